Source: an optimization exercise on an open RTL-to-GDS flow (aim: small area). Production flows keep margins and buffers that such runs may drop. Function was checked by simulation only, so behaviour that the tests miss may differ from the original. Order is by start time. A run may have started before the one above it ended, and the first run may already hold edits. Not every run is shown, and edits may drop behaviour that the tests do not exercise.

--- flow/config.mk ---
export PLATFORM = sky130hd
export DESIGN_NAME = xgmii_pktgen
export DESIGN_NICKNAME = xgmii_pktgen
export VERILOG_FILES = /design/flow/design.v
export SDC_FILE = /design/flow/constraint.sdc
export NUM_CORES = 4
export LEC_CHECK = 0
export CAP_MARGIN = 20
export CORE_MARGIN = 2
export CORE_UTILIZATION = 40
export SLEW_MARGIN = 20
--- flow/constraint.sdc ---
create_clock -name core_clock -period 6.4 [get_ports {Clk}]
set_input_delay 1.2800 -clock core_clock [delete_from_list [all_inputs] [get_ports {Clk}]]
set_output_delay 1.2800 -clock core_clock [all_outputs]
set_load 0.01 [all_outputs]
--- flow/design.v ---
`default_nettype none
package pktgen_pkg;
    typedef enum logic {
        MODE_FIXED = 1'b0,
        MODE_INC   = 1'b1
    } field_mode_t;
    typedef enum logic [2:0] {
        ST_IDLE,
        ST_SOP,
        ST_HDR,
        ST_VAL,
        ST_GAP
    } builder_state_t;
    typedef struct packed {
        logic [16-1:0]  len;
        logic [48-1:0]  dmac;
        logic [48-1:0]  smac;
        logic [32-1:0]   dip;
        logic [32-1:0]   sip;
        logic [16-1:0] dp;
        logic [16-1:0] sp;
        field_mode_t            len_mode;
        field_mode_t            dmac_mode;
        field_mode_t            smac_mode;
        field_mode_t            dip_mode;
        field_mode_t            sip_mode;
        field_mode_t            dp_mode;
        field_mode_t            sp_mode;
    } gen_cfg_t;
    typedef struct packed {
        logic [16-1:0]  len;
        logic [48-1:0]  dmac;
        logic [48-1:0]  smac;
        logic [32-1:0]   dip;
        logic [32-1:0]   sip;
        logic [16-1:0] dp;
        logic [16-1:0] sp;
    } frame_hdr_t;
    typedef struct packed {
        logic                   valid;
        logic                   sof;
        logic                   eof;
        logic [64-1:0] data;
        logic [3-1:0]  mod;
    } frame_word_t;
    typedef struct packed {
        logic [64-1:0] txd;
        logic [8-1:0] txc;
    } xgmii_t;
endpackage
`default_nettype wire
`timescale 1ns/1ns
`default_nettype none
module field_sequencer (
    input  wire logic                 Clk,
    input  wire logic                 Reset,
    input  wire logic                 gen_en,
    input  wire pktgen_pkg::gen_cfg_t cfg,
    input  wire logic                 frame_start,
    output pktgen_pkg::frame_hdr_t    hdr
);
    logic [31:0]           frame_idx;
    logic [16-1:0] len_inc;
    pktgen_pkg::frame_hdr_t            hdr_nxt;
    function automatic [48-1:0] resolve(
        input                        mode,
        input logic [48-1:0] base,
        input logic [31:0]           idx
    );
        if (mode == pktgen_pkg::MODE_INC) begin
            resolve = base + {16'd0, idx};
        end else begin
            resolve = base;
        end
    endfunction
    always_ff @(posedge Clk or posedge Reset) begin
        if (Reset) begin
            frame_idx <= '0;
            len_inc   <= 16'd64;
        end else if (!gen_en) begin
            frame_idx <= '0;
            len_inc   <= 16'd64;
        end else if (frame_start) begin
            frame_idx <= frame_idx + 32'd1;
            if (len_inc == 16'd2048) begin
                len_inc <= 16'd64;
            end else begin
                len_inc <= len_inc + 16'd1;
            end
        end
    end
    always_comb begin
        if (cfg.len_mode == pktgen_pkg::MODE_INC) begin
            hdr_nxt.len = len_inc;
        end else begin
            hdr_nxt.len = cfg.len;
        end
        hdr_nxt.dmac = resolve(cfg.dmac_mode, cfg.dmac, frame_idx);
        hdr_nxt.smac = resolve(cfg.smac_mode, cfg.smac, frame_idx);
        hdr_nxt.dip  = 32'(resolve(cfg.dip_mode, {16'd0, cfg.dip}, frame_idx));
        hdr_nxt.sip  = 32'(resolve(cfg.sip_mode, {16'd0, cfg.sip}, frame_idx));
        hdr_nxt.dp   = 16'(resolve(cfg.dp_mode, {32'd0, cfg.dp}, frame_idx));
        hdr_nxt.sp   = 16'(resolve(cfg.sp_mode, {32'd0, cfg.sp}, frame_idx));
    end
    always_ff @(posedge Clk) begin
        hdr <= hdr_nxt;
    end
endmodule
`default_nettype wire
`timescale 1ns/1ns
`default_nettype none
module frame_builder (
    input  wire logic                   Clk,
    input  wire logic                   Reset,
    input  wire logic                   gen_en,
    input  wire logic [31:0]            gen_num,
    input  wire logic [15:0]            idle_len,
    input  wire pktgen_pkg::frame_hdr_t hdr,
    output logic                        frame_start,
    output pktgen_pkg::frame_word_t     fw,
    output logic                        tx_done
);
    pktgen_pkg::builder_state_t         state;
    pktgen_pkg::frame_hdr_t             hdr_q;
    logic [31:0]            frame_no;
    logic [31:0]            frame_cnt;
    logic [15:0]            word_idx;
    logic [15:0]            last_idx;
    logic [16:0]            gap_cnt;
    logic [16:0]            gap_end;
    logic                   start_ok;
    logic [64-1:0] word_data;
    assign start_ok    = gen_en && ((gen_num == 32'd0) || (frame_cnt < gen_num));
    assign frame_start = (state == pktgen_pkg::ST_IDLE) && start_ok;
    assign tx_done     = (state == pktgen_pkg::ST_IDLE) && !start_ok;
    assign last_idx = {3'b000, hdr_q.len[15:3]} + {15'd0, |hdr_q.len[2:0]} - 16'd1;
    assign gap_end  = {1'b0, idle_len} + 17'd1;
    always_ff @(posedge Clk) begin
        if (frame_start) begin
            hdr_q    <= hdr;
            frame_no <= frame_cnt;
        end
    end
    always_comb begin
        case (word_idx)
            16'd1: word_data = {hdr_q.smac[31:0], 16'h0800, 8'h45, 8'h00};
            16'd2: word_data = {hdr_q.len - 16'd18, 16'h0000, 3'b010, 13'd0,
                                8'd64, 8'd6};
            16'd3: word_data = {16'h0000, hdr_q.sip, hdr_q.dip[31:16]};
            16'd4: word_data = {hdr_q.dip[15:0], hdr_q.sp, hdr_q.dp, word_idx};
            default: word_data = {frame_no, 16'd0, word_idx};
        endcase
    end
    always_ff @(posedge Clk or posedge Reset) begin
        if (Reset) begin
            state     <= pktgen_pkg::ST_IDLE;
            fw        <= '0;
            word_idx  <= '0;
            gap_cnt   <= '0;
            frame_cnt <= '0;
        end else begin
            fw.valid <= 1'b0;
            fw.sof   <= 1'b0;
            fw.eof   <= 1'b0;
            fw.mod   <= '0;
            if (!gen_en) begin
                frame_cnt <= '0;
            end
            case (state)
                pktgen_pkg::ST_IDLE: begin
                    if (start_ok) begin
                        fw.valid  <= 1'b1;
                        fw.sof    <= 1'b1;
                        fw.data   <= {hdr.dmac, hdr.smac[47:32]};
                        word_idx  <= 16'd1;
                        frame_cnt <= frame_cnt + 32'd1;
                        state     <= pktgen_pkg::ST_SOP;
                    end
                end
                pktgen_pkg::ST_SOP: begin
                    fw.valid <= 1'b1;
                    fw.data  <= word_data;
                    word_idx <= word_idx + 16'd1;
                    state    <= pktgen_pkg::ST_HDR;
                end
                pktgen_pkg::ST_HDR: begin
                    fw.valid <= 1'b1;
                    fw.data  <= word_data;
                    word_idx <= word_idx + 16'd1;
                    if (word_idx == 16'd4) begin
                        state <= pktgen_pkg::ST_VAL;
                    end
                end
                pktgen_pkg::ST_VAL: begin
                    fw.valid <= 1'b1;
                    fw.data  <= word_data;
                    if (word_idx == last_idx) begin
                        fw.eof  <= 1'b1;
                        fw.mod  <= hdr_q.len[2:0];
                        gap_cnt <= '0;
                        state   <= pktgen_pkg::ST_GAP;
                    end else begin
                        word_idx <= word_idx + 16'd1;
                    end
                end
                pktgen_pkg::ST_GAP: begin
                    if (gap_cnt == gap_end) begin
                        state <= pktgen_pkg::ST_IDLE;
                    end else begin
                        gap_cnt <= gap_cnt + 17'd1;
                    end
                end
                default: begin
                    state <= pktgen_pkg::ST_IDLE;
                end
            endcase
        end
    end
endmodule
`default_nettype wire
`timescale 1ns/1ns
`default_nettype none
module xgmii_encoder (
    input  wire logic                    Clk,
    input  wire logic                    Reset,
    input  wire pktgen_pkg::frame_word_t fw,
    output pktgen_pkg::xgmii_t           xgmii
);
    pktgen_pkg::frame_word_t            d1;
    logic                   term_pend;
    logic [64-1:0] lane_data;
    logic [8-1:0] lane_ctrl;
    always_comb begin
        lane_ctrl = '0;
        for (int j = 0; j < 8; j++) begin
            lane_data[8*j +: 8] = d1.data[63-8*j -: 8];
        end
        if (d1.eof && (d1.mod != 3'd0)) begin
            lane_ctrl = 8'hFF << d1.mod;
            for (int j = 0; j < 8; j++) begin
                if (j == int'(d1.mod)) begin
                    lane_data[8*j +: 8] = 8'hFD;
                end else if (j > int'(d1.mod)) begin
                    lane_data[8*j +: 8] = 8'h07;
                end
            end
        end
    end
    always_ff @(posedge Clk or posedge Reset) begin
        if (Reset) begin
            d1        <= '0;
            term_pend <= 1'b0;
            xgmii.txd <= {8{8'h07}};
            xgmii.txc <= 8'hFF;
        end else begin
            d1        <= fw;
            term_pend <= d1.valid && d1.eof && (d1.mod == 3'd0);
            if (d1.valid) begin
                xgmii.txd <= lane_data;
                xgmii.txc <= lane_ctrl;
            end else if (fw.valid && fw.sof) begin
                xgmii.txd <= {8'hD5, {6{8'h55}}, 8'hFB};
                xgmii.txc <= 8'h01;
            end else if (term_pend) begin
                xgmii.txd <= {{7{8'h07}}, 8'hFD};
                xgmii.txc <= 8'hFF;
            end else begin
                xgmii.txd <= {8{8'h07}};
                xgmii.txc <= 8'hFF;
            end
        end
    end
endmodule
`default_nettype wire
`timescale 1ns/1ns
`default_nettype none
module xgmii_pktgen (
    input  wire logic        Clk,
    input  wire logic        Reset,
    input  wire logic        gen_en,
    input  wire logic [31:0] gen_num,
    input  wire logic [15:0] idle_len,
    input  wire logic [15:0] cfg_len,
    input  wire logic [47:0] cfg_dmac,
    input  wire logic [47:0] cfg_smac,
    input  wire logic [31:0] cfg_dip,
    input  wire logic [31:0] cfg_sip,
    input  wire logic [15:0] cfg_dp,
    input  wire logic [15:0] cfg_sp,
    input  wire logic [6:0]  cfg_mode,
    output wire logic [63:0] txd,
    output wire logic [7:0]  txc,
    output wire logic        tx_done
);
    pktgen_pkg::gen_cfg_t    cfg;
    pktgen_pkg::xgmii_t      xgmii;
    pktgen_pkg::frame_hdr_t  hdr;
    pktgen_pkg::frame_word_t fw;
    logic        frame_start;
    assign cfg   = {cfg_len, cfg_dmac, cfg_smac, cfg_dip, cfg_sip, cfg_dp, cfg_sp, cfg_mode};
    assign txd   = xgmii.txd;
    assign txc   = xgmii.txc;
    field_sequencer u_field_sequencer (
        .Clk         (Clk),
        .Reset       (Reset),
        .gen_en      (gen_en),
        .cfg         (cfg),
        .frame_start (frame_start),
        .hdr         (hdr)
    );
    frame_builder u_frame_builder (
        .Clk         (Clk),
        .Reset       (Reset),
        .gen_en      (gen_en),
        .gen_num     (gen_num),
        .idle_len    (idle_len),
        .hdr         (hdr),
        .frame_start (frame_start),
        .fw          (fw),
        .tx_done     (tx_done)
    );
    xgmii_encoder u_xgmii_encoder (
        .Clk   (Clk),
        .Reset (Reset),
        .fw    (fw),
        .xgmii (xgmii)
    );
endmodule
`default_nettype wire
--- flow/run.sh ---
#!/bin/bash
# synth_recipe.tcl (not shown) runs the flow's synth.tcl, then flattens the netlist and writes it again
# the make line also repeats each setting of config.mk as NAME=value (left out here)
make -C /OpenROAD-flow-scripts/flow DESIGN_CONFIG=/design/flow/config.mk WORK_HOME=/design/flow/orfs CLKGATE_MAP_FILE= SYNTH_SCRIPT=/design/flow/synth_recipe.tcl finish
==> flow_summary.json, run 1 <==
{
  "setup_viol": 0,
  "arrival_ns": 4.16,
  "r2r_setup_slack_ns": 1.40,
  "synth.distinct_cells": 85,
  "grt_max_degree": 114,
  "drive_gt1_frac": 0.0978,
  "rows": 110,
  "syn_area_sq_um": 36000,
  "ff_latch_area_sq_um": 17700,
  "setup_tns_ns": 0,
  "pin_count": 339,
  "max_slew_margin": 0.250,
  "async_flop_share": 0.461,
  "rsz0062_at_grt": "no",
  "post-route-period-util": 0.850,
  "die_area_sq_um": 92400,
  "die_w_microns": 304,
  "design_area_sq_um": 43400,
  "grt-ovfl-total": 0,
  "setup_ws_ns": 0.960,
  "yosysWarnings": 3,
  "cts-root-buf": "clkbuf_16",
  "synth_edf_count": 176,
  "syn_inst": 3514,
  "grt_pass1_vias": 26700,
  "grtUsageMet1": 0.339,
  "dpl.hpwl_microns": 85600,
  "viasPerCell": 5.50,
  "drtPass1Iterations": 7,
  "multi_input_area_sq_um": 17300,
  "drv_slew": 0,
  "synth_ff_type": "dfrtp_1",
  "clockBufferDepth": 3,
  "antenna_found_initial": 24,
  "met2_usage": 0.376,
  "wl_microns": 114000,
  "ant_nets": 0,
  "criticalPathCategory": "in -> out",
  "cts_resized": 0,
  "tritoncts": "built",
  "cp_max_fo": 2,
  "cts_hold_buf": 0,
  "pre_cts_slack_ns": 0.958,
  "finalClockSkew_ns": 0.0267,
  "min_period_ns": 5.44,
  "busiest_layer": "met2",
  "grt_pass1_wl_microns": 169000,
  "seq_area_frac_synth": 0.492,
  "detail_route.wl_per_cell_microns": 22.4,
  "start_kind": "input port",
  "syn_area_per_cell_sq_um": 10.2,
  "cap_violations": 0,
  "h-tree-depth": 3,
  "grt_use_total": 0.241,
  "clk_latency_ns": 0.63,
  "clock-sinks": 712,
  "min_path_type": "reg -> reg",
  "postCtsSetupRepairBufs": 0,
  "die_h_microns": 304,
  "required_ns": 5.12,
  "grt_use_met3": 0.0413,
  "placed_area_sq_um": 40800,
  "hold_violations": 0,
  "endpoint_kind": "primary output",
  "io_buffers": 338,
  "clkTransAtPathRegs_ns": 0.06,
  "nFillCells": 8279,
  "fp.coreArea_sq_um": 89600,
  "syn-num-nets": 3987,
  "initial_utilization": 0.402,
  "drc": 0,
  "syn_to_final_growth_pct": 20.7,
  "status": "finished clean",
  "tightest_slew_ns": 1.12,
  "gp_congestion": 0.930,
  "cts_buffers": 77,
  "max_freq_mhz": 184,
  "synth-seq-cells": 712,
  "first_iter_violations": 2491,
  "via_count": 28000,
  "nNetsFinal": 4314
}
[area by class of cell]
class                      instances  area share
inverter                         143      0.0126
tap                             1176      0.0339
antenna                           10    0.000576
clock inverter                    45      0.0120
multi-input combinational       2521       0.398
clock buffer                      97      0.0480
sequential                       712       0.408
timing repair buffer             386      0.0877
[metrics by stage]
step                cells  hold WS (ns)  utilization
floorplan            3514         0.331            -
global placement     4938         0.337        0.455
detailed placement   4938         0.340        0.455
CTS                  5080         0.354        0.484
global route         5088         0.366        0.485
finish               5090         0.354        0.485
[synth_stat cells, drive strengths merged, types with 29 or more instances]
library cell  number  area (sq um)
nand2b            34           213
xor2             109           955
a211oi            30           238
dfxtp            208          4160
mux2             120          1350
nand3             78           390
o21a              33           248
xnor2            186          1630
dfstp             33           867
a21oi            254          1270
edfxtp           176          5290
inv              139           522
dfrtp            295          7380
nand2            277          1040
nand4             50           313
nor2             277          1040
nor4              33           219
nor2b             29           181
nor3              64           320
a21o              96           721
clkbuf           122           458
ha               201          2510
o21ai            223          1120
or3               40           255
and3              49           307
a222oi            29           290
[worst max-delay path: stages]
cell	delay, ns
clkdlybuf4s50_1	0.48
inv_1	0.06
ha_1	0.31
a21o_1	0.16
a21o_1	0.17
a21o_1	0.20
a221o_1	0.35
a21oi_1	0.11
o21ai_0	0.14
a211oi_1	0.30
nor2_1	0.09
clkdlybuf4s50_1	0.50
[path summary, 6_finish.rpt]
path                            depth (start not counted)                                 start                                     end
worst max-delay path                                   12                            gen_num[9]                                 tx_done
worst min-delay path                                    0       u_frame_builder.fw[2]$_DFF_PP0_         u_xgmii_encoder.d1[2]$_DFF_PP0_
worst max register to register                         14  u_frame_builder.hdr_q[193]$_DFFE_PP_  u_frame_builder.gap_cnt[0]$_DFFE_PP0P_
worst min register to register                          0       u_frame_builder.fw[2]$_DFF_PP0_         u_xgmii_encoder.d1[2]$_DFF_PP0_
max in group asynchronous                               3                                 Reset     u_xgmii_encoder.xgmii[51]$_DFF_PP0_
min in group asynchronous                               2                                 Reset       u_frame_builder.fw[7]$_DFFE_PP0P_
[layout by cell type (no fill, tap or decap), types with 22 or more instances in the layout]
master	n
dfstp_2	33
o21a_1	33
nand2_1	277
a21oi_1	253
a222oi_1	29
or3_1	39
o31ai_1	22
nand2b_1	34
nand3_1	78
clkbuf_16	78
nor2_1	275
dfrtp_1	295
and2_1	24
a31o_2	25
inv_1	138
o21ai_0	220
nor3_1	64
nand4_1	50
a21o_1	96
nor2b_1	29
nor4_1	30
buf_4	42
and3_1	49
edfxtp_1	176
ha_1	201
mux2_2	120
dfxtp_1	208
xnor2_1	186
a211oi_1	29
clkdlybuf4s50_1	336
xor2_1	109
[metal layers]
| metal | vias to the layer above | share of wire |
|---|---|---|
| met4 | 22 | 0.030 |
| met5 | - | 0.0013 |
| met3 | 153 | 0.064 |
| met2 | 903 | 0.45 |
| met1 | 13500 | 0.46 |
| li1 | 13400 | - |
[registers in the layout, summed over array words and instances, names as in the netlist, 17 cells and up]
name	count
u_frame_builder.hdr_q	144
u_frame_builder.gap_cnt	17
u_xgmii_encoder.xgmii	72
u_xgmii_encoder.d1	69
u_frame_builder.fw	70
u_frame_builder.frame_cnt	32
u_field_sequencer.hdr	208
u_field_sequencer.frame_idx	32
u_frame_builder.frame_no	32
[kinds of logic (layout without fill, tap and decap cells)]
group	Yosys count	in the layout	share of synthesized area
adder cells (fa/ha/maj)	207	207	0.0732
flip-flops	712	712	0.492
multiplexers	132	132	0.0409
XOR/XNOR	296	296	0.0724
AO/OA/AOI/OAI	869	869	0.155
other	0	10	0
buffers and inverters	281	671	0.0301
AND/OR/NAND/NOR	1017	1017	0.137
Power of run 1 is not shown: the default activity estimate is doubtful for this run.
==> inputs of run 2 (changes only) <==
==> flow/design.v (replaced) <==
`timescale 1ns/1ns
`default_nettype none
module xgmii_pktgen (
    input  wire logic        Clk,
    input  wire logic        Reset,
    input  wire logic        gen_en,
    input  wire logic [31:0] gen_num,
    input  wire logic [15:0] idle_len,
    input  wire logic [15:0] cfg_len,
    input  wire logic [47:0] cfg_dmac,
    input  wire logic [47:0] cfg_smac,
    input  wire logic [31:0] cfg_dip,
    input  wire logic [31:0] cfg_sip,
    input  wire logic [15:0] cfg_dp,
    input  wire logic [15:0] cfg_sp,
    input  wire logic [6:0]  cfg_mode,
    output logic      [63:0] txd,
    output logic      [7:0]  txc,
    output wire logic        tx_done
);
    localparam logic [2:0] ST_IDLE = 3'd0;
    localparam logic [2:0] ST_PRE  = 3'd1;
    localparam logic [2:0] ST_SOF  = 3'd2;
    localparam logic [2:0] ST_DATA = 3'd3;
    localparam logic [2:0] ST_GAP  = 3'd4;
    logic [2:0]  st;
    logic        fresh;
    logic [31:0] k;
    logic [10:0] ll;
    logic [15:0] cnt;
    logic        eofr;
    logic        termr;
    logic [2:0]  modr;
    logic [31:0] k_inc;
    logic [15:0] cnt_inc;
    logic        start_ok;
    logic        fs;
    logic [10:0] lm1;
    logic        last_next;
    assign k_inc    = k + 32'd1;
    assign cnt_inc  = cnt + 16'd1;
    assign start_ok = gen_en && (fresh || (gen_num == 32'd0) || (k_inc != gen_num));
    assign fs       = (st == ST_IDLE) && start_ok;
    assign tx_done  = (st == ST_IDLE) && !start_ok;
    assign lm1       = cfg_mode[6] ? ll : (cfg_len[10:0] - 11'd1);
    assign last_next = (cnt_inc[7:0] == lm1[10:3]);
    always_ff @(posedge Clk or posedge Reset) begin
        if (Reset) begin
            st    <= ST_IDLE;
            fresh <= 1'b1;
            eofr  <= 1'b0;
            termr <= 1'b0;
        end else begin
            eofr  <= 1'b0;
            termr <= eofr && (modr == 3'd0);
            if (!gen_en) begin
                fresh <= 1'b1;
            end
            case (st)
                ST_IDLE: begin
                    if (start_ok) begin
                        fresh <= 1'b0;
                        st    <= ST_PRE;
                    end
                end
                ST_PRE: begin
                    st <= ST_SOF;
                end
                ST_SOF: begin
                    st <= ST_DATA;
                end
                ST_DATA: begin
                    if (last_next) begin
                        eofr <= 1'b1;
                        st   <= (idle_len == 16'd0) ? ST_IDLE : ST_GAP;
                    end
                end
                ST_GAP: begin
                    if (eofr ? (idle_len == 16'd1) : (cnt == idle_len)) begin
                        st <= ST_IDLE;
                    end
                end
                default: begin
                    st <= ST_IDLE;
                end
            endcase
        end
    end
    always_ff @(posedge Clk) begin
        if (fs) begin
            k  <= fresh ? 32'd0 : k_inc;
            ll <= (fresh || (ll == 11'd2047)) ? 11'd63 : (ll + 11'd1);
        end
        if (st == ST_DATA && last_next) begin
            modr <= lm1[2:0] + 3'd1;
        end
        if (st == ST_SOF) begin
            cnt <= 16'd0;
        end else if (st == ST_GAP && eofr) begin
            cnt <= 16'd2;
        end else begin
            cnt <= cnt_inc;
        end
    end
    logic [47:0] dmac_r, smac_r;
    logic [31:0] dip_r, sip_r;
    logic [15:0] dp_r, sp_r, len18;
    logic [63:0] word;
    assign dmac_r = cfg_dmac + (cfg_mode[5] ? {16'd0, k} : 48'd0);
    assign smac_r = cfg_smac + (cfg_mode[4] ? {16'd0, k} : 48'd0);
    assign dip_r  = cfg_dip + (cfg_mode[3] ? k : 32'd0);
    assign sip_r  = cfg_sip + (cfg_mode[2] ? k : 32'd0);
    assign dp_r   = cfg_dp + (cfg_mode[1] ? k[15:0] : 16'd0);
    assign sp_r   = cfg_sp + (cfg_mode[0] ? k[15:0] : 16'd0);
    assign len18  = {5'd0, lm1} - 16'd17;
    always_comb begin
        case (cnt)
            16'd0:   word = {dmac_r, smac_r[47:32]};
            16'd1:   word = {smac_r[31:0], 16'h0800, 8'h45, 8'h00};
            16'd2:   word = {len18, 16'h0000, 16'h4000, 8'h40, 8'h06};
            16'd3:   word = {16'h0000, sip_r, dip_r[31:16]};
            16'd4:   word = {dip_r[15:0], sp_r, dp_r, 16'd4};
            default: word = {k, 16'd0, cnt};
        endcase
    end
    always_comb begin
        txd = {8{8'h07}};
        txc = 8'hFF;
        if (st == ST_SOF) begin
            txd = {8'hD5, {6{8'h55}}, 8'hFB};
            txc = 8'h01;
        end else if (st == ST_DATA || eofr) begin
            txc = 8'h00;
            for (int j = 0; j < 8; j++) begin
                txd[8*j +: 8] = word[63-8*j -: 8];
            end
            if (eofr && (modr != 3'd0)) begin
                txc = 8'hFF << modr;
                for (int j = 0; j < 8; j++) begin
                    if (j == int'(modr)) begin
                        txd[8*j +: 8] = 8'hFD;
                    end else if (j > int'(modr)) begin
                        txd[8*j +: 8] = 8'h07;
                    end
                end
            end
        end else if (termr) begin
            txd = {{7{8'h07}}, 8'hFD};
        end
    end
endmodule
`default_nettype wire
==> run 2 against run 1 <==
  * Utilization up 8.0 points
  * Via count down 20%
  * Clock-buffer cell count down 87
  * Worst setup slack worse by 0.89 ns
  * Synthesized cell count down 30%
  * Wire length down 23%
  * Sequential share of layout area down 33 points
  * Critical path depth up 6
  * Critical path type unchanged
==> flow_summary.json, run 2 <==
{
  "status": "finished clean",
  "grt_use_total": 0.372,
  "crit_start": "cfg_mode[5]",
  "synth_common_cells": "221 x nor2_1, 210 x nand2_1, 186 x a21oi_1, 177 x and2_1, 166 x o21ai_0",
  "max_freq_mhz": 158,
  "async_flop_share": 0.0882,
  "tightest_slew_ns": 1.06,
  "pin_count": 339,
  "ant_nets": 0,
  "final_cell_mix": "332 x buf_4, 286 x clkdlybuf4s50_1, 220 x nor2_1",
  "synth_simple_gate_area_share": 0.299,
  "grt_max_degree": 44,
  "io_buffers": 333,
  "cp_max_fo": 7,
  "drv_slew": 0,
  "die_h_microns": 214,
  "rsz0062_at_grt": "yes",
  "synth-seq-cells": 68,
  "antenna_found_initial": 12,
  "synth_edf_count": 46,
  "multi_input_area_sq_um": 15300,
  "viasPerCell": 6.17,
  "largest_reg_flops": 32,
  "synth_fa_ha_area_frac": 0.124,
  "cts_hold_buf": 0,
  "clk_latency_ns": 0.36,
  "whs_ns": 0.569,
  "top_regs": "k: 32 flops, cnt: 16 flops, ll: 11 flops",
  "largest_register": "k",
  "finalClockSkew_ns": 0.0179,
  "die_area_sq_um": 45600,
  "cts-root-buf": "clkbuf_16",
  "detail_route.wl_per_cell_microns": 24.3,
  "clock-sinks": 68,
  "grt_pass1_wl_microns": 126000,
  "via_count": 22300,
  "final_common_cell": "buf_4",
  "synth.area.top_cells": "ha_1 12%, edfxtp_1 7.9%, and2_1 6.3%",
  "required_ns": 5.12,
  "initial_utilization": 0.406,
  "synth_compound_area_frac": 0.288,
  "grt_pass1_vias": 20600,
  "tritoncts": "built",
  "synth-xor-area-share": 0.129,
  "nFillCells": 4219,
  "drc": 0,
  "cap_violations": 0,
  "gp_congestion": 1.03,
  "grt-ovfl-total": 0,
  "start_kind": "input port",
  "syn_area_per_cell_sq_um": 7.12,
  "synth.distinct_cells": 102,
  "syn_area_sq_um": 17600,
  "max_slew_margin": 0.296,
  "setup_viol": 0,
  "min-delay-start": "cnt[0]$_SDFF_PP0_",
  "min_path_type": "reg -> reg",
  "yosys.area.top_type": "ha_1",
  "netlist.area_leader.share": 0.117,
  "rows": 76,
  "fp.coreArea_sq_um": 43300,
  "h-tree-depth": 3,
  "seq_area_frac_synth": 0.105,
  "arrival_ns": 5.05,
  "cts_buffers": 9,
  "wl_microns": 87900,
  "criticalPathCategory": "in -> out",
  "yosysWarnings": 1,
  "synth_comb_area_leader": "simple AND/OR/NAND/NOR gates",
  "yosysMostFrequentCell": "nor2_1",
  "syn_to_final_growth_pct": 39.1,
  "min_period_ns": 6.33,
  "endpoint_kind": "primary output",
  "syn_inst": 2467,
  "synth_ff_type": "edfxtp_1",
  "syn-num-nets": 2904,
  "drive_gt1_frac": 0.156,
  "hold_violations": 0,
  "dpl.hpwl_microns": 72300,
  "first_iter_violations": 2599,
  "clockBufferDepth": 2,
  "muxShareOfSynthArea": 0.00940,
  "ff_latch_area_sq_um": 1850,
  "clkTransAtPathRegs_ns": 0.07,
  "r2r_start": "k[2]$_SDFFCE_PP0P_",
  "die_w_microns": 214,
  "post-route-period-util": 0.989,
  "drtPass1Iterations": 6,
  "nNetsFinal": 3455
}
## run 2: cell types whose count changed after synthesis, sizes merged, moves of 43 or more
cell,delta
a21o,-47
a21oi,-68
and2,+153
dfrtp,-290
dfxtp,-192
edfxtp,-130
inv,-70
mux2,-116
nand2,-67
nor2,-55
o21ai,-43
xnor2,-64
## run 2: critical path: stages
cell and delay [ns]:
clkdlybuf4s50_1 0.42, buf_6 0.16, and2_1 0.17, ha_1 0.20, buf_4 0.14, a211oi_2 0.21
buf_4 0.15, o211a_1 0.19, o31a_1 0.18, nor3b_2 0.17, buf_4 0.17, o211ai_4 0.10
o2111a_4 0.35, buf_4 0.15, o2111ai_1 0.20, xor2_1 0.26, o211ai_1 0.20, dlygate4sd2_1 0.33
## run 2: metrics by stage
| step | util | TNS (ns) | worst slack [ns] | cells | cell area [sq um] |
|---|---|---|---|---|---|
| 3_3_place_gp | 0.546 | -4.96 | -0.298 | 3585 | 23600 |
| 4_1_cts | 0.557 | -0.0568 | -0.0464 | 3604 | 24100 |
| 2_1_floorplan | - | 0 | 1.11 | 2467 | 17600 |
| 5_1_grt | 0.565 | -0.0458 | -0.0225 | 3614 | 24400 |
| 6_report | 0.565 | 0 | 0.0688 | 3616 | 24400 |
| 3_5_place_dp | 0.547 | -6.13 | -0.315 | 3585 | 23600 |
## run 2: layout make-up
class,instances,area share
Multi-Input combinational cell,2198,0.626
Antenna cell,8,0.000819
Sequential cell,68,0.0758
Tap cell,585,0.0299
Clock buffer,10,0.0102
Timing Repair Buffer,672,0.244
Inverter,69,0.0106
Clock inverter,6,0.00184
## run 2: repair_timing
action	CTS	global route
gates resized for setup	58	94
setup buffers	3	4
endpoints found under the hold margin	0	0
pin swaps	17	33
endpoints found under the setup margin	42	47
## run 2: cell families after synthesis
logic type,after synthesis
compound gates,761
buf+inv,201
fa+ha+maj,171
xor+xnor,234
simple gates,1016
mux,16
flops,68
## run 2: final timing paths
path,cells past startpoint,to,slack [ns]
min reg2reg,1,cnt[0]$_SDFF_PP0_,0.57
min,1,cnt[0]$_SDFF_PP0_,0.57
max in group asynchronous,2,fresh$_DFF_PP1_,4.94
max,18,txd[3],0.07
min in group asynchronous,2,st[2]$_DFFE_PP0P_,1.17
max reg2reg,11,k[5]$_SDFFCE_PP0P_,1.57
## run 2: metal layers
metal  part of all wire  routed length [microns]  up-vias  global-route usage
met5                  0                        0        -                   0
met4              0.034                     2980        0               0.130
met3               0.10                     8990      151              0.0536
met2               0.42                    36800     1205               0.552
met1               0.44                    39100    10700               0.547
li1                   -                        -    10300                   -
Power of run 2 is not shown: the default activity estimate is doubtful for this run.
==> inputs of run 3 (changes only) <==
==> flow/design.v (replaced) <==
`timescale 1ns/1ns
`default_nettype none
module xgmii_pktgen (
    input  wire logic        Clk,
    input  wire logic        Reset,
    input  wire logic        gen_en,
    input  wire logic [31:0] gen_num,
    input  wire logic [15:0] idle_len,
    input  wire logic [15:0] cfg_len,
    input  wire logic [47:0] cfg_dmac,
    input  wire logic [47:0] cfg_smac,
    input  wire logic [31:0] cfg_dip,
    input  wire logic [31:0] cfg_sip,
    input  wire logic [15:0] cfg_dp,
    input  wire logic [15:0] cfg_sp,
    input  wire logic [6:0]  cfg_mode,
    output logic      [63:0] txd,
    output logic      [7:0]  txc,
    output wire logic        tx_done
);
    logic q_idle, q_pre, q_sof, q_w1, q_w2, q_w3, q_w4, q_pay, q_gap;
    logic        fresh;
    logic [31:0] k;
    logic [10:0] ll;
    logic [15:0] cnt;
    logic        tpend;
    logic        c_smac, c_dip;
    logic        eqr;
    logic [31:0] k_inc;
    logic [10:0] ll_inc;
    logic [15:0] cnt_inc;
    logic        start_ok;
    logic        fs;
    logic [10:0] lm1;
    logic        last;
    logic [2:0]  mod;
    assign cnt_inc  = cnt + 16'd1;
    assign start_ok = gen_en && (fresh || (gen_num == 32'd0) || !eqr);
    assign fs       = q_idle && start_ok;
    assign tx_done  = q_idle && !start_ok;
    assign lm1  = cfg_mode[6] ? ll : (cfg_len[10:0] - 11'd1);
    assign last = q_pay && (cnt[7:0] == lm1[10:3]);
    assign mod  = lm1[2:0] + 3'd1;
    always_ff @(posedge Clk or posedge Reset) begin
        if (Reset) begin
            q_idle <= 1'b1;
            q_pre  <= 1'b0;
            q_sof  <= 1'b0;
            q_w1   <= 1'b0;
            q_w2   <= 1'b0;
            q_w3   <= 1'b0;
            q_w4   <= 1'b0;
            q_pay  <= 1'b0;
            q_gap  <= 1'b0;
            fresh  <= 1'b1;
            tpend  <= 1'b0;
        end else begin
            tpend <= last && (mod == 3'd0);
            if (!gen_en) begin
                fresh <= 1'b1;
            end else if (fs) begin
                fresh <= 1'b0;
            end
            q_idle <= (q_idle && !start_ok) || (last && (idle_len == 16'd0))
                   || (q_gap && (cnt == idle_len));
            q_pre  <= fs;
            q_sof  <= q_pre;
            q_w1   <= q_sof;
            q_w2   <= q_w1;
            q_w3   <= q_w2;
            q_w4   <= q_w3;
            q_pay  <= q_w4 || (q_pay && !last);
            q_gap  <= (last && (idle_len != 16'd0)) || (q_gap && (cnt != idle_len));
        end
    end
    always_ff @(posedge Clk) begin
        if (fs) begin
            k  <= fresh ? 32'd0 : k_inc;
            ll <= (fresh || (ll == 11'd2047)) ? 11'd63 : ll_inc;
        end
        if (q_pre) begin
            cnt <= 16'd0;
        end else if (last) begin
            cnt <= 16'd1;
        end else begin
            cnt <= cnt_inc;
        end
    end
    logic s0, s1, s2, s3, s4, sp, si, spl;
    logic [15:0] kH, kL;
    logic [15:0] xH, xM, xL, yH, yM, yL, sH, sM, sL;
    logic        xLM, yLM, xMH, cLM, cMH, cH;
    logic [15:0] xB, yB, sB, oB;
    logic        cB;
    logic [63:0] word;
    assign sp  = q_pre;
    assign si  = q_idle;
    assign s0  = q_sof;
    assign s1  = q_w1;
    assign s2  = q_w2;
    assign s3  = q_w3;
    assign s4  = q_w4;
    assign spl = !(s0 || s1 || s2 || s3 || s4 || sp);
    assign kH  = k[31:16];
    assign kL  = k[15:0];
    always_comb begin
        xH = ({16{s0}} & cfg_dmac[47:32])       | ({16{s1 || sp}} & cfg_smac[31:16])
           | ({16{s2}} & {5'd0, lm1})           | ({16{s4}} & cfg_dip[15:0]);
        xM = ({16{s0}} & cfg_dmac[31:16])       | ({16{s1 || sp}} & cfg_smac[15:0])
           | ({16{s3}} & cfg_sip[31:16])        | ({16{s4}} & cfg_sp)
           | ({16{s2}} & cfg_dip[15:0]);
        xL = ({16{s0}} & cfg_dmac[15:0])        | ({16{s1}} & 16'h0800)
           | ({16{s2}} & 16'h4000)              | ({16{s3}} & cfg_sip[15:0])
           | ({16{s4}} & cfg_dp)                | ({16{sp}} & kL)
           | ({16{si}} & {5'd0, ll});
        yH = ({16{(s1 || sp) && cfg_mode[4]}} & kH) | ({16{s2}} & 16'hFFEF)
           | ({16{s4 && cfg_mode[3]}} & kL)         | ({16{spl}} & kH);
        yM = ({16{s0 && cfg_mode[5]}} & kH)         | ({16{(s1 || sp) && cfg_mode[4]}} & kL)
           | ({16{s3 && cfg_mode[2]}} & kH)         | ({16{s4 && cfg_mode[0]}} & kL)
           | ({16{s2 && cfg_mode[3]}} & kL)         | ({16{spl}} & kL);
        yL = ({16{s0 && cfg_mode[5]}} & kL)         | ({16{s3 && cfg_mode[2]}} & kL)
           | ({16{s4 && cfg_mode[1]}} & kL);
    end
    assign xLM = !(s4 || sp);
    assign yLM = si;
    assign xMH = !(s2 || s3 || s4);
    assign {cH, sH, cMH, sM, cLM, sL} = {1'b0, xH, xMH, xM, xLM, xL}
                                      + {1'b0, yH, 1'b0, yM, yLM, yL}
                                      + {50'd0, si || sp};
    assign xB = ({16{s0}} & cfg_smac[47:32]) | ({16{s3}} & cfg_dip[31:16]);
    assign yB = ((s3 && cfg_mode[3]) || sp) ? kH : 16'd0;
    assign cB = s0 ? c_smac : (s3 ? c_dip : (&kL));
    assign sB = xB + yB + {15'd0, cB};
    always_comb begin
        if (s0 || s3)  oB = sB;
        else if (s1)   oB = 16'h4500;
        else if (s2)   oB = 16'h4006;
        else if (s4)   oB = 16'h0004;
        else           oB = cnt;
    end
    assign word   = {sH, sM & {16{!s2}}, sL, oB};
    assign k_inc  = {sH, sM};
    assign ll_inc = sL[10:0];
    always_ff @(posedge Clk) begin
        if (sp) begin
            c_smac <= cH;
            eqr    <= ({sB, sL} == gen_num);
        end
        if (s2) begin
            c_dip  <= cMH;
        end
    end
    always_ff @(posedge Clk or posedge Reset) begin
        if (Reset) begin
            txd <= {8{8'h07}};
            txc <= 8'hFF;
        end else begin
            txd <= {8{8'h07}};
            txc <= 8'hFF;
            if (q_pre) begin
                txd <= {8'hD5, {6{8'h55}}, 8'hFB};
                txc <= 8'h01;
            end else if (q_sof || q_w1 || q_w2 || q_w3 || q_w4 || q_pay) begin
                txc <= 8'h00;
                for (int j = 0; j < 8; j++) begin
                    txd[8*j +: 8] <= word[63-8*j -: 8];
                end
                if (last && (mod != 3'd0)) begin
                    txc <= 8'hFF << mod;
                    for (int j = 0; j < 8; j++) begin
                        if (j == int'(mod)) begin
                            txd[8*j +: 8] <= 8'hFD;
                        end else if (j > int'(mod)) begin
                            txd[8*j +: 8] <= 8'h07;
                        end
                    end
                end
            end else if (tpend) begin
                txd <= {{7{8'h07}}, 8'hFD};
            end
        end
    end
endmodule
`default_nettype wire
==> run 3 against run 2 <==
  * Still clean on timing, DRC and antenna
  * Fmax is 12% higher
  * Global-route usage is 3.7 points lower
  * Wire length fell by 35%
  * Utilization down 1.7 points
  * Synthesized area shrank 29%
  * Critical path depth fell by 2
  * Worst setup slack improved by 0.68 ns
  * Hold slack lost 0.038 ns
  * Register-to-register slack lost 0.55 ns
  * Clock skew shrank 0.0060 ns
  * First-iteration DRC count is 43% lower
  * Via count decreased by 39%
==> flow_summary.json, run 3 <==
{
  "clock-sinks": 145,
  "crit_chain": "clkdlybuf4s50_1 -> a22o_1 -> a21o_1 -> nand2_1 -> fa_1 -> fa_1 -> xor2_1 -> xor2_1 -> nand3_1 -> a211oi_1 -> o2111ai_1 -> nor4_1 -> nand4_1 -> or4_1 -> nor4_1 -> and4_1",
  "required_ns": 6.71,
  "synth.distinct_cells": 78,
  "crit_buf_inv": 1,
  "final_cell_mix": "333 x clkdlybuf4s50_1, 142 x nor2_1, 119 x nand2_1",
  "synth.area.top_cells": "edfxtp_1 11%, dfrtp_1 9.8%, dfstp_2 7.1%",
  "hold_violations": 0,
  "synth-seq-cells": 145,
  "h-tree-depth": 4,
  "io_buffers": 333,
  "min_period_ns": 5.65,
  "die_w_microns": 181,
  "clkTransAtPathRegs_ns": 0.07,
  "top_regs": "txd: 64 flops, k: 32 flops, cnt: 16 flops",
  "utilization": 0.548,
  "cts_buffers": 17,
  "postCtsSetupRepairBufs": 0,
  "nFillCells": 2912,
  "clockBufferDepth": 2,
  "fp.coreArea_sq_um": 30700,
  "yosysWarnings": 1,
  "worstSetupEndpoint": "eqr$_DFFE_PP_",
  "ant_nets": 0,
  "place_inst": 2162,
  "max_freq_mhz": 177,
  "dpl.hpwl_microns": 45300,
  "rr_endpoint": "eqr$_DFFE_PP_",
  "cts-root-buf": "clkbuf_16",
  "tightest_slew_ns": 0.890,
  "layout.cells.non_filler": 2195,
  "grt-ovfl-total": 0,
  "status": "finished clean",
  "rows": 64,
  "grt_max_degree": 54,
  "cap_violations": 0,
  "grt_pass1_wl_microns": 82400,
  "async_flop_share": 0.572,
  "drc": 0,
  "nNetsFinal": 2123,
  "final_common_cell": "clkdlybuf4s50_1",
  "r2r_cells": 18,
  "crit_cells": 16,
  "start_kind": "input port",
  "detail_route.wl_per_cell_microns": 25.8,
  "grt_pass1_vias": 13400,
  "syn_to_final_growth_pct": 34.3,
  "via_count": 13700,
  "setup_viol": 0,
  "gp_congestion": 0.944,
  "grt_use_total": 0.336,
  "r2r_start": "k[10]$_SDFFCE_PP0P_",
  "syn_inst": 1499,
  "syn_area_per_cell_sq_um": 8.36,
  "initial_utilization": 0.408,
  "setup_tns_ns": 0,
  "die_area_sq_um": 32800,
  "synth_common_cells": "143 x nor2_1, 119 x nand2_1, 103 x a21oi_1, 88 x clkbuf_1, 78 x xnor2_1",
  "largest_reg_flops": 64,
  "netlist.area_leader.share": 0.110,
  "cp_max_fo": 16,
  "wl_microns": 56700,
  "yosysMostFrequentCell": "nor2_1",
  "yosys.area.top_type": "edfxtp_1",
  "finalClockSkew_ns": 0.0118,
  "cts_hold_buf": 0,
  "first_iter_violations": 1488,
  "tritoncts": "built",
  "pin_count": 339,
  "synth_edf_count": 46,
  "arrival_ns": 5.96,
  "drtPass1Iterations": 6,
  "post-route-period-util": 0.883,
  "seq_area_frac_synth": 0.305,
  "drive_gt1_frac": 0.0740,
  "rsz0062_at_grt": "no",
  "syn-num-nets": 1837,
  "clk_latency_ns": 0.45,
  "min_path_type": "reg -> reg",
  "r2r_setup_slack_ns": 1.02,
  "crit_start": "cfg_mode[5]",
  "drv_slew": 0,
  "synth_ff_type": "dfrtp_1",
  "endpoint_kind": "flop",
  "viasPerCell": 6.24,
  "max_slew_margin": 0.407,
  "largest_register": "txd",
  "cp_slowest_cell": "or4_1",
  "antenna_found_initial": 2,
  "cp_top_family": "simple AND/OR/NAND/NOR gates",
  "max_stage_delay_ns": 0.60,
  "criticalPathCategory": "in -> reg",
  "die_h_microns": 181,
  "syn_area_sq_um": 12500,
  "cts_resized": 0
}
## run 3: per-layer routing
layer	GRT usage	part of all wire	wire (microns)
met1	0.434	0.42	23700
met2	0.564	0.46	26300
met3	0.0605	0.082	4680
met4	0.119	0.036	2030
met5	0	0	0
## run 3: cell families (layout without fill, tap and decap cells)
| group | Yosys count | after routing | synth area share |
|---|---|---|---|
| muxes | 3 | 3 | 0.00260 |
| and+or+nand+nor | 509 | 509 | 0.201 |
| other | 0 | 1 | 0 |
| buffers and inverters | 140 | 439 | 0.0439 |
| adders and majority gates | 72 | 72 | 0.0743 |
| xor gates and xnor gates | 138 | 138 | 0.0975 |
| DFF | 145 | 145 | 0.305 |
| AOI/OAI and AO/OA | 492 | 492 | 0.276 |
## run 3: worst register-to-register path: stages (launching register included)
cell and delay [ns]:
edfxtp_1 0.63, nand4_1 0.16, nor2_1 0.13, nand4_1 0.10
nor4b_1 0.40, a21oi_1 0.08, o21ai_0 0.45, fa_1 0.32
fa_1 0.49, xor2_1 0.19, a221oi_1 0.24, nand4_1 0.12
nor4_1 0.19, o2111ai_1 0.15, nor4_1 0.37, nand4_1 0.12
or4_1 0.60, nor4_1 0.29, and4_1 0.22
## run 3: final cells by class
class                      count  area, sq um  area share
clock buffer                  19          454      0.0270
antenna                        1         2.50    0.000149
clock inverter                13          138     0.00817
tap                          396          495      0.0294
multi-input combinational   1214         8170       0.485
timing repair buffer         371         3620       0.215
sequential                   145         3830       0.227
inverter                      36          136     0.00810
## run 3: per-stage QoR
stage	hold slack [ns]	setup slack (ns)	instance area (sq um)
after detailed placement	0.507	0.338	16200
after CTS	0.527	0.789	16800
after global placement	0.480	0.376	16200
final	0.531	0.747	16800
after global routing	0.563	0.470	16800
after floorplan	0.352	1.17	12500
## run 3: how the worst min path moves through the flow
| stage | start | end | slack (ns) | cells past startpoint |
|---|---|---|---|---|
| 2_1_floorplan | q_w3$_DFF_PP0_ | q_w4$_DFF_PP0_ | 0.35 | 0 |
| 3_3_place_gp | q_gap$_DFF_PP0_ | q_idle$_DFF_PP1_ | 0.48 | 2 |
| 3_5_place_dp | q_gap$_DFF_PP0_ | q_idle$_DFF_PP1_ | 0.51 | 2 |
| 4_1_cts | q_gap$_DFF_PP0_ | q_idle$_DFF_PP1_ | 0.53 | 2 |
| 5_1_grt | q_pre$_DFF_PP0_ | c_smac$_DFFE_PP_ | 0.56 | 0 |
| 6_report | q_gap$_DFF_PP0_ | q_idle$_DFF_PP1_ | 0.53 | 2 |
Power of run 3 is not shown: the default activity estimate is doubtful for this run.
==> inputs of run 4 (changes only) <==
==> flow/design.v (replaced) <==
`timescale 1ns/1ns
`default_nettype none
module xgmii_pktgen (
    input  wire logic        Clk,
    input  wire logic        Reset,
    input  wire logic        gen_en,
    input  wire logic [31:0] gen_num,
    input  wire logic [15:0] idle_len,
    input  wire logic [15:0] cfg_len,
    input  wire logic [47:0] cfg_dmac,
    input  wire logic [47:0] cfg_smac,
    input  wire logic [31:0] cfg_dip,
    input  wire logic [31:0] cfg_sip,
    input  wire logic [15:0] cfg_dp,
    input  wire logic [15:0] cfg_sp,
    input  wire logic [6:0]  cfg_mode,
    output logic      [63:0] txd,
    output logic      [7:0]  txc,
    output wire logic        tx_done
);
    logic q_idle, q_pre, q_sof, q_w1, q_w2, q_w3, q_w4, q_pay, q_gap;
    logic        fresh;
    logic [31:0] k;
    logic [10:0] ll;
    logic        c_smac, c_dip;
    logic        eqr;
    logic [63:0] wq;
    logic        d_st, d_dat, d_eof, d_term;
    logic [2:0]  d_mod;
    logic [31:0] k_inc;
    logic [10:0] ll_inc;
    logic        start_ok;
    logic        fs;
    logic [10:0] lm1;
    logic        last;
    logic        gap_end;
    logic [2:0]  mod;
    assign start_ok = gen_en && (fresh || (gen_num == 32'd0) || !eqr);
    assign fs       = q_idle && start_ok;
    assign tx_done  = q_idle && !start_ok;
    logic s0, s1, s2, s3, s4, sp, si, spl;
    logic [15:0] kH, kL;
    logic [15:0] xH, xM, xL, yH, yM, yL, sH, sM, sL;
    logic        xLM, yLM, xMH, cLM, cMH, cH;
    logic [15:0] xB, yB, sB, oB;
    logic        cB;
    logic [63:0] word;
    assign sp  = q_pre;
    assign si  = q_idle;
    assign s0  = q_sof;
    assign s1  = q_w1;
    assign s2  = q_w2;
    assign s3  = q_w3;
    assign s4  = q_w4;
    assign spl = !(s0 || s1 || s2 || s3 || s4 || sp);
    assign kH  = k[31:16];
    assign kL  = k[15:0];
    assign lm1     = cfg_mode[6] ? ll : (cfg_len[10:0] - 11'd1);
    assign last    = q_pay && (sB[7:0] == lm1[10:3]);
    assign mod     = lm1[2:0] + 3'd1;
    assign gap_end = q_gap && (sL == idle_len);
    always_comb begin
        xH = ({16{s0}} & cfg_dmac[47:32])       | ({16{s1 || sp}} & cfg_smac[31:16])
           | ({16{s2}} & {5'd0, lm1})           | ({16{s4}} & cfg_dip[15:0]);
        xM = ({16{s0}} & cfg_dmac[31:16])       | ({16{s1 || sp}} & cfg_smac[15:0])
           | ({16{s3}} & cfg_sip[31:16])        | ({16{s4}} & cfg_sp)
           | ({16{s2}} & cfg_dip[15:0]);
        xL = ({16{s0}} & cfg_dmac[15:0])        | ({16{s1}} & 16'h0800)
           | ({16{s2}} & 16'h4000)              | ({16{s3}} & cfg_sip[15:0])
           | ({16{s4}} & cfg_dp)                | ({16{sp}} & kL)
           | ({16{si}} & {5'd0, ll})            | ({16{q_gap}} & wq[31:16]);
        yH = ({16{(s1 || sp) && cfg_mode[4]}} & kH) | ({16{s2}} & 16'hFFEF)
           | ({16{s4 && cfg_mode[3]}} & kL)         | ({16{spl}} & kH);
        yM = ({16{s0 && cfg_mode[5]}} & kH)         | ({16{(s1 || sp) && cfg_mode[4]}} & kL)
           | ({16{s3 && cfg_mode[2]}} & kH)         | ({16{s4 && cfg_mode[0]}} & kL)
           | ({16{s2 && cfg_mode[3]}} & kL)         | ({16{spl}} & kL);
        yL = ({16{s0 && cfg_mode[5]}} & kL)         | ({16{s3 && cfg_mode[2]}} & kL)
           | ({16{s4 && cfg_mode[1]}} & kL);
    end
    assign xLM = !(s4 || sp);
    assign yLM = si;
    assign xMH = !(s2 || s3 || s4);
    bk_add #(.N(50), .T(32)) u_add (
        .a  ({xH, xMH, xM, xLM, xL}),
        .b  ({yH, 1'b0, yM, yLM, yL}),
        .ci (si || sp || q_gap),
        .s  ({sH, cMH, sM, cLM, sL}),
        .co (cH)
    );
    assign xB = ({16{s0}} & cfg_smac[47:32]) | ({16{s3}} & cfg_dip[31:16])
              | ({16{q_pay}} & wq[15:0]);
    assign yB = ((s3 && cfg_mode[3]) || sp) ? kH : 16'd0;
    assign cB = s0 ? c_smac : (s3 ? c_dip : (sp ? (&kL) : 1'b1));
    bk_add #(.N(16), .T(8)) u_addb (
        .a  (xB),
        .b  (yB),
        .ci (cB),
        .s  (sB),
        .co ()
    );
    always_comb begin
        if (s1)        oB = 16'h4500;
        else if (s2)   oB = 16'h4006;
        else if (s4)   oB = 16'h0004;
        else           oB = sB;
    end
    assign word   = {sH, sM & {16{!s2}}, sL, oB};
    assign k_inc  = {sH, sM};
    assign ll_inc = sL[10:0];
    always_ff @(posedge Clk or posedge Reset) begin
        if (Reset) begin
            q_idle <= 1'b1;
            q_pre  <= 1'b0;
            q_sof  <= 1'b0;
            q_w1   <= 1'b0;
            q_w2   <= 1'b0;
            q_w3   <= 1'b0;
            q_w4   <= 1'b0;
            q_pay  <= 1'b0;
            q_gap  <= 1'b0;
            fresh  <= 1'b1;
            d_st   <= 1'b0;
            d_dat  <= 1'b0;
            d_eof  <= 1'b0;
            d_term <= 1'b0;
        end else begin
            if (!gen_en) begin
                fresh <= 1'b1;
            end else if (fs) begin
                fresh <= 1'b0;
            end
            q_idle <= (q_idle && !start_ok) || (last && (idle_len == 16'd0)) || gap_end;
            q_pre  <= fs;
            q_sof  <= q_pre;
            q_w1   <= q_sof;
            q_w2   <= q_w1;
            q_w3   <= q_w2;
            q_w4   <= q_w3;
            q_pay  <= q_w4 || (q_pay && !last);
            q_gap  <= (last && (idle_len != 16'd0)) || (q_gap && !gap_end);
            d_st   <= q_pre;
            d_dat  <= q_sof || q_w1 || q_w2 || q_w3 || q_w4 || q_pay;
            d_eof  <= last;
            d_term <= d_eof && (d_mod == 3'd0);
        end
    end
    always_ff @(posedge Clk) begin
        if (fs) begin
            k  <= fresh ? 32'd0 : k_inc;
            ll <= (fresh || (ll == 11'd2047)) ? 11'd63 : ll_inc;
        end
        if (sp) begin
            c_smac <= cH;
            eqr    <= ({sB, sL} == gen_num);
        end
        if (s2) begin
            c_dip  <= cMH;
        end
        wq    <= word;
        d_mod <= last ? mod : 3'd0;
    end
    always_comb begin
        txd = {8{8'h07}};
        txc = 8'hFF;
        if (d_st) begin
            txd = {8'hD5, {6{8'h55}}, 8'hFB};
            txc = 8'h01;
        end else if (d_dat) begin
            txc = 8'h00;
            for (int j = 0; j < 8; j++) begin
                txd[8*j +: 8] = wq[63-8*j -: 8];
            end
            if (d_mod != 3'd0) begin
                txc = 8'hFF << d_mod;
                for (int j = 0; j < 8; j++) begin
                    if (j == int'(d_mod)) begin
                        txd[8*j +: 8] = 8'hFD;
                    end else if (j > int'(d_mod)) begin
                        txd[8*j +: 8] = 8'h07;
                    end
                end
            end
        end else if (d_term) begin
            txd = {{7{8'h07}}, 8'hFD};
        end
    end
endmodule
module bk_add #(
    parameter int N = 16,
    parameter int T = 8
) (
    input  wire logic [N-1:0] a,
    input  wire logic [N-1:0] b,
    input  wire logic         ci,
    output logic      [N-1:0] s,
    output logic              co
);
    logic [N-1:0] g, p, gg, pp;
    logic [N:0]   c;
    always_comb begin
        g  = a & b;
        p  = a ^ b;
        gg = g;
        pp = p;
        for (int l = 1; l < N; l = l * 2) begin
            for (int i = 2 * l - 1; i < N; i = i + 2 * l) begin
                gg[i] = gg[i] | (pp[i] & gg[i - l]);
                pp[i] = pp[i] & pp[i - l];
            end
        end
        for (int l = T; l >= 1; l = l / 2) begin
            for (int i = 3 * l - 1; i < N; i = i + 2 * l) begin
                if (((i + 1) % (2 * l)) != 0) begin
                    gg[i] = gg[i] | (pp[i] & gg[i - l]);
                    pp[i] = pp[i] & pp[i - l];
                end
            end
        end
        c[0] = ci;
        for (int i = 0; i < N; i++) begin
            c[i + 1] = gg[i] | (pp[i] & ci);
        end
        s  = p ^ c[N-1:0];
        co = c[N];
    end
endmodule
`default_nettype wire
==> flow/flow/run.sh (new file) <==
#!/bin/bash
# The standard layout (standard.sh, ORFS synthesis to final), with
# every input and output port still buffered, but by the smallest buffer
# cell instead of the one buffer_ports picks by default. make's own output
# goes to flow_make.log; each ORFS step logs to orfs/logs/ as usual.
set -euo pipefail
bash standard.sh "BUFFER_PORTS_ARGS=-buffer_cell sky130_fd_sc_hd__buf_1" finish > flow_make.log 2>&1
==> flow/standard.sh (new file) <==
#!/bin/bash
# synth_recipe.tcl (not shown) runs the flow's synth.tcl, then flattens the netlist and writes it again
# the make line also repeats each setting of config.mk as NAME=value (left out here)
make -C /OpenROAD-flow-scripts/flow DESIGN_CONFIG=/design/flow/config.mk WORK_HOME=/design/flow/orfs CLKGATE_MAP_FILE= SYNTH_SCRIPT=/design/flow/synth_recipe.tcl "${@:-finish}"
removed: flow/run.sh
==> run 4 against run 3 <==
  * Still clean on timing, DRC and antenna
  * Sequential share of layout area grew 0.62 points
  * Clock-buffer cell count is 2 lower
  * Die area shrank 12%
  * Utilization is 6.3 points lower
  * Clock skew rose by 0.0037 ns
  * Worst setup slack better by 0.16 ns
  * Critical path type unchanged
==> flow_summary.json, run 4 <==
{
  "status": "finished clean",
  "final_cell_mix": "333 x buf_1, 124 x nor2_1, 118 x nand2_1",
  "hold_violations": 0,
  "drive_gt1_frac": 0.0629,
  "design_area_sq_um": 13100,
  "seq_area_frac_synth": 0.277,
  "initial_utilization": 0.407,
  "gp_congestion": 0.948,
  "synth.distinct_cells": 91,
  "worstSetupEndpoint": "eqr$_DFFE_PP_",
  "tightest_slew_ns": 1.00,
  "drtPass1Iterations": 8,
  "grt_pass1_wl_microns": 67700,
  "synth-seq-cells": 126,
  "async_flop_share": 0.103,
  "cts_hold_buf": 0,
  "drv_slew": 0,
  "syn-num-nets": 1677,
  "grt-ovfl-total": 0,
  "antenna_found_initial": 0,
  "syn_inst": 1340,
  "min_path_type": "reg -> reg",
  "netlist.area_leader.share": 0.125,
  "via_count": 12200,
  "nFillCells": 2758,
  "h-tree-depth": 4,
  "final_common_cell": "buf_1",
  "synth_edf_count": 46,
  "viasPerCell": 6.13,
  "io_buffers": 333,
  "grt_max_degree": 67,
  "clk_latency_ns": 0.44,
  "place_inst": 1962,
  "largest_register": "wq",
  "drc": 0,
  "pin_count": 339,
  "ant_nets": 0,
  "cp_max_fo": 16,
  "crit_start": "cfg_mode[5]",
  "setup_viol": 0,
  "syn_area_sq_um": 11000,
  "cts_resized": 0,
  "start_kind": "input port",
  "fp.coreArea_sq_um": 27000,
  "cap_violations": 0,
  "cts-root-buf": "clkbuf_16",
  "synth_common_cells": "125 x nor2_1, 118 x nand2_1, 79 x xnor2_1, 75 x a22oi_1, 71 x a21oi_1",
  "die_area_sq_um": 28900,
  "criticalPathCategory": "in -> reg",
  "required_ns": 6.65,
  "nNetsFinal": 1977,
  "clock-sinks": 126,
  "clockBufferDepth": 2,
  "post-route-period-util": 0.858,
  "rsz0062_at_grt": "no",
  "yosysMostFrequentCell": "nor2_1",
  "tritoncts": "built",
  "min_period_ns": 5.49,
  "grt_pass1_vias": 11100,
  "r2r_cells": 16,
  "dpl.hpwl_microns": 37100,
  "endpoint_kind": "flop",
  "cts_buffers": 17,
  "pre_cts_slack_ns": 0.538,
  "synth_ff_type": "dfxtp_1",
  "layout.cells.non_filler": 1995,
  "top_regs": "wq: 64 flops, k: 32 flops, ll: 11 flops",
  "yosys.area.top_type": "edfxtp_1",
  "syn_area_per_cell_sq_um": 8.22,
  "yosysWarnings": 3,
  "detail_route.wl_per_cell_microns": 23.5,
  "finalClockSkew_ns": 0.0156,
  "r2r_setup_slack_ns": 0.91,
  "rows": 60,
  "r2r_start": "q_w3$_DFF_PP0_",
  "first_iter_violations": 1416,
  "synth.area.top_cells": "edfxtp_1 13%, dfxtp_1 12%, ha_1 7.8%",
  "clkTransAtPathRegs_ns": 0.07,
  "postCtsSetupRepairBufs": 0,
  "grt_use_total": 0.316,
  "setup_tns_ns": 0,
  "max_freq_mhz": 182,
  "wl_microns": 46900,
  "largest_reg_flops": 64,
  "die_w_microns": 170,
  "placed_area_sq_um": 12500,
  "rr_endpoint": "k[31]$_SDFFCE_PP0P_",
  "arrival_ns": 5.74,
  "syn_to_final_growth_pct": 18.9,
  "die_h_microns": 170,
  "setup_ws_ns": 0.909,
  "max_slew_margin": 0.331
}
run 4: changes by cell type after synthesis, sizes merged, moves of 17 or more:
cell    change
a21o       -26
a21oi      -33
o21ai      -26
dfxtp      +51
xor2       -17
dfstp      -32
a22oi      +21
clkbuf     -19
inv        +25
dfrtp      -38
nor2       -17
run 4: per-layer routing:
layer  routed length [microns]  global-route usage  share of wire
met1                     19900               0.436           0.42
met2                     20300               0.480           0.43
met3                      5120              0.0744           0.11
met4                      1650               0.118          0.035
met5                         0                   0              0
run 4: logic make-up (layout without fill, tap and decap cells):
kind of cell | Yosys count | after routing | synth area share
other cells | 0 | 1 | 0
buf+inv | 142 | 455 | 0.0586
mux | 6 | 6 | 0.00579
simple gates | 492 | 492 | 0.223
fa+ha+maj | 71 | 71 | 0.0820
compound gates | 382 | 382 | 0.258
xor+xnor | 121 | 121 | 0.0962
flops | 126 | 126 | 0.277
run 4: per-stage QoR:
| step | hold WS, ns | util |
|---|---|---|
| 6_report | 0.458 | 0.485 |
| 5_1_grt | 0.490 | 0.485 |
| 4_1_cts | 0.459 | 0.485 |
| 3_5_place_dp | 0.445 | 0.463 |
| 3_3_place_gp | 0.447 | 0.463 |
| 2_1_floorplan | 0.349 | - |
run 4: worst max-delay path: stages:
cell and delay [ns]:
buf_1 0.07, a22o_1 0.28, a21o_1 0.34, and2_1 0.27
fa_1 0.74, xor2_1 0.14, a41oi_1 0.17, nand4_1 0.10
a2111oi_0 0.42, buf_4 0.20, nand4_1 0.08, a2111oi_2 0.30
nand3_1 0.13, nor4_2 0.27, nand4_1 0.12, or4_1 0.55
a2111oi_2 0.28
run 4: worst min-delay path by stage:
stage | startpoint | depth (start not counted) | slack (ns) | endpoint
final | d_eof$_DFF_PP0_ | 1 | 0.46 | d_term$_DFF_PP0_
after global routing | d_eof$_DFF_PP0_ | 1 | 0.49 | d_term$_DFF_PP0_
after CTS | d_eof$_DFF_PP0_ | 1 | 0.46 | d_term$_DFF_PP0_
after detailed placement | d_eof$_DFF_PP0_ | 1 | 0.44 | d_term$_DFF_PP0_
after global placement | d_eof$_DFF_PP0_ | 1 | 0.45 | d_term$_DFF_PP0_
after floorplan | q_w3$_DFF_PP0_ | 0 | 0.35 | q_w4$_DFF_PP0_
run 4: cell type report:
type	count	area, sq um	area share
Sequential cell	126	3060	0.233
Clock inverter	15	148	0.0113
Inverter	61	229	0.0175
Multi-Input combinational cell	1072	7330	0.560
Clock buffer	17	425	0.0325
Tap cell	341	427	0.0326
Antenna cell	1	2.50	0.000191
Timing Repair Buffer	362	1480	0.113
Power of run 4 is not shown: the default activity estimate is doubtful for this run.
==> inputs of run 5 (changes only) <==
==> flow/design.v (replaced) <==
`timescale 1ns/1ns
`default_nettype none
module xgmii_pktgen (
    input  wire logic        Clk,
    input  wire logic        Reset,
    input  wire logic        gen_en,
    input  wire logic [31:0] gen_num,
    input  wire logic [15:0] idle_len,
    input  wire logic [15:0] cfg_len,
    input  wire logic [47:0] cfg_dmac,
    input  wire logic [47:0] cfg_smac,
    input  wire logic [31:0] cfg_dip,
    input  wire logic [31:0] cfg_sip,
    input  wire logic [15:0] cfg_dp,
    input  wire logic [15:0] cfg_sp,
    input  wire logic [6:0]  cfg_mode,
    output logic      [63:0] txd,
    output logic      [7:0]  txc,
    output wire logic        tx_done
);
    logic q_idle, q_pre, q_sof, q_w0, q_w1, q_w2, q_w3, q_w4, q_pay, q_gap;
    logic        fresh;
    logic [31:0] k;
    logic [10:0] ll;
    logic [15:0] cnt;
    logic        eofr;
    logic        termr;
    logic [2:0]  modr;
    logic        c_smac, c_dip;
    logic        eqr;
    logic [31:0] k_inc;
    logic [10:0] ll_inc;
    logic [15:0] cnt_inc;
    logic        start_ok;
    logic        fs;
    logic [10:0] lm1;
    logic        last_next;
    assign cnt_inc  = cnt + 16'd1;
    assign start_ok = gen_en && (fresh || (gen_num == 32'd0) || !eqr);
    assign fs       = q_idle && start_ok;
    assign tx_done  = q_idle && !start_ok;
    assign lm1       = cfg_mode[6] ? ll : (cfg_len[10:0] - 11'd1);
    assign last_next = q_pay && (cnt_inc[7:0] == lm1[10:3]);
    always_ff @(posedge Clk or posedge Reset) begin
        if (Reset) begin
            q_idle <= 1'b1;
            q_pre  <= 1'b0;
            q_sof  <= 1'b0;
            q_w0   <= 1'b0;
            q_w1   <= 1'b0;
            q_w2   <= 1'b0;
            q_w3   <= 1'b0;
            q_w4   <= 1'b0;
            q_pay  <= 1'b0;
            q_gap  <= 1'b0;
            fresh  <= 1'b1;
            eofr   <= 1'b0;
            termr  <= 1'b0;
        end else begin
            eofr  <= last_next;
            termr <= eofr && (modr == 3'd0);
            if (!gen_en) begin
                fresh <= 1'b1;
            end else if (q_pre) begin
                fresh <= 1'b0;
            end
            q_idle <= (q_idle && !start_ok) || (last_next && (idle_len == 16'd0))
                   || (q_gap && (eofr ? (idle_len == 16'd1) : (cnt == idle_len)));
            q_pre  <= fs;
            q_sof  <= q_pre;
            q_w0   <= q_sof;
            q_w1   <= q_w0;
            q_w2   <= q_w1;
            q_w3   <= q_w2;
            q_w4   <= q_w3;
            q_pay  <= q_w4 || (q_pay && !last_next);
            q_gap  <= (last_next && (idle_len != 16'd0))
                   || (q_gap && !(eofr ? (idle_len == 16'd1) : (cnt == idle_len)));
        end
    end
    always_ff @(posedge Clk) begin
        if (q_pre) begin
            k  <= fresh ? 32'd0 : k_inc;
            ll <= (fresh || (ll == 11'd2047)) ? 11'd63 : ll_inc;
        end
        if (last_next) begin
            modr <= lm1[2:0] + 3'd1;
        end
        if (q_sof) begin
            cnt <= 16'd0;
        end else if (q_gap && eofr) begin
            cnt <= 16'd2;
        end else begin
            cnt <= cnt_inc;
        end
    end
    logic s0, s1, s2, s3, s4, sp, si, spl;
    logic [15:0] kH, kL;
    logic [15:0] xH, xM, xL, yH, yM, yL, sH, sM, sL;
    logic        xLM, yLM, xMH, cLM, cMH, cH;
    logic [15:0] xB, yB, sB, oB;
    logic        cB;
    logic [63:0] word;
    assign sp  = q_sof;
    assign si  = q_pre;
    assign s0  = q_w0;
    assign s1  = q_w1;
    assign s2  = q_w2;
    assign s3  = q_w3;
    assign s4  = q_w4;
    assign spl = !(s0 || s1 || s2 || s3 || s4 || sp);
    assign kH  = k[31:16];
    assign kL  = k[15:0];
    always_comb begin
        xH = ({16{s0}} & cfg_dmac[47:32])       | ({16{s1 || sp}} & cfg_smac[31:16])
           | ({16{s2}} & {5'd0, lm1})           | ({16{s4}} & cfg_dip[15:0]);
        xM = ({16{s0}} & cfg_dmac[31:16])       | ({16{s1 || sp}} & cfg_smac[15:0])
           | ({16{s3}} & cfg_sip[31:16])        | ({16{s4}} & cfg_sp)
           | ({16{s2}} & cfg_dip[15:0]);
        xL = ({16{s0}} & cfg_dmac[15:0])        | ({16{s1}} & 16'h0800)
           | ({16{s2}} & 16'h4000)              | ({16{s3}} & cfg_sip[15:0])
           | ({16{s4}} & cfg_dp)                | ({16{sp}} & kL)
           | ({16{si}} & {5'd0, ll});
        yH = ({16{(s1 || sp) && cfg_mode[4]}} & kH) | ({16{s2}} & 16'hFFEF)
           | ({16{s4 && cfg_mode[3]}} & kL)         | ({16{spl}} & kH);
        yM = ({16{s0 && cfg_mode[5]}} & kH)         | ({16{(s1 || sp) && cfg_mode[4]}} & kL)
           | ({16{s3 && cfg_mode[2]}} & kH)         | ({16{s4 && cfg_mode[0]}} & kL)
           | ({16{s2 && cfg_mode[3]}} & kL)         | ({16{spl}} & kL);
        yL = ({16{s0 && cfg_mode[5]}} & kL)         | ({16{s3 && cfg_mode[2]}} & kL)
           | ({16{s4 && cfg_mode[1]}} & kL);
    end
    assign xLM = !(s4 || sp);
    assign yLM = si;
    assign xMH = !(s2 || s3 || s4);
    bk_add #(.N(50), .T(32)) u_add (
        .a  ({xH, xMH, xM, xLM, xL}),
        .b  ({yH, 1'b0, yM, yLM, yL}),
        .ci (si || sp),
        .s  ({sH, cMH, sM, cLM, sL}),
        .co (cH)
    );
    assign xB = ({16{s0}} & cfg_smac[47:32]) | ({16{s3}} & cfg_dip[31:16]);
    assign yB = ((s3 && cfg_mode[3]) || sp) ? kH : 16'd0;
    assign cB = s0 ? c_smac : (s3 ? c_dip : (&kL));
    bk_add #(.N(16), .T(8)) u_addb (
        .a  (xB),
        .b  (yB),
        .ci (cB),
        .s  (sB),
        .co ()
    );
    always_comb begin
        if (s0 || s3)  oB = sB;
        else if (s1)   oB = 16'h4500;
        else if (s2)   oB = 16'h4006;
        else if (s4)   oB = 16'h0004;
        else           oB = cnt;
    end
    assign word   = {sH, sM & {16{!s2}}, sL, oB};
    assign k_inc  = {sH, sM};
    assign ll_inc = sL[10:0];
    always_ff @(posedge Clk) begin
        if (sp) begin
            c_smac <= cH;
            eqr    <= ({sB, sL} == gen_num);
        end
        if (s2) begin
            c_dip  <= cMH;
        end
    end
    always_comb begin
        txd = {8{8'h07}};
        txc = 8'hFF;
        if (q_sof) begin
            txd = {8'hD5, {6{8'h55}}, 8'hFB};
            txc = 8'h01;
        end else if (q_w0 || q_w1 || q_w2 || q_w3 || q_w4 || q_pay || eofr) begin
            txc = 8'h00;
            for (int j = 0; j < 8; j++) begin
                txd[8*j +: 8] = word[63-8*j -: 8];
            end
            if (eofr && (modr != 3'd0)) begin
                txc = 8'hFF << modr;
                for (int j = 0; j < 8; j++) begin
                    if (j == int'(modr)) begin
                        txd[8*j +: 8] = 8'hFD;
                    end else if (j > int'(modr)) begin
                        txd[8*j +: 8] = 8'h07;
                    end
                end
            end
        end else if (termr) begin
            txd = {{7{8'h07}}, 8'hFD};
        end
    end
endmodule
module bk_add #(
    parameter int N = 16,
    parameter int T = 8
) (
    input  wire logic [N-1:0] a,
    input  wire logic [N-1:0] b,
    input  wire logic         ci,
    output logic      [N-1:0] s,
    output logic              co
);
    logic [N-1:0] g, p, gg, pp;
    logic [N:0]   c;
    always_comb begin
        g  = a & b;
        p  = a ^ b;
        gg = g;
        pp = p;
        for (int l = 1; l < N; l = l * 2) begin
            for (int i = 2 * l - 1; i < N; i = i + 2 * l) begin
                gg[i] = gg[i] | (pp[i] & gg[i - l]);
                pp[i] = pp[i] & pp[i - l];
            end
        end
        for (int l = T; l >= 1; l = l / 2) begin
            for (int i = 3 * l - 1; i < N; i = i + 2 * l) begin
                if (((i + 1) % (2 * l)) != 0) begin
                    gg[i] = gg[i] | (pp[i] & gg[i - l]);
                    pp[i] = pp[i] & pp[i - l];
                end
            end
        end
        c[0] = ci;
        for (int i = 0; i < N; i++) begin
            c[i + 1] = gg[i] | (pp[i] & ci);
        end
        s  = p ^ c[N-1:0];
        co = c[N];
    end
endmodule
`default_nettype wire
==> run 5 against run 4 <==
  * Clock-buffer cell count down 6
  * Fmax fell by 12%
  * Still clean
  * Sequential cell count fell by 48
  * Worst setup slack got worse by 0.74 ns
  * Register-to-register slack gained 0.74 ns
  * Utilization increased by 0.77 points
  * Critical path depth unchanged
  * Die area fell by 11%
  * Sequential share of layout area shrank 5.5 points
  * Final cell count is 4.4% lower
  * Critical path type is now in -> out
  * Global-route usage rose by 1.5 points
  * Non-clock buffer count is 24 higher
==> flow_summary.json, run 5 <==
{
  "status": "finished clean",
  "synth.area.top_cells": "edfxtp_1 15%, ha_1 8.5%, xnor2_1 7.4%",
  "via_count": 11600,
  "cts_hold_buf": 0,
  "wl_met1_microns": 18500,
  "utilization": 0.492,
  "pre_cts_slack_ns": 0.0120,
  "met3WireLength_microns": 3890,
  "clkTransAtPathRegs_ns": 0.07,
  "die_h_microns": 161,
  "drc": 0,
  "synth_common_cells": "136 x nor2_1, 108 x nand2_1, 83 x xnor2_1, 75 x a21oi_1, 68 x clkbuf_1",
  "clock-sinks": 78,
  "cts-root-buf": "clkbuf_16",
  "syn_inst": 1261,
  "cp_max_fo": 16,
  "largest_register": "k",
  "required_ns": 5.12,
  "syn-num-nets": 1596,
  "largest_reg_flops": 32,
  "synth-seq-cells": 78,
  "nFillCells": 2551,
  "synth_ff_type": "edfxtp_1",
  "grt_pass1_vias": 10900,
  "drv_slew": 0,
  "syn_area_sq_um": 9830,
  "r2r_cells": 16,
  "max_stage_delay_ns": 0.38,
  "io_buffers": 333,
  "crit_cells": 17,
  "seq_area_frac_synth": 0.216,
  "final_cell_mix": "333 x buf_1, 136 x nor2_1, 108 x nand2_1",
  "detail_route.wl_per_cell_microns": 23.1,
  "tightest_slew_ns": 0.873,
  "drive_gt1_frac": 0.0752,
  "setup_viol": 0,
  "clk_latency_ns": 0.36,
  "synth_fa_ha_area_frac": 0.0894,
  "synth_comb_area_leader": "compound AO/OA/AOI/OAI gates",
  "h-tree-depth": 3,
  "nNetsFinal": 1912,
  "endpoint_kind": "primary output",
  "arrival_ns": 4.95,
  "first_iter_violations": 1230,
  "rows": 57,
  "cap_violations": 0,
  "setup_tns_ns": 0,
  "rsz0062_at_grt": "no",
  "pin_count": 339,
  "cp_top_family": "compound AO/OA/AOI/OAI gates",
  "setup_ws_ns": 0.172,
  "hold_violations": 0,
  "synth-xor-area-share": 0.115,
  "grt-ovfl-total": 0,
  "fp.coreArea_sq_um": 24200,
  "min_period_ns": 6.23,
  "tritoncts": "built",
  "wl_met2_microns": 20300,
  "muxShareOfSynthArea": 0.00420,
  "viasPerCell": 6.06,
  "layout.cells.non_filler": 1908,
  "die_w_microns": 161,
  "highest_layer": "met4",
  "gp_congestion": 0.983,
  "cp_slowest_cell": "xor2_1",
  "ant_nets": 0,
  "synth_compound_area_frac": 0.289,
  "syn_area_per_cell_sq_um": 7.79,
  "wl_microns": 44100,
  "post-route-period-util": 0.973,
  "synth.distinct_cells": 85,
  "crit_chain": "buf_1 -> a22o_1 -> a21o_4 -> and2_1 -> ha_1 -> a21oi_1 -> o21a_1 -> o211a_1 -> a31oi_1 -> o21a_1 -> or2_2 -> a21o_1 -> a21oi_1 -> xor2_1 -> o41ai_2 -> buf_4 -> buf_1",
  "top_regs": "k: 32 flops, cnt: 16 flops, ll: 11 flops",
  "die_area_sq_um": 25800,
  "synth_simple_gate_area_share": 0.241,
  "whs_path_depth": 1,
  "max_slew_margin": 0.416,
  "cts_buffers": 9,
  "yosysMostFrequentCell": "nor2_1",
  "synth_edf_count": 49,
  "syn_to_final_growth_pct": 21.5,
  "yosys.area.top_type": "edfxtp_1",
  "finalClockSkew_ns": 0.0146,
  "drtPass1Iterations": 8,
  "min_path_type": "reg -> reg",
  "antenna_found_initial": 2,
  "clockBufferDepth": 2,
  "criticalPathCategory": "in -> out",
  "grt_max_degree": 52,
  "netlist.area_leader.share": 0.150,
  "final_common_cell": "buf_1",
  "async_flop_share": 0.167,
  "place_inst": 1888,
  "initial_utilization": 0.405,
  "crit_buf_inv": 3,
  "max_freq_mhz": 161,
  "grt_pass1_wl_microns": 64700,
  "dpl.hpwl_microns": 36200,
  "start_kind": "input port",
  "grt_use_total": 0.331,
  "yosysWarnings": 3
}
## run 5: cell count changes in the layout (fill, tap and decap cells not counted), moves of 9 or more
cell     previous run  this run
dfxtp_1            67        16
inv_1              61        33
buf_4              28        52
a22oi_1            75        53
a22o_1             18        36
and2_1             37        25
nor2_1            124       136
a21oi_2             0        10
nand2_1           118       108
o21ai_0            47        56
## run 5: path summary, 6_finish.rpt
kind	from	endpoint	slack (ns)
max in group asynchronous	Reset	q_w0$_DFF_PP0_	4.95
worst min-delay path	q_pay$_DFF_PP0_	q_pay$_DFF_PP0_	0.55
worst max register to register	q_w3$_DFF_PP0_	eqr$_DFFE_PP_	1.65
worst max-delay path	cfg_mode[5]	txd[30]	0.17
min in group asynchronous	Reset	q_gap$_DFF_PP0_	0.97
worst min register to register	q_pay$_DFF_PP0_	q_pay$_DFF_PP0_	0.55
## run 5: repair_timing
action                                  4_1_cts  5_1_grt
endpoints found under the setup margin        2       18
pin swaps                                     0        1
setup buffers                                 0        2
gates resized for setup                       1       13
## run 5: cells by family (layout without fill, tap and decap cells)
family          Yosys count  after routing
simple gates            477            477
compound gates          389            389
xor+xnor                129            129
buf+inv                 115            436
flops                    78             78
fa+ha+maj                69             69
mux                       4              4
other cells               0              2
## run 5: final cells by class
type,instances,area (sq um),share of cell area
Multi-Input combinational cell,1068,7310,0.612
Sequential cell,78,2130,0.178
Timing Repair Buffer,386,1650,0.138
Tap cell,324,405,0.0340
Clock buffer,11,233,0.0195
Inverter,34,128,0.0107
Clock inverter,5,83.8,0.00702
Antenna cell,2,5.00,0.000419
## run 5: layer usage
layer	vias to the layer above	GRT usage
met4	0	0.118
li1	5393	-
met3	78	0.0416
met5	-	0
met1	5457	0.447
met2	634	0.545
## run 5: per-stage QoR
step	hold WS, ns	area (sq um)
6_report	0.551	11900
5_1_grt	0.573	11900
4_1_cts	0.543	11900
3_5_place_dp	0.528	11600
3_3_place_gp	0.524	11600
2_1_floorplan	0.367	9830
Power of run 5 is not shown: the default activity estimate is doubtful for this run.
==> inputs of run 6 (changes only) <==
--- a/flow/config.mk
+++ b/flow/config.mk
@@ -8,4 +8,6 @@
 export CAP_MARGIN = 20
 export CORE_MARGIN = 2
 export CORE_UTILIZATION = 40
+export CTS_BUF_LIST = sky130_fd_sc_hd__clkbuf_8
+export CTS_CLUSTER_SIZE = 25
 export SLEW_MARGIN = 20
==> run 6 against run 5 <==
  * Still clean
  * First-iteration DRC count fell by 2.3%
  * Fmax up 0.55%
  * Worst setup slack better by 0.034 ns
  * Final cell count hardly changed
  * Synthesized area unchanged
  * Sequential share of layout area increased by 0.15 points
  * Utilization fell by 0.41 points
  * Sequential cell count unchanged
  * Global-route usage shrank 0.19 points
==> flow_summary.json, run 6 <==
{
  "top_regs": "k: 32 flops, cnt: 16 flops, ll: 11 flops",
  "criticalPathCategory": "reg -> out",
  "clk_latency_ns": 0.38,
  "min_period_ns": 6.19,
  "nNetsFinal": 1911,
  "max_freq_mhz": 161,
  "clock-sinks": 78,
  "postCtsSetupRepairBufs": 0,
  "r2r_setup_slack_ns": 1.67,
  "grt_pass1_vias": 10900,
  "synth_edf_count": 49,
  "crit_start": "q_w1$_DFF_PP0_",
  "grt-ovfl-total": 0,
  "worstSetupEndpoint": "txd[15]",
  "hold_violations": 0,
  "r2r_start": "q_w3$_DFF_PP0_",
  "grt_max_degree": 52,
  "post-route-period-util": 0.968,
  "syn_inst": 1261,
  "ant_nets": 0,
  "cp_max_fo": 32,
  "dpl.hpwl_microns": 36200,
  "grt_use_total": 0.329,
  "synth.distinct_cells": 85,
  "required_ns": 5.12,
  "drc": 0,
  "r2r_cells": 16,
  "syn_area_per_cell_sq_um": 7.79,
  "synth_ff_type": "edfxtp_1",
  "largest_reg_flops": 32,
  "first_iter_violations": 1202,
  "endpoint_kind": "primary output",
  "max_slew_margin": 0.415,
  "syn_to_final_growth_pct": 20.5,
  "die_h_microns": 161,
  "async_flop_share": 0.167,
  "tightest_slew_ns": 0.874,
  "synth-seq-cells": 78,
  "drive_gt1_frac": 0.0734,
  "setup_tns_ns": 0,
  "yosys.area.top_type": "edfxtp_1",
  "start_kind": "flop",
  "wl_microns": 44100,
  "via_count": 11600,
  "syn-num-nets": 1596,
  "max_stage_delay_ns": 0.56,
  "cp_slowest_cell": "a222oi_1",
  "yosysMostFrequentCell": "nor2_1",
  "synth_common_cells": "136 x nor2_1, 108 x nand2_1, 83 x xnor2_1, 75 x a21oi_1, 68 x clkbuf_1",
  "syn_area_sq_um": 9830,
  "cts_buffers": 9,
  "synth.area.top_cells": "edfxtp_1 15%, ha_1 8.5%, xnor2_1 7.4%",
  "initial_utilization": 0.405,
  "gp_congestion": 0.983,
  "io_buffers": 333,
  "largest_register": "k",
  "detail_route.wl_per_cell_microns": 23.1,
  "cap_violations": 0,
  "arrival_ns": 4.91,
  "cts_hold_buf": 0,
  "grt_pass1_wl_microns": 64300,
  "final_cell_mix": "333 x buf_1, 136 x nor2_1, 108 x nand2_1",
  "final_common_cell": "buf_1",
  "pin_count": 339,
  "antenna_found_initial": 2,
  "finalClockSkew_ns": 0.0229,
  "yosysWarnings": 3,
  "min_path_type": "reg -> reg",
  "die_w_microns": 161,
  "cts-root-buf": "clkbuf_8",
  "status": "finished clean",
  "drtPass1Iterations": 6,
  "rr_endpoint": "eqr$_DFFE_PP_",
  "netlist.area_leader.share": 0.150,
  "fp.coreArea_sq_um": 24200,
  "clockBufferDepth": 2,
  "clkTransAtPathRegs_ns": 0.10,
  "seq_area_frac_synth": 0.216,
  "viasPerCell": 6.08,
  "rows": 57,
  "crit_chain": "or2_2 -> buf_4 -> a222oi_1 -> o21ai_0 -> ha_1 -> nor4b_1 -> and3_1 -> and3_1 -> a221oi_2 -> buf_4 -> o31a_1 -> nor2b_1 -> nor2_1 -> xor2_1 -> a21oi_1 -> buf_1",
  "h-tree-depth": 3,
  "setup_viol": 0,
  "drv_slew": 0,
  "tritoncts": "built",
  "rsz0062_at_grt": "no",
  "die_area_sq_um": 25800
}
-- run 6: cell type report --
cell class | instances | area [sq um]
fillers | 2564 | 12400
multi-input cells | 1069 | 7330
flip-flops and latches | 78 | 2130
clock buffers | 9 | 124
diodes | 2 | 5.00
repair buffers | 384 | 1630
well taps | 324 | 405
clock inverters | 7 | 91.3
inverters | 34 | 128
-- run 6: layer usage --
| metal | routed length (microns) | global-route usage |
|---|---|---|
| met1 | 18500 | 0.447 |
| met5 | 0 | 0 |
| met4 | 1550 | 0.114 |
| met2 | 20100 | 0.543 |
| met3 | 3870 | 0.0367 |
-- run 6: kinds of logic after synthesis --
family	Yosys count	synth area share
adders and majority gates	69	0.0894
xor gates and xnor gates	129	0.115
DFF	78	0.216
buffers and inverters	115	0.0456
muxes	4	0.00420
AOI/OAI and AO/OA	389	0.289
and+or+nand+nor	477	0.241
-- run 6: worst min path at each step --
stage	start	end	slack (ns)	cells past startpoint
floorplan	q_w3$_DFF_PP0_	q_w4$_DFF_PP0_	0.37	0
global placement	q_pay$_DFF_PP0_	q_pay$_DFF_PP0_	0.52	1
detailed placement	q_pay$_DFF_PP0_	q_pay$_DFF_PP0_	0.53	1
CTS	q_pay$_DFF_PP0_	q_pay$_DFF_PP0_	0.55	1
global route	q_idle$_DFF_PP1_	q_pre$_DFF_PP0_	0.58	1
finish	q_pay$_DFF_PP0_	q_pay$_DFF_PP0_	0.56	1
-- run 6: per-stage QoR --
| stage | hold WS (ns) | cell area [sq um] | utilization | instances | setup slack, ns |
|---|---|---|---|---|---|
| 2_1_floorplan | 0.367 | 9830 | - | 1261 | 0.483 |
| 5_1_grt | 0.578 | 11800 | 0.488 | 1907 | 0.0207 |
| 3_3_place_gp | 0.524 | 11600 | 0.476 | 1888 | 0.126 |
| 6_report | 0.558 | 11800 | 0.488 | 1907 | 0.207 |
| 4_1_cts | 0.550 | 11800 | 0.485 | 1904 | 0.00407 |
| 3_5_place_dp | 0.528 | 11600 | 0.476 | 1888 | 0.0120 |
-- run 6: repair_timing --
item / in CTS / in global routing
gates cloned: 0 / 1
endpoints found under the setup margin: 2 / 17
hold endpoints to repair: 0 / 0
gates resized for setup: 1 / 13
pin swaps: 0 / 2
-- run 6: worst max-delay path: cells and delay by family, from the launching register on --
family,cells,cell delay [ns]
AO/OA/AOI/OAI,5,1.48
XOR/XNOR,1,0.15
AND/OR/NAND/NOR,6,1.41
flip-flops,1,0.45
buffers and inverters,3,0.60
adder cells (fa/ha/maj),1,0.42
Power of run 6 is not shown: the default activity estimate is doubtful for this run.
==> inputs of run 7 (changes only) <==
--- a/flow/design.v
+++ b/flow/design.v
@@ -127,7 +127,7 @@
            | ({16{s3 && cfg_mode[2]}} & kH)         | ({16{s4 && cfg_mode[0]}} & kL)
            | ({16{s2 && cfg_mode[3]}} & kL)         | ({16{spl}} & kL);
         yL = ({16{s0 && cfg_mode[5]}} & kL)         | ({16{s3 && cfg_mode[2]}} & kL)
-           | ({16{s4 && cfg_mode[1]}} & kL);
+           | ({16{s4 && cfg_mode[1]}} & kL)         | ({16{sp}} & ~gen_num[15:0]);
     end
     assign xLM = !(s4 || sp);
     assign yLM = si;
@@ -139,8 +139,9 @@
         .s  ({sH, cMH, sM, cLM, sL}),
         .co (cH)
     );
-    assign xB = ({16{s0}} & cfg_smac[47:32]) | ({16{s3}} & cfg_dip[31:16]);
-    assign yB = ((s3 && cfg_mode[3]) || sp) ? kH : 16'd0;
+    assign xB = ({16{s0}} & cfg_smac[47:32]) | ({16{s3}} & cfg_dip[31:16])
+              | ({16{sp}} & kH);
+    assign yB = ({16{s3 && cfg_mode[3]}} & kH) | ({16{sp}} & ~gen_num[31:16]);
     assign cB = s0 ? c_smac : (s3 ? c_dip : (&kL));
     bk_add #(.N(16), .T(8)) u_addb (
         .a  (xB),
@@ -162,7 +163,7 @@
     always_ff @(posedge Clk) begin
         if (sp) begin
             c_smac <= cH;
-            eqr    <= ({sB, sL} == gen_num);
+            eqr    <= (&sB) && (&sL);
         end
         if (s2) begin
             c_dip  <= cMH;
==> run 7 against run 6 <==
  * Still clean on timing, DRC and antenna
  * Clock skew about the same
  * Non-clock buffer count decreased by 8
  * Sequential share of layout area increased by 0.56 points
  * Cell area decreased by 3.0%
  * Synthesized cell count increased by 0.48%
  * Wire length decreased by 4.3%
  * Critical path depth increased by 2
  * Critical path type is now in -> out
  * Critical endpoint is now txd[13]
  * Highest routed layer unchanged
==> flow_summary.json, run 7 <==
{
  "status": "finished clean",
  "pre_cts_slack_ns": 0.121,
  "seq_area_frac_synth": 0.223,
  "r2r_setup_slack_ns": 1.33,
  "top_regs": "k: 32 flops, cnt: 16 flops, ll: 11 flops",
  "max_stage_delay_ns": 0.39,
  "drtPass1Iterations": 9,
  "async_flop_share": 0.167,
  "netlist.area_leader.share": 0.155,
  "initial_utilization": 0.407,
  "drc": 0,
  "syn_inst": 1267,
  "rsz0062_at_grt": "no",
  "cts-root-buf": "clkbuf_8",
  "largest_register": "k",
  "clk_latency_ns": 0.39,
  "max_slew_margin": 0.350,
  "clkTransAtPathRegs_ns": 0.10,
  "synth_ff_type": "edfxtp_1",
  "yosysWarnings": 3,
  "viasPerCell": 6.12,
  "min_path_type": "reg -> reg",
  "max_freq_mhz": 162,
  "largest_reg_flops": 32,
  "grt_pass1_wl_microns": 60700,
  "syn_to_final_growth_pct": 20.7,
  "dpl.hpwl_microns": 33800,
  "r2r_start": "q_w0$_DFF_PP0_",
  "cp_slowest_cell": "a211o_2",
  "grt_max_degree": 70,
  "r2r_cells": 17,
  "die_h_microns": 158,
  "syn_area_per_cell_sq_um": 7.51,
  "first_iter_violations": 1562,
  "utilization": 0.491,
  "yosysMostFrequentCell": "nand2_1",
  "synth.distinct_cells": 72,
  "nNetsFinal": 1908,
  "crit_chain": "buf_1 -> nand2_1 -> o21ai_1 -> a221o_1 -> buf_4 -> a22o_1 -> ha_1 -> a21oi_1 -> o21bai_1 -> a221oi_2 -> o221ai_2 -> a211o_2 -> a21oi_2 -> o21bai_1 -> a21o_1 -> xnor2_1 -> a21oi_1 -> buf_1",
  "tritoncts": "built",
  "synth_common_cells": "154 x nand2_1, 129 x nor2_1, 103 x o21ai_0, 73 x a21oi_1",
  "die_area_sq_um": 25000,
  "setup_tns_ns": 0,
  "synth-seq-cells": 78,
  "detail_route.wl_per_cell_microns": 22.2,
  "synth_edf_count": 49,
  "rr_endpoint": "eqr$_DFFE_PP_",
  "arrival_ns": 4.90,
  "clock-sinks": 78,
  "whs_path_depth": 2,
  "h-tree-depth": 3,
  "min-delay-start": "q_gap$_DFF_PP0_",
  "syn-num-nets": 1602,
  "hold_violations": 0,
  "finalClockSkew_ns": 0.0229,
  "grt_pass1_vias": 10300,
  "required_ns": 5.12,
  "antenna_cells": 0,
  "min_period_ns": 6.18,
  "final_cell_mix": "333 x buf_1, 154 x nand2_1, 128 x nor2_1",
  "whs_endpoint": "q_idle$_DFF_PP1_",
  "final_common_cell": "buf_1",
  "die_w_microns": 158,
  "grt-ovfl-total": 0,
  "setup_ws_ns": 0.218,
  "cap_violations": 0,
  "post-route-period-util": 0.966,
  "yosys.area.top_type": "edfxtp_1",
  "cp_max_fo": 13,
  "pin_count": 339,
  "rows": 56,
  "endpoint_kind": "primary output",
  "start_kind": "input port",
  "ant_nets": 0,
  "crit_buf_inv": 3,
  "antenna_found_initial": 0,
  "synth.area.top_cells": "edfxtp_1 15%, ha_1 8.8%, nand2_1 6.1%",
  "fp.coreArea_sq_um": 23400,
  "io_buffers": 333,
  "criticalPathCategory": "in -> out",
  "wl_microns": 42100,
  "drive_gt1_frac": 0.0634,
  "gp_congestion": 0.957,
  "setup_viol": 0,
  "cts_buffers": 9,
  "clockBufferDepth": 2,
  "cp_top_family": "compound AO/OA/AOI/OAI gates",
  "syn_area_sq_um": 9510,
  "tightest_slew_ns": 0.968,
  "drv_slew": 0,
  "grt_use_total": 0.323,
  "via_count": 11600
}
==> run 7: changes by cell type after synthesis, sizes merged, moves of 8 or more <==
cell,delta
a222oi,+15
a22o,-17
and2,-8
inv,+15
nand2,+46
nand4,-10
nor2b,-19
nor3,-8
o21ai,+51
xnor2,-28
==> run 7: through the flow <==
| step | instance area [sq um] | instances | hold WS (ns) |
|---|---|---|---|
| 6_report | 11500 | 1897 | 0.547 |
| 5_1_grt | 11500 | 1897 | 0.572 |
| 4_1_cts | 11400 | 1897 | 0.536 |
| 2_1_floorplan | 9510 | 1267 | 0.374 |
| 3_3_place_gp | 11200 | 1881 | 0.508 |
| 3_5_place_dp | 11200 | 1881 | 0.516 |
==> run 7: layer usage <==
| layer | global-route usage | routed length (microns) | vias up |
|---|---|---|---|
| met4 | 0.114 | 1430 | 0 |
| li1 | - | - | 5398 |
| met2 | 0.516 | 19100 | 696 |
| met5 | 0 | 0 | - |
| met3 | 0.0337 | 3860 | 82 |
| met1 | 0.453 | 17800 | 5442 |
==> run 7: final cells by class <==
type	instances	area, sq um
inverters	48	180
clock buffers	9	124
flip-flops and latches	78	2130
fillers	2483	11900
clock inverters	7	71.3
well taps	319	399
repair buffers	376	1590
multi-input cells	1060	6990
==> run 7: tightest hold or removal path: cells and delay by family, from the launching register on <==
kind,cells,cell delay [ns]
flip-flops,1,0.38
AO/OA/AOI/OAI,2,0.14
==> run 7: cells by family after synthesis <==
group | Yosys count | share of synthesized area
buffers and inverters | 129 | 0.0526
AND/OR/NAND/NOR | 471 | 0.236
multiplexers | 4 | 0.00434
adder cells (fa/ha/maj) | 69 | 0.0923
flip-flops | 78 | 0.223
XOR/XNOR | 98 | 0.0902
AO/OA/AOI/OAI | 418 | 0.302
==> run 7: what timing repair did <==
| action | in CTS | in global routing |
|---|---|---|
| setup endpoints to repair | 0 | 23 |
| hold buffers | 0 | 0 |
| resized for setup | 0 | 22 |
| setup buffers | 0 | 0 |
==> run 7: how the worst max path moves through the flow <==
stage	depth (start not counted)	from	slack, ns	endpoint
5_1_grt	18	cfg_mode[4]	0.005	txd[7]
3_3_place_gp	19	cfg_mode[5]	0.15	txd[7]
4_1_cts	17	cfg_mode[4]	0.08	txd[7]
3_5_place_dp	17	cfg_mode[4]	0.12	txd[7]
6_report	18	cfg_mode[4]	0.22	txd[13]
2_1_floorplan	17	cfg_mode[5]	0.44	txd[2]
Power of run 7 is not shown: the default activity estimate is doubtful for this run.
==> inputs of run 8 (changes only) <==
--- a/flow/config.mk
+++ b/flow/config.mk
@@ -7,7 +7,8 @@
 export LEC_CHECK = 0
 export CAP_MARGIN = 20
 export CORE_MARGIN = 2
-export CORE_UTILIZATION = 40
+export CORE_UTILIZATION = 60
 export CTS_BUF_LIST = sky130_fd_sc_hd__clkbuf_8
 export CTS_CLUSTER_SIZE = 25
+export PLACE_DENSITY = 0.72
 export SLEW_MARGIN = 20
==> run 8 against run 7 <==
  * Still clean
  * Synthesized area is the same
  * Fmax is 1.2% lower
  * Global-route usage rose by 11 points
==> flow_summary.json, run 8 <==
{
  "clk_latency_ns": 0.40,
  "max_slew_margin": 0.317,
  "tightest_slew_ns": 1.02,
  "synth_simple_gate_area_share": 0.236,
  "min-delay-start": "q_gap$_DFF_PP0_",
  "nNetsFinal": 1903,
  "start_kind": "input port",
  "wl_microns": 38100,
  "die_area_sq_um": 16900,
  "rows": 46,
  "clkTransAtPathRegs_ns": 0.10,
  "antenna_found_initial": 0,
  "cts_hold_buf": 0,
  "largest_register": "k",
  "setup_viol": 0,
  "grt_use_total": 0.431,
  "max_freq_mhz": 160,
  "post-route-period-util": 0.978,
  "r2r_cells": 15,
  "setup_tns_ns": 0,
  "drc": 0,
  "criticalPathCategory": "in -> out",
  "synth_comb_area_leader": "compound AO/OA/AOI/OAI gates",
  "hold_violations": 0,
  "synth.distinct_cells": 72,
  "pin_count": 339,
  "min_period_ns": 6.26,
  "synth-xor-area-share": 0.0902,
  "drv_slew": 0,
  "drive_gt1_frac": 0.0572,
  "async_flop_share": 0.167,
  "first_iter_violations": 1750,
  "io_buffers": 333,
  "synth_fa_ha_area_frac": 0.0923,
  "synth_common_cells": "154 x nand2_1, 129 x nor2_1, 103 x o21ai_0, 73 x a21oi_1",
  "dpl.hpwl_microns": 30400,
  "min_path_type": "reg -> reg",
  "cp_max_fo": 16,
  "viasPerCell": 6.59,
  "cts_buffers": 9,
  "whs_path_depth": 2,
  "ant_nets": 0,
  "syn_area_per_cell_sq_um": 7.51,
  "syn_to_final_growth_pct": 18.4,
  "clock-sinks": 78,
  "yosysWarnings": 3,
  "whs_endpoint": "q_idle$_DFF_PP1_",
  "arrival_ns": 4.98,
  "required_ns": 5.12,
  "die_w_microns": 130,
  "seq_area_frac_synth": 0.223,
  "detail_route.wl_per_cell_microns": 21.3,
  "grt_pass1_wl_microns": 55400,
  "yosysMostFrequentCell": "nand2_1",
  "via_count": 11800,
  "synth_edf_count": 49,
  "r2r_start": "q_w3$_DFF_PP0_",
  "antenna_cells": 0,
  "final_common_cell": "buf_1",
  "finalClockSkew_ns": 0.0182,
  "die_h_microns": 130,
  "cts-root-buf": "clkbuf_8",
  "clockBufferDepth": 2,
  "rsz0062_at_grt": "no",
  "syn_inst": 1267,
  "drtPass1Iterations": 8,
  "status": "finished clean",
  "largest_reg_flops": 32,
  "rr_endpoint": "eqr$_DFFE_PP_",
  "muxShareOfSynthArea": 0.00434,
  "yosys.area.top_type": "edfxtp_1",
  "r2r_setup_slack_ns": 1.23,
  "grt_pass1_vias": 10100,
  "grt_max_degree": 69,
  "endpoint_kind": "primary output",
  "grt-ovfl-total": 0,
  "nFillCells": 1377,
  "cap_violations": 0,
  "synth_compound_area_frac": 0.302,
  "top_regs": "k: 32 flops, cnt: 16 flops, ll: 11 flops",
  "netlist.area_leader.share": 0.155,
  "synth.area.top_cells": "edfxtp_1 15%, ha_1 8.8%, nand2_1 6.1%",
  "synth-seq-cells": 78,
  "final_cell_mix": "333 x buf_1, 154 x nand2_1, 127 x nor2_1",
  "syn_area_sq_um": 9510,
  "initial_utilization": 0.606,
  "fp.coreArea_sq_um": 15700,
  "tritoncts": "built",
  "gp_congestion": 1.01,
  "synth_ff_type": "edfxtp_1",
  "syn-num-nets": 1602,
  "h-tree-depth": 3
}
[run 8: cell counts after synthesis]
Identical to the previous run, type by type.
[run 8: area by class of cell]
class | instances | area, sq um | area share
clock buffers | 9 | 124 | 0.0110
clock inverters | 7 | 68.8 | 0.00611
inverters | 48 | 180 | 0.0160
multi-input cells | 1060 | 6960 | 0.618
flip-flops and latches | 78 | 2130 | 0.189
well taps | 216 | 270 | 0.0240
repair buffers | 371 | 1540 | 0.136
[run 8: what timing repair did]
| action | 4_1_cts | 5_1_grt |
|---|---|---|
| setup endpoints to repair | 0 | 11 |
| gates resized for setup | 0 | 15 |
| setup buffers | 0 | 1 |
[run 8: worst max path at each step]
stage,startpoint,end,slack (ns),cells past startpoint
after CTS,cfg_mode[5],txd[7],0.09,18
after floorplan,cfg_mode[5],txd[2],0.44,17
final,cfg_mode[5],txd[0],0.14,17
after global routing,cfg_mode[5],txd[0],0.02,19
after global placement,cfg_mode[5],txd[13],0.19,18
after detailed placement,cfg_mode[5],txd[0],0.11,19
[run 8: cells by family (layout without fill, tap and decap cells)]
kind of cell	count (synthesis)	in the layout
and+or+nand+nor	471	471
DFF	78	78
adders and majority gates	69	69
AOI/OAI and AO/OA	418	418
xor gates and xnor gates	98	98
muxes	4	4
buffers and inverters	129	435
[run 8: routing by layer]
layer	routed length, microns	global-route usage	share of wire
met1	14700	0.585	0.38
met2	16900	0.664	0.44
met3	4840	0.0861	0.13
met4	1760	0.199	0.046
met5	0	0	0
[run 8: critical path, stage by stage]
cell and delay (ns):
buf_1 0.10, a22o_1 0.32, buf_4 0.22, a22o_1 0.28, ha_1 0.37, a21oi_2 0.21, o21ai_0 0.13, a221oi_2 0.34
o221ai_2 0.15, a211o_1 0.42, a31oi_2 0.23, buf_4 0.15, o21bai_1 0.09, a21o_1 0.20, xnor2_1 0.21, nand2_1 0.14
buf_1 0.15
[run 8: per-stage QoR]
step	area, sq um	setup slack (ns)	util	hold slack, ns	instances
3_3_place_gp	11000	0.194	0.700	0.508	1772
2_1_floorplan	9510	0.437	-	0.374	1267
3_5_place_dp	11000	0.113	0.700	0.513	1772
6_report	11300	0.140	0.717	0.544	1789
4_1_cts	11200	0.0862	0.712	0.537	1788
5_1_grt	11300	0.0180	0.717	0.560	1789
Power of run 8 is not shown: the default activity estimate is doubtful for this run.
==> inputs of run 9 (changes only) <==
--- a/flow/design.v
+++ b/flow/design.v
@@ -83,9 +83,7 @@
             k  <= fresh ? 32'd0 : k_inc;
             ll <= (fresh || (ll == 11'd2047)) ? 11'd63 : ll_inc;
         end
-        if (last_next) begin
-            modr <= lm1[2:0] + 3'd1;
-        end
+        modr <= lm1[2:0] + 3'd1;
         if (q_sof) begin
             cnt <= 16'd0;
         end else if (q_gap && eofr) begin
@@ -162,12 +160,10 @@
     assign ll_inc = sL[10:0];
     always_ff @(posedge Clk) begin
         if (sp) begin
-            c_smac <= cH;
             eqr    <= (&sB) && (&sL);
         end
-        if (s2) begin
-            c_dip  <= cMH;
-        end
+        c_smac <= cH;
+        c_dip  <= cMH;
     end
     always_comb begin
         txd = {8{8'h07}};
==> flow/flow/run.sh (replaced) <==
#!/bin/bash
# The standard layout (standard.sh, ORFS synthesis to final), with
# two ORFS options set: every input and output port is still buffered, but
# by the smallest buffer cell instead of the one buffer_ports picks by
# default; and after global routing, gates off the critical paths are
# downsized (ORFS's RECOVER_POWER step). make's own output goes to
# flow_make.log; each ORFS step logs to orfs/logs/ as usual.
set -euo pipefail
bash standard.sh "BUFFER_PORTS_ARGS=-buffer_cell sky130_fd_sc_hd__buf_1" "RECOVER_POWER=100" finish > flow_make.log 2>&1
==> run 9 against run 8 <==
  * Critical path type unchanged
  * Largest cell class unchanged
  * Die area down 0.28%
  * Wire length up 8.1%
  * Via count up 4.3%
  * Clock-buffer cell count unchanged
  * Non-clock buffer count up 7
  * Global-route usage up 3.5 points
  * Critical path depth up 1
  * Hold slack worse by 0.027 ns
==> flow_summary.json, run 9 <==
{
  "status": "finished clean",
  "min_period_ns": 6.31,
  "final_cell_mix": "333 x buf_1, 158 x nand2_1, 119 x nor2_1",
  "syn_area_sq_um": 9490,
  "top_regs": "k: 32 flops, cnt: 16 flops, ll: 11 flops",
  "endpoint_kind": "primary output",
  "initial_utilization": 0.619,
  "cts-root-buf": "clkbuf_8",
  "crit_chain": "buf_1 -> a22o_1 -> a21o_2 -> buf_4 -> nand2_1 -> o21ai_0 -> ha_1 -> nand4_1 -> inv_1 -> a221oi_2 -> buf_4 -> a31oi_1 -> o211ai_1 -> nor2b_1 -> nand2b_1 -> xor2_1 -> nand3_1 -> buf_1",
  "post-route-period-util": 0.986,
  "detail_route.wl_per_cell_microns": 22.9,
  "largest_reg_flops": 32,
  "gp_congestion": 1.08,
  "max_slew_margin": 0.283,
  "die_area_sq_um": 16800,
  "grt_pass1_vias": 10900,
  "synth_edf_count": 44,
  "drtPass1Iterations": 10,
  "crit_start": "cfg_mode[5]",
  "synth_common_cells": "158 x nand2_1, 119 x nor2_1, 106 x o21ai_0, 84 x a21oi_1, 68 x clkbuf_1",
  "clockBufferDepth": 2,
  "clkTransAtPathRegs_ns": 0.09,
  "start_kind": "input port",
  "async_flop_share": 0.167,
  "wl_microns": 41200,
  "first_iter_violations": 1951,
  "crit_buf_inv": 5,
  "grt_use_total": 0.467,
  "seq_area_frac_synth": 0.218,
  "yosysMostFrequentCell": "nand2_1",
  "cp_max_fo": 13,
  "grt_max_degree": 71,
  "whs_ns": 0.517,
  "tritoncts": "built",
  "cp_slowest_cell": "ha_1",
  "grt_pass1_wl_microns": 59200,
  "grt-ovfl-total": 0,
  "nNetsFinal": 1915,
  "syn_inst": 1267,
  "h-tree-depth": 3,
  "ff_latch_area_sq_um": 2080,
  "die_w_microns": 130,
  "largest_register": "k",
  "arrival_ns": 5.03,
  "drive_gt1_frac": 0.0631,
  "max_freq_mhz": 158,
  "required_ns": 5.12,
  "viasPerCell": 6.84,
  "synth_ff_type": "edfxtp_1",
  "synth-seq-cells": 78,
  "syn_to_final_growth_pct": 19.3,
  "hold_violations": 0,
  "ant_nets": 0,
  "cp_top_family": "compound AO/OA/AOI/OAI gates",
  "die_h_microns": 130,
  "io_buffers": 333,
  "antenna_cells": 0,
  "final_common_cell": "buf_1",
  "cap_violations": 0,
  "clk_latency_ns": 0.39,
  "cts_buffers": 9,
  "synth.area.top_cells": "edfxtp_1 14%, ha_1 8.8%, nand2_1 6.3%",
  "syn-num-nets": 1602,
  "min_path_type": "reg -> reg",
  "netlist.area_leader.share": 0.139,
  "tightest_slew_ns": 1.07,
  "fp.coreArea_sq_um": 15300,
  "rsz0062_at_grt": "yes",
  "synth.distinct_cells": 73,
  "yosys.area.top_type": "edfxtp_1",
  "criticalPathCategory": "in -> out",
  "via_count": 12300,
  "antenna_found_initial": 0,
  "pre_cts_slack_ns": -0.00988,
  "rows": 45,
  "min-delay-start": "cnt[12]$_SDFF_PP0_",
  "setup_ws_ns": 0.0898,
  "clock-sinks": 78,
  "drc": 0,
  "finalClockSkew_ns": 0.0118,
  "r2r_start": "q_w3$_DFF_PP0_",
  "max_stage_delay_ns": 0.42,
  "setup_viol": 0,
  "drv_slew": 0,
  "multi_input_area_sq_um": 7000,
  "cts_hold_buf": 0,
  "yosysWarnings": 3,
  "dpl.hpwl_microns": 32400,
  "syn_area_per_cell_sq_um": 7.49,
  "nFillCells": 1260,
  "pin_count": 339
}
run 9: cell count changes in the layout (fill, tap and decap cells not counted), sizes merged, moves of 5 or more:
cell    before  now
o21ai      115  109
o21bai       6   11
nand2      154  159
dfxtp       16   21
a21o        16   11
nand4       17   23
a21oi       73   84
buf        371  378
nand3       42   34
edfxtp      49   44
nor2       129  119
a21boi       2    7
and3        10   16
run 9: final cells by class:
class / instances / share of cell area
Tap cell: 211 / 0.0233
Clock inverter: 7 / 0.00487
Sequential cell: 78 / 0.183
Inverter: 53 / 0.0176
Multi-Input combinational cell: 1060 / 0.618
Timing Repair Buffer: 378 / 0.141
Clock buffer: 9 / 0.0109
run 9: path summary, 6_finish.rpt:
| check | depth (start not counted) | slack, ns | end |
|---|---|---|---|
| max | 18 | 0.09 | txd[8] |
| min | 2 | 0.52 | cnt[12]$_SDFF_PP0_ |
| max reg2reg | 16 | 1.61 | eqr$_DFFE_PP_ |
| min reg2reg | 2 | 0.52 | cnt[12]$_SDFF_PP0_ |
| max in group asynchronous | 2 | 5.05 | q_w3$_DFF_PP0_ |
| min in group asynchronous | 2 | 0.96 | q_pre$_DFF_PP0_ |
run 9: cells by family (layout without fill, tap and decap cells):
kind of cell	count (synthesis)	count (layout)	share of synthesized area
DFF	78	78	0.218
xor gates and xnor gates	97	97	0.0896
buffers and inverters	130	447	0.0517
and+or+nand+nor	463	463	0.235
AOI/OAI and AO/OA	427	428	0.310
adders and majority gates	69	69	0.0926
muxes	3	3	0.00317
run 9: through the flow:
stage                     instances  cell area [sq um]  TNS [ns]  utilization
after floorplan                1267               9490         0            -
after detailed placement       1774              11000  -0.00988        0.721
after global routing           1796              11300    -0.334        0.739
after global placement         1774              11000         0        0.721
final                          1796              11300         0        0.739
after CTS                      1790              11200         0        0.732
run 9: what timing repair did:
item | in CTS | in global routing
endpoints found under the setup margin | 6 | 29
gates cloned | 0 | 1
pin swaps | 0 | 4
resized for setup | 1 | 13
setup buffers | 0 | 5
run 9: routing by layer:
metal | wire (microns) | vias to the layer above | part of all wire | track usage
li1 | - | 5422 | - | -
met1 | 14300 | 5570 | 0.35 | 0.570
met2 | 18500 | 1078 | 0.45 | 0.748
met3 | 5580 | 222 | 0.14 | 0.104
met4 | 2910 | 0 | 0.071 | 0.293
met5 | 0 | - | 0 | 0
run 9: tightest hold or removal path, delay by kind of cell, from the launching register on:
| kind | cells | cell delay [ns] |
|---|---|---|
| AO/OA/AOI/OAI | 2 | 0.14 |
| flip-flops | 1 | 0.34 |
Power of run 9 is not shown: the default activity estimate is doubtful for this run.
==> inputs of run 10 (changes only) <==
--- a/flow/design.v
+++ b/flow/design.v
@@ -97,7 +97,7 @@
     logic [15:0] xH, xM, xL, yH, yM, yL, sH, sM, sL;
     logic        xLM, yLM, xMH, cLM, cMH, cH;
     logic [15:0] xB, yB, sB, oB;
-    logic        cB;
+    logic        cB, cBo;
     logic [63:0] word;
     assign sp  = q_sof;
     assign si  = q_pre;
@@ -113,8 +113,7 @@
         xH = ({16{s0}} & cfg_dmac[47:32])       | ({16{s1 || sp}} & cfg_smac[31:16])
            | ({16{s2}} & {5'd0, lm1})           | ({16{s4}} & cfg_dip[15:0]);
         xM = ({16{s0}} & cfg_dmac[31:16])       | ({16{s1 || sp}} & cfg_smac[15:0])
-           | ({16{s3}} & cfg_sip[31:16])        | ({16{s4}} & cfg_sp)
-           | ({16{s2}} & cfg_dip[15:0]);
+           | ({16{s3}} & cfg_sip[31:16])        | ({16{s4}} & cfg_sp);
         xL = ({16{s0}} & cfg_dmac[15:0])        | ({16{s1}} & 16'h0800)
            | ({16{s2}} & 16'h4000)              | ({16{s3}} & cfg_sip[15:0])
            | ({16{s4}} & cfg_dp)                | ({16{sp}} & kL)
@@ -123,7 +122,7 @@
            | ({16{s4 && cfg_mode[3]}} & kL)         | ({16{spl}} & kH);
         yM = ({16{s0 && cfg_mode[5]}} & kH)         | ({16{(s1 || sp) && cfg_mode[4]}} & kL)
            | ({16{s3 && cfg_mode[2]}} & kH)         | ({16{s4 && cfg_mode[0]}} & kL)
-           | ({16{s2 && cfg_mode[3]}} & kL)         | ({16{spl}} & kL);
+           | ({16{spl}} & kL);
         yL = ({16{s0 && cfg_mode[5]}} & kL)         | ({16{s3 && cfg_mode[2]}} & kL)
            | ({16{s4 && cfg_mode[1]}} & kL)         | ({16{sp}} & ~gen_num[15:0]);
     end
@@ -138,15 +137,16 @@
         .co (cH)
     );
     assign xB = ({16{s0}} & cfg_smac[47:32]) | ({16{s3}} & cfg_dip[31:16])
-              | ({16{sp}} & kH);
-    assign yB = ({16{s3 && cfg_mode[3]}} & kH) | ({16{sp}} & ~gen_num[31:16]);
-    assign cB = s0 ? c_smac : (s3 ? c_dip : (&kL));
+              | ({16{sp}} & kH)              | ({16{s2}} & cfg_dip[15:0]);
+    assign yB = ({16{s3 && cfg_mode[3]}} & kH) | ({16{sp}} & ~gen_num[31:16])
+              | ({16{s2 && cfg_mode[3]}} & kL);
+    assign cB = s0 ? c_smac : (s3 ? c_dip : (sp && (&kL)));
     bk_add #(.N(16), .T(8)) u_addb (
         .a  (xB),
         .b  (yB),
         .ci (cB),
         .s  (sB),
-        .co ()
+        .co (cBo)
     );
     always_comb begin
         if (s0 || s3)  oB = sB;
@@ -155,7 +155,7 @@
         else if (s4)   oB = 16'h0004;
         else           oB = cnt;
     end
-    assign word   = {sH, sM & {16{!s2}}, sL, oB};
+    assign word   = {sH, sM, sL, oB};
     assign k_inc  = {sH, sM};
     assign ll_inc = sL[10:0];
     always_ff @(posedge Clk) begin
@@ -163,7 +163,7 @@
             eqr    <= (&sB) && (&sL);
         end
         c_smac <= cH;
-        c_dip  <= cMH;
+        c_dip  <= cBo;
     end
     always_comb begin
         txd = {8{8'h07}};
==> flow/flow/run.sh (replaced) <==
#!/bin/bash
# The standard layout (standard.sh, ORFS synthesis to final), with
# every input and output port still buffered, but by the smallest buffer
# cell instead of the one buffer_ports picks by default. make's own output
# goes to flow_make.log; each ORFS step logs to orfs/logs/ as usual.
set -euo pipefail
bash standard.sh "BUFFER_PORTS_ARGS=-buffer_cell sky130_fd_sc_hd__buf_1" finish > flow_make.log 2>&1
==> run 10 against run 9 <==
  * Still clean on timing, DRC and antenna
  * Wire length fell by 5.3%
  * Critical path depth fell by 1
  * Clock-buffer cell count did not move
  * Worst setup slack improved by 0.075 ns
  * Critical path type unchanged
  * Largest cell class unchanged
  * Highest routed layer unchanged
==> flow_summary.json, run 10 <==
{
  "netlist.area_leader.share": 0.139,
  "synth_fa_ha_area_frac": 0.0939,
  "syn-num-nets": 1608,
  "busiest_layer": "met2",
  "first_iter_violations": 1628,
  "crit_chain": "buf_1 -> a22o_1 -> a21o_2 -> nand2_1 -> o21ai_0 -> ha_1 -> a21oi_1 -> o21ai_0 -> a22oi_1 -> a21oi_1 -> o21ai_2 -> o21ai_4 -> a221o_2 -> a21oi_1 -> mux2i_1 -> o21bai_1 -> buf_1",
  "yosysMostFrequentCell": "nand2_1",
  "r2r_start": "q_w0$_DFF_PP0_",
  "yosys.area.top_type": "edfxtp_1",
  "dpl.hpwl_microns": 30400,
  "syn_area_per_cell_sq_um": 7.46,
  "drive_gt1_frac": 0.0546,
  "place_inst": 1770,
  "viasPerCell": 6.72,
  "synth_edf_count": 44,
  "top_regs": "k: 32 flops, cnt: 16 flops, ll: 11 flops",
  "min-delay-start": "q_w1$_DFF_PP0_",
  "largest_reg_flops": 32,
  "gp_congestion": 1.02,
  "cap_violations": 0,
  "final_common_cell": "buf_1",
  "wl_microns": 39000,
  "rows": 45,
  "synth-xor-area-share": 0.0784,
  "grtUsageMet1": 0.559,
  "syn_to_final_growth_pct": 17.6,
  "setup_tns_ns": 0,
  "synth_ff_type": "edfxtp_1",
  "whs_ns": 0.552,
  "cp_top_family": "compound AO/OA/AOI/OAI gates",
  "post-route-period-util": 0.974,
  "die_w_microns": 130,
  "drc": 0,
  "synth.area.top_cells": "edfxtp_1 14%, ha_1 9.0%, nand2_1 7.7%",
  "fp.coreArea_sq_um": 15300,
  "drv_slew": 0,
  "synth_simple_gate_area_share": 0.250,
  "clockBufferDepth": 2,
  "endpoint_kind": "primary output",
  "grt_max_degree": 70,
  "largest_register": "k",
  "max_freq_mhz": 160,
  "min_period_ns": 6.23,
  "ant_nets": 0,
  "cpMostUsedCell": "a21oi_1",
  "min_path_type": "reg -> reg",
  "layout.cells.non_filler": 1790,
  "pin_count": 339,
  "synth-seq-cells": 78,
  "via_count": 12000,
  "detail_route.wl_per_cell_microns": 21.8,
  "muxShareOfSynthArea": 0.00527,
  "max_stage_delay_ns": 0.44,
  "h-tree-depth": 3,
  "grt_use_met3": 0.114,
  "start_kind": "input port",
  "die_h_microns": 130,
  "tritoncts": "built",
  "clkTransAtPathRegs_ns": 0.10,
  "grt_use_total": 0.443,
  "finalClockSkew_ns": 0.0112,
  "nNetsFinal": 1907,
  "initial_utilization": 0.620,
  "clk_latency_ns": 0.40,
  "synth_comb_area_leader": "compound AO/OA/AOI/OAI gates",
  "criticalPathCategory": "in -> out",
  "cts-root-buf": "clkbuf_8",
  "final_cell_mix": "333 x buf_1, 194 x nand2_1, 142 x nor2_1",
  "arrival_ns": 4.95,
  "crit_buf_inv": 2,
  "cp_max_fo": 16,
  "drtPass1Iterations": 8,
  "seq_area_frac_synth": 0.218,
  "grt_pass1_wl_microns": 56700,
  "hold_violations": 0,
  "synth.distinct_cells": 82,
  "syn_area_sq_um": 9490,
  "grt_pass1_vias": 10500,
  "synth_compound_area_frac": 0.311,
  "cts_buffers": 9,
  "clock-sinks": 78,
  "io_buffers": 333,
  "async_flop_share": 0.167,
  "met2_usage": 0.700,
  "setup_ws_ns": 0.165,
  "antenna_found_initial": 2,
  "setup_viol": 0,
  "pre_cts_slack_ns": 0.182,
  "cp_slowest_cell": "a221o_2",
  "yosysWarnings": 3,
  "max_slew_margin": 0.470,
  "status": "finished clean",
  "synth_common_cells": "194 x nand2_1, 143 x nor2_1, 98 x o21ai_0, 72 x a21oi_1, 68 x ha_1",
  "cts_hold_buf": 0,
  "die_area_sq_um": 16800,
  "syn_inst": 1272,
  "tightest_slew_ns": 0.792,
  "grt-ovfl-total": 0,
  "crit_start": "cfg_mode[5]",
  "required_ns": 5.12
}
## run 10: metrics by stage
step,instance area (sq um),util
floorplan,9490,-
global placement,10900,0.714
detailed placement,10900,0.714
CTS,11100,0.726
global route,11200,0.729
finish,11200,0.729
## run 10: path summary, 6_finish.rpt
| path | cells past startpoint | endpoint | slack, ns |
|---|---|---|---|
| min in group asynchronous | 2 | q_pay$_DFF_PP0_ | 0.90 |
| max in group asynchronous | 2 | q_w0$_DFF_PP0_ | 5.07 |
| worst max register to register | 17 | eqr$_DFFE_PP_ | 1.46 |
| worst max-delay path | 17 | txd[7] | 0.17 |
| worst min-delay path | 0 | q_w2$_DFF_PP0_ | 0.55 |
| worst min register to register | 0 | q_w2$_DFF_PP0_ | 0.55 |
## run 10: final cells by class
cell class                 count  area [sq um]
tap                          211           264
multi-input combinational   1090          7040
fill                        1366          4150
clock inverter                 7          68.8
antenna                        3          7.51
timing repair buffer         361          1470
sequential                    78          2080
clock buffer                   9           124
inverter                      31           116
## run 10: cells by family after synthesis
kind of cell | count (synthesis)
XOR/XNOR | 85
AND/OR/NAND/NOR | 507
adder cells (fa/ha/maj) | 70
AO/OA/AOI/OAI | 423
multiplexers | 5
buffers and inverters | 104
flip-flops | 78
## run 10: routing by layer
layer / wire, microns / vias to the layer above
met4: 2150 / 0
met2: 17300 / 977
met1: 14000 / 5477
met5: 0 / -
met3: 5530 / 157
li1: - / 5421
## run 10: what timing repair did
action                                  in CTS  in global routing
setup buffers                                0                  1
endpoints found under the setup margin       2                 15
cloned                                       0                  0
gates resized for setup                      1                  8
## run 10: worst register-to-register path, delay by kind of cell (launching register included)
kind                       cells  cell delay, ns
xor gates and xnor gates       1            0.21
DFF                            1            0.37
AOI/OAI and AO/OA              8            1.75
buffers and inverters          2            0.60
and+or+nand+nor                5            1.48
adders and majority gates      1            0.31
Power of run 10 is not shown: the default activity estimate is doubtful for this run.
==> inputs of run 11 (changes only) <==
==> flow/flow/run.sh (replaced) <==
#!/bin/bash
# The standard layout (standard.sh, ORFS synthesis to final), with
# two ORFS options set: every input and output port is still buffered, but
# by the smallest buffer cell instead of the one buffer_ports picks by
# default; and clock tree synthesis runs with its usual arguments (plus the
# buffer list and cluster size from config.mk) but adds no dummy loads.
# make's own output goes to flow_make.log; each ORFS step logs to
# orfs/logs/ as usual.
set -euo pipefail
bash standard.sh \
  "BUFFER_PORTS_ARGS=-buffer_cell sky130_fd_sc_hd__buf_1" \
  "CTS_ARGS=-sink_clustering_enable -repair_clock_nets -sink_clustering_size 25 -buf_list sky130_fd_sc_hd__clkbuf_8 -dont_use_dummy_load" \
  finish > flow_make.log 2>&1
==> run 11 against run 10 <==
  * Still clean
  * Global-route usage shrank 0.14 points
  * Clock-buffer cell count did not move
  * Synthesized area unchanged
  * Critical path depth stayed put
  * Final cell count is 0.34% lower
  * Critical path type unchanged
  * Highest routed layer unchanged
==> flow_summary.json, run 11 <==
{
  "tritoncts": "built",
  "cts_buffers": 9,
  "max_slew_margin": 0.492,
  "syn_to_final_growth_pct": 16.9,
  "pin_count": 339,
  "h-tree-depth": 3,
  "min_path_type": "reg -> reg",
  "syn-num-nets": 1608,
  "final_cell_mix": "333 x buf_1, 194 x nand2_1, 143 x nor2_1",
  "rows": 45,
  "finalClockSkew_ns": 0.0313,
  "die_h_microns": 130,
  "async_flop_share": 0.167,
  "synth.distinct_cells": 82,
  "min_period_ns": 6.26,
  "drtPass1Iterations": 9,
  "grt_pass1_wl_microns": 56500,
  "cts_hold_buf": 0,
  "grt_max_degree": 70,
  "max_stage_delay_ns": 0.45,
  "syn_area_sq_um": 9490,
  "largest_reg_flops": 32,
  "place_inst": 1770,
  "r2r_cells": 17,
  "start_kind": "input port",
  "grt-ovfl-total": 0,
  "largest_register": "k",
  "gp_congestion": 1.02,
  "synth-seq-cells": 78,
  "syn_inst": 1272,
  "synth.area.top_cells": "edfxtp_1 14%, ha_1 9.0%, nand2_1 7.7%",
  "first_iter_violations": 1560,
  "criticalPathCategory": "in -> out",
  "tightest_slew_ns": 0.755,
  "cpMostUsedCell": "a21oi_1",
  "nNetsFinal": 1907,
  "required_ns": 5.12,
  "rr_endpoint": "eqr$_DFFE_PP_",
  "setup_tns_ns": 0,
  "yosysMostFrequentCell": "nand2_1",
  "drive_gt1_frac": 0.0497,
  "ant_nets": 0,
  "io_buffers": 333,
  "crit_chain": "buf_1 -> a22o_1 -> a21o_2 -> nand2_1 -> o21ai_0 -> ha_1 -> a21oi_1 -> o21ai_0 -> a22oi_1 -> a21oi_1 -> o21ai_2 -> o21ai_4 -> a221o_2 -> a21oi_1 -> mux2i_1 -> o21bai_1 -> buf_1",
  "detail_route.wl_per_cell_microns": 21.8,
  "synth_edf_count": 44,
  "via_count": 12000,
  "synth_common_cells": "194 x nand2_1, 143 x nor2_1, 98 x o21ai_0, 72 x a21oi_1, 68 x ha_1",
  "dpl.hpwl_microns": 30400,
  "post-route-period-util": 0.978,
  "top_regs": "k: 32 flops, cnt: 16 flops, ll: 11 flops",
  "max_freq_mhz": 160,
  "whs_path_depth": 0,
  "synth_ff_type": "edfxtp_1",
  "grt_use_total": 0.442,
  "seq_area_frac_synth": 0.218,
  "endpoint_kind": "primary output",
  "wl_microns": 39000,
  "netlist.area_leader.share": 0.139,
  "clockBufferDepth": 2,
  "r2r_setup_slack_ns": 1.37,
  "final_common_cell": "buf_1",
  "yosys.area.top_type": "edfxtp_1",
  "arrival_ns": 4.98,
  "die_w_microns": 130,
  "r2r_start": "q_w3$_DFF_PP0_",
  "yosysWarnings": 3,
  "cp_slowest_cell": "a221o_2",
  "die_area_sq_um": 16800,
  "drc": 0,
  "clkTransAtPathRegs_ns": 0.08,
  "status": "finished clean",
  "viasPerCell": 6.74,
  "cts-root-buf": "clkbuf_8",
  "min-delay-start": "q_w1$_DFF_PP0_",
  "cp_max_fo": 16,
  "whs_endpoint": "q_w2$_DFF_PP0_",
  "clk_latency_ns": 0.40,
  "fp.coreArea_sq_um": 15300,
  "grt_pass1_vias": 10500,
  "clock-sinks": 78,
  "whs_ns": 0.541,
  "syn_area_per_cell_sq_um": 7.46,
  "cap_violations": 0,
  "drv_slew": 0,
  "setup_viol": 0,
  "antenna_found_initial": 3,
  "hold_violations": 0,
  "initial_utilization": 0.620,
  "layout.cells.non_filler": 1784
}
## run 11: cell counts after synthesis
Identical to the previous run, type by type.
## run 11: final cells by class
cell class | instances | area, sq um
Clock buffer | 9 | 124
Timing Repair Buffer | 361 | 1460
Inverter | 31 | 116
Sequential cell | 78 | 2080
Fill cell | 1377 | 4220
Tap cell | 211 | 264
Antenna cell | 4 | 10.0
Multi-Input combinational cell | 1090 | 7040
## run 11: critical path, delay by kind of cell
kind            cells  cell delay [ns]
mux                 1             0.27
simple gates        1             0.11
compound gates     12             2.73
fa+ha+maj           1             0.38
buf+inv             2             0.21
## run 11: logic make-up (layout without fill, tap and decap cells)
logic type               count (synthesis)  in the layout  share of synthesized area
other                                    0              4                          0
buffers and inverters                  104            401                     0.0430
AO/OA/AOI/OAI                          423            423                      0.311
adder cells (fa/ha/maj)                 70             70                     0.0939
multiplexers                             5              5                    0.00527
XOR/XNOR                                85             85                     0.0784
AND/OR/NAND/NOR                        507            507                      0.250
flip-flops                              78             78                      0.218
## run 11: metrics by stage
step / utilization / instance area (sq um) / setup WS (ns)
floorplan: - / 9490 / 0.611
global placement: 0.714 / 10900 / 0.245
detailed placement: 0.714 / 10900 / 0.182
CTS: 0.722 / 11100 / 0.128
global route: 0.724 / 11100 / -0.0281
finish: 0.724 / 11100 / 0.140
## run 11: worst max-delay path by stage
stage / start / to / slack, ns
floorplan: cfg_mode[5] / txd[6] / 0.61
global placement: cfg_mode[4] / txd[6] / 0.25
detailed placement: cfg_mode[4] / txd[7] / 0.18
CTS: q_w0$_DFF_PP0_ / txd[7] / 0.13
global route: cfg_mode[5] / txd[7] / -0.03
finish: cfg_mode[5] / txd[7] / 0.14
## run 11: repair_timing
| action | CTS | global route |
|---|---|---|
| pin swaps | 0 | 0 |
| setup buffers | 0 | 1 |
| endpoints found under the hold margin | 0 | 0 |
| endpoints found under the setup margin | 1 | 13 |
| resized for setup | 1 | 6 |
## run 11: layer usage
layer | vias to the layer above | GRT usage | part of all wire
met5 | - | 0 | 0
met4 | 0 | 0.223 | 0.052
met3 | 160 | 0.113 | 0.14
met2 | 980 | 0.700 | 0.44
met1 | 5482 | 0.560 | 0.36
li1 | 5407 | - | -
Power of run 11 is not shown: the default activity estimate is doubtful for this run.
==> inputs of run 12 (changes only) <==
--- a/flow/design.v
+++ b/flow/design.v
@@ -30,17 +30,16 @@
     logic        eqr;
     logic [31:0] k_inc;
     logic [10:0] ll_inc;
-    logic [15:0] cnt_inc;
     logic        start_ok;
     logic        fs;
     logic [10:0] lm1;
     logic        last_next;
-    assign cnt_inc  = cnt + 16'd1;
+    logic [15:0] sB;
     assign start_ok = gen_en && (fresh || (gen_num == 32'd0) || !eqr);
     assign fs       = q_idle && start_ok;
     assign tx_done  = q_idle && !start_ok;
     assign lm1       = cfg_mode[6] ? ll : (cfg_len[10:0] - 11'd1);
-    assign last_next = q_pay && (cnt_inc[7:0] == lm1[10:3]);
+    assign last_next = q_pay && (sB[7:0] == lm1[10:3]);
     always_ff @(posedge Clk or posedge Reset) begin
         if (Reset) begin
             q_idle <= 1'b1;
@@ -84,19 +83,19 @@
             ll <= (fresh || (ll == 11'd2047)) ? 11'd63 : ll_inc;
         end
         modr <= lm1[2:0] + 3'd1;
-        if (q_sof) begin
-            cnt <= 16'd0;
+        if (q_w4) begin
+            cnt <= 16'd5;
         end else if (q_gap && eofr) begin
             cnt <= 16'd2;
         end else begin
-            cnt <= cnt_inc;
+            cnt <= sB;
         end
     end
     logic s0, s1, s2, s3, s4, sp, si, spl;
     logic [15:0] kH, kL;
     logic [15:0] xH, xM, xL, yH, yM, yL, sH, sM, sL;
     logic        xLM, yLM, xMH, cLM, cMH, cH;
-    logic [15:0] xB, yB, sB, oB;
+    logic [15:0] xB, yB, oB;
     logic        cB, cBo;
     logic [63:0] word;
     assign sp  = q_sof;
@@ -137,10 +136,11 @@
         .co (cH)
     );
     assign xB = ({16{s0}} & cfg_smac[47:32]) | ({16{s3}} & cfg_dip[31:16])
-              | ({16{sp}} & kH)              | ({16{s2}} & cfg_dip[15:0]);
+              | ({16{sp}} & kH)              | ({16{s2}} & cfg_dip[15:0])
+              | ({16{q_pay || q_gap}} & cnt);
     assign yB = ({16{s3 && cfg_mode[3]}} & kH) | ({16{sp}} & ~gen_num[31:16])
               | ({16{s2 && cfg_mode[3]}} & kL);
-    assign cB = s0 ? c_smac : (s3 ? c_dip : (sp && (&kL)));
+    assign cB = s0 ? c_smac : (s3 ? c_dip : (sp ? (&kL) : (q_pay || q_gap)));
     bk_add #(.N(16), .T(8)) u_addb (
         .a  (xB),
         .b  (yB),
--- a/flow/config.mk
+++ b/flow/config.mk
@@ -11,4 +11,5 @@
 export CTS_BUF_LIST = sky130_fd_sc_hd__clkbuf_8
 export CTS_CLUSTER_SIZE = 25
 export PLACE_DENSITY = 0.72
+export SETUP_SLACK_MARGIN = 0.05
 export SLEW_MARGIN = 20
==> run 12 against run 11 <==
  * Non-clock buffer count is 25 higher
  * Final cell count is 2.1% lower
  * Sequential share of layout area is 0.097 points lower
  * Clock-buffer cell count stayed put
  * Sequential cell count stayed put
  * Critical path depth is 1 higher
  * Synthesized area is 1.6% lower
  * Die area is 1.5% lower
  * Clock skew is 0.0086 ns lower
  * Global-route usage is 3.8 points higher
  * Wire length is 6.7% higher
==> flow_summary.json, run 12 <==
{
  "first_iter_violations": 2078,
  "clockBufferDepth": 2,
  "setup_viol": 0,
  "h-tree-depth": 3,
  "hold_violations": 0,
  "pin_count": 339,
  "required_ns": 5.12,
  "r2r_start": "q_sof$_DFF_PP0_",
  "die_w_microns": 129,
  "clock-sinks": 78,
  "cpMostUsedCell": "a21oi_1",
  "drtPass1Iterations": 9,
  "wl_microns": 41600,
  "highest_layer": "met4",
  "tritoncts": "built",
  "rsz0062_at_grt": "no",
  "synth_edf_count": 44,
  "min_path_type": "reg -> reg",
  "dpl.hpwl_microns": 32800,
  "design_area_sq_um": 11200,
  "cp_max_fo": 4,
  "r2r_setup_slack_ns": 1.81,
  "syn_area_sq_um": 9340,
  "layout.cells.non_filler": 1747,
  "die_h_microns": 129,
  "start_kind": "input port",
  "finalClockSkew_ns": 0.0227,
  "tightest_slew_ns": 0.771,
  "ant_nets": 0,
  "place_inst": 1734,
  "cp_slowest_cell": "or4_4",
  "whs_endpoint": "q_pay$_DFF_PP0_",
  "rr_endpoint": "eqr$_DFFE_PP_",
  "whs_path_depth": 1,
  "initial_utilization": 0.614,
  "grt-ovfl-total": 0,
  "largest_reg_flops": 32,
  "yosys.area.top_type": "edfxtp_1",
  "die_area_sq_um": 16600,
  "syn_area_per_cell_sq_um": 7.55,
  "grt_use_total": 0.479,
  "final_common_cell": "buf_1",
  "wl_met1_microns": 14500,
  "top_regs": "k: 32 flops, cnt: 16 flops, ll: 11 flops",
  "synth.distinct_cells": 75,
  "final_cell_mix": "331 x buf_1, 167 x nand2_1, 113 x nor2_1",
  "endpoint_kind": "primary output",
  "criticalPathCategory": "in -> out",
  "rows": 45,
  "detail_route.wl_per_cell_microns": 23.8,
  "max_freq_mhz": 159,
  "placed_area_sq_um": 10900,
  "clk_latency_ns": 0.39,
  "drive_gt1_frac": 0.0661,
  "largest_register": "k",
  "gp_congestion": 1.08,
  "synth_ff_type": "edfxtp_1",
  "multi_input_area_sq_um": 6910,
  "cts_buffers": 9,
  "yosysWarnings": 3,
  "wl_met2_microns": 18400,
  "fp.coreArea_sq_um": 15200,
  "r2r_cells": 16,
  "min-delay-start": "q_pay$_DFF_PP0_",
  "max_stage_delay_ns": 0.55,
  "via_count": 12100,
  "synth_common_cells": "168 x nand2_1, 113 x nor2_1, 95 x o21ai_0, 82 x a21oi_1, 67 x ha_1",
  "max_slew_margin": 0.486,
  "seq_area_frac_synth": 0.222,
  "cap_violations": 0,
  "crit_chain": "buf_1 -> or4_4 -> or3_1 -> a21oi_1 -> a21oi_1 -> buf_4 -> o21ai_0 -> ha_1 -> a21o_1 -> a21o_1 -> a21oi_1 -> o21ai_1 -> a21oi_1 -> o21ai_2 -> a211oi_4 -> nand3b_1 -> a32oi_1 -> clkbuf_2",
  "cts-root-buf": "clkbuf_8",
  "arrival_ns": 5.01,
  "nFillCells": 1263,
  "drc": 0,
  "syn-num-nets": 1572,
  "synth-seq-cells": 78,
  "syn_to_final_growth_pct": 19.4,
  "drv_slew": 0,
  "clkTransAtPathRegs_ns": 0.09,
  "met3WireLength_microns": 5990,
  "netlist.area_leader.share": 0.141,
  "status": "finished clean",
  "antenna_found_initial": 1,
  "cts_hold_buf": 0,
  "io_buffers": 333,
  "yosysMostFrequentCell": "nand2_1",
  "min_period_ns": 6.29,
  "async_flop_share": 0.167,
  "viasPerCell": 6.92,
  "grt_max_degree": 46,
  "grt_pass1_wl_microns": 59500,
  "syn_inst": 1237,
  "synth.area.top_cells": "edfxtp_1 14%, ha_1 9.0%, nand2_1 6.8%",
  "nNetsFinal": 1895,
  "ff_latch_area_sq_um": 2080,
  "grt_pass1_vias": 10800,
  "post-route-period-util": 0.983
}
[run 12: routing by layer]
metal	GRT usage	vias up
met5	0	-
met4	0.269	0
met3	0.122	217
met2	0.767	1035
met1	0.591	5497
li1	-	5342
[run 12: critical path, delay by kind of cell]
kind            cells  cell delay, ns
simple gates        3            1.00
compound gates     11            1.97
buf+inv             3            0.48
fa+ha+maj           1            0.29
[run 12: final cells by class]
cell class	instances	area share
Multi-Input combinational cell	1046	0.620
Sequential cell	78	0.186
Inverter	39	0.0135
Timing Repair Buffer	386	0.148
Antenna cell	1	0.000224
Clock buffer	9	0.0111
Tap cell	188	0.0211
[run 12: cell families after synthesis]
group / count (synthesis) / share of synthesized area
adders and majority gates: 69 / 0.0940
muxes: 2 / 0.00214
buffers and inverters: 113 / 0.0470
xor gates and xnor gates: 84 / 0.0816
DFF: 78 / 0.222
AOI/OAI and AO/OA: 422 / 0.312
and+or+nand+nor: 469 / 0.241
[run 12: what timing repair did]
action,in CTS,in global routing
resized for setup,1,25
pin swaps,0,6
setup buffers,0,3
setup endpoints to repair,1,18
[run 12: how the worst max path moves through the flow]
| stage | endpoint | depth (start not counted) | from |
|---|---|---|---|
| global route | txd[7] | 20 | cfg_len[0] |
| finish | txd[7] | 18 | cfg_len[4] |
| global placement | txd[7] | 17 | cfg_mode[5] |
| detailed placement | txd[7] | 17 | cfg_mode[5] |
| CTS | txd[7] | 17 | cfg_mode[5] |
| floorplan | txd[12] | 15 | cfg_mode[4] |
[run 12: stage by stage]
| step | util | hold slack [ns] | worst slack (ns) | setup TNS [ns] |
|---|---|---|---|---|
| after global routing | 0.733 | 0.567 | 0.0111 | 0 |
| after detailed placement | 0.718 | 0.536 | -0.0325 | -0.0325 |
| after CTS | 0.726 | 0.554 | 0.0687 | 0 |
| after floorplan | - | 0.352 | 0.512 | 0 |
| after global placement | 0.718 | 0.529 | 0.0633 | 0 |
| final | 0.733 | 0.558 | 0.111 | 0 |
Power of run 12 is not shown: the default activity estimate is doubtful for this run.
==> inputs of run 13 (changes only) <==
--- a/flow/design.v
+++ b/flow/design.v
@@ -38,7 +38,7 @@
     assign start_ok = gen_en && (fresh || (gen_num == 32'd0) || !eqr);
     assign fs       = q_idle && start_ok;
     assign tx_done  = q_idle && !start_ok;
-    assign lm1       = cfg_mode[6] ? ll : (cfg_len[10:0] - 11'd1);
+    assign lm1       = ll;
     assign last_next = q_pay && (sB[7:0] == lm1[10:3]);
     always_ff @(posedge Clk or posedge Reset) begin
         if (Reset) begin
@@ -80,7 +80,7 @@
     always_ff @(posedge Clk) begin
         if (q_pre) begin
             k  <= fresh ? 32'd0 : k_inc;
-            ll <= (fresh || (ll == 11'd2047)) ? 11'd63 : ll_inc;
+            ll <= (cfg_mode[6] && (fresh || (ll == 11'd2047))) ? 11'd63 : ll_inc;
         end
         modr <= lm1[2:0] + 3'd1;
         if (q_w4) begin
@@ -116,14 +116,16 @@
         xL = ({16{s0}} & cfg_dmac[15:0])        | ({16{s1}} & 16'h0800)
            | ({16{s2}} & 16'h4000)              | ({16{s3}} & cfg_sip[15:0])
            | ({16{s4}} & cfg_dp)                | ({16{sp}} & kL)
-           | ({16{si}} & {5'd0, ll});
+           | ({16{si && cfg_mode[6]}} & {5'd0, ll})
+           | ({16{si && !cfg_mode[6]}} & {5'd0, cfg_len[10:0]});
         yH = ({16{(s1 || sp) && cfg_mode[4]}} & kH) | ({16{s2}} & 16'hFFEF)
            | ({16{s4 && cfg_mode[3]}} & kL)         | ({16{spl}} & kH);
         yM = ({16{s0 && cfg_mode[5]}} & kH)         | ({16{(s1 || sp) && cfg_mode[4]}} & kL)
            | ({16{s3 && cfg_mode[2]}} & kH)         | ({16{s4 && cfg_mode[0]}} & kL)
            | ({16{spl}} & kL);
         yL = ({16{s0 && cfg_mode[5]}} & kL)         | ({16{s3 && cfg_mode[2]}} & kL)
-           | ({16{s4 && cfg_mode[1]}} & kL)         | ({16{sp}} & ~gen_num[15:0]);
+           | ({16{s4 && cfg_mode[1]}} & kL)         | ({16{sp}} & ~gen_num[15:0])
+           | ({16{si && !cfg_mode[6]}} & 16'h07FF);
     end
     assign xLM = !(s4 || sp);
     assign yLM = si;
@@ -131,7 +133,7 @@
     bk_add #(.N(50), .T(32)) u_add (
         .a  ({xH, xMH, xM, xLM, xL}),
         .b  ({yH, 1'b0, yM, yLM, yL}),
-        .ci (si || sp),
+        .ci ((si && cfg_mode[6]) || sp),
         .s  ({sH, cMH, sM, cLM, sL}),
         .co (cH)
     );
==> run 13 against run 12 <==
  * Critical endpoint is now txd[17]
  * Worst setup slack better by 0.034 ns
  * Synthesized cell count down 0.73%
  * Sequential cell count did not move
  * Still clean
  * Sequential share of layout area decreased by 0.071 points
  * Clock-buffer cell count unchanged
  * Wire length up 0.68%
  * Highest routed layer unchanged
  * Synthesized area is 0.60% lower
==> flow_summary.json, run 13 <==
{
  "cp_max_fo": 9,
  "yosysMostFrequentCell": "nand2_1",
  "pin_count": 339,
  "synth_common_cells": "161 x nand2_1, 119 x nor2_1, 94 x o21ai_0, 76 x a22oi_1, 66 x ha_1",
  "syn_inst": 1228,
  "cts-root-buf": "clkbuf_8",
  "endpoint_kind": "primary output",
  "min_period_ns": 6.25,
  "required_ns": 5.12,
  "final_common_cell": "buf_1",
  "synth.area.top_cells": "edfxtp_1 14%, ha_1 8.9%, nand2_1 6.5%",
  "viasPerCell": 6.95,
  "clkTransAtPathRegs_ns": 0.10,
  "rsz0062_at_grt": "yes",
  "utilization": 0.740,
  "max_freq_mhz": 160,
  "fp.coreArea_sq_um": 15100,
  "rows": 45,
  "grt_max_degree": 49,
  "largest_register": "k",
  "syn_area_sq_um": 9290,
  "grt_use_total": 0.494,
  "die_area_sq_um": 16500,
  "yosys.area.top_type": "edfxtp_1",
  "synth.distinct_cells": 72,
  "drc": 0,
  "wl_microns": 41800,
  "initial_utilization": 0.613,
  "clk_latency_ns": 0.38,
  "nNetsFinal": 1898,
  "cts_hold_buf": 0,
  "async_flop_share": 0.167,
  "via_count": 12200,
  "tightest_slew_ns": 1.09,
  "arrival_ns": 4.97,
  "largest_reg_flops": 32,
  "ant_nets": 0,
  "cts_buffers": 9,
  "antenna_cells": 0,
  "final_cell_mix": "332 x buf_1, 161 x nand2_1, 118 x nor2_1",
  "grt-ovfl-total": 0,
  "max_slew_margin": 0.272,
  "status": "finished clean",
  "cap_violations": 0,
  "whs_ns": 0.560,
  "syn_area_per_cell_sq_um": 7.56,
  "setup_viol": 0,
  "netlist.area_leader.share": 0.142,
  "synth-seq-cells": 78,
  "start_kind": "input port",
  "die_w_microns": 128,
  "place_inst": 1739,
  "grt_pass1_wl_microns": 61200,
  "layout.cells.non_filler": 1750,
  "tritoncts": "built",
  "yosysWarnings": 3,
  "criticalPathCategory": "in -> out",
  "first_iter_violations": 2049,
  "drv_slew": 0,
  "h-tree-depth": 3,
  "hold_violations": 0,
  "antenna_found_initial": 0,
  "syn_to_final_growth_pct": 20.7,
  "design_area_sq_um": 11200,
  "clock-sinks": 78,
  "min_path_type": "reg -> reg",
  "post-route-period-util": 0.977,
  "top_regs": "k: 32 flops, cnt: 16 flops, ll: 11 flops",
  "drtPass1Iterations": 6,
  "drive_gt1_frac": 0.0787,
  "synth_ff_type": "edfxtp_1",
  "finalClockSkew_ns": 0.0350,
  "synth_edf_count": 44,
  "die_h_microns": 128,
  "dpl.hpwl_microns": 32400,
  "grt_pass1_vias": 10800,
  "syn-num-nets": 1562,
  "placed_area_sq_um": 11000,
  "gp_congestion": 1.08,
  "seq_area_frac_synth": 0.223,
  "detail_route.wl_per_cell_microns": 23.9,
  "io_buffers": 333,
  "clockBufferDepth": 2
}
run 13: changes by cell type after synthesis, sizes merged, moves of 11 or more:
cell | before | now
mux2 | 0 | 11
a22oi | 63 | 76
or3 | 18 | 7
inv | 37 | 49
a21oi | 82 | 61
run 13: area by class of cell:
class                      count  area [sq um]
multi-input combinational   1029          6830
fill                        1276          3940
sequential                    78          2080
timing repair buffer         397          1760
tap                          188           235
inverter                      49           184
clock buffer                   9           124
run 13: timing repair:
action | CTS | global route
pin swaps | 0 | 3
setup buffers | 0 | 2
setup endpoints to repair | 6 | 20
resized for setup | 3 | 22
run 13: worst max-delay path, cell delays in order:
cell	delay, ns
buf_1	0.07
a22o_1	0.23
a21o_4	0.24
a221o_1	0.32
ha_1	0.35
nand2_1	0.11
o41ai_1	0.35
buf_4	0.17
a221oi_2	0.03
buf_4	0.16
o221ai_1	0.21
a21oi_2	0.12
o21bai_2	0.27
a21oi_1	0.13
o21ba_2	0.22
xor2_1	0.27
a21boi_0	0.15
buf_4	0.16
buf_1	0.12
run 13: through the flow:
stage / setup TNS [ns] / worst slack, ns
floorplan: 0 / 0.218
global placement: 0 / 0.0179
detailed placement: -0.00547 / -0.00547
CTS: 0 / 0.0265
global route: -0.0155 / -0.0155
finish: 0 / 0.146
run 13: metal layers:
metal  GRT usage  wire, microns  share of wire  vias to the layer above
met5           0              0              0                        -
met4       0.292           2980          0.071                        0
met3       0.143           6320           0.15                      232
met2       0.753          17900           0.43                     1091
met1       0.622          14600           0.35                     5499
li1            -              -              -                     5337
run 13: cells by family (layout without fill, tap and decap cells):
family | after synthesis | count (layout) | synth area share
simple gates | 461 | 461 | 0.234
compound gates | 419 | 419 | 0.319
buf+inv | 121 | 455 | 0.0497
flops | 78 | 78 | 0.223
xor+xnor | 69 | 69 | 0.0666
fa+ha+maj | 68 | 68 | 0.0932
mux | 12 | 12 | 0.0144
run 13: worst paths after layout:
check / cells after the start / from / end / slack (ns)
max: 19 / cfg_mode[5] / txd[17] / 0.15
min: 1 / q_w1$_DFF_PP0_ / q_w2$_DFF_PP0_ / 0.56
max reg2reg: 16 / q_sof$_DFF_PP0_ / eqr$_DFFE_PP_ / 1.39
min reg2reg: 1 / q_w1$_DFF_PP0_ / q_w2$_DFF_PP0_ / 0.56
max in group asynchronous: 2 / Reset / q_w0$_DFF_PP0_ / 5.06
min in group asynchronous: 2 / Reset / q_w0$_DFF_PP0_ / 0.91
Power of run 13 is not shown: the default activity estimate is doubtful for this run.
==> inputs of run 14 (changes only) <==
--- a/flow/design.v
+++ b/flow/design.v
@@ -38,7 +38,7 @@
     assign start_ok = gen_en && (fresh || (gen_num == 32'd0) || !eqr);
     assign fs       = q_idle && start_ok;
     assign tx_done  = q_idle && !start_ok;
-    assign lm1       = ll;
+    assign lm1       = cfg_mode[6] ? ll : (cfg_len[10:0] - 11'd1);
     assign last_next = q_pay && (sB[7:0] == lm1[10:3]);
     always_ff @(posedge Clk or posedge Reset) begin
         if (Reset) begin
@@ -80,7 +80,7 @@
     always_ff @(posedge Clk) begin
         if (q_pre) begin
             k  <= fresh ? 32'd0 : k_inc;
-            ll <= (cfg_mode[6] && (fresh || (ll == 11'd2047))) ? 11'd63 : ll_inc;
+            ll <= (fresh || (ll == 11'd2047)) ? 11'd63 : ll_inc;
         end
         modr <= lm1[2:0] + 3'd1;
         if (q_w4) begin
@@ -116,16 +116,14 @@
         xL = ({16{s0}} & cfg_dmac[15:0])        | ({16{s1}} & 16'h0800)
            | ({16{s2}} & 16'h4000)              | ({16{s3}} & cfg_sip[15:0])
            | ({16{s4}} & cfg_dp)                | ({16{sp}} & kL)
-           | ({16{si && cfg_mode[6]}} & {5'd0, ll})
-           | ({16{si && !cfg_mode[6]}} & {5'd0, cfg_len[10:0]});
+           | ({16{si}} & {5'd0, ll});
         yH = ({16{(s1 || sp) && cfg_mode[4]}} & kH) | ({16{s2}} & 16'hFFEF)
            | ({16{s4 && cfg_mode[3]}} & kL)         | ({16{spl}} & kH);
         yM = ({16{s0 && cfg_mode[5]}} & kH)         | ({16{(s1 || sp) && cfg_mode[4]}} & kL)
            | ({16{s3 && cfg_mode[2]}} & kH)         | ({16{s4 && cfg_mode[0]}} & kL)
            | ({16{spl}} & kL);
         yL = ({16{s0 && cfg_mode[5]}} & kL)         | ({16{s3 && cfg_mode[2]}} & kL)
-           | ({16{s4 && cfg_mode[1]}} & kL)         | ({16{sp}} & ~gen_num[15:0])
-           | ({16{si && !cfg_mode[6]}} & 16'h07FF);
+           | ({16{s4 && cfg_mode[1]}} & kL)         | ({16{sp}} & ~gen_num[15:0]);
     end
     assign xLM = !(s4 || sp);
     assign yLM = si;
@@ -133,7 +131,7 @@
     bk_add #(.N(50), .T(32)) u_add (
         .a  ({xH, xMH, xM, xLM, xL}),
         .b  ({yH, 1'b0, yM, yLM, yL}),
-        .ci ((si && cfg_mode[6]) || sp),
+        .ci (si || sp),
         .s  ({sH, cMH, sM, cLM, sL}),
         .co (cH)
     );
--- a/flow/config.mk
+++ b/flow/config.mk
@@ -11,5 +11,5 @@
 export CTS_BUF_LIST = sky130_fd_sc_hd__clkbuf_8
 export CTS_CLUSTER_SIZE = 25
 export PLACE_DENSITY = 0.72
-export SETUP_SLACK_MARGIN = 0.05
+export SETUP_SLACK_MARGIN = 0.02
 export SLEW_MARGIN = 20
==> run 14 against run 13 <==
  * Global-route usage is 1.4 points lower
  * Sequential cell count unchanged
  * Die area rose by 0.58%
  * Clock skew decreased by 0.010 ns
  * Via count fell by 0.67%
  * Utilization is 0.92 points lower
  * Final cell count down 0.29%
  * First-iteration DRC count fell by 15%
  * Synthesized area increased by 0.61%
  * Hold slack got worse by 0.0037 ns
  * Critical path depth shrank 1
  * Clock-buffer cell count unchanged
==> flow_summary.json, run 14 <==
{
  "status": "finished clean",
  "clk_latency_ns": 0.39,
  "yosysWarnings": 3,
  "start_kind": "input port",
  "die_h_microns": 129,
  "initial_utilization": 0.614,
  "drc": 0,
  "drive_gt1_frac": 0.0629,
  "die_area_sq_um": 16600,
  "netlist.area_leader.share": 0.141,
  "io_buffers": 333,
  "pin_count": 339,
  "cts_hold_buf": 0,
  "cts-root-buf": "clkbuf_8",
  "synth_fa_ha_area_frac": 0.0940,
  "syn-num-nets": 1572,
  "wl_microns": 41500,
  "crit_start": "cfg_len[4]",
  "utilization": 0.731,
  "syn_inst": 1237,
  "synth-xor-area-share": 0.0816,
  "arrival_ns": 5.01,
  "syn_area_sq_um": 9340,
  "dpl.hpwl_microns": 32800,
  "min_period_ns": 6.29,
  "synth_ff_type": "edfxtp_1",
  "hold_violations": 0,
  "synth.distinct_cells": 75,
  "worstSetupEndpoint": "txd[7]",
  "rr_endpoint": "eqr$_DFFE_PP_",
  "grt_pass1_vias": 10800,
  "max_slew_margin": 0.477,
  "syn_area_per_cell_sq_um": 7.55,
  "clkTransAtPathRegs_ns": 0.09,
  "tightest_slew_ns": 0.784,
  "clock-sinks": 78,
  "final_cell_mix": "331 x buf_1, 168 x nand2_1, 113 x nor2_1",
  "ff_latch_area_sq_um": 2080,
  "r2r_setup_slack_ns": 1.69,
  "setup_tns_ns": 0,
  "top_regs": "k: 32 flops, cnt: 16 flops, ll: 11 flops",
  "synth_simple_gate_area_share": 0.241,
  "cap_violations": 0,
  "rows": 45,
  "nFillCells": 1272,
  "async_flop_share": 0.167,
  "post-route-period-util": 0.983,
  "criticalPathCategory": "in -> out",
  "ant_nets": 0,
  "largest_reg_flops": 32,
  "rsz0062_at_grt": "yes",
  "synth-seq-cells": 78,
  "setup_viol": 0,
  "grt_use_total": 0.479,
  "gp_congestion": 1.08,
  "required_ns": 5.12,
  "nNetsFinal": 1894,
  "tritoncts": "built",
  "grt_pass1_wl_microns": 59500,
  "final_common_cell": "buf_1",
  "synth.area.top_cells": "edfxtp_1 14%, ha_1 9.0%, nand2_1 6.8%",
  "cp_max_fo": 4,
  "r2r_start": "q_sof$_DFF_PP0_",
  "max_freq_mhz": 159,
  "finalClockSkew_ns": 0.0246,
  "yosys.area.top_type": "edfxtp_1",
  "muxShareOfSynthArea": 0.00214,
  "detail_route.wl_per_cell_microns": 23.8,
  "largest_register": "k",
  "endpoint_kind": "primary output",
  "synth_compound_area_frac": 0.312,
  "h-tree-depth": 3,
  "antenna_cells": 0,
  "yosysMostFrequentCell": "nand2_1",
  "viasPerCell": 6.92,
  "multi_input_area_sq_um": 6890,
  "antenna_found_initial": 1,
  "synth_comb_area_leader": "compound AO/OA/AOI/OAI gates",
  "min_path_type": "reg -> reg",
  "seq_area_frac_synth": 0.222,
  "drv_slew": 0,
  "grt_max_degree": 46,
  "die_w_microns": 129,
  "grt-ovfl-total": 0,
  "syn_to_final_growth_pct": 18.9,
  "first_iter_violations": 1751,
  "drtPass1Iterations": 9,
  "synth_common_cells": "168 x nand2_1, 113 x nor2_1, 95 x o21ai_0, 82 x a21oi_1, 67 x ha_1",
  "synth_edf_count": 44,
  "r2r_cells": 15,
  "clockBufferDepth": 2,
  "cts_buffers": 9,
  "via_count": 12100,
  "fp.coreArea_sq_um": 15200
}
==> run 14: cell types whose count changed after synthesis, moves of 10 or more <==
cell / delta
a22oi_1: -13
a21oi_1: +21
a222oi_1: +10
or3_1: +11
mux2_2: -11
inv_1: -11
==> run 14: worst min-delay path by stage <==
stage / startpoint / endpoint / cells past startpoint
floorplan: q_w2$_DFF_PP0_ / q_w3$_DFF_PP0_ / 0
global placement: q_pay$_DFF_PP0_ / q_pay$_DFF_PP0_ / 1
detailed placement: q_pay$_DFF_PP0_ / q_pay$_DFF_PP0_ / 1
CTS: q_idle$_DFF_PP1_ / q_pre$_DFF_PP0_ / 1
global route: q_idle$_DFF_PP1_ / q_pre$_DFF_PP0_ / 1
finish: q_pay$_DFF_PP0_ / q_pay$_DFF_PP0_ / 1
==> run 14: metrics by stage <==
stage,instances,instance area [sq um],setup slack (ns),hold slack [ns]
2_1_floorplan,1237,9340,0.512,0.352
3_3_place_gp,1734,10900,0.0633,0.529
3_5_place_dp,1734,10900,-0.0325,0.536
4_1_cts,1743,11000,0.0687,0.554
5_1_grt,1745,11100,-0.00971,0.567
6_report,1745,11100,0.110,0.556
==> run 14: logic make-up after synthesis <==
kind of cell,Yosys count
simple gates,469
flops,78
mux,2
fa+ha+maj,69
buf+inv,113
compound gates,422
xor+xnor,84
==> run 14: cell type report <==
| class | instances | share of cell area |
|---|---|---|
| Multi-Input combinational cell | 1046 | 0.620 |
| Sequential cell | 78 | 0.187 |
| Timing Repair Buffer | 385 | 0.148 |
| Tap cell | 188 | 0.0212 |
| Inverter | 39 | 0.0132 |
| Clock buffer | 9 | 0.0111 |
==> run 14: layer usage <==
layer / track usage / vias up / routed length, microns / share of wire
met3: 0.122 / 203 / 6150 / 0.15
met4: 0.269 / 0 / 2600 / 0.063
met2: 0.767 / 1070 / 18300 / 0.44
met1: 0.591 / 5463 / 14400 / 0.35
met5: 0 / - / 0 / 0
li1: - / 5341 / - / -
==> run 14: timing repair <==
action / 4_1_cts / 5_1_grt
gates resized for setup: 1 / 19
setup endpoints to repair: 1 / 16
endpoints found under the hold margin: 0 / 0
pin swaps: 0 / 3
setup buffers: 0 / 2
==> run 14: worst max-delay path, cell delays in order <==
cell and delay, ns:
buf_1 0.13, or4_4 0.54, or3_1 0.33, a21oi_1 0.18, a21oi_1 0.10, buf_4 0.18, o21ai_0 0.16, ha_1 0.29
a21o_1 0.19, a21o_1 0.16, a21oi_1 0.14, o21ai_0 0.13, a21oi_1 0.22, o21ai_2 0.14, a211oi_4 0.33, nand3b_1 0.11
a32oi_1 0.22, clkbuf_2 0.16
Power of run 14 is not shown: the default activity estimate is doubtful for this run.

-- afterwards: timing with drivers on the ports --
In the flow no input, the clock included, has a driving cell. The finished layouts below were timed again as built, in two steps.
Step 1: set_driving_cell puts a clkbuf_16 on Clk and a buf_2 on each other input, an assumption about the parent block.
Step 2 adds t to the input delays and takes it off the output delays; t is the mean of the earliest and latest rising clock arrival at the registers after step 1. Input paths then give back, and output paths get back, about the clock's delay inside the block.
a / b / c = no drivers / after step 1 / after step 2; a / b = the first two.
run	shift t [ns]	setup WS [ns]	worst setup path at the end
run 1	0.686	0.960 / 0.936 / 0.935	input to register
run 2	0.411	0.069 / 0.043 / 0.043	input to output
run 3	0.495	0.747 / 0.772 / 0.277	input to register
run 4	0.486	0.909 / 0.915 / 0.442	input to register
run 5	0.399	0.172 / 0.152 / 0.152	input to output
run 6	0.410	0.207 / 0.163 / 0.208	input to output
run 7	0.416	0.218 / 0.198 / 0.198	input to output
run 8	0.428	0.140 / 0.116 / 0.116	input to output
run 9	0.425	0.090 / 0.067 / 0.067	input to output
run 10	0.440	0.165 / 0.142 / 0.142	input to output
run 11	0.426	0.140 / 0.114 / 0.116	input to output
run 12	0.417	0.111 / 0.084 / 0.084	input to output
run 13	0.411	0.146 / 0.126 / 0.126	input to output
run 14	0.420	0.110 / 0.082 / 0.082	input to output
After both steps setup and hold are still met in every run listed. For run 3, which loses most, drivers alone change the setup slack by +0.025 ns; drivers and shift together by -0.470 ns.
